Source: an optimization exercise on an open RTL-to-GDS flow (aim: small area, a short achievable clock period and few clock cycles). Production flows keep margins and buffers that such runs may drop. In this exercise RTL edits were held to simulation tests only and were not proved equivalent to the original. Runs are listed by start time; runs that overlapped did not see each other's results, and the first one shown may already differ from the original design. Not every run is shown, and edits may drop behaviour that the tests do not exercise. Power and IR drop assume default switching activity.

<file path="flow/design.v">
package tfa_pkg;
  localparam int PACK_COUNT_DEF   = 6;
  localparam int SENSORS_PER_PACK = 12;
  localparam int HALF_SIZE        = 6;
  localparam logic [15:0] STALE_RESET  = 16'd2000;
  localparam logic [7:0]  MODULE_RESET = 8'd0;
  localparam logic [7:0]  CK_SEED      = 8'h41;
  localparam logic [7:0]  GEN_TAIL     = 8'h80;
  localparam logic [3:0]  MIN_LENGTH   = 4'd6;
  localparam logic [1:0]  MODE_RX     = 2'd0;
  localparam logic [1:0]  MODE_LOCAL  = 2'd1;
  localparam logic [1:0]  MODE_REPORT = 2'd2;
  localparam logic        KIND_SUMMARY = 1'b0;
  localparam logic        KIND_GENERAL = 1'b1;
  typedef struct packed {
    logic [1:0]        mode;
    logic [10:0]       frame_id;
    logic              frame_extended;
    logic [3:0]        frame_length;
    logic signed [7:0] temp_a;
    logic signed [7:0] temp_b;
    logic signed [7:0] temp_c;
    logic signed [7:0] temp_d;
    logic signed [7:0] temp_e;
    logic signed [7:0] temp_f;
    logic [31:0]       now_ms;
  } in_beat_t;
  typedef struct packed {
    logic       frame_kind;
    logic [7:0] byte_0;
    logic [7:0] byte_1;
    logic [7:0] byte_2;
    logic [7:0] byte_3;
    logic [7:0] byte_4;
    logic [7:0] byte_5;
    logic [7:0] byte_6;
    logic [7:0] byte_7;
    logic       last;
  } out_beat_t;
endpackage
module thermistor_frame_aggregator #(
  parameter int PACK_COUNT = tfa_pkg::PACK_COUNT_DEF
) (
  input  logic               clk,
  input  logic               rst_n,
  input  logic               start,
  output logic               busy,
  input  tfa_pkg::in_beat_t  in_data,
  output logic               out_strobe,
  output tfa_pkg::out_beat_t out_data,
  input  logic               cfg_valid,
  output logic               cfg_ready,
  input  logic [7:0]         cfg_index,
  input  logic [15:0]        cfg_data
);
  localparam int NH = 12;    
  logic [15:0] stale_r;
  logic [7:0]  module_r;
  assign cfg_ready = 1'b1;
  always_ff @(posedge clk) begin
    if (!rst_n) begin
      stale_r  <= tfa_pkg::STALE_RESET;
      module_r <= tfa_pkg::MODULE_RESET;
    end else if (cfg_valid) begin
      if (cfg_index == 8'd0) stale_r <= cfg_data;
      else if (cfg_index == 8'd1) module_r <= cfg_data[7:0];
    end
  end
  logic        busy_r;
  logic        in_v;
  logic [1:0]  in_mode;
  logic [7:0]  in_fid;
  logic        in_ext;
  logic [3:0]  in_len;
  logic [47:0] in_temps;
  logic [31:0] in_now;
  assign busy = busy_r;
  always_ff @(posedge clk) begin
    if (!busy_r) begin
      in_mode <= in_data.mode;
      in_now  <= in_data.now_ms;
    end
    in_fid   <= in_data.frame_id[7:0];
    in_ext   <= in_data.frame_extended;
    in_len   <= in_data.frame_length;
    in_temps <= {in_data.temp_f, in_data.temp_e, in_data.temp_d,
                 in_data.temp_c, in_data.temp_b, in_data.temp_a};
  end
  logic in_rep;
  assign in_rep = in_v && (in_mode == tfa_pkg::MODE_REPORT);
  always_ff @(posedge clk) begin
    if (!rst_n) begin
      in_v   <= 1'b0;
      busy_r <= 1'b0;
    end else begin
      if (!busy_r) in_v <= start;
      busy_r <= !busy_r && start && (in_data.mode == tfa_pkg::MODE_REPORT) && in_rep;
    end
  end
  logic [3:0]  pack, half;
  logic        half_ok, wr_rx, wr_lo, dec_w, dec_r;
  logic [3:0]  dec_h;
  logic signed [10:0] dec_sum;
  logic [15:0] dec_nhim1;
  logic [16:0] dec_g;
  assign pack    = in_fid[7:4];
  assign half    = in_fid[3:0];
  assign half_ok = (half == 4'd1) || (half == 4'd2);
  assign wr_rx   = (in_mode == tfa_pkg::MODE_RX) && !in_ext && (in_len >= tfa_pkg::MIN_LENGTH)
                   && (pack >= 4'd2) && ({28'd0, pack} <= PACK_COUNT) && half_ok;
  assign wr_lo   = (in_mode == tfa_pkg::MODE_LOCAL) && half_ok;
  assign dec_w   = in_v && !busy_r && (wr_rx || wr_lo);
  assign dec_r   = in_v && !busy_r && (in_mode == tfa_pkg::MODE_REPORT);
  assign dec_h   = {(wr_lo ? 3'd0 : pack[2:0] - 3'd1), half == 4'd2};
  logic signed [7:0] it [0:5];
  always_comb for (int i = 0; i < 6; i++) it[i] = in_temps[8*i +: 8];
  assign dec_sum = 11'(it[0]) + 11'(it[1]) + 11'(it[2]) + 11'(it[3]) + 11'(it[4]) + 11'(it[5]);
  assign dec_nhim1 = in_now[31:16] - 16'd1;
  assign dec_g     = {1'b0, in_now[15:0]} - {1'b0, stale_r};
  logic        p1_w, p1_r;
  logic [3:0]  p1_h;
  logic [47:0] p1_pay;    
  logic [31:0] p1_now;
  logic signed [10:0] p1_sum;
  always_ff @(posedge clk) begin
    if (!rst_n) begin
      p1_w <= 1'b0;
      p1_r <= 1'b0;
    end else begin
      p1_w <= dec_w;
      p1_r <= dec_r;
    end
  end
  always_ff @(posedge clk) begin
    p1_h   <= dec_h;
    p1_pay <= (in_mode == tfa_pkg::MODE_REPORT) ? {dec_nhim1, dec_g[15:0], 15'd0, dec_g[16]}
                                                 : in_temps;
    p1_now <= in_now;
    p1_sum <= dec_sum;
  end
  logic [NH-1:0]      valid_r;
  logic [47:0]        temps_r  [0:NH-1];
  logic [31:0]        stamp_r  [0:NH-1];
  logic signed [7:0]  minv_r   [0:NH-1];
  logic [2:0]         minp_r   [0:NH-1];
  logic signed [7:0]  maxv_r   [0:NH-1];
  logic [2:0]         maxp_r   [0:NH-1];
  logic signed [10:0] sum_r    [0:NH-1];
  logic signed [7:0] t [0:5];
  logic [5:0]        lt [0:5];    
  logic [5:0]        minsel, maxsel;
  logic signed [7:0] w_minv, w_maxv;
  logic [2:0]        w_minp, w_maxp;
  always_comb begin
    for (int i = 0; i < 6; i++) t[i] = p1_pay[8*i +: 8];
    for (int i = 0; i < 6; i++)
      for (int j = 0; j < 6; j++)
        lt[i][j] = (t[i] < t[j]);
    for (int i = 0; i < 6; i++) begin
      minsel[i] = 1'b1;
      maxsel[i] = 1'b1;
      for (int j = 0; j < 6; j++) begin
        if (j < i) begin
          minsel[i] = minsel[i] & lt[i][j];
          maxsel[i] = maxsel[i] & lt[j][i];
        end else if (j > i) begin
          minsel[i] = minsel[i] & !lt[j][i];
          maxsel[i] = maxsel[i] & !lt[i][j];
        end
      end
    end
    w_minv = '0;
    w_maxv = '0;
    w_minp = '0;
    w_maxp = '0;
    for (int i = 0; i < 6; i++) begin
      w_minv = w_minv | (minsel[i] ? t[i] : 8'sd0);
      w_maxv = w_maxv | (maxsel[i] ? t[i] : 8'sd0);
      w_minp = w_minp | (minsel[i] ? 3'(i) : 3'd0);
      w_maxp = w_maxp | (maxsel[i] ? 3'(i) : 3'd0);
    end
  end
  logic [NH-1:0] stale;
  logic [15:0]   s_a, s_nhi, s_nhim1, s_g;
  logic          s_neg;
  assign s_a     = p1_now[15:0];
  assign s_nhi   = p1_now[31:16];
  assign s_nhim1 = p1_pay[47:32];
  assign s_g     = p1_pay[31:16];
  assign s_neg   = p1_pay[0];
  always_comb begin
    for (int h = 0; h < NH; h++) begin
      logic borrow, gt, lo_gt, hi_ne;
      borrow = s_a < stamp_r[h][15:0];
      gt     = s_g > stamp_r[h][15:0];
      lo_gt  = borrow ? (!s_neg || gt) : (!s_neg && gt);
      hi_ne  = borrow ? (s_nhim1 != stamp_r[h][31:16]) : (s_nhi != stamp_r[h][31:16]);
      stale[h] = lo_gt || hi_ne;
    end
  end
  always_ff @(posedge clk) begin
    for (int h = 0; h < NH; h++) begin
      if (p1_w && p1_h == 4'(h)) begin
        temps_r[h] <= p1_pay;
        stamp_r[h] <= p1_now;
        minv_r[h]  <= w_minv;
        minp_r[h]  <= w_minp;
        maxv_r[h]  <= w_maxv;
        maxp_r[h]  <= w_maxp;
        sum_r[h]   <= p1_sum;
      end
    end
  end
  always_ff @(posedge clk) begin
    if (!rst_n) begin
      valid_r <= '0;
    end else begin
      for (int h = 0; h < NH; h++) begin
        if (p1_w && p1_h == 4'(h)) valid_r[h] <= 1'b1;
        else if (p1_r && stale[h]) valid_r[h] <= 1'b0;
      end
    end
  end
  logic p2_r;
  always_ff @(posedge clk) begin
    if (!rst_n) p2_r <= 1'b0;
    else        p2_r <= p1_r;
  end
  logic [3:0] ptr_h;
  logic [2:0] ptr_o;
  logic [3:0] m3;
  logic [NH-1:0] above;
  logic [3:0] first_all, first_above, first_h;
  logic       hv;
  logic [3:0] sel_h;
  logic [2:0] sel_o;
  logic signed [7:0] tsel;
  always_comb begin
    m3 = '0;
    for (int h = 0; h < NH; h++) m3 = m3 + 4'(valid_r[h]);
    for (int h = 0; h < NH; h++) above[h] = valid_r[h] && (4'(h) > ptr_h);
    first_all = '0;
    for (int h = NH - 1; h >= 0; h--) if (valid_r[h]) first_all = 4'(h);
    first_above = '0;
    for (int h = NH - 1; h >= 0; h--) if (above[h]) first_above = 4'(h);
    first_h = (above != '0) ? first_above : first_all;
    hv    = valid_r[ptr_h];
    sel_h = hv ? ptr_h : first_h;
    sel_o = hv ? ptr_o : 3'd0;
    tsel  = hv ? temps_r[ptr_h][8*ptr_o +: 8] : temps_r[first_h][7:0];
  end
  always_ff @(posedge clk) begin
    if (!rst_n) begin
      ptr_h <= '0;
      ptr_o <= '0;
    end else if (p2_r && m3 != '0) begin
      if (sel_o == 3'd5) begin
        ptr_o <= '0;
        ptr_h <= (sel_h == 4'(NH - 1)) ? 4'd0 : sel_h + 4'd1;
      end else begin
        ptr_o <= sel_o + 3'd1;
        ptr_h <= sel_h;
      end
    end
  end
  typedef logic [15:0] cand_t;
  function automatic logic [15:0] pick_min(logic [15:0] a, logic [15:0] b);
    logic signed [7:0] av, bv;
    av = a[14:7];
    bv = b[14:7];
    if (a[15] && (!b[15] || av <= bv)) pick_min = a;
    else pick_min = b;
  endfunction
  function automatic logic [15:0] pick_max(logic [15:0] a, logic [15:0] b);
    logic signed [7:0] av, bv;
    av = a[14:7];
    bv = b[14:7];
    if (a[15] && (!b[15] || av >= bv)) pick_max = a;
    else pick_max = b;
  endfunction
  cand_t mn0 [0:NH-1], mx0 [0:NH-1];
  cand_t mn1 [0:5], mx1 [0:5];
  cand_t mn2 [0:2], mx2 [0:2];
  logic signed [12:0] sg [0:2];
  always_comb begin
    for (int h = 0; h < NH; h++) begin
      mn0[h] = {valid_r[h], minv_r[h], 4'(h), minp_r[h]};
      mx0[h] = {valid_r[h], maxv_r[h], 4'(h), maxp_r[h]};
    end
    for (int k = 0; k < 6; k++) begin
      mn1[k] = pick_min(mn0[2*k], mn0[2*k+1]);
      mx1[k] = pick_max(mx0[2*k], mx0[2*k+1]);
    end
    for (int k = 0; k < 3; k++) begin
      mn2[k] = pick_min(mn1[2*k], mn1[2*k+1]);
      mx2[k] = pick_max(mx1[2*k], mx1[2*k+1]);
    end
    for (int k = 0; k < 3; k++) begin
      sg[k] = '0;
      for (int h = 4*k; h < 4*k + 4; h++)
        sg[k] = sg[k] + (valid_r[h] ? 13'(sum_r[h]) : 13'sd0);
    end
  end
  logic              p3_r;
  cand_t             p3_mn [0:2], p3_mx [0:2];
  logic signed [12:0] p3_sg [0:2];
  logic [3:0]        p3_m;
  logic [3:0]        p3_sh;
  logic [2:0]        p3_so;
  logic signed [7:0] p3_ts;
  always_ff @(posedge clk) begin
    if (!rst_n) p3_r <= 1'b0;
    else        p3_r <= p2_r && (m3 != '0);
  end
  always_ff @(posedge clk) begin
    for (int k = 0; k < 3; k++) begin
      p3_mn[k] <= mn2[k];
      p3_mx[k] <= mx2[k];
      p3_sg[k] <= sg[k];
    end
    p3_m  <= m3;
    p3_sh <= sel_h;
    p3_so <= sel_o;
    p3_ts <= tsel;
  end
  cand_t mn_f, mx_f;
  logic signed [14:0] s_total;
  always_comb begin
    mn_f = pick_min(pick_min(p3_mn[0], p3_mn[1]), p3_mn[2]);
    mx_f = pick_max(pick_max(p3_mx[0], p3_mx[1]), p3_mx[2]);
    s_total = 15'(p3_sg[0]) + 15'(p3_sg[1]) + 15'(p3_sg[2]);
  end
  logic              p4_r;
  logic signed [7:0] p4_lo, p4_hi, p4_ts;
  logic [3:0]        p4_loh, p4_hih, p4_sh, p4_m;
  logic [2:0]        p4_lop, p4_hip, p4_so;
  logic signed [14:0] p4_s;
  always_ff @(posedge clk) begin
    if (!rst_n) p4_r <= 1'b0;
    else        p4_r <= p3_r;
  end
  always_ff @(posedge clk) begin
    p4_lo  <= mn_f[14:7];
    p4_loh <= mn_f[6:3];
    p4_lop <= mn_f[2:0];
    p4_hi  <= mx_f[14:7];
    p4_hih <= mx_f[6:3];
    p4_hip <= mx_f[2:0];
    p4_s   <= s_total;
    p4_m   <= p3_m;
    p4_sh  <= p3_sh;
    p4_so  <= p3_so;
    p4_ts  <= p3_ts;
  end
  function automatic logic [6:0] idx_of(logic [3:0] h, logic [2:0] p);
    idx_of = {1'b0, h, 2'b00} + {2'b00, h, 1'b0} + {4'd0, p};
  endfunction
  logic        p4_neg;
  logic [14:0] p4_abs;
  logic [5:0]  p4_d;
  logic [15:0] p4_n2;
  assign p4_neg = p4_s[14];
  assign p4_abs = p4_neg ? 15'(-p4_s) : 15'(p4_s);
  assign p4_d   = {1'b0, p4_m, 1'b0} + {2'b00, p4_m};
  assign p4_n2  = 16'(p4_abs) + 16'(p4_d);
  typedef struct packed {
    logic [7:0] lo;
    logic [7:0] hi;
    logic [6:0] lid;
    logic [6:0] hid;
    logic [6:0] cnt;
    logic [6:0] sel;
    logic [7:0] ts;
  } rec_t;
  logic        p5_r;
  rec_t        p5_rec;
  logic        p5_neg;
  logic [12:0] p5_n;
  logic [5:0]  p5_d;
  always_ff @(posedge clk) begin
    if (!rst_n) p5_r <= 1'b0;
    else        p5_r <= p4_r;
  end
  always_ff @(posedge clk) begin
    p5_rec.lo  <= p4_lo;
    p5_rec.hi  <= p4_hi;
    p5_rec.lid <= idx_of(p4_loh, p4_lop);
    p5_rec.hid <= idx_of(p4_hih, p4_hip);
    p5_rec.cnt <= {p4_d, 1'b0};
    p5_rec.sel <= idx_of(p4_sh, p4_so);
    p5_rec.ts  <= p4_ts;
    p5_neg     <= p4_neg;
    p5_n       <= p4_n2[13:1];
    p5_d       <= p4_d;
  end
  function automatic logic [6:0] div_row(logic [5:0] rem, logic nb, logic [5:0] d);
    logic [6:0] tr, df;
    tr = {rem, nb};
    df = tr - {1'b0, d};
    if (tr >= {1'b0, d}) div_row = {1'b1, df[5:0]};
    else div_row = {1'b0, tr[5:0]};
  endfunction
  logic [5:0] d6_rem;
  logic [2:0] d6_q;
  always_comb begin
    logic [5:0] r;
    r = {1'b0, p5_n[12:8]};
    {d6_q[2], r} = div_row(r, p5_n[7], p5_d);
    {d6_q[1], r} = div_row(r, p5_n[6], p5_d);
    {d6_q[0], r} = div_row(r, p5_n[5], p5_d);
    d6_rem = r;
  end
  logic [7:0] ckp;
  assign ckp = tfa_pkg::CK_SEED + module_r + p5_rec.lo + p5_rec.hi + 8'(p5_rec.cnt)
             + 8'(p5_rec.hid) + 8'(p5_rec.lid);
  logic       p6_r, p6_neg;
  rec_t       p6_rec;
  logic [5:0] p6_rem, p6_d;
  logic [4:0] p6_n;
  logic [2:0] p6_q;
  logic [7:0] p6_ck;
  always_ff @(posedge clk) begin
    if (!rst_n) p6_r <= 1'b0;
    else        p6_r <= p5_r;
  end
  always_ff @(posedge clk) begin
    p6_rec <= p5_rec;
    p6_neg <= p5_neg;
    p6_rem <= d6_rem;
    p6_d   <= p5_d;
    p6_n   <= p5_n[4:0];
    p6_q   <= d6_q;
    p6_ck  <= ckp;
  end
  logic [5:0] d7_rem;
  logic [2:0] d7_q;
  always_comb begin
    logic [5:0] r;
    r = p6_rem;
    {d7_q[2], r} = div_row(r, p6_n[4], p6_d);
    {d7_q[1], r} = div_row(r, p6_n[3], p6_d);
    {d7_q[0], r} = div_row(r, p6_n[2], p6_d);
    d7_rem = r;
  end
  logic       p7_r, p7_neg;
  rec_t       p7_rec;
  logic [5:0] p7_rem, p7_d;
  logic [1:0] p7_n;
  logic [5:0] p7_q;
  logic [7:0] p7_ck;
  always_ff @(posedge clk) begin
    if (!rst_n) p7_r <= 1'b0;
    else        p7_r <= p6_r;
  end
  always_ff @(posedge clk) begin
    p7_rec <= p6_rec;
    p7_neg <= p6_neg;
    p7_rem <= d7_rem;
    p7_d   <= p6_d;
    p7_n   <= p6_n[1:0];
    p7_q   <= {p6_q, d7_q};
    p7_ck  <= p6_ck;
  end
  logic [7:0] d8_q;
  logic [7:0] d8_avg;
  always_comb begin
    logic [5:0] r;
    logic q1, q0;
    r = p7_rem;
    {q1, r} = div_row(r, p7_n[1], p7_d);
    {q0, r} = div_row(r, p7_n[0], p7_d);
    d8_q   = {p7_q, q1, q0};
    d8_avg = p7_neg ? 8'(-d8_q) : d8_q;
  end
  logic       p8_r;
  rec_t       p8_rec;
  logic [7:0] p8_avg, p8_ck;
  always_ff @(posedge clk) begin
    if (!rst_n) p8_r <= 1'b0;
    else        p8_r <= p7_r;
  end
  always_ff @(posedge clk) begin
    p8_rec <= p7_rec;
    p8_avg <= d8_avg;
    p8_ck  <= p7_ck;
  end
  logic p9_r;
  rec_t p9_rec;
  always_ff @(posedge clk) begin
    if (!rst_n) p9_r <= 1'b0;
    else        p9_r <= p8_r;
  end
  always_ff @(posedge clk) p9_rec <= p8_rec;
  logic               out_strobe_r;
  tfa_pkg::out_beat_t out_r;
  always_ff @(posedge clk) begin
    if (!rst_n) out_strobe_r <= 1'b0;
    else        out_strobe_r <= p8_r || p9_r;
  end
  always_ff @(posedge clk) begin
    if (p8_r) begin
      out_r.frame_kind <= tfa_pkg::KIND_SUMMARY;
      out_r.byte_0     <= module_r;
      out_r.byte_1     <= p8_rec.lo;
      out_r.byte_2     <= p8_rec.hi;
      out_r.byte_3     <= p8_avg;
      out_r.byte_4     <= 8'(p8_rec.cnt);
      out_r.byte_5     <= 8'(p8_rec.hid);
      out_r.byte_6     <= 8'(p8_rec.lid);
      out_r.byte_7     <= p8_ck + p8_avg;
      out_r.last       <= 1'b0;
    end else begin
      out_r.frame_kind <= tfa_pkg::KIND_GENERAL;
      out_r.byte_0     <= 8'(p9_rec.sel);
      out_r.byte_1     <= p9_rec.ts;
      out_r.byte_2     <= 8'(p9_rec.sel);
      out_r.byte_3     <= p9_rec.lo;
      out_r.byte_4     <= p9_rec.hi;
      out_r.byte_5     <= 8'(p9_rec.hid);
      out_r.byte_6     <= 8'(p9_rec.lid);
      out_r.byte_7     <= tfa_pkg::GEN_TAIL;
      out_r.last       <= 1'b1;
    end
  end
  assign out_strobe = out_strobe_r;
  assign out_data   = out_r;
endmodule
</file>
<file path="flow/run.sh">
#!/bin/bash
# synth_recipe.tcl (not shown) runs the flow's synth.tcl, then flattens the netlist and writes it again
# the make line also repeats each setting of config.mk as NAME=value (left out here)
make -C /OpenROAD-flow-scripts/flow DESIGN_CONFIG=/design/flow/config.mk WORK_HOME=/design/flow/orfs CLKGATE_MAP_FILE= SYNTH_SCRIPT=/design/flow/synth_recipe.tcl finish
</file>
<file path="flow/config.mk">
export PLATFORM = sky130hd
export DESIGN_NAME = thermistor_frame_aggregator
export DESIGN_NICKNAME = thermistor_frame_aggregator
export VERILOG_FILES = /design/flow/design.v
export SDC_FILE = /design/flow/constraint.sdc
export NUM_CORES = 4
export LEC_CHECK = 0
export CAP_MARGIN = 20
export CORE_MARGIN = 2
export CORE_UTILIZATION = 45
export PLACE_DENSITY = 0.6
export SLEW_MARGIN = 20
</file>
<file path="flow/constraint.sdc">
create_clock -name core_clock -period 8.0 [get_ports {clk}]
set_input_delay 1.6000 -clock core_clock [delete_from_list [all_inputs] [get_ports {clk}]]
set_output_delay 1.6000 -clock core_clock [all_outputs]
set_load 0.01 [all_outputs]
</file>
==> results.py, run 1 <==
metrics = {
    "logic_synthesis": {
        "syn-cell-area_sq_um": 101000,
        "ys_ff_latch": 2195,
        "synth_top_area_share": 0.414,
        "yosysSeqAreaShare": 0.574,
        "syn_avg_cell_area_sq_um": 12.8,
        "synth_compound_area_frac": 0.107,
        "synth_comb_area_leader": "adder cells",
        "yosys.area.top_type": "edfxtp_1",
        "yosysWarningCount": 21,
        "synth_fa_ha_area_frac": 0.139,
        "synth.area.mux_share": 0.0425,
        "synth-edff-count": 1390,
        "ys_types": 104,
        "async_flop_share": 0,
        "yosys.area_share.simple": 0.0688,
        "netlist_top_cells_count": "edfxtp_1 (1,390), ha_1 (856), dfxtp_1 (805), inv_1 (703), nand2_1 (337)",
        "yosys-top-cells-area": "edfxtp_1 (41%), dfxtp_1 (16%), ha_1 (11%), fa_1 (3.3%), mux2i_1 (2.8%)",
        "syn_inst": 7846,
        "synth_flop_cell": "edfxtp_1",
        "synth_xor_area_frac": 0.0319,
        "yosysMostFrequentCell": "edfxtp_1",
    },
    "grt": {
        "gr-usage-all-layers": 0.253,
        "antenna_found_initial": 11,
        "grt.overflow.total": 0,
        "grt_pass1_wl_microns": 427000,
        "grt_max_degree": 115,
        "grt_pass1_vias": 65400,
    },
    "power_and_ir_drop": {
        "p_total_uw": 25500,
        "leakage_uw": 0.0450,
        "ir_drop_mv": 0.224,
        "p_per_area_nw_per_um2": 222,
    },
    "drt": {
        "drt_iter0_markers": 5912,
        "viasPerCell": 5.70,
        "routedWlPerCell_microns": 25.8,
        "drc": 0,
        "dr.pass1.iters": 6,
        "vias": 64700,
        "wl_met3_microns": 22200,
        "wirelength_microns": 293000,
        "top_layer": "met5",
        "wl_met2_microns": 135000,
        "ant_nets": 0,
        "drt-met1-wl_microns": 117000,
    },
    "clocking": {
        "cts-buffers-inserted": 223,
        "cts_root_buf": "clkbuf_16",
        "holdBufCountCts": 0,
        "clockBufferDepth": 3,
        "cts_resized": 0,
        "cts_tree": "done",
        "clock_sinks": 2195,
        "h-tree-depth": 4,
        "post-cts-setup-buffers": 0,
        "clock_latency_ns": 0.89,
        "path_clk_slew_ns": 0.06,
    },
    "critical_path": {
        "path_common_cell": "a21o_1",
        "reg2reg_from": "p6_d[1]",
        "slowest_delay_ns": 0.46,
        "rr_endpoint": "p7_rem[2]",
        "cp_num_buf_inv": 2,
        "crit_fanout": 10,
        "crit_end": "p7_rem[2]",
        "reg2reg_depth": 29,
        "cp.depth": 29,
        "critPathRequiredTime_ns": 8.72,
        "startpoint_type": "flip-flop",
        "cpMaxStageDelayCell": "nor2_1",
        "crit_type": "flip-flop to flip-flop",
        "reg2reg_slack_ns": 1.16,
        "path_delay_family": "compound AO/OA/AOI/OAI gates",
        "worstSetupStartpoint": "p6_d[1]",
        "endpoint_kind": "flip-flop",
        "arrival_ns": 7.56,
    },
    "sta": {
        "timing.fmax_mhz": 146,
        "fin_tns_setup_ns": 0,
        "grt_setup_unrepaired": "false",
        "finalCriticalPeriod_ns": 6.84,
        "tightestPinTransition_ns": 1.17,
        "final.period_utilization": 0.855,
        "hold_viol": 0,
        "relSlewSlack": 0.218,
        "setup_viol": 0,
        "slew_violations": 0,
        "hold_ws_ns": 0.314,
        "skew_ns": 0.0665,
        "finalWorstSetupSlack_ns": 1.16,
    },
    "floorplan": {
        "die_h_microns": 477,
        "die_x_microns": 477,
        "fp.dieArea_sq_um": 228000,
        "core.rowCount": 173,
        "start_util": 0.453,
        "io_pins": 195,
        "core_area_sq_um": 222000,
    },
    "final_layout": {
        "syn_to_final_growth_pct": 13.9,
        "fin_nets": 9325,
        "drive_gt1_frac": 0.0891,
        "fillers": 18800,
        "final_util": 0.516,
    },
    "run_status": {
        "status": "finished clean",
    },
    "placed_design": {
        "gp_congestion": 0.908,
        "pre_cts_slack_ns": 1.21,
        "portBuffers": 187,
        "dpl.hpwl_microns": 192000,
    },
    "worst_hold_path": {
        "hp-class": "flip-flop to flip-flop",
    },
    "flow_run": {
        "drv_cap": 0,
    },
}
-- worst min path at each step --
stage                             to  startpoint  slack (ns)  cells past startpoint
after global placement      p7_ck[1]    p6_ck[1]        0.31                      0
after floorplan              p4_m[0]     p3_m[0]        0.31                      0
after global routing      p8_rec[22]  p7_rec[22]        0.33                      0
after detailed placement    p4_ts[0]    p3_ts[0]        0.31                      0
final                      p9_rec[3]   p8_rec[3]        0.31                      0
after CTS                    p7_d[3]     p6_d[3]        0.32                      0
-- worst reg2reg max path: cells and delay by family (launching register included) --
family          cells  cell delay, ns
flops               1            0.37
buf+inv             2            0.23
mux                 1            0.38
simple gates        5            0.93
fa+ha+maj           3            0.97
compound gates     18            3.85
-- layout by cell type (no fill, tap or decap), types with 42 or more instances in the layout --
cell type and count:
a21o_1 171, a21oi_1 290, a222oi_1 43, a22oi_1 215, and2_1 97, buf_4 151
clkbuf_16 232, clkdlybuf4s50_1 186, dfxtp_1 799, edfxtp_1 1390, fa_1 167, ha_1 856
inv_1 702, mux2_2 123, mux2i_1 280, nand2_1 337, nand2b_1 69, nand3_1 101
nand4_1 151, nor2_1 236, nor2b_1 111, nor3_1 63, nor4_1 52, o211ai_1 42
o21a_1 86, o21ai_0 268, xnor2_1 207, xor2_1 160
-- per-layer routing --
metal,track usage,up-vias
li1,-,29500
met1,0.323,31900
met2,0.412,2645
met3,0.0421,683
met4,0.138,2
met5,0,-
-- registers in the layout, summed over array words and instances (netlist names), 46 cells and up --
| name | cells |
|---|---|
| in_temps | 48 |
| maxv_r | 96 |
| minv_r | 96 |
| out_r | 63 |
| p1_pay | 48 |
| p5_rec | 46 |
| p6_rec | 46 |
| p7_rec | 46 |
| p8_rec | 51 |
| stamp_r | 384 |
| sum_r | 132 |
| temps_r | 576 |
-- layout make-up --
type	instances	area (sq um)	area share
repair buffers	346	3170	0.0276
clock buffers	296	6280	0.0547
multi-input cells	4700	39500	0.345
clock inverters	122	1500	0.0131
diodes	4	10.0	0.0000872
well taps	2975	3720	0.0324
flip-flops and latches	2195	57900	0.504
inverters	710	2670	0.0232
-- stage by stage --
| stage | std cells | area [sq um] |
|---|---|---|
| floorplan | 7847 | 101000 |
| global placement | 10900 | 107000 |
| detailed placement | 10900 | 107000 |
| CTS | 11300 | 115000 |
| global route | 11300 | 115000 |
| finish | 11300 | 115000 |
-- logic make-up (layout without fill, tap and decap cells) --
logic type | Yosys count | in the layout
XOR/XNOR | 367 | 367
buffers and inverters | 952 | 1474
multiplexers | 408 | 408
AND/OR/NAND/NOR | 1349 | 1349
adder cells (fa/ha/maj) | 1023 | 1023
AO/OA/AOI/OAI | 1550 | 1550
other | 2 | 7
flip-flops | 2195 | 2195
-- power breakdown --
part	total [uW]	internal (uW)	switching, uW
clock network	10900	6380	4510
registers	12600	12400	250
logic	1960	692	1270
total	25500	19400	6030
Testbench counts, summed over its fixed seeds: cycles 4,958.
==> run 2, diff against run 1 <==
--- a/flow/design.v
+++ b/flow/design.v
@@ -68,74 +68,47 @@
   end
   logic        busy_r;
-  logic        in_v;
-  logic [1:0]  in_mode;
-  logic [7:0]  in_fid;
-  logic        in_ext;
-  logic [3:0]  in_len;
-  logic [47:0] in_temps;
-  logic [31:0] in_now;
   assign busy = busy_r;
-  always_ff @(posedge clk) begin
-    if (!busy_r) begin
-      in_mode <= in_data.mode;
-      in_now  <= in_data.now_ms;
-    end
-    in_fid   <= in_data.frame_id[7:0];
-    in_ext   <= in_data.frame_extended;
-    in_len   <= in_data.frame_length;
-    in_temps <= {in_data.temp_f, in_data.temp_e, in_data.temp_d,
-                 in_data.temp_c, in_data.temp_b, in_data.temp_a};
-  end
-  logic in_rep;
-  assign in_rep = in_v && (in_mode == tfa_pkg::MODE_REPORT);
-  always_ff @(posedge clk) begin
-    if (!rst_n) begin
-      in_v   <= 1'b0;
-      busy_r <= 1'b0;
-    end else begin
-      if (!busy_r) in_v <= start;
-      busy_r <= !busy_r && start && (in_data.mode == tfa_pkg::MODE_REPORT) && in_rep;
-    end
-  end
   logic [3:0]  pack, half;
-  logic        half_ok, wr_rx, wr_lo, dec_w, dec_r;
-  logic [3:0]  dec_h;
-  logic signed [10:0] dec_sum;
+  logic        in_rep, half_ok, wr_rx, wr_lo, dec_w, dec_r;
   logic [15:0] dec_nhim1;
   logic [16:0] dec_g;
-  assign pack    = in_fid[7:4];
-  assign half    = in_fid[3:0];
+  assign pack    = in_data.frame_id[7:4];
+  assign half    = in_data.frame_id[3:0];
+  assign in_rep  = (in_data.mode == tfa_pkg::MODE_REPORT);
   assign half_ok = (half == 4'd1) || (half == 4'd2);
-  assign wr_rx   = (in_mode == tfa_pkg::MODE_RX) && !in_ext && (in_len >= tfa_pkg::MIN_LENGTH)
+  assign wr_rx   = (in_data.mode == tfa_pkg::MODE_RX) && !in_data.frame_extended
+                   && (in_data.frame_length >= tfa_pkg::MIN_LENGTH)
                    && (pack >= 4'd2) && ({28'd0, pack} <= PACK_COUNT) && half_ok;
-  assign wr_lo   = (in_mode == tfa_pkg::MODE_LOCAL) && half_ok;
-  assign dec_w   = in_v && !busy_r && (wr_rx || wr_lo);
-  assign dec_r   = in_v && !busy_r && (in_mode == tfa_pkg::MODE_REPORT);
-  assign dec_h   = {(wr_lo ? 3'd0 : pack[2:0] - 3'd1), half == 4'd2};
-  logic signed [7:0] it [0:5];
-  always_comb for (int i = 0; i < 6; i++) it[i] = in_temps[8*i +: 8];
-  assign dec_sum = 11'(it[0]) + 11'(it[1]) + 11'(it[2]) + 11'(it[3]) + 11'(it[4]) + 11'(it[5]);
-  assign dec_nhim1 = in_now[31:16] - 16'd1;
-  assign dec_g     = {1'b0, in_now[15:0]} - {1'b0, stale_r};
+  assign wr_lo   = (in_data.mode == tfa_pkg::MODE_LOCAL) && half_ok;
+  assign dec_w   = start && !busy_r && (wr_rx || wr_lo);
+  assign dec_r   = start && !busy_r && in_rep;
+  assign dec_nhim1 = in_data.now_ms[31:16] - 16'd1;
+  assign dec_g     = {1'b0, in_data.now_ms[15:0]} - {1'b0, stale_r};
   logic        p1_w, p1_r;
   logic [3:0]  p1_h;
   logic [47:0] p1_pay;    
   logic [31:0] p1_now;
-  logic signed [10:0] p1_sum;
   always_ff @(posedge clk) begin
     if (!rst_n) begin
-      p1_w <= 1'b0;
-      p1_r <= 1'b0;
+      p1_r   <= 1'b0;
+      busy_r <= 1'b0;
     end else begin
-      p1_w <= dec_w;
-      p1_r <= dec_r;
+      if (!busy_r) p1_r <= dec_r;
+      busy_r <= dec_r && p1_r;
     end
   end
   always_ff @(posedge clk) begin
-    p1_h   <= dec_h;
-    p1_pay <= (in_mode == tfa_pkg::MODE_REPORT) ? {dec_nhim1, dec_g[15:0], 15'd0, dec_g[16]}
-                                                 : in_temps;
-    p1_now <= in_now;
-    p1_sum <= dec_sum;
+    if (!rst_n) p1_w <= 1'b0;
+    else        p1_w <= dec_w;
+  end
+  always_ff @(posedge clk) begin
+    if (!busy_r) begin
+      p1_now        <= in_data.now_ms;
+      p1_pay[47:16] <= in_rep ? {dec_nhim1, dec_g[15:0]}
+                              : {in_data.temp_f, in_data.temp_e, in_data.temp_d, in_data.temp_c};
+      p1_pay[0]     <= in_rep ? dec_g[16] : in_data.temp_a[0];
+    end
+    p1_h         <= {(wr_lo ? 3'd0 : pack[2:0] - 3'd1), half == 4'd2};
+    p1_pay[15:1] <= {in_data.temp_b, in_data.temp_a[7:1]};
   end
   logic [NH-1:0]      valid_r;
@@ -148,4 +121,5 @@
   logic signed [10:0] sum_r    [0:NH-1];
   logic signed [7:0] t [0:5];
+  logic signed [10:0] w_sum;
   logic [5:0]        lt [0:5];    
   logic [5:0]        minsel, maxsel;
@@ -154,4 +128,5 @@
   always_comb begin
     for (int i = 0; i < 6; i++) t[i] = p1_pay[8*i +: 8];
+    w_sum = 11'(t[0]) + 11'(t[1]) + 11'(t[2]) + 11'(t[3]) + 11'(t[4]) + 11'(t[5]);
     for (int i = 0; i < 6; i++)
       for (int j = 0; j < 6; j++)
@@ -208,5 +183,5 @@
         maxv_r[h]  <= w_maxv;
         maxp_r[h]  <= w_maxp;
-        sum_r[h]   <= p1_sum;
+        sum_r[h]   <= w_sum;
       end
     end
@@ -225,5 +200,5 @@
   always_ff @(posedge clk) begin
     if (!rst_n) p2_r <= 1'b0;
-    else        p2_r <= p1_r;
+    else        p2_r <= p1_r && !busy_r;
   end
   logic [3:0] ptr_h;
@@ -378,4 +353,5 @@
   logic [12:0] p5_n;
   logic [5:0]  p5_d;
+  logic [6:0]  p5_d3;
   always_ff @(posedge clk) begin
     if (!rst_n) p5_r <= 1'b0;
@@ -393,20 +369,26 @@
     p5_n       <= p4_n2[13:1];
     p5_d       <= p4_d;
+    p5_d3      <= {p4_m, 3'b000} + {3'b000, p4_m};
   end
-  function automatic logic [6:0] div_row(logic [5:0] rem, logic nb, logic [5:0] d);
-    logic [6:0] tr, df;
+  function automatic logic [7:0] div_row(logic [5:0] rem, logic [1:0] nb, logic [5:0] d,
+                                         logic [6:0] d3);
+    logic [7:0] tr;
+    logic [8:0] s1, s2, s3;
     tr = {rem, nb};
-    df = tr - {1'b0, d};
-    if (tr >= {1'b0, d}) div_row = {1'b1, df[5:0]};
-    else div_row = {1'b0, tr[5:0]};
+    s1 = {1'b0, tr} - {3'b000, d};
+    s2 = {1'b0, tr} - {2'b00, d, 1'b0};
+    s3 = {1'b0, tr} - {2'b00, d3};
+    if (!s3[8])      div_row = {2'd3, s3[5:0]};
+    else if (!s2[8]) div_row = {2'd2, s2[5:0]};
+    else if (!s1[8]) div_row = {2'd1, s1[5:0]};
+    else             div_row = {2'd0, tr[5:0]};
   endfunction
   logic [5:0] d6_rem;
-  logic [2:0] d6_q;
+  logic [3:0] d6_q;
   always_comb begin
     logic [5:0] r;
     r = {1'b0, p5_n[12:8]};
-    {d6_q[2], r} = div_row(r, p5_n[7], p5_d);
-    {d6_q[1], r} = div_row(r, p5_n[6], p5_d);
-    {d6_q[0], r} = div_row(r, p5_n[5], p5_d);
+    {d6_q[3:2], r} = div_row(r, p5_n[7:6], p5_d, p5_d3);
+    {d6_q[1:0], r} = div_row(r, p5_n[5:4], p5_d, p5_d3);
     d6_rem = r;
   end
@@ -417,6 +399,7 @@
   rec_t       p6_rec;
   logic [5:0] p6_rem, p6_d;
-  logic [4:0] p6_n;
-  logic [2:0] p6_q;
+  logic [6:0] p6_d3;
+  logic [3:0] p6_n;
+  logic [3:0] p6_q;
   logic [7:0] p6_ck;
   always_ff @(posedge clk) begin
@@ -429,24 +412,20 @@
     p6_rem <= d6_rem;
     p6_d   <= p5_d;
-    p6_n   <= p5_n[4:0];
+    p6_d3  <= p5_d3;
+    p6_n   <= p5_n[3:0];
     p6_q   <= d6_q;
     p6_ck  <= ckp;
   end
-  logic [5:0] d7_rem;
-  logic [2:0] d7_q;
+  logic [7:0] d7_q;
   always_comb begin
     logic [5:0] r;
     r = p6_rem;
-    {d7_q[2], r} = div_row(r, p6_n[4], p6_d);
-    {d7_q[1], r} = div_row(r, p6_n[3], p6_d);
-    {d7_q[0], r} = div_row(r, p6_n[2], p6_d);
-    d7_rem = r;
+    {d7_q[3:2], r} = div_row(r, p6_n[3:2], p6_d, p6_d3);
+    {d7_q[1:0], r} = div_row(r, p6_n[1:0], p6_d, p6_d3);
+    d7_q[7:4] = p6_q;
   end
   logic       p7_r, p7_neg;
   rec_t       p7_rec;
-  logic [5:0] p7_rem, p7_d;
-  logic [1:0] p7_n;
-  logic [5:0] p7_q;
-  logic [7:0] p7_ck;
+  logic [7:0] p7_q, p7_ck, p7_avg;
   always_ff @(posedge clk) begin
     if (!rst_n) p7_r <= 1'b0;
@@ -455,68 +434,43 @@
   always_ff @(posedge clk) begin
     p7_rec <= p6_rec;
+    p7_q   <= d7_q;
     p7_neg <= p6_neg;
-    p7_rem <= d7_rem;
-    p7_d   <= p6_d;
-    p7_n   <= p6_n[1:0];
-    p7_q   <= {p6_q, d7_q};
     p7_ck  <= p6_ck;
   end
-  logic [7:0] d8_q;
-  logic [7:0] d8_avg;
-  always_comb begin
-    logic [5:0] r;
-    logic q1, q0;
-    r = p7_rem;
-    {q1, r} = div_row(r, p7_n[1], p7_d);
-    {q0, r} = div_row(r, p7_n[0], p7_d);
-    d8_q   = {p7_q, q1, q0};
-    d8_avg = p7_neg ? 8'(-d8_q) : d8_q;
-  end
-  logic       p8_r;
-  rec_t       p8_rec;
-  logic [7:0] p8_avg, p8_ck;
+  logic p8_r;
+  rec_t p8_rec;
   always_ff @(posedge clk) begin
     if (!rst_n) p8_r <= 1'b0;
     else        p8_r <= p7_r;
   end
-  always_ff @(posedge clk) begin
-    p8_rec <= p7_rec;
-    p8_avg <= d8_avg;
-    p8_ck  <= p7_ck;
-  end
-  logic p9_r;
-  rec_t p9_rec;
-  always_ff @(posedge clk) begin
-    if (!rst_n) p9_r <= 1'b0;
-    else        p9_r <= p8_r;
-  end
-  always_ff @(posedge clk) p9_rec <= p8_rec;
+  always_ff @(posedge clk) p8_rec <= p7_rec;
+  assign p7_avg = p7_neg ? 8'(-p7_q) : p7_q;
   logic               out_strobe_r;
   tfa_pkg::out_beat_t out_r;
   always_ff @(posedge clk) begin
     if (!rst_n) out_strobe_r <= 1'b0;
-    else        out_strobe_r <= p8_r || p9_r;
+    else        out_strobe_r <= p7_r || p8_r;
   end
   always_ff @(posedge clk) begin
-    if (p8_r) begin
+    if (p7_r) begin
       out_r.frame_kind <= tfa_pkg::KIND_SUMMARY;
       out_r.byte_0     <= module_r;
-      out_r.byte_1     <= p8_rec.lo;
-      out_r.byte_2     <= p8_rec.hi;
-      out_r.byte_3     <= p8_avg;
-      out_r.byte_4     <= 8'(p8_rec.cnt);
-      out_r.byte_5     <= 8'(p8_rec.hid);
-      out_r.byte_6     <= 8'(p8_rec.lid);
-      out_r.byte_7     <= p8_ck + p8_avg;
+      out_r.byte_1     <= p7_rec.lo;
+      out_r.byte_2     <= p7_rec.hi;
+      out_r.byte_3     <= p7_avg;
+      out_r.byte_4     <= 8'(p7_rec.cnt);
+      out_r.byte_5     <= 8'(p7_rec.hid);
+      out_r.byte_6     <= 8'(p7_rec.lid);
+      out_r.byte_7     <= p7_ck + p7_avg;
       out_r.last       <= 1'b0;
     end else begin
       out_r.frame_kind <= tfa_pkg::KIND_GENERAL;
-      out_r.byte_0     <= 8'(p9_rec.sel);
-      out_r.byte_1     <= p9_rec.ts;
-      out_r.byte_2     <= 8'(p9_rec.sel);
-      out_r.byte_3     <= p9_rec.lo;
-      out_r.byte_4     <= p9_rec.hi;
-      out_r.byte_5     <= 8'(p9_rec.hid);
-      out_r.byte_6     <= 8'(p9_rec.lid);
+      out_r.byte_0     <= 8'(p8_rec.sel);
+      out_r.byte_1     <= p8_rec.ts;
+      out_r.byte_2     <= 8'(p8_rec.sel);
+      out_r.byte_3     <= p8_rec.lo;
+      out_r.byte_4     <= p8_rec.hi;
+      out_r.byte_5     <= 8'(p8_rec.hid);
+      out_r.byte_6     <= 8'(p8_rec.lid);
       out_r.byte_7     <= tfa_pkg::GEN_TAIL;
       out_r.last       <= 1'b1;
--- a/flow/config.mk
+++ b/flow/config.mk
@@ -6,7 +6,9 @@
 export NUM_CORES = 4
 export LEC_CHECK = 0
+export ABC_CLOCK_PERIOD_IN_PS = 4000
 export CAP_MARGIN = 20
 export CORE_MARGIN = 2
 export CORE_UTILIZATION = 45
 export PLACE_DENSITY = 0.6
+export SETUP_SLACK_MARGIN = 3.5
 export SLEW_MARGIN = 20
==> results.py, run 2 <==
metrics = {
    "run_status": {
        "status": "finished clean",
    },
    "final_layout": {
        "final_cell_mix": "edfxtp_1 (1,421), ha_1 (869), inv_1 (716), dfxtp_1 (590), nand2_1 (403)",
        "layout_commonest_cell": "edfxtp_1",
        "regMostFlops": "temps_r",
        "fin_nets": 9576,
        "stdcell_count": 11500,
        "drive_gt1_frac": 0.109,
        "top_regs": "temps_r (576), stamp_r (384), sum_r (132)",
        "final_util": 0.522,
        "largest_reg_flops": 576,
        "syn_to_final_growth_pct": 15.6,
    },
    "floorplan": {
        "core.rowCount": 172,
        "die_h_microns": 473,
        "die_x_microns": 473,
        "io_pins": 195,
        "fp.dieArea_sq_um": 223000,
        "start_util": 0.451,
        "core_area_sq_um": 219000,
    },
    "logic_synthesis": {
        "async_flop_share": 0,
        "synth-edff-count": 1421,
        "ys_types": 105,
        "yosys-top-cells-area": "edfxtp_1 (43%), dfxtp_1 (12%), ha_1 (11%), fa_1 (3.4%), mux2i_1 (2.8%)",
        "yosysSeqAreaShare": 0.554,
        "yosys.area.top_type": "edfxtp_1",
        "yosysWarningCount": 20,
        "syn_inst": 7957,
        "yosysMostFrequentCell": "edfxtp_1",
        "synth_flop_cell": "edfxtp_1",
        "syn-cell-area_sq_um": 98900,
        "netlist_top_cells_count": "edfxtp_1 (1,421), ha_1 (876), inv_1 (731), dfxtp_1 (606), nand2_1 (403)",
        "ys_ff_latch": 2027,
        "syn_avg_cell_area_sq_um": 12.4,
        "synth_top_area_share": 0.432,
    },
    "sta": {
        "fin_tns_setup_ns": 0,
        "final.period_utilization": 0.567,
        "tightestPinTransition_ns": 1.16,
        "setup_viol": 0,
        "hold_ws_ns": 0.313,
        "skew_ns": 0.0422,
        "timing.fmax_mhz": 220,
        "hold_viol": 0,
        "finalCriticalPeriod_ns": 4.54,
        "grt_setup_unrepaired": "true",
        "relSlewSlack": 0.226,
        "slew_violations": 0,
    },
    "grt": {
        "grt.overflow.total": 0,
        "gr-usage-all-layers": 0.259,
        "grt_pass1_wl_microns": 429000,
        "antenna_found_initial": 12,
        "grt_pass1_vias": 66200,
        "grt_max_degree": 115,
    },
    "power_and_ir_drop": {
        "leakage_uw": 0.0451,
        "p_per_area_nw_per_um2": 224,
        "ir_drop_mv": 0.285,
    },
    "critical_path": {
        "crit_type": "flip-flop to flip-flop",
        "rr_endpoint": "valid_r[0]",
        "path_common_cell": "o2111ai_1",
        "startpoint_type": "flip-flop",
        "arrival_ns": 5.23,
        "slowest_delay_ns": 0.72,
        "cp_num_buf_inv": 2,
        "cpMaxStageDelayCell": "clkinv_1",
        "crit_fanout": 29,
        "reg2reg_slack_ns": 3.46,
        "path_delay_family": "compound AO/OA/AOI/OAI gates",
        "reg2reg_from": "p1_pay[43]",
        "reg2reg_depth": 10,
        "crit_chain": "buf_4 > clkinv_1 > a22o_1 > nor4_1 > nand4_1 > a31oi_1 > o2111ai_1 > nor3_1 > o2111ai_1 > o31ai_1",
        "critPathRequiredTime_ns": 8.69,
        "endpoint_kind": "flip-flop",
    },
    "placed_design": {
        "gp_congestion": 0.931,
        "placedCellCount": 11000,
        "dpl.hpwl_microns": 190000,
        "portBuffers": 187,
    },
    "clocking": {
        "path_clk_slew_ns": 0.06,
        "cts_root_buf": "clkbuf_16",
        "clock_latency_ns": 0.87,
        "clockBufferDepth": 3,
        "cts_tree": "done",
        "holdBufCountCts": 0,
        "clock_sinks": 2027,
        "cts-buffers-inserted": 211,
        "h-tree-depth": 4,
    },
    "drt": {
        "vias": 66400,
        "dr.pass1.iters": 9,
        "ant_nets": 0,
        "viasPerCell": 5.79,
        "drt_iter0_markers": 6593,
        "routedWlPerCell_microns": 25.7,
        "wirelength_microns": 295000,
        "drc": 0,
    },
    "flow_run": {
        "drv_cap": 0,
    },
    "worst_hold_path": {
        "worstHoldStart": "p6_rec[33]",
        "holdPathStages": 0,
        "worstHoldEndpoint": "p7_rec[33]",
        "hp-class": "flip-flop to flip-flop",
    },
}
## run 2: worst register-to-register path: stages, from the launching register on
cell and delay (ns):
edfxtp_1 0.61, buf_4 0.63, clkinv_1 0.73, a22o_1 0.43, nor4_1 0.33, nand4_1 0.14, a31oi_1 0.20, o2111ai_1 0.13
nor3_1 0.31, o2111ai_1 0.20, o31ai_1 0.62
## run 2: cells by family after synthesis
logic type | after synthesis | share of synthesized area
AND/OR/NAND/NOR | 1510 | 0.0780
other | 2 | 0.0000760
multiplexers | 354 | 0.0371
buffers and inverters | 985 | 0.0390
XOR/XNOR | 368 | 0.0326
AO/OA/AOI/OAI | 1665 | 0.114
flip-flops | 2027 | 0.554
adder cells (fa/ha/maj) | 1046 | 0.145
## run 2: where the power goes
part           total [uW]  internal [uW]  switching, uW
sequential          12000          11900           77.1
clock               10300           6010           4260
combinational        3360           1140           2220
total               25600          19000           6550
## run 2: repair_timing
action,CTS,global route
endpoints found under the hold margin,0,0
setup buffers,34,60
resized for setup,98,144
pin swaps,13,62
endpoints found under the setup margin,359,361
gates cloned,2,6
## run 2: worst max-delay path by stage
stage | startpoint | end | slack [ns] | cells after the start
floorplan | p1_w | valid_r[2] | 1.69 | 4
global placement | p1_pay[25] | sum_r[11][10] | 2.52 | 18
detailed placement | p1_pay[25] | sum_r[8][10] | 2.56 | 18
CTS | minv_r[2][1] | p3_mn[0][10] | 3.49 | 23
global route | minv_r[7][1] | p3_mn[1][3] | 3.44 | 26
finish | p1_pay[43] | valid_r[0] | 3.46 | 10
## run 2: per-layer routing
layer	up-vias	track usage	wire, microns
met4	4	0.113	14600
li1	30300	-	-
met1	32700	0.340	122000
met5	-	0	17
met2	2744	0.418	134000
met3	641	0.0492	24400
## run 2: area by class of cell
cell class	instances	area (sq um)
multi-input combinational	4948	41300
timing repair buffer	478	4400
clock buffer	284	6010
inverter	739	2800
antenna	3	7.51
fill	18600	105000
tap	2871	3590
sequential	2027	54800
clock inverter	114	1360
## run 2: metrics by stage
| stage | power (uW) | area, sq um | setup slack (ns) |
|---|---|---|---|
| 6_report | 25600 | 114000 | 3.46 |
| 4_1_cts | 25500 | 113000 | 3.49 |
| 3_3_place_gp | 15100 | 105000 | 2.52 |
| 3_5_place_dp | 15100 | 105000 | 2.56 |
| 5_1_grt | 26400 | 114000 | 3.44 |
| 2_1_floorplan | 13800 | 98900 | 1.69 |
Testbench counts for the RTL of run 2, summed over its fixed seeds: cycles 4,942.
==> run 3, diff against run 2 <==
--- a/flow/config.mk
+++ b/flow/config.mk
@@ -6,9 +6,7 @@
 export NUM_CORES = 4
 export LEC_CHECK = 0
-export ABC_CLOCK_PERIOD_IN_PS = 4000
 export CAP_MARGIN = 20
 export CORE_MARGIN = 2
 export CORE_UTILIZATION = 45
 export PLACE_DENSITY = 0.6
-export SETUP_SLACK_MARGIN = 3.5
 export SLEW_MARGIN = 20
==> results.py, run 3 <==
metrics = {
    "final_layout": {
        "fin_nets": 9470,
        "drive_gt1_frac": 0.0821,
        "syn_to_final_growth_pct": 13.8,
        "final_cell_mix": "edfxtp_1 (1,421), ha_1 (876), inv_1 (730), dfxtp_1 (601), nand2_1 (403)",
        "largest_reg_flops": 576,
        "regMostFlops": "temps_r",
        "final_util": 0.514,
        "layout_commonest_cell": "edfxtp_1",
        "top_regs": "temps_r (576), stamp_r (384), sum_r (132)",
    },
    "floorplan": {
        "core_area_sq_um": 219000,
        "fp.dieArea_sq_um": 223000,
        "die_h_microns": 473,
        "io_pins": 195,
        "core.rowCount": 172,
        "start_util": 0.451,
        "die_x_microns": 473,
    },
    "critical_path": {
        "crit_chain": "inv_1 > ha_1 > nor2b_1 > o21a_1 > o21ai_0 > a21oi_1 > o21ai_0 > a31oi_1 > o21ai_0 > nor4_2 > a22oi_1 > nand3_1",
        "endpoint_kind": "flip-flop",
        "critPathRequiredTime_ns": 8.50,
        "arrival_ns": 5.93,
        "crit_type": "flip-flop to flip-flop",
        "cpMaxStageDelayCell": "edfxtp_1",
        "crit_fanout": 12,
        "slowest_delay_ns": 1.12,
        "startpoint_type": "flip-flop",
        "path_common_cell": "o21ai_0",
    },
    "grt": {
        "grt.overflow.total": 0,
        "antenna_found_initial": 21,
        "gr-usage-all-layers": 0.257,
        "grt_pass1_wl_microns": 426000,
        "grt_pass1_vias": 66400,
        "grt_max_degree": 115,
    },
    "clocking": {
        "cts-buffers-inserted": 211,
        "cts_tree": "done",
        "cts_root_buf": "clkbuf_16",
        "cts_resized": 0,
        "clockBufferDepth": 3,
        "path_clk_slew_ns": 0.06,
        "post-cts-setup-buffers": 0,
        "clock_latency_ns": 0.88,
        "h-tree-depth": 4,
        "clock_sinks": 2027,
        "holdBufCountCts": 0,
    },
    "drt": {
        "wl_met3_microns": 23500,
        "drt-met1-wl_microns": 118000,
        "drt_iter0_markers": 6334,
        "viasPerCell": 5.80,
        "ant_nets": 0,
        "dr.pass1.iters": 8,
        "wirelength_microns": 290000,
        "vias": 65900,
        "wl_met2_microns": 133000,
        "routedWlPerCell_microns": 25.6,
        "drc": 0,
        "top_layer": "met5",
    },
    "logic_synthesis": {
        "yosys.area.top_type": "edfxtp_1",
        "synth_top_area_share": 0.432,
        "yosysSeqAreaShare": 0.554,
        "ys_ff_latch": 2027,
        "synth_flop_cell": "edfxtp_1",
        "async_flop_share": 0,
        "netlist_top_cells_count": "edfxtp_1 (1,421), ha_1 (876), inv_1 (731), dfxtp_1 (606), nand2_1 (403)",
        "yosys-top-cells-area": "edfxtp_1 (43%), dfxtp_1 (12%), ha_1 (11%), fa_1 (3.4%), mux2i_1 (2.8%)",
        "ys_types": 105,
        "yosysWarningCount": 20,
        "synth-edff-count": 1421,
        "syn_avg_cell_area_sq_um": 12.4,
        "syn_inst": 7957,
        "syn-cell-area_sq_um": 98900,
        "yosysMostFrequentCell": "edfxtp_1",
    },
    "sta": {
        "grt_setup_unrepaired": "false",
        "relSlewSlack": 0.166,
        "skew_ns": 0.0589,
        "setup_viol": 0,
        "final.period_utilization": 0.678,
        "finalWorstSetupSlack_ns": 2.58,
        "tightestPinTransition_ns": 1.24,
        "timing.fmax_mhz": 184,
        "fin_tns_setup_ns": 0,
        "hold_ws_ns": 0.318,
        "finalCriticalPeriod_ns": 5.42,
        "hold_viol": 0,
        "slew_violations": 0,
    },
    "placed_design": {
        "portBuffers": 187,
        "pre_cts_slack_ns": 2.71,
        "gp_congestion": 0.927,
        "dpl.hpwl_microns": 189000,
    },
    "power_and_ir_drop": {
        "ir_drop_mv": 0.254,
        "p_per_area_nw_per_um2": 225,
        "leakage_uw": 0.0444,
        "p_total_uw": 25300,
    },
    "run_status": {
        "status": "finished clean",
    },
    "flow_run": {
        "drv_cap": 0,
    },
    "worst_hold_path": {
        "hp-class": "flip-flop to flip-flop",
    },
}
run 3: cell counts after synthesis:
Identical to the previous run, type by type.
run 3: path summary, 6_finish.rpt:
check,from,to,slack [ns],cells past startpoint
min,p6_neg,p7_neg,0.32,0
min reg2reg,p6_neg,p7_neg,0.32,0
max,p1_pay[32],maxv_r[2][1],2.58,12
max reg2reg,p1_pay[32],maxv_r[2][1],2.58,12
run 3: kinds of logic after synthesis:
group | after synthesis | share of synthesized area
adders and majority gates | 1046 | 0.145
xor gates and xnor gates | 368 | 0.0326
and+or+nand+nor | 1510 | 0.0780
AOI/OAI and AO/OA | 1665 | 0.114
buffers and inverters | 985 | 0.0390
muxes | 354 | 0.0371
other | 2 | 0.0000760
DFF | 2027 | 0.554
run 3: area by class of cell:
type / count / area [sq um]
fill: 18800 / 107000
sequential: 2027 / 54800
multi-input combinational: 4946 / 40500
clock buffer: 284 / 6020
tap: 2871 / 3590
timing repair buffer: 374 / 3390
inverter: 739 / 2780
clock inverter: 116 / 1400
antenna: 6 / 15.0
run 3: metrics by stage:
stage          cell area (sq um)  std cells
3_3_place_gp              105000      11000
5_1_grt                   112000      11400
3_5_place_dp              105000      11000
4_1_cts                   112000      11400
2_1_floorplan              98900       7958
6_report                  113000      11400
run 3: per-layer routing:
layer	up-vias	track usage
li1	30100	-
met1	32400	0.331
met2	2718	0.414
met3	660	0.0499
met4	14	0.126
met5	-	0
run 3: power breakdown:
part | leakage [uW] | total [uW] | internal (uW) | switching [uW]
clock network | 0.00365 | 10300 | 6060 | 4280
logic | 0.0227 | 2960 | 931 | 2030
registers | 0.0180 | 12000 | 11900 | 98.9
total | 0.0444 | 25300 | 18900 | 6410
run 3: worst max-delay path: cells and delay by family, from the launching register on:
kind / cells / cell delay [ns]
DFF: 1 / 1.12
AOI/OAI and AO/OA: 7 / 1.37
buffers and inverters: 1 / 0.38
and+or+nand+nor: 3 / 1.85
adders and majority gates: 1 / 0.31
==> run 4, diff against run 3 <==
--- a/flow/design.v
+++ b/flow/design.v
@@ -120,39 +120,13 @@
   logic [2:0]         maxp_r   [0:NH-1];
   logic signed [10:0] sum_r    [0:NH-1];
-  logic signed [7:0] t [0:5];
+  logic signed [7:0]  t [0:5];
+  logic [5:0]         lt [0:5];    
   logic signed [10:0] w_sum;
-  logic [5:0]        lt [0:5];    
-  logic [5:0]        minsel, maxsel;
-  logic signed [7:0] w_minv, w_maxv;
-  logic [2:0]        w_minp, w_maxp;
   always_comb begin
     for (int i = 0; i < 6; i++) t[i] = p1_pay[8*i +: 8];
-    w_sum = 11'(t[0]) + 11'(t[1]) + 11'(t[2]) + 11'(t[3]) + 11'(t[4]) + 11'(t[5]);
     for (int i = 0; i < 6; i++)
       for (int j = 0; j < 6; j++)
         lt[i][j] = (t[i] < t[j]);
-    for (int i = 0; i < 6; i++) begin
-      minsel[i] = 1'b1;
-      maxsel[i] = 1'b1;
-      for (int j = 0; j < 6; j++) begin
-        if (j < i) begin
-          minsel[i] = minsel[i] & lt[i][j];
-          maxsel[i] = maxsel[i] & lt[j][i];
-        end else if (j > i) begin
-          minsel[i] = minsel[i] & !lt[j][i];
-          maxsel[i] = maxsel[i] & !lt[i][j];
-        end
-      end
-    end
-    w_minv = '0;
-    w_maxv = '0;
-    w_minp = '0;
-    w_maxp = '0;
-    for (int i = 0; i < 6; i++) begin
-      w_minv = w_minv | (minsel[i] ? t[i] : 8'sd0);
-      w_maxv = w_maxv | (maxsel[i] ? t[i] : 8'sd0);
-      w_minp = w_minp | (minsel[i] ? 3'(i) : 3'd0);
-      w_maxp = w_maxp | (maxsel[i] ? 3'(i) : 3'd0);
-    end
+    w_sum = 11'(t[0]) + 11'(t[1]) + 11'(t[2]) + 11'(t[3]) + 11'(t[4]) + 11'(t[5]);
   end
   logic [NH-1:0] stale;
@@ -175,16 +149,73 @@
   end
   always_ff @(posedge clk) begin
+    for (int h = 0; h < NH; h++)
+      if (p1_w && p1_h == 4'(h)) stamp_r[h] <= p1_now;
+  end
+  logic              p2_w, p2_r;
+  logic [3:0]        p2_h;
+  logic [47:0]       p2_t;
+  logic [5:0]        p2_lt [0:5];
+  logic signed [10:0] p2_sum;
+  logic [NH-1:0]     p2_stale;
+  always_ff @(posedge clk) begin
+    if (!rst_n) begin
+      p2_w <= 1'b0;
+      p2_r <= 1'b0;
+    end else begin
+      p2_w <= p1_w;
+      p2_r <= p1_r && !busy_r;
+    end
+  end
+  always_ff @(posedge clk) begin
+    p2_h     <= p1_h;
+    p2_t     <= p1_pay;
+    for (int i = 0; i < 6; i++) p2_lt[i] <= lt[i];
+    p2_sum   <= w_sum;
+    p2_stale <= stale;
+  end
+  logic signed [7:0] u [0:5];
+  logic [5:0]        minsel, maxsel;
+  logic signed [7:0] w_minv, w_maxv;
+  logic [2:0]        w_minp, w_maxp;
+  always_comb begin
+    for (int i = 0; i < 6; i++) u[i] = p2_t[8*i +: 8];
+    for (int i = 0; i < 6; i++) begin
+      minsel[i] = 1'b1;
+      maxsel[i] = 1'b1;
+      for (int j = 0; j < 6; j++) begin
+        if (j < i) begin
+          minsel[i] = minsel[i] & p2_lt[i][j];
+          maxsel[i] = maxsel[i] & p2_lt[j][i];
+        end else if (j > i) begin
+          minsel[i] = minsel[i] & !p2_lt[j][i];
+          maxsel[i] = maxsel[i] & !p2_lt[i][j];
+        end
+      end
+    end
+    w_minv = '0;
+    w_maxv = '0;
+    w_minp = '0;
+    w_maxp = '0;
+    for (int i = 0; i < 6; i++) begin
+      w_minv = w_minv | (minsel[i] ? u[i] : 8'sd0);
+      w_maxv = w_maxv | (maxsel[i] ? u[i] : 8'sd0);
+      w_minp = w_minp | (minsel[i] ? 3'(i) : 3'd0);
+      w_maxp = w_maxp | (maxsel[i] ? 3'(i) : 3'd0);
+    end
+  end
+  always_ff @(posedge clk) begin
     for (int h = 0; h < NH; h++) begin
-      if (p1_w && p1_h == 4'(h)) begin
-        temps_r[h] <= p1_pay;
-        stamp_r[h] <= p1_now;
+      if (p2_w && p2_h == 4'(h)) begin
+        temps_r[h] <= p2_t;
         minv_r[h]  <= w_minv;
         minp_r[h]  <= w_minp;
         maxv_r[h]  <= w_maxv;
         maxp_r[h]  <= w_maxp;
-        sum_r[h]   <= w_sum;
+        sum_r[h]   <= p2_sum;
       end
     end
   end
+  logic [NH-1:0] vld;
+  assign vld = valid_r & ~p2_stale;
   always_ff @(posedge clk) begin
     if (!rst_n) begin
@@ -192,14 +223,9 @@
     end else begin
       for (int h = 0; h < NH; h++) begin
-        if (p1_w && p1_h == 4'(h)) valid_r[h] <= 1'b1;
-        else if (p1_r && stale[h]) valid_r[h] <= 1'b0;
+        if (p2_w && p2_h == 4'(h)) valid_r[h] <= 1'b1;
+        else if (p2_r) valid_r[h] <= vld[h];
       end
     end
   end
-  logic p2_r;
-  always_ff @(posedge clk) begin
-    if (!rst_n) p2_r <= 1'b0;
-    else        p2_r <= p1_r && !busy_r;
-  end
   logic [3:0] ptr_h;
   logic [2:0] ptr_o;
@@ -213,70 +239,54 @@
   always_comb begin
     m3 = '0;
-    for (int h = 0; h < NH; h++) m3 = m3 + 4'(valid_r[h]);
-    for (int h = 0; h < NH; h++) above[h] = valid_r[h] && (4'(h) > ptr_h);
+    for (int h = 0; h < NH; h++) m3 = m3 + 4'(vld[h]);
+    for (int h = 0; h < NH; h++) above[h] = vld[h] && (4'(h) > ptr_h);
     first_all = '0;
-    for (int h = NH - 1; h >= 0; h--) if (valid_r[h]) first_all = 4'(h);
+    for (int h = NH - 1; h >= 0; h--) if (vld[h]) first_all = 4'(h);
     first_above = '0;
     for (int h = NH - 1; h >= 0; h--) if (above[h]) first_above = 4'(h);
     first_h = (above != '0) ? first_above : first_all;
-    hv    = valid_r[ptr_h];
+    hv    = vld[ptr_h];
     sel_h = hv ? ptr_h : first_h;
     sel_o = hv ? ptr_o : 3'd0;
     tsel  = hv ? temps_r[ptr_h][8*ptr_o +: 8] : temps_r[first_h][7:0];
   end
-  always_ff @(posedge clk) begin
-    if (!rst_n) begin
-      ptr_h <= '0;
-      ptr_o <= '0;
-    end else if (p2_r && m3 != '0) begin
-      if (sel_o == 3'd5) begin
-        ptr_o <= '0;
-        ptr_h <= (sel_h == 4'(NH - 1)) ? 4'd0 : sel_h + 4'd1;
-      end else begin
-        ptr_o <= sel_o + 3'd1;
-        ptr_h <= sel_h;
+  function automatic logic [15:0] pick4(logic [63:0] c, logic is_max);
+    logic [3:0]        win;
+    logic [15:0]       r;
+    logic signed [7:0] vi, vj;
+    logic              better, same;
+    for (int i = 0; i < 4; i++) begin
+      vi = c[16*i + 7 +: 8];
+      win[i] = c[16*i + 15];
+      for (int j = 0; j < 4; j++) begin
+        vj = c[16*j + 7 +: 8];
+        better = is_max ? (vi > vj) : (vi < vj);
+        same   = (vi == vj);
+        if (j != i)
+          win[i] = win[i] & (!c[16*j + 15] || better || (j > i && same));
       end
     end
-  end
-  typedef logic [15:0] cand_t;
-  function automatic logic [15:0] pick_min(logic [15:0] a, logic [15:0] b);
-    logic signed [7:0] av, bv;
-    av = a[14:7];
-    bv = b[14:7];
-    if (a[15] && (!b[15] || av <= bv)) pick_min = a;
-    else pick_min = b;
-  endfunction
-  function automatic logic [15:0] pick_max(logic [15:0] a, logic [15:0] b);
-    logic signed [7:0] av, bv;
-    av = a[14:7];
-    bv = b[14:7];
-    if (a[15] && (!b[15] || av >= bv)) pick_max = a;
-    else pick_max = b;
+    r = '0;
+    for (int i = 0; i < 4; i++) r = r | (win[i] ? c[16*i +: 16] : 16'd0);
+    pick4 = r;
   endfunction
-  cand_t mn0 [0:NH-1], mx0 [0:NH-1];
-  cand_t mn1 [0:5], mx1 [0:5];
-  cand_t mn2 [0:2], mx2 [0:2];
+  logic [15:0] gmin [0:2], gmax [0:2];
   logic signed [12:0] sg [0:2];
   always_comb begin
-    for (int h = 0; h < NH; h++) begin
-      mn0[h] = {valid_r[h], minv_r[h], 4'(h), minp_r[h]};
-      mx0[h] = {valid_r[h], maxv_r[h], 4'(h), maxp_r[h]};
-    end
-    for (int k = 0; k < 6; k++) begin
-      mn1[k] = pick_min(mn0[2*k], mn0[2*k+1]);
-      mx1[k] = pick_max(mx0[2*k], mx0[2*k+1]);
-    end
-    for (int k = 0; k < 3; k++) begin
-      mn2[k] = pick_min(mn1[2*k], mn1[2*k+1]);
-      mx2[k] = pick_max(mx1[2*k], mx1[2*k+1]);
-    end
     for (int k = 0; k < 3; k++) begin
+      logic [63:0] cmin, cmax;
+      for (int j = 0; j < 4; j++) begin
+        cmin[16*j +: 16] = {vld[4*k+j], minv_r[4*k+j], 4'(4*k+j), minp_r[4*k+j]};
+        cmax[16*j +: 16] = {vld[4*k+j], maxv_r[4*k+j], 4'(4*k+j), maxp_r[4*k+j]};
+      end
+      gmin[k] = pick4(cmin, 1'b0);
+      gmax[k] = pick4(cmax, 1'b1);
       sg[k] = '0;
-      for (int h = 4*k; h < 4*k + 4; h++)
-        sg[k] = sg[k] + (valid_r[h] ? 13'(sum_r[h]) : 13'sd0);
+      for (int j = 0; j < 4; j++)
+        sg[k] = sg[k] + (vld[4*k+j] ? 13'(sum_r[4*k+j]) : 13'sd0);
     end
   end
   logic              p3_r;
-  cand_t             p3_mn [0:2], p3_mx [0:2];
+  logic [15:0]       p3_mn [0:2], p3_mx [0:2];
   logic signed [12:0] p3_sg [0:2];
   logic [3:0]        p3_m;
@@ -290,6 +300,6 @@
   always_ff @(posedge clk) begin
     for (int k = 0; k < 3; k++) begin
-      p3_mn[k] <= mn2[k];
-      p3_mx[k] <= mx2[k];
+      p3_mn[k] <= gmin[k];
+      p3_mx[k] <= gmax[k];
       p3_sg[k] <= sg[k];
     end
@@ -299,9 +309,23 @@
     p3_ts <= tsel;
   end
-  cand_t mn_f, mx_f;
+  always_ff @(posedge clk) begin
+    if (!rst_n) begin
+      ptr_h <= '0;
+      ptr_o <= '0;
+    end else if (p3_r) begin
+      if (p3_so == 3'd5) begin
+        ptr_o <= '0;
+        ptr_h <= (p3_sh == 4'(NH - 1)) ? 4'd0 : p3_sh + 4'd1;
+      end else begin
+        ptr_o <= p3_so + 3'd1;
+        ptr_h <= p3_sh;
+      end
+    end
+  end
+  logic [15:0] mn_f, mx_f;
   logic signed [14:0] s_total;
   always_comb begin
-    mn_f = pick_min(pick_min(p3_mn[0], p3_mn[1]), p3_mn[2]);
-    mx_f = pick_max(pick_max(p3_mx[0], p3_mx[1]), p3_mx[2]);
+    mn_f = pick4({16'd0, p3_mn[2], p3_mn[1], p3_mn[0]}, 1'b0);
+    mx_f = pick4({16'd0, p3_mx[2], p3_mx[1], p3_mx[0]}, 1'b1);
     s_total = 15'(p3_sg[0]) + 15'(p3_sg[1]) + 15'(p3_sg[2]);
   end
@@ -332,11 +356,9 @@
   endfunction
   logic        p4_neg;
-  logic [14:0] p4_abs;
   logic [5:0]  p4_d;
   logic [15:0] p4_n2;
   assign p4_neg = p4_s[14];
-  assign p4_abs = p4_neg ? 15'(-p4_s) : 15'(p4_s);
   assign p4_d   = {1'b0, p4_m, 1'b0} + {2'b00, p4_m};
-  assign p4_n2  = 16'(p4_abs) + 16'(p4_d);
+  assign p4_n2  = 16'(p4_s ^ {15{p4_neg}}) + 16'(p4_neg) + 16'(p4_d);
   typedef struct packed {
     logic [7:0] lo;
@@ -344,5 +366,5 @@
     logic [6:0] lid;
     logic [6:0] hid;
-    logic [6:0] cnt;
+    logic [3:0] m;
     logic [6:0] sel;
     logic [7:0] ts;
@@ -363,5 +385,5 @@
     p5_rec.lid <= idx_of(p4_loh, p4_lop);
     p5_rec.hid <= idx_of(p4_hih, p4_hip);
-    p5_rec.cnt <= {p4_d, 1'b0};
+    p5_rec.m   <= p4_m;
     p5_rec.sel <= idx_of(p4_sh, p4_so);
     p5_rec.ts  <= p4_ts;
@@ -384,93 +406,92 @@
     else             div_row = {2'd0, tr[5:0]};
   endfunction
-  logic [5:0] d6_rem;
-  logic [3:0] d6_q;
-  always_comb begin
-    logic [5:0] r;
-    r = {1'b0, p5_n[12:8]};
-    {d6_q[3:2], r} = div_row(r, p5_n[7:6], p5_d, p5_d3);
-    {d6_q[1:0], r} = div_row(r, p5_n[5:4], p5_d, p5_d3);
-    d6_rem = r;
-  end
-  logic [7:0] ckp;
-  assign ckp = tfa_pkg::CK_SEED + module_r + p5_rec.lo + p5_rec.hi + 8'(p5_rec.cnt)
+  logic       p6_r, p7_r, p8_r, p9_r, p10_r;
+  logic       p6_neg, p7_neg, p8_neg, p9_neg;
+  logic [5:0] p6_d, p7_d, p8_d;
+  logic [6:0] p6_d3, p7_d3, p8_d3;
+  logic [5:0] p6_rem, p7_rem, p8_rem;
+  logic [7:0] p6_nq, p7_nq, p8_nq, p9_q;
+  rec_t       p6_rec, p7_rec, p8_rec, p9_rec, p10_rec;
+  logic [7:0] ckp, p6_ck, p7_ck, p8_ck, p9_ck;
+  logic [7:0] x6, x7, x8, x9;
+  assign ckp = tfa_pkg::CK_SEED + module_r + p5_rec.lo + p5_rec.hi
+             + {1'b0, p5_rec.m, 2'b00} + {2'b00, p5_rec.m, 1'b0}
              + 8'(p5_rec.hid) + 8'(p5_rec.lid);
-  logic       p6_r, p6_neg;
-  rec_t       p6_rec;
-  logic [5:0] p6_rem, p6_d;
-  logic [6:0] p6_d3;
-  logic [3:0] p6_n;
-  logic [3:0] p6_q;
-  logic [7:0] p6_ck;
-  always_ff @(posedge clk) begin
-    if (!rst_n) p6_r <= 1'b0;
-    else        p6_r <= p5_r;
-  end
-  always_ff @(posedge clk) begin
-    p6_rec <= p5_rec;
-    p6_neg <= p5_neg;
-    p6_rem <= d6_rem;
-    p6_d   <= p5_d;
-    p6_d3  <= p5_d3;
-    p6_n   <= p5_n[3:0];
-    p6_q   <= d6_q;
-    p6_ck  <= ckp;
-  end
-  logic [7:0] d7_q;
-  always_comb begin
-    logic [5:0] r;
-    r = p6_rem;
-    {d7_q[3:2], r} = div_row(r, p6_n[3:2], p6_d, p6_d3);
-    {d7_q[1:0], r} = div_row(r, p6_n[1:0], p6_d, p6_d3);
-    d7_q[7:4] = p6_q;
-  end
-  logic       p7_r, p7_neg;
-  rec_t       p7_rec;
-  logic [7:0] p7_q, p7_ck, p7_avg;
+  assign x6 = div_row({1'b0, p5_n[12:8]}, p5_n[7:6], p5_d, p5_d3);
+  assign x7 = div_row(p6_rem, p6_nq[7:6], p6_d, p6_d3);
+  assign x8 = div_row(p7_rem, p7_nq[7:6], p7_d, p7_d3);
+  assign x9 = div_row(p8_rem, p8_nq[7:6], p8_d, p8_d3);
   always_ff @(posedge clk) begin
-    if (!rst_n) p7_r <= 1'b0;
-    else        p7_r <= p6_r;
-  end
-  always_ff @(posedge clk) begin
-    p7_rec <= p6_rec;
-    p7_q   <= d7_q;
-    p7_neg <= p6_neg;
-    p7_ck  <= p6_ck;
+    if (!rst_n) begin
+      p6_r  <= 1'b0;
+      p7_r  <= 1'b0;
+      p8_r  <= 1'b0;
+      p9_r  <= 1'b0;
+      p10_r <= 1'b0;
+    end else begin
+      p6_r  <= p5_r;
+      p7_r  <= p6_r;
+      p8_r  <= p7_r;
+      p9_r  <= p8_r;
+      p10_r <= p9_r;
+    end
   end
-  logic p8_r;
-  rec_t p8_rec;
   always_ff @(posedge clk) begin
-    if (!rst_n) p8_r <= 1'b0;
-    else        p8_r <= p7_r;
+    p6_rem  <= x6[5:0];
+    p6_nq   <= {p5_n[5:0], x6[7:6]};
+    p7_rem  <= x7[5:0];
+    p7_nq   <= {p6_nq[5:0], x7[7:6]};
+    p8_rem  <= x8[5:0];
+    p8_nq   <= {p7_nq[5:0], x8[7:6]};
+    p9_q    <= {p8_nq[5:0], x9[7:6]};
+    p6_d    <= p5_d;
+    p7_d    <= p6_d;
+    p8_d    <= p7_d;
+    p6_d3   <= p5_d3;
+    p7_d3   <= p6_d3;
+    p8_d3   <= p7_d3;
+    p6_neg  <= p5_neg;
+    p7_neg  <= p6_neg;
+    p8_neg  <= p7_neg;
+    p9_neg  <= p8_neg;
+    p6_rec  <= p5_rec;
+    p7_rec  <= p6_rec;
+    p8_rec  <= p7_rec;
+    p9_rec  <= p8_rec;
+    p10_rec <= p9_rec;
+    p6_ck   <= ckp;
+    p7_ck   <= p6_ck;
+    p8_ck   <= p7_ck;
+    p9_ck   <= p8_ck;
   end
-  always_ff @(posedge clk) p8_rec <= p7_rec;
-  assign p7_avg = p7_neg ? 8'(-p7_q) : p7_q;
+  logic [7:0] avg;
+  assign avg = p9_neg ? 8'(-p9_q) : p9_q;
   logic               out_strobe_r;
   tfa_pkg::out_beat_t out_r;
   always_ff @(posedge clk) begin
     if (!rst_n) out_strobe_r <= 1'b0;
-    else        out_strobe_r <= p7_r || p8_r;
+    else        out_strobe_r <= p9_r || p10_r;
   end
   always_ff @(posedge clk) begin
-    if (p7_r) begin
+    if (p9_r) begin
       out_r.frame_kind <= tfa_pkg::KIND_SUMMARY;
       out_r.byte_0     <= module_r;
-      out_r.byte_1     <= p7_rec.lo;
-      out_r.byte_2     <= p7_rec.hi;
-      out_r.byte_3     <= p7_avg;
-      out_r.byte_4     <= 8'(p7_rec.cnt);
-      out_r.byte_5     <= 8'(p7_rec.hid);
-      out_r.byte_6     <= 8'(p7_rec.lid);
-      out_r.byte_7     <= p7_ck + p7_avg;
+      out_r.byte_1     <= p9_rec.lo;
+      out_r.byte_2     <= p9_rec.hi;
+      out_r.byte_3     <= avg;
+      out_r.byte_4     <= {1'b0, p9_rec.m, 2'b00} + {2'b00, p9_rec.m, 1'b0};
+      out_r.byte_5     <= 8'(p9_rec.hid);
+      out_r.byte_6     <= 8'(p9_rec.lid);
+      out_r.byte_7     <= p9_ck + avg;
       out_r.last       <= 1'b0;
     end else begin
       out_r.frame_kind <= tfa_pkg::KIND_GENERAL;
-      out_r.byte_0     <= 8'(p8_rec.sel);
-      out_r.byte_1     <= p8_rec.ts;
-      out_r.byte_2     <= 8'(p8_rec.sel);
-      out_r.byte_3     <= p8_rec.lo;
-      out_r.byte_4     <= p8_rec.hi;
-      out_r.byte_5     <= 8'(p8_rec.hid);
-      out_r.byte_6     <= 8'(p8_rec.lid);
+      out_r.byte_0     <= 8'(p10_rec.sel);
+      out_r.byte_1     <= p10_rec.ts;
+      out_r.byte_2     <= 8'(p10_rec.sel);
+      out_r.byte_3     <= p10_rec.lo;
+      out_r.byte_4     <= p10_rec.hi;
+      out_r.byte_5     <= 8'(p10_rec.hid);
+      out_r.byte_6     <= 8'(p10_rec.lid);
       out_r.byte_7     <= tfa_pkg::GEN_TAIL;
       out_r.last       <= 1'b1;
--- a/flow/config.mk
+++ b/flow/config.mk
@@ -6,7 +6,9 @@
 export NUM_CORES = 4
 export LEC_CHECK = 0
+export ABC_CLOCK_PERIOD_IN_PS = 3500
 export CAP_MARGIN = 20
 export CORE_MARGIN = 2
 export CORE_UTILIZATION = 45
 export PLACE_DENSITY = 0.6
+export SETUP_SLACK_MARGIN = 4.5
 export SLEW_MARGIN = 20
==> results.py, run 4 <==
metrics = {
    "clocking": {
        "path_clk_slew_ns": 0.06,
        "cts-buffers-inserted": 233,
        "cts_root_buf": "clkbuf_16",
        "clock_latency_ns": 0.92,
        "holdBufCountCts": 0,
        "h-tree-depth": 4,
        "clockBufferDepth": 3,
        "clock_sinks": 2301,
        "cts_tree": "done",
    },
    "sta": {
        "slew_violations": 0,
        "timing.fmax_mhz": 258,
        "relSlewSlack": 0.215,
        "finalCriticalPeriod_ns": 3.88,
        "tightestPinTransition_ns": 1.17,
        "hold_ws_ns": 0.304,
        "skew_ns": 0.0677,
        "final.period_utilization": 0.484,
        "setup_viol": 0,
        "hold_viol": 0,
        "grt_setup_unrepaired": "true",
        "fin_tns_setup_ns": 0,
    },
    "critical_path": {
        "reg2reg_from": "valid_r[10]",
        "startpoint_type": "flip-flop",
        "crit_type": "flip-flop to flip-flop",
        "critPathRequiredTime_ns": 8.81,
        "arrival_ns": 4.68,
        "endpoint_kind": "flip-flop",
        "crit_fanout": 10,
        "worstSetupStartpoint": "valid_r[10]",
    },
    "logic_synthesis": {
        "yosys.area_share.simple": 0.0877,
        "netlist_top_cells_count": "edfxtp_1 (1,421), ha_1 (1,036), dfxtp_1 (880), inv_1 (786), nand2_1 (415)",
        "syn_inst": 8812,
        "synth-edff-count": 1421,
        "yosysWarningCount": 18,
        "synth_comb_area_leader": "adder cells",
        "ys_types": 115,
        "synth_top_area_share": 0.393,
        "async_flop_share": 0,
        "synth.area.mux_share": 0.0151,
        "yosysMostFrequentCell": "edfxtp_1",
        "syn_avg_cell_area_sq_um": 12.3,
        "ys_ff_latch": 2301,
        "yosys-top-cells-area": "edfxtp_1 (39%), dfxtp_1 (16%), ha_1 (12%), fa_1 (3.2%), inv_1 (2.7%)",
        "syn-cell-area_sq_um": 109000,
        "synth_compound_area_frac": 0.125,
        "yosysSeqAreaShare": 0.555,
        "yosys.area.top_type": "edfxtp_1",
        "synth_fa_ha_area_frac": 0.151,
        "synth_xor_area_frac": 0.0286,
        "synth_flop_cell": "edfxtp_1",
    },
    "floorplan": {
        "fp.dieArea_sq_um": 245000,
        "start_util": 0.452,
        "core.rowCount": 180,
        "io_pins": 195,
        "die_x_microns": 495,
        "core_area_sq_um": 240000,
        "die_h_microns": 495,
    },
    "drt": {
        "vias": 74900,
        "routedWlPerCell_microns": 26.4,
        "drt_iter0_markers": 7637,
        "dr.pass1.iters": 6,
        "drc": 0,
        "ant_nets": 0,
        "wirelength_microns": 337000,
        "viasPerCell": 5.87,
    },
    "final_layout": {
        "layout_commonest_cell": "edfxtp_1",
        "top_regs": "temps_r (576), stamp_r (384), sum_r (132)",
        "largest_reg_flops": 576,
        "regMostFlops": "temps_r",
        "final_util": 0.528,
        "syn_to_final_growth_pct": 16.8,
        "final_cell_mix": "edfxtp_1 (1,421), ha_1 (1,015), dfxtp_1 (852), inv_1 (759), nand2_1 (397)",
        "fin_nets": 10700,
        "drive_gt1_frac": 0.127,
    },
    "grt": {
        "gr-usage-all-layers": 0.268,
        "grt_pass1_wl_microns": 485000,
        "antenna_found_initial": 15,
        "grt_pass1_vias": 74700,
        "grt.overflow.total": 0,
        "grt_max_degree": 83,
    },
    "placed_design": {
        "gp_congestion": 0.924,
        "dpl.hpwl_microns": 219000,
        "portBuffers": 187,
    },
    "power_and_ir_drop": {
        "p_per_area_nw_per_um2": 211,
        "leakage_uw": 0.0500,
        "ir_drop_mv": 0.203,
        "p_total_uw": 26800,
    },
    "run_status": {
        "status": "finished clean",
    },
    "worst_hold_path": {
        "hp-class": "flip-flop to flip-flop",
        "worstHoldStart": "p7_rec[1]",
    },
    "flow_run": {
        "drv_cap": 0,
    },
}
-- run 4: cell types whose count changed after synthesis, sizes merged, moves of 50 or more --
cell | previous run | this run
a221o | 13 | 76
nor3 | 74 | 124
mux2i | 279 | 100
inv | 733 | 794
o21a | 70 | 122
ha | 876 | 1036
nor2b | 136 | 205
dfxtp | 606 | 880
-- run 4: area by class of cell --
class	instances	area, sq um
diodes	3	7.51
clock buffers	301	6500
fillers	20200	113000
inverters	801	3100
clock inverters	140	1560
repair inverters	1	8.76
multi-input cells	5477	46000
flip-flops and latches	2301	60300
well taps	3185	3990
repair buffers	550	5470
-- run 4: power breakdown --
| group | internal, uW | leakage (uW) | switching, uW |
|---|---|---|---|
| clock network | 6460 | 0.00394 | 4810 |
| registers | 12900 | 0.0201 | 292 |
| logic | 870 | 0.0260 | 1460 |
| total | 20200 | 0.0500 | 6560 |
-- run 4: cell families (layout without fill, tap and decap cells) --
kind of cell / after synthesis / count (layout)
compound gates: 1937 / 1939
xor+xnor: 355 / 355
fa+ha+maj: 1208 / 1208
buf+inv: 1040 / 1793
flops: 2301 / 2301
mux: 152 / 152
other cells: 2 / 6
simple gates: 1817 / 1820
-- run 4: worst paths after layout --
path                     to  depth (start not counted)  slack, ns
hold reg to reg   p8_rec[1]                          0       0.30
setup reg to reg       p3_r                         12       4.12
setup / recovery       p3_r                         12       4.12
hold / removal    p8_rec[1]                          0       0.30
-- run 4: what timing repair did --
item / 4_1_cts / 5_1_grt
resized for setup: 244 / 199
setup endpoints to repair: 79 / 57
cloned: 6 / 5
pin swaps: 133 / 94
setup buffers: 150 / 39
-- run 4: per-layer routing --
metal	part of all wire	wire length [microns]	global-route usage	up-vias
li1	-	-	-	33900
met1	0.40	135000	0.346	36900
met2	0.46	155000	0.431	3389
met3	0.086	28900	0.0502	776
met4	0.055	18700	0.133	2
met5	0.000033	11	0	-
-- run 4: worst max-delay path, stage by stage (launching register included) --
cell,delay (ns)
dfxtp_2,0.33
nor2b_4,0.23
buf_4,0.29
inv_1,0.28
fa_1,0.63
fa_1,0.45
fa_1,0.54
inv_2,0.05
ha_4,0.15
fa_2,0.34
xor2_2,0.16
nor4_2,0.25
nor2_1,0.06
-- run 4: per-stage QoR --
step | std cells | setup WS, ns | instance area (sq um)
global placement | 12100 | 3.03 | 115000
detailed placement | 12100 | 3.02 | 115000
global route | 12800 | 4.00 | 127000
finish | 12800 | 4.12 | 127000
CTS | 12700 | 4.13 | 126000
floorplan | 8813 | 3.22 | 109000
Testbench counts for the RTL of run 4, summed over its fixed seeds: cycles 4,958.
==> run 5, diff against run 4 <==
--- a/flow/design.v
+++ b/flow/design.v
@@ -122,5 +122,5 @@
   logic signed [7:0]  t [0:5];
   logic [5:0]         lt [0:5];    
-  logic signed [10:0] w_sum;
+  logic signed [8:0]  w_ps [0:2];
   always_comb begin
     for (int i = 0; i < 6; i++) t[i] = p1_pay[8*i +: 8];
@@ -128,5 +128,5 @@
       for (int j = 0; j < 6; j++)
         lt[i][j] = (t[i] < t[j]);
-    w_sum = 11'(t[0]) + 11'(t[1]) + 11'(t[2]) + 11'(t[3]) + 11'(t[4]) + 11'(t[5]);
+    for (int k = 0; k < 3; k++) w_ps[k] = 9'(t[2*k]) + 9'(t[2*k+1]);
   end
   logic [NH-1:0] stale;
@@ -156,6 +156,9 @@
   logic [47:0]       p2_t;
   logic [5:0]        p2_lt [0:5];
-  logic signed [10:0] p2_sum;
-  logic [NH-1:0]     p2_stale;
+  logic signed [8:0] p2_ps [0:2];
+  logic [NH-1:0]     p2_vld;
+  logic [NH-1:0]     wr_set;
+  always_comb
+    for (int h = 0; h < NH; h++) wr_set[h] = valid_r[h] || (p2_w && p2_h == 4'(h));
   always_ff @(posedge clk) begin
     if (!rst_n) begin
@@ -171,6 +174,6 @@
     p2_t     <= p1_pay;
     for (int i = 0; i < 6; i++) p2_lt[i] <= lt[i];
-    p2_sum   <= w_sum;
-    p2_stale <= stale;
+    for (int k = 0; k < 3; k++) p2_ps[k] <= w_ps[k];
+    p2_vld   <= wr_set & ~stale;
   end
   logic signed [7:0] u [0:5];
@@ -178,4 +181,6 @@
   logic signed [7:0] w_minv, w_maxv;
   logic [2:0]        w_minp, w_maxp;
+  logic signed [10:0] w_sum;
+  assign w_sum = 11'(p2_ps[0]) + 11'(p2_ps[1]) + 11'(p2_ps[2]);
   always_comb begin
     for (int i = 0; i < 6; i++) u[i] = p2_t[8*i +: 8];
@@ -212,10 +217,10 @@
         maxv_r[h]  <= w_maxv;
         maxp_r[h]  <= w_maxp;
-        sum_r[h]   <= p2_sum;
+        sum_r[h]   <= w_sum;
       end
     end
   end
   logic [NH-1:0] vld;
-  assign vld = valid_r & ~p2_stale;
+  assign vld = p2_vld;
   always_ff @(posedge clk) begin
     if (!rst_n) begin
@@ -230,5 +235,4 @@
   logic [3:0] ptr_h;
   logic [2:0] ptr_o;
-  logic [3:0] m3;
   logic [NH-1:0] above;
   logic [3:0] first_all, first_above, first_h;
@@ -236,8 +240,5 @@
   logic [3:0] sel_h;
   logic [2:0] sel_o;
-  logic signed [7:0] tsel;
   always_comb begin
-    m3 = '0;
-    for (int h = 0; h < NH; h++) m3 = m3 + 4'(vld[h]);
     for (int h = 0; h < NH; h++) above[h] = vld[h] && (4'(h) > ptr_h);
     first_all = '0;
@@ -249,9 +250,7 @@
     sel_h = hv ? ptr_h : first_h;
     sel_o = hv ? ptr_o : 3'd0;
-    tsel  = hv ? temps_r[ptr_h][8*ptr_o +: 8] : temps_r[first_h][7:0];
   end
-  function automatic logic [15:0] pick4(logic [63:0] c, logic is_max);
+  function automatic logic [3:0] win4(logic [63:0] c, logic is_max);
     logic [3:0]        win;
-    logic [15:0]       r;
     logic signed [7:0] vi, vj;
     logic              better, same;
@@ -267,9 +266,15 @@
       end
     end
+    win4 = win;
+  endfunction
+  function automatic logic [15:0] pick4(logic [63:0] c, logic is_max);
+    logic [3:0]  win;
+    logic [15:0] r;
+    win = win4(c, is_max);
     r = '0;
     for (int i = 0; i < 4; i++) r = r | (win[i] ? c[16*i +: 16] : 16'd0);
     pick4 = r;
   endfunction
-  logic [15:0] gmin [0:2], gmax [0:2];
+  logic [3:0] gmin [0:2], gmax [0:2];
   logic signed [12:0] sg [0:2];
   always_comb begin
@@ -280,6 +285,6 @@
         cmax[16*j +: 16] = {vld[4*k+j], maxv_r[4*k+j], 4'(4*k+j), maxp_r[4*k+j]};
       end
-      gmin[k] = pick4(cmin, 1'b0);
-      gmax[k] = pick4(cmax, 1'b1);
+      gmin[k] = win4(cmin, 1'b0);
+      gmax[k] = win4(cmax, 1'b1);
       sg[k] = '0;
       for (int j = 0; j < 4; j++)
@@ -288,13 +293,11 @@
   end
   logic              p3_r;
-  logic [15:0]       p3_mn [0:2], p3_mx [0:2];
+  logic [3:0]        p3_mn [0:2], p3_mx [0:2];
   logic signed [12:0] p3_sg [0:2];
-  logic [3:0]        p3_m;
   logic [3:0]        p3_sh;
   logic [2:0]        p3_so;
-  logic signed [7:0] p3_ts;
   always_ff @(posedge clk) begin
     if (!rst_n) p3_r <= 1'b0;
-    else        p3_r <= p2_r && (m3 != '0);
+    else        p3_r <= p2_r && (vld != '0);
   end
   always_ff @(posedge clk) begin
@@ -304,8 +307,6 @@
       p3_sg[k] <= sg[k];
     end
-    p3_m  <= m3;
     p3_sh <= sel_h;
     p3_so <= sel_o;
-    p3_ts <= tsel;
   end
   always_ff @(posedge clk) begin
@@ -324,9 +325,26 @@
   end
   logic [15:0] mn_f, mx_f;
+  logic [47:0] mn_c, mx_c;
   logic signed [14:0] s_total;
+  logic [3:0] m4;
+  logic signed [7:0] tsel;
   always_comb begin
-    mn_f = pick4({16'd0, p3_mn[2], p3_mn[1], p3_mn[0]}, 1'b0);
-    mx_f = pick4({16'd0, p3_mx[2], p3_mx[1], p3_mx[0]}, 1'b1);
+    for (int k = 0; k < 3; k++) begin
+      logic [15:0] a, b;
+      a = '0;
+      b = '0;
+      for (int j = 0; j < 4; j++) begin
+        a = a | (p3_mn[k][j] ? {1'b1, minv_r[4*k+j], 4'(4*k+j), minp_r[4*k+j]} : 16'd0);
+        b = b | (p3_mx[k][j] ? {1'b1, maxv_r[4*k+j], 4'(4*k+j), maxp_r[4*k+j]} : 16'd0);
+      end
+      mn_c[16*k +: 16] = a;
+      mx_c[16*k +: 16] = b;
+    end
+    mn_f = pick4({16'd0, mn_c}, 1'b0);
+    mx_f = pick4({16'd0, mx_c}, 1'b1);
     s_total = 15'(p3_sg[0]) + 15'(p3_sg[1]) + 15'(p3_sg[2]);
+    m4 = '0;
+    for (int h = 0; h < NH; h++) m4 = m4 + 4'(valid_r[h]);
+    tsel = temps_r[p3_sh][8*p3_so +: 8];
   end
   logic              p4_r;
@@ -347,8 +365,8 @@
     p4_hip <= mx_f[2:0];
     p4_s   <= s_total;
-    p4_m   <= p3_m;
+    p4_m   <= m4;
     p4_sh  <= p3_sh;
     p4_so  <= p3_so;
-    p4_ts  <= p3_ts;
+    p4_ts  <= tsel;
   end
   function automatic logic [6:0] idx_of(logic [3:0] h, logic [2:0] p);
@@ -376,4 +394,5 @@
   logic [5:0]  p5_d;
   logic [6:0]  p5_d3;
+  logic [7:0]  p5_cka;
   always_ff @(posedge clk) begin
     if (!rst_n) p5_r <= 1'b0;
@@ -392,4 +411,6 @@
     p5_d       <= p4_d;
     p5_d3      <= {p4_m, 3'b000} + {3'b000, p4_m};
+    p5_cka     <= tfa_pkg::CK_SEED + module_r + p4_lo + p4_hi
+                + {1'b0, p4_m, 2'b00} + {2'b00, p4_m, 1'b0};
   end
   function automatic logic [7:0] div_row(logic [5:0] rem, logic [1:0] nb, logic [5:0] d,
@@ -415,7 +436,5 @@
   logic [7:0] ckp, p6_ck, p7_ck, p8_ck, p9_ck;
   logic [7:0] x6, x7, x8, x9;
-  assign ckp = tfa_pkg::CK_SEED + module_r + p5_rec.lo + p5_rec.hi
-             + {1'b0, p5_rec.m, 2'b00} + {2'b00, p5_rec.m, 1'b0}
-             + 8'(p5_rec.hid) + 8'(p5_rec.lid);
+  assign ckp = p5_cka + 8'(p5_rec.hid) + 8'(p5_rec.lid);
   assign x6 = div_row({1'b0, p5_n[12:8]}, p5_n[7:6], p5_d, p5_d3);
   assign x7 = div_row(p6_rem, p6_nq[7:6], p6_d, p6_d3);
==> results.py, run 5 <==
metrics = {
    "clocking": {
        "holdBufCountCts": 0,
        "cts_tree": "done",
        "clockBufferDepth": 3,
        "clock_latency_ns": 0.89,
        "path_clk_slew_ns": 0.06,
        "h-tree-depth": 4,
        "cts-buffers-inserted": 229,
        "clock_sinks": 2249,
        "cts_root_buf": "clkbuf_16",
    },
    "power_and_ir_drop": {
        "leakage_uw": 0.0489,
        "p_per_area_nw_per_um2": 226,
        "ir_drop_mv": 0.234,
    },
    "drt": {
        "viasPerCell": 5.75,
        "wirelength_microns": 316000,
        "wl_met3_microns": 23100,
        "drt-met1-wl_microns": 130000,
        "ant_nets": 0,
        "wl_met2_microns": 149000,
        "dr.pass1.iters": 9,
        "top_layer": "met5",
        "drt_iter0_markers": 6610,
        "routedWlPerCell_microns": 25.4,
        "vias": 71600,
        "drc": 0,
    },
    "placed_design": {
        "gp_congestion": 0.914,
        "placed_area_sq_um": 112000,
        "portBuffers": 187,
        "placedCellCount": 11900,
        "dpl.hpwl_microns": 209000,
    },
    "logic_synthesis": {
        "syn_avg_cell_area_sq_um": 12.2,
        "yosysWarningCount": 20,
        "ys_types": 100,
        "yosys.area.top_type": "edfxtp_1",
        "synth_flop_cell": "edfxtp_1",
        "async_flop_share": 0,
        "synth-edff-count": 1421,
        "netlist_top_cells_count": "edfxtp_1 (1,421), ha_1 (1,073), dfxtp_1 (828), inv_1 (766), nand2_1 (442)",
        "syn_inst": 8633,
        "synth_top_area_share": 0.404,
        "syn-cell-area_sq_um": 106000,
        "yosysSeqAreaShare": 0.561,
        "ys_ff_latch": 2249,
        "yosys-top-cells-area": "edfxtp_1 (40%), dfxtp_1 (16%), ha_1 (13%), fa_1 (2.8%), inv_1 (2.7%)",
        "yosysMostFrequentCell": "edfxtp_1",
    },
    "final_layout": {
        "syn_to_final_growth_pct": 16.1,
        "final_util": 0.526,
        "layout_commonest_cell": "edfxtp_1",
        "final_cell_mix": "edfxtp_1 (1,421), ha_1 (1,058), dfxtp_1 (800), inv_1 (757), nand2_1 (430)",
        "regMostFlops": "temps_r",
        "top_regs": "temps_r (576), stamp_r (384), sum_r (132)",
        "fin_nets": 10500,
        "largest_reg_flops": 576,
        "stdcell_count": 12500,
        "drive_gt1_frac": 0.104,
        "fillers": 19900,
        "fin_area_sq_um": 123000,
    },
    "grt": {
        "antenna_found_initial": 22,
        "grt_max_degree": 61,
        "grt_pass1_vias": 71700,
        "grt.overflow.total": 0,
        "grt_pass1_wl_microns": 460000,
        "gr-usage-all-layers": 0.259,
    },
    "sta": {
        "hold_ws_ns": 0.320,
        "fin_tns_setup_ns": 0,
        "setup_viol": 0,
        "tightestPinTransition_ns": 1.21,
        "slew_violations": 0,
        "skew_ns": 0.0638,
        "timing.fmax_mhz": 276,
        "hold_viol": 0,
        "final.period_utilization": 0.454,
        "finalCriticalPeriod_ns": 3.63,
        "grt_setup_unrepaired": "true",
        "relSlewSlack": 0.193,
    },
    "floorplan": {
        "core.rowCount": 177,
        "core_area_sq_um": 233000,
        "die_h_microns": 488,
        "start_util": 0.453,
        "die_x_microns": 488,
        "fp.dieArea_sq_um": 239000,
        "io_pins": 195,
    },
    "critical_path": {
        "startpoint_type": "flip-flop",
        "path_common_cell": "a21oi_2",
        "crit_fanout": 5,
        "crit_type": "flip-flop to flip-flop",
        "cpMaxStageDelayCell": "fa_1",
        "slowest_delay_ns": 0.56,
        "critPathRequiredTime_ns": 8.77,
        "crit_chain": "buf_12 > and2_4 > fa_1 > fa_1 > ha_1 > a21o_1 > a21oi_2 > o21ai_2 > a21oi_2 > o21ai_2 > a21oi_2 > nor2b_1 > o21a_1 > o41a_1 > xnor2_1",
        "endpoint_kind": "flip-flop",
        "arrival_ns": 4.40,
    },
    "flow_run": {
        "drv_cap": 0,
    },
    "run_status": {
        "status": "finished clean",
    },
    "worst_hold_path": {
        "hp-class": "flip-flop to flip-flop",
    },
}
## run 5: changes by cell type in the layout (fill, tap and decap cells not counted), sizes merged, moves of 50 or more
cell    before  now
nand3      122  172
nor2b      205  147
a222oi      65   13
nor2       324  420
a221oi      73  123
a221o       76   11
dfxtp      880  828
nor3       124   71
buf        358  284
a22oi      165  254
## run 5: worst paths after layout
kind / startpoint / endpoint / slack, ns / cells past startpoint
worst min register to register: p8_rec[36] / p9_rec[36] / 0.32 / 0
worst min-delay path: p8_rec[36] / p9_rec[36] / 0.32 / 0
worst max-delay path: p2_vld[2] / p3_sg[0][12] / 4.37 / 15
worst max register to register: p2_vld[2] / p3_sg[0][12] / 4.37 / 15
## run 5: area by class of cell
class	count	area, sq um	share of cell area
Clock buffer	318	6610	0.0539
Antenna cell	2	5.00	0.0000408
Timing Repair Buffer	482	4810	0.0393
Clock inverter	116	1260	0.0103
Sequential cell	2249	59300	0.484
Multi-Input combinational cell	5377	43700	0.357
Tap cell	3132	3920	0.0320
Inverter	785	2960	0.0241
## run 5: what timing repair did
action	4_1_cts	5_1_grt
setup buffers	87	43
cloned	6	5
gates resized for setup	186	144
setup endpoints to repair	87	110
pin swaps	65	56
## run 5: power breakdown
group	switching [uW]	total (uW)	internal, uW	leakage (uW)
clock	4660	11000	6320	0.00385
combinational	2160	3320	1160	0.0253
sequential	264	13400	13100	0.0197
total	7080	27700	20600	0.0489
## run 5: worst max-delay path, delay by kind of cell, from the launching register on
family / cells / cell delay (ns)
DFF: 1 / 0.38
buffers and inverters: 1 / 0.14
AOI/OAI and AO/OA: 8 / 1.36
xor gates and xnor gates: 1 / 0.13
adders and majority gates: 3 / 1.29
and+or+nand+nor: 2 / 0.20
## run 5: layer usage
layer	GRT usage	vias to the layer above
met5	0	-
met2	0.432	2838
li1	-	32700
met1	0.334	35300
met3	0.0435	689
met4	0.109	20
## run 5: stage by stage
step           power [uW]  setup slack [ns]
2_1_floorplan       15600              3.21
3_3_place_gp        16700              3.13
3_5_place_dp        16800              3.08
4_1_cts             27700              4.27
5_1_grt             28600              4.23
6_report            27700              4.37
## run 5: cells by family (layout without fill, tap and decap cells)
| group | Yosys count | in the layout | share of synthesized area |
|---|---|---|---|
| multiplexers | 122 | 122 | 0.0129 |
| adder cells (fa/ha/maj) | 1219 | 1219 | 0.155 |
| AO/OA/AOI/OAI | 1919 | 1920 | 0.123 |
| other | 2 | 5 | 0.0000711 |
| XOR/XNOR | 375 | 375 | 0.0311 |
| buffers and inverters | 1009 | 1701 | 0.0364 |
| flip-flops | 2249 | 2249 | 0.561 |
| AND/OR/NAND/NOR | 1738 | 1738 | 0.0807 |
Testbench counts for the RTL of run 5, summed over its fixed seeds: cycles 4,958.
==> run 6, diff against run 5 <==
--- a/flow/design.v
+++ b/flow/design.v
@@ -125,7 +125,10 @@
   always_comb begin
     for (int i = 0; i < 6; i++) t[i] = p1_pay[8*i +: 8];
+    for (int i = 0; i < 6; i++) lt[i] = '0;
     for (int i = 0; i < 6; i++)
-      for (int j = 0; j < 6; j++)
+      for (int j = i + 1; j < 6; j++) begin
         lt[i][j] = (t[i] < t[j]);
+        lt[j][i] = !lt[i][j] && (t[i] != t[j]);
+      end
     for (int k = 0; k < 3; k++) w_ps[k] = 9'(t[2*k]) + 9'(t[2*k+1]);
   end
@@ -254,16 +257,14 @@
     logic [3:0]        win;
     logic signed [7:0] vi, vj;
-    logic              better, same;
-    for (int i = 0; i < 4; i++) begin
-      vi = c[16*i + 7 +: 8];
-      win[i] = c[16*i + 15];
-      for (int j = 0; j < 4; j++) begin
+    logic              i_ok;
+    win = {c[63], c[47], c[31], c[15]};
+    for (int i = 0; i < 4; i++)
+      for (int j = i + 1; j < 4; j++) begin
+        vi = c[16*i + 7 +: 8];
         vj = c[16*j + 7 +: 8];
-        better = is_max ? (vi > vj) : (vi < vj);
-        same   = (vi == vj);
-        if (j != i)
-          win[i] = win[i] & (!c[16*j + 15] || better || (j > i && same));
+        i_ok = is_max ? !(vi < vj) : !(vj < vi);
+        win[i] = win[i] & (!c[16*j + 15] || i_ok);
+        win[j] = win[j] & (!c[16*i + 15] || !i_ok);
       end
-    end
     win4 = win;
   endfunction
@@ -297,4 +298,10 @@
   logic [3:0]        p3_sh;
   logic [2:0]        p3_so;
+  logic [3:0]        p3_m;
+  logic [3:0]        m3;
+  always_comb begin
+    m3 = '0;
+    for (int h = 0; h < NH; h++) m3 = m3 + 4'(vld[h]);
+  end
   always_ff @(posedge clk) begin
     if (!rst_n) p3_r <= 1'b0;
@@ -309,4 +316,5 @@
     p3_sh <= sel_h;
     p3_so <= sel_o;
+    p3_m  <= m3;
   end
   always_ff @(posedge clk) begin
@@ -326,6 +334,4 @@
   logic [15:0] mn_f, mx_f;
   logic [47:0] mn_c, mx_c;
-  logic signed [14:0] s_total;
-  logic [3:0] m4;
   logic signed [7:0] tsel;
   always_comb begin
@@ -343,14 +349,25 @@
     mn_f = pick4({16'd0, mn_c}, 1'b0);
     mx_f = pick4({16'd0, mx_c}, 1'b1);
-    s_total = 15'(p3_sg[0]) + 15'(p3_sg[1]) + 15'(p3_sg[2]);
-    m4 = '0;
-    for (int h = 0; h < NH; h++) m4 = m4 + 4'(valid_r[h]);
     tsel = temps_r[p3_sh][8*p3_so +: 8];
   end
+  logic [5:0]  m3x;
+  logic signed [15:0] n_pos, n_neg;
+  logic        sum_neg;
+  logic signed [14:0] s_total;
+  assign m3x   = {1'b0, p3_m, 1'b0} + {2'b00, p3_m};
+  assign n_pos = 16'(p3_sg[0]) + 16'(p3_sg[1]) + 16'(p3_sg[2])
+               + {11'd0, p3_m, 1'b0} + {12'd0, p3_m};
+  assign n_neg = {11'd0, p3_m, 1'b0} + {12'd0, p3_m}
+               - 16'(p3_sg[0]) - 16'(p3_sg[1]) - 16'(p3_sg[2]);
+  assign s_total = 15'(p3_sg[0]) + 15'(p3_sg[1]) + 15'(p3_sg[2]);
+  assign sum_neg = s_total[14];
   logic              p4_r;
   logic signed [7:0] p4_lo, p4_hi, p4_ts;
   logic [3:0]        p4_loh, p4_hih, p4_sh, p4_m;
   logic [2:0]        p4_lop, p4_hip, p4_so;
-  logic signed [14:0] p4_s;
+  logic              p4_neg;
+  logic [12:0]       p4_n;
+  logic [5:0]        p4_d;
+  logic [6:0]        p4_d3;
   always_ff @(posedge clk) begin
     if (!rst_n) p4_r <= 1'b0;
@@ -364,54 +381,16 @@
     p4_hih <= mx_f[6:3];
     p4_hip <= mx_f[2:0];
-    p4_s   <= s_total;
-    p4_m   <= m4;
+    p4_m   <= p3_m;
     p4_sh  <= p3_sh;
     p4_so  <= p3_so;
     p4_ts  <= tsel;
+    p4_neg <= sum_neg;
+    p4_n   <= sum_neg ? n_neg[13:1] : n_pos[13:1];
+    p4_d   <= m3x;
+    p4_d3  <= {1'b0, m3x} + {m3x, 1'b0};
   end
   function automatic logic [6:0] idx_of(logic [3:0] h, logic [2:0] p);
     idx_of = {1'b0, h, 2'b00} + {2'b00, h, 1'b0} + {4'd0, p};
   endfunction
-  logic        p4_neg;
-  logic [5:0]  p4_d;
-  logic [15:0] p4_n2;
-  assign p4_neg = p4_s[14];
-  assign p4_d   = {1'b0, p4_m, 1'b0} + {2'b00, p4_m};
-  assign p4_n2  = 16'(p4_s ^ {15{p4_neg}}) + 16'(p4_neg) + 16'(p4_d);
-  typedef struct packed {
-    logic [7:0] lo;
-    logic [7:0] hi;
-    logic [6:0] lid;
-    logic [6:0] hid;
-    logic [3:0] m;
-    logic [6:0] sel;
-    logic [7:0] ts;
-  } rec_t;
-  logic        p5_r;
-  rec_t        p5_rec;
-  logic        p5_neg;
-  logic [12:0] p5_n;
-  logic [5:0]  p5_d;
-  logic [6:0]  p5_d3;
-  logic [7:0]  p5_cka;
-  always_ff @(posedge clk) begin
-    if (!rst_n) p5_r <= 1'b0;
-    else        p5_r <= p4_r;
-  end
-  always_ff @(posedge clk) begin
-    p5_rec.lo  <= p4_lo;
-    p5_rec.hi  <= p4_hi;
-    p5_rec.lid <= idx_of(p4_loh, p4_lop);
-    p5_rec.hid <= idx_of(p4_hih, p4_hip);
-    p5_rec.m   <= p4_m;
-    p5_rec.sel <= idx_of(p4_sh, p4_so);
-    p5_rec.ts  <= p4_ts;
-    p5_neg     <= p4_neg;
-    p5_n       <= p4_n2[13:1];
-    p5_d       <= p4_d;
-    p5_d3      <= {p4_m, 3'b000} + {3'b000, p4_m};
-    p5_cka     <= tfa_pkg::CK_SEED + module_r + p4_lo + p4_hi
-                + {1'b0, p4_m, 2'b00} + {2'b00, p4_m, 1'b0};
-  end
   function automatic logic [7:0] div_row(logic [5:0] rem, logic [1:0] nb, logic [5:0] d,
                                          logic [6:0] d3);
@@ -427,90 +406,107 @@
     else             div_row = {2'd0, tr[5:0]};
   endfunction
-  logic       p6_r, p7_r, p8_r, p9_r, p10_r;
-  logic       p6_neg, p7_neg, p8_neg, p9_neg;
-  logic [5:0] p6_d, p7_d, p8_d;
-  logic [6:0] p6_d3, p7_d3, p8_d3;
-  logic [5:0] p6_rem, p7_rem, p8_rem;
-  logic [7:0] p6_nq, p7_nq, p8_nq, p9_q;
-  rec_t       p6_rec, p7_rec, p8_rec, p9_rec, p10_rec;
-  logic [7:0] ckp, p6_ck, p7_ck, p8_ck, p9_ck;
-  logic [7:0] x6, x7, x8, x9;
-  assign ckp = p5_cka + 8'(p5_rec.hid) + 8'(p5_rec.lid);
-  assign x6 = div_row({1'b0, p5_n[12:8]}, p5_n[7:6], p5_d, p5_d3);
+  typedef struct packed {
+    logic [7:0] lo;
+    logic [7:0] hi;
+    logic [6:0] lid;
+    logic [6:0] hid;
+    logic [3:0] m;
+    logic [6:0] sel;
+    logic [7:0] ts;
+  } rec_t;
+  logic       p5_r, p6_r, p7_r, p8_r, p9_r;
+  logic       p5_neg, p6_neg, p7_neg, p8_neg;
+  logic [5:0] p5_d, p6_d, p7_d;
+  logic [6:0] p5_d3, p6_d3, p7_d3;
+  logic [5:0] p5_rem, p6_rem, p7_rem;
+  logic [7:0] p5_nq, p6_nq, p7_nq, p8_q;
+  rec_t       p5_rec, p6_rec, p7_rec, p8_rec;
+  logic [6:0] p9_sel;
+  logic [7:0] p9_ts;
+  logic [7:0] p5_cka, ckp, p6_ck, p7_ck, p8_ck;
+  logic [7:0] x5, x6, x7, x8;
+  assign x5 = div_row({1'b0, p4_n[12:8]}, p4_n[7:6], p4_d, p4_d3);
+  assign x6 = div_row(p5_rem, p5_nq[7:6], p5_d, p5_d3);
   assign x7 = div_row(p6_rem, p6_nq[7:6], p6_d, p6_d3);
   assign x8 = div_row(p7_rem, p7_nq[7:6], p7_d, p7_d3);
-  assign x9 = div_row(p8_rem, p8_nq[7:6], p8_d, p8_d3);
+  assign ckp = p5_cka + 8'(p5_rec.hid) + 8'(p5_rec.lid);
   always_ff @(posedge clk) begin
     if (!rst_n) begin
-      p6_r  <= 1'b0;
-      p7_r  <= 1'b0;
-      p8_r  <= 1'b0;
-      p9_r  <= 1'b0;
-      p10_r <= 1'b0;
+      p5_r <= 1'b0;
+      p6_r <= 1'b0;
+      p7_r <= 1'b0;
+      p8_r <= 1'b0;
+      p9_r <= 1'b0;
     end else begin
-      p6_r  <= p5_r;
-      p7_r  <= p6_r;
-      p8_r  <= p7_r;
-      p9_r  <= p8_r;
-      p10_r <= p9_r;
+      p5_r <= p4_r;
+      p6_r <= p5_r;
+      p7_r <= p6_r;
+      p8_r <= p7_r;
+      p9_r <= p8_r;
     end
   end
   always_ff @(posedge clk) begin
+    p5_rec.lo  <= p4_lo;
+    p5_rec.hi  <= p4_hi;
+    p5_rec.lid <= idx_of(p4_loh, p4_lop);
+    p5_rec.hid <= idx_of(p4_hih, p4_hip);
+    p5_rec.m   <= p4_m;
+    p5_rec.sel <= idx_of(p4_sh, p4_so);
+    p5_rec.ts  <= p4_ts;
+    p5_cka     <= tfa_pkg::CK_SEED + module_r + p4_lo + p4_hi
+                + {1'b0, p4_m, 2'b00} + {2'b00, p4_m, 1'b0};
+    p5_rem  <= x5[5:0];
+    p5_nq   <= {p4_n[5:0], x5[7:6]};
     p6_rem  <= x6[5:0];
-    p6_nq   <= {p5_n[5:0], x6[7:6]};
+    p6_nq   <= {p5_nq[5:0], x6[7:6]};
     p7_rem  <= x7[5:0];
     p7_nq   <= {p6_nq[5:0], x7[7:6]};
-    p8_rem  <= x8[5:0];
-    p8_nq   <= {p7_nq[5:0], x8[7:6]};
-    p9_q    <= {p8_nq[5:0], x9[7:6]};
+    p8_q    <= {p7_nq[5:0], x8[7:6]};
+    p5_d    <= p4_d;
     p6_d    <= p5_d;
     p7_d    <= p6_d;
-    p8_d    <= p7_d;
+    p5_d3   <= p4_d3;
     p6_d3   <= p5_d3;
     p7_d3   <= p6_d3;
-    p8_d3   <= p7_d3;
+    p5_neg  <= p4_neg;
     p6_neg  <= p5_neg;
     p7_neg  <= p6_neg;
     p8_neg  <= p7_neg;
-    p9_neg  <= p8_neg;
     p6_rec  <= p5_rec;
     p7_rec  <= p6_rec;
     p8_rec  <= p7_rec;
-    p9_rec  <= p8_rec;
-    p10_rec <= p9_rec;
+    p9_sel  <= p8_rec.sel;
+    p9_ts   <= p8_rec.ts;
     p6_ck   <= ckp;
     p7_ck   <= p6_ck;
     p8_ck   <= p7_ck;
-    p9_ck   <= p8_ck;
   end
   logic [7:0] avg;
-  assign avg = p9_neg ? 8'(-p9_q) : p9_q;
+  assign avg = p8_neg ? 8'(-p8_q) : p8_q;
   logic               out_strobe_r;
   tfa_pkg::out_beat_t out_r;
   always_ff @(posedge clk) begin
     if (!rst_n) out_strobe_r <= 1'b0;
-    else        out_strobe_r <= p9_r || p10_r;
+    else        out_strobe_r <= p8_r || p9_r;
   end
   always_ff @(posedge clk) begin
-    if (p9_r) begin
+    if (p8_r) begin
       out_r.frame_kind <= tfa_pkg::KIND_SUMMARY;
       out_r.byte_0     <= module_r;
-      out_r.byte_1     <= p9_rec.lo;
-      out_r.byte_2     <= p9_rec.hi;
+      out_r.byte_1     <= p8_rec.lo;
+      out_r.byte_2     <= p8_rec.hi;
       out_r.byte_3     <= avg;
-      out_r.byte_4     <= {1'b0, p9_rec.m, 2'b00} + {2'b00, p9_rec.m, 1'b0};
-      out_r.byte_5     <= 8'(p9_rec.hid);
-      out_r.byte_6     <= 8'(p9_rec.lid);
-      out_r.byte_7     <= p9_ck + avg;
+      out_r.byte_4     <= {1'b0, p8_rec.m, 2'b00} + {2'b00, p8_rec.m, 1'b0};
+      out_r.byte_5     <= 8'(p8_rec.hid);
+      out_r.byte_6     <= 8'(p8_rec.lid);
+      out_r.byte_7     <= p8_ck + avg;
       out_r.last       <= 1'b0;
     end else begin
       out_r.frame_kind <= tfa_pkg::KIND_GENERAL;
-      out_r.byte_0     <= 8'(p10_rec.sel);
-      out_r.byte_1     <= p10_rec.ts;
-      out_r.byte_2     <= 8'(p10_rec.sel);
-      out_r.byte_3     <= p10_rec.lo;
-      out_r.byte_4     <= p10_rec.hi;
-      out_r.byte_5     <= 8'(p10_rec.hid);
-      out_r.byte_6     <= 8'(p10_rec.lid);
+      out_r.byte_0     <= 8'(p9_sel);
+      out_r.byte_1     <= p9_ts;
+      out_r.byte_2     <= 8'(p9_sel);
+      out_r.byte_3     <= out_r.byte_1;
+      out_r.byte_4     <= out_r.byte_2;
       out_r.byte_7     <= tfa_pkg::GEN_TAIL;
       out_r.last       <= 1'b1;
--- a/flow/config.mk
+++ b/flow/config.mk
@@ -6,8 +6,9 @@
 export NUM_CORES = 4
 export LEC_CHECK = 0
-export ABC_CLOCK_PERIOD_IN_PS = 3500
 export CAP_MARGIN = 20
 export CORE_MARGIN = 2
 export CORE_UTILIZATION = 45
+export CTS_CLUSTER_DIAMETER = 55
+export CTS_CLUSTER_SIZE = 24
 export PLACE_DENSITY = 0.6
 export SETUP_SLACK_MARGIN = 4.5
==> results.py, run 6 <==
metrics = {
    "final_layout": {
        "final_cell_mix": "edfxtp_1 (1,435), ha_1 (1,058), inv_1 (818), dfxtp_1 (684), nand2_1 (398)",
        "largest_reg_flops": 576,
        "fin_nets": 10300,
        "syn_to_final_growth_pct": 14.4,
        "final_util": 0.517,
        "drive_gt1_frac": 0.102,
        "layout_commonest_cell": "edfxtp_1",
        "regMostFlops": "temps_r",
        "top_regs": "temps_r (576), stamp_r (384), sum_r (132)",
        "fin_area_sq_um": 120000,
    },
    "logic_synthesis": {
        "syn_inst": 8549,
        "synth_top_area_share": 0.411,
        "ys_ff_latch": 2158,
        "synth_flop_cell": "edfxtp_1",
        "yosysWarningCount": 20,
        "synth-edff-count": 1435,
        "async_flop_share": 0,
        "yosys-top-cells-area": "edfxtp_1 (41%), dfxtp_1 (14%), ha_1 (13%), fa_1 (3.2%), inv_1 (3.0%)",
        "ys_types": 88,
        "yosysSeqAreaShare": 0.549,
        "yosys.area.top_type": "edfxtp_1",
        "syn-cell-area_sq_um": 105000,
        "yosysMostFrequentCell": "edfxtp_1",
        "netlist_top_cells_count": "edfxtp_1 (1,435), ha_1 (1,072), inv_1 (840), dfxtp_1 (723), nand2_1 (401)",
        "syn_avg_cell_area_sq_um": 12.3,
    },
    "sta": {
        "finalCriticalPeriod_ns": 4.05,
        "slew_violations": 0,
        "final.period_utilization": 0.507,
        "finalWorstSetupSlack_ns": 3.95,
        "timing.fmax_mhz": 247,
        "fin_tns_setup_ns": 0,
        "tightestPinTransition_ns": 1.20,
        "hold_viol": 0,
        "grt_setup_unrepaired": "true",
        "hold_ws_ns": 0.318,
        "skew_ns": 0.0688,
        "setup_viol": 0,
        "relSlewSlack": 0.201,
    },
    "floorplan": {
        "io_pins": 195,
        "core_area_sq_um": 232000,
        "core.rowCount": 177,
        "die_x_microns": 487,
        "start_util": 0.452,
        "die_h_microns": 487,
        "fp.dieArea_sq_um": 237000,
    },
    "drt": {
        "vias": 70000,
        "viasPerCell": 5.76,
        "wirelength_microns": 303000,
        "routedWlPerCell_microns": 24.9,
        "dr.pass1.iters": 6,
        "ant_nets": 0,
        "drc": 0,
        "drt_iter0_markers": 6595,
    },
    "critical_path": {
        "critPathRequiredTime_ns": 8.73,
        "crit_type": "flip-flop to flip-flop",
        "path_delay_family": "adder cells",
        "crit_fanout": 5,
        "cpMaxStageDelayCell": "fa_1",
        "endpoint_kind": "flip-flop",
        "crit_chain": "ha_4 > inv_2 > fa_2 > xnor2_2 > fa_1 > inv_2 > ha_4 > and3_4 > a221o_1 > or4_4 > a31oi_4 > o21bai_4 > a2111oi_4 > o41a_1 > xnor2_1 > mux2i_1",
        "startpoint_type": "flip-flop",
        "cp_num_buf_inv": 2,
        "arrival_ns": 4.78,
        "slowest_delay_ns": 0.53,
    },
    "grt": {
        "antenna_found_initial": 13,
        "grt_max_degree": 76,
        "grt.overflow.total": 0,
        "grt_pass1_wl_microns": 447000,
        "grt_pass1_vias": 70100,
        "gr-usage-all-layers": 0.252,
    },
    "placed_design": {
        "pre_cts_slack_ns": 3.59,
        "placed_area_sq_um": 111000,
        "gp_congestion": 0.895,
        "dpl.hpwl_microns": 198000,
        "portBuffers": 187,
    },
    "clocking": {
        "clockBufferDepth": 3,
        "path_clk_slew_ns": 0.08,
        "h-tree-depth": 4,
        "clock_sinks": 2158,
        "holdBufCountCts": 0,
        "cts-buffers-inserted": 185,
        "clock_latency_ns": 0.88,
        "cts_root_buf": "clkbuf_16",
        "cts_tree": "done",
    },
    "power_and_ir_drop": {
        "ir_drop_mv": 0.239,
        "p_per_area_nw_per_um2": 209,
        "leakage_uw": 0.0482,
    },
    "worst_hold_path": {
        "hp-class": "flip-flop to flip-flop",
    },
    "flow_run": {
        "drv_cap": 0,
    },
    "run_status": {
        "status": "finished clean",
    },
}
==> run 6: cell types whose count changed in the layout (fill, tap and decap cells not counted), moves of 53 or more <==
cell / change
inv_1: +61
o21ai_1: -110
a21o_1: +126
nand2b_1: +53
clkbuf_16: -56
nand3_1: -75
nor2_1: -81
a22oi_1: +62
o21a_1: -87
dfxtp_1: -116
==> run 6: final timing paths <==
path / from / endpoint / slack (ns) / cells after the start
hold / removal: p6_rec[25] / p7_rec[25] / 0.32 / 0
hold reg to reg: p6_rec[25] / p7_rec[25] / 0.32 / 0
setup reg to reg: p3_m[1] / p4_n[12] / 3.95 / 16
setup / recovery: p3_m[1] / p4_n[12] / 3.95 / 16
==> run 6: kinds of logic (layout without fill, tap and decap cells) <==
family                   count (synthesis)  in the layout  synth area share
other                                    2             10         0.0000717
flip-flops                            2158           2158             0.549
adder cells (fa/ha/maj)               1240           1240             0.160
buffers and inverters                 1083           1646            0.0391
AND/OR/NAND/NOR                       1619           1619            0.0778
XOR/XNOR                               380            380            0.0318
multiplexers                           119            119            0.0127
AO/OA/AOI/OAI                         1948           1949             0.129
==> run 6: through the flow <==
step,total power [uW],std cells
after floorplan,14100,8550
after global placement,15400,11700
after detailed placement,15500,11700
after CTS,25200,12100
after global routing,25900,12200
final,25100,12200
==> run 6: final cells by class <==
class,instances,area [sq um]
repair buffers,445,4240
inverters,852,3240
clock inverters,153,2000
well taps,3043,3810
diodes,7,17.5
fillers,19800,112000
flip-flops and latches,2158,57600
clock buffers,196,4740
multi-input cells,5310,44200
==> run 6: power breakdown <==
group          total, uW  switching, uW  internal (uW)
Clock               9800           4820           4980
Sequential         12700            185          12500
Combinational       2590           1800            786
==> run 6: routing by layer <==
layer | share of wire | track usage | vias up
met4 | 0.040 | 0.0937 | 6
met3 | 0.073 | 0.0433 | 621
met5 | 0.00015 | 0 | -
met1 | 0.42 | 0.330 | 34600
met2 | 0.47 | 0.419 | 2559
li1 | - | - | 32300
==> run 6: timing repair <==
action,CTS,global route
resized for setup,144,117
setup buffers,77,24
setup endpoints to repair,83,83
pin swaps,76,61
cloned,4,1
Testbench counts for the RTL of run 6, summed over its fixed seeds: cycles 4,950.
==> run 7, diff against run 6 <==
--- a/flow/design.v
+++ b/flow/design.v
@@ -125,10 +125,7 @@
   always_comb begin
     for (int i = 0; i < 6; i++) t[i] = p1_pay[8*i +: 8];
-    for (int i = 0; i < 6; i++) lt[i] = '0;
     for (int i = 0; i < 6; i++)
-      for (int j = i + 1; j < 6; j++) begin
+      for (int j = 0; j < 6; j++)
         lt[i][j] = (t[i] < t[j]);
-        lt[j][i] = !lt[i][j] && (t[i] != t[j]);
-      end
     for (int k = 0; k < 3; k++) w_ps[k] = 9'(t[2*k]) + 9'(t[2*k+1]);
   end
@@ -257,14 +254,16 @@
     logic [3:0]        win;
     logic signed [7:0] vi, vj;
-    logic              i_ok;
-    win = {c[63], c[47], c[31], c[15]};
-    for (int i = 0; i < 4; i++)
-      for (int j = i + 1; j < 4; j++) begin
-        vi = c[16*i + 7 +: 8];
+    logic              better, same;
+    for (int i = 0; i < 4; i++) begin
+      vi = c[16*i + 7 +: 8];
+      win[i] = c[16*i + 15];
+      for (int j = 0; j < 4; j++) begin
         vj = c[16*j + 7 +: 8];
-        i_ok = is_max ? !(vi < vj) : !(vj < vi);
-        win[i] = win[i] & (!c[16*j + 15] || i_ok);
-        win[j] = win[j] & (!c[16*i + 15] || !i_ok);
+        better = is_max ? (vi > vj) : (vi < vj);
+        same   = (vi == vj);
+        if (j != i)
+          win[i] = win[i] & (!c[16*j + 15] || better || (j > i && same));
       end
+    end
     win4 = win;
   endfunction
@@ -298,10 +297,4 @@
   logic [3:0]        p3_sh;
   logic [2:0]        p3_so;
-  logic [3:0]        p3_m;
-  logic [3:0]        m3;
-  always_comb begin
-    m3 = '0;
-    for (int h = 0; h < NH; h++) m3 = m3 + 4'(vld[h]);
-  end
   always_ff @(posedge clk) begin
     if (!rst_n) p3_r <= 1'b0;
@@ -316,5 +309,4 @@
     p3_sh <= sel_h;
     p3_so <= sel_o;
-    p3_m  <= m3;
   end
   always_ff @(posedge clk) begin
@@ -334,4 +326,6 @@
   logic [15:0] mn_f, mx_f;
   logic [47:0] mn_c, mx_c;
+  logic signed [14:0] s_total;
+  logic [3:0] m4;
   logic signed [7:0] tsel;
   always_comb begin
@@ -349,25 +343,14 @@
     mn_f = pick4({16'd0, mn_c}, 1'b0);
     mx_f = pick4({16'd0, mx_c}, 1'b1);
+    s_total = 15'(p3_sg[0]) + 15'(p3_sg[1]) + 15'(p3_sg[2]);
+    m4 = '0;
+    for (int h = 0; h < NH; h++) m4 = m4 + 4'(valid_r[h]);
     tsel = temps_r[p3_sh][8*p3_so +: 8];
   end
-  logic [5:0]  m3x;
-  logic signed [15:0] n_pos, n_neg;
-  logic        sum_neg;
-  logic signed [14:0] s_total;
-  assign m3x   = {1'b0, p3_m, 1'b0} + {2'b00, p3_m};
-  assign n_pos = 16'(p3_sg[0]) + 16'(p3_sg[1]) + 16'(p3_sg[2])
-               + {11'd0, p3_m, 1'b0} + {12'd0, p3_m};
-  assign n_neg = {11'd0, p3_m, 1'b0} + {12'd0, p3_m}
-               - 16'(p3_sg[0]) - 16'(p3_sg[1]) - 16'(p3_sg[2]);
-  assign s_total = 15'(p3_sg[0]) + 15'(p3_sg[1]) + 15'(p3_sg[2]);
-  assign sum_neg = s_total[14];
   logic              p4_r;
   logic signed [7:0] p4_lo, p4_hi, p4_ts;
   logic [3:0]        p4_loh, p4_hih, p4_sh, p4_m;
   logic [2:0]        p4_lop, p4_hip, p4_so;
-  logic              p4_neg;
-  logic [12:0]       p4_n;
-  logic [5:0]        p4_d;
-  logic [6:0]        p4_d3;
+  logic signed [14:0] p4_s;
   always_ff @(posedge clk) begin
     if (!rst_n) p4_r <= 1'b0;
@@ -381,29 +364,19 @@
     p4_hih <= mx_f[6:3];
     p4_hip <= mx_f[2:0];
-    p4_m   <= p3_m;
+    p4_s   <= s_total;
+    p4_m   <= m4;
     p4_sh  <= p3_sh;
     p4_so  <= p3_so;
     p4_ts  <= tsel;
-    p4_neg <= sum_neg;
-    p4_n   <= sum_neg ? n_neg[13:1] : n_pos[13:1];
-    p4_d   <= m3x;
-    p4_d3  <= {1'b0, m3x} + {m3x, 1'b0};
   end
   function automatic logic [6:0] idx_of(logic [3:0] h, logic [2:0] p);
     idx_of = {1'b0, h, 2'b00} + {2'b00, h, 1'b0} + {4'd0, p};
   endfunction
-  function automatic logic [7:0] div_row(logic [5:0] rem, logic [1:0] nb, logic [5:0] d,
-                                         logic [6:0] d3);
-    logic [7:0] tr;
-    logic [8:0] s1, s2, s3;
-    tr = {rem, nb};
-    s1 = {1'b0, tr} - {3'b000, d};
-    s2 = {1'b0, tr} - {2'b00, d, 1'b0};
-    s3 = {1'b0, tr} - {2'b00, d3};
-    if (!s3[8])      div_row = {2'd3, s3[5:0]};
-    else if (!s2[8]) div_row = {2'd2, s2[5:0]};
-    else if (!s1[8]) div_row = {2'd1, s1[5:0]};
-    else             div_row = {2'd0, tr[5:0]};
-  endfunction
+  logic        p4_neg;
+  logic [5:0]  p4_d;
+  logic [15:0] p4_n2;
+  assign p4_neg = p4_s[14];
+  assign p4_d   = {1'b0, p4_m, 1'b0} + {2'b00, p4_m};
+  assign p4_n2  = 16'(p4_s ^ {15{p4_neg}}) + 16'(p4_neg) + 16'(p4_d);
   typedef struct packed {
     logic [7:0] lo;
@@ -415,34 +388,14 @@
     logic [7:0] ts;
   } rec_t;
-  logic       p5_r, p6_r, p7_r, p8_r, p9_r;
-  logic       p5_neg, p6_neg, p7_neg, p8_neg;
-  logic [5:0] p5_d, p6_d, p7_d;
-  logic [6:0] p5_d3, p6_d3, p7_d3;
-  logic [5:0] p5_rem, p6_rem, p7_rem;
-  logic [7:0] p5_nq, p6_nq, p7_nq, p8_q;
-  rec_t       p5_rec, p6_rec, p7_rec, p8_rec;
-  logic [6:0] p9_sel;
-  logic [7:0] p9_ts;
-  logic [7:0] p5_cka, ckp, p6_ck, p7_ck, p8_ck;
-  logic [7:0] x5, x6, x7, x8;
-  assign x5 = div_row({1'b0, p4_n[12:8]}, p4_n[7:6], p4_d, p4_d3);
-  assign x6 = div_row(p5_rem, p5_nq[7:6], p5_d, p5_d3);
-  assign x7 = div_row(p6_rem, p6_nq[7:6], p6_d, p6_d3);
-  assign x8 = div_row(p7_rem, p7_nq[7:6], p7_d, p7_d3);
-  assign ckp = p5_cka + 8'(p5_rec.hid) + 8'(p5_rec.lid);
+  logic        p5_r;
+  rec_t        p5_rec;
+  logic        p5_neg;
+  logic [12:0] p5_n;
+  logic [5:0]  p5_d;
+  logic [6:0]  p5_d3;
+  logic [7:0]  p5_cka;
   always_ff @(posedge clk) begin
-    if (!rst_n) begin
-      p5_r <= 1'b0;
-      p6_r <= 1'b0;
-      p7_r <= 1'b0;
-      p8_r <= 1'b0;
-      p9_r <= 1'b0;
-    end else begin
-      p5_r <= p4_r;
-      p6_r <= p5_r;
-      p7_r <= p6_r;
-      p8_r <= p7_r;
-      p9_r <= p8_r;
-    end
+    if (!rst_n) p5_r <= 1'b0;
+    else        p5_r <= p4_r;
   end
   always_ff @(posedge clk) begin
@@ -454,57 +407,109 @@
     p5_rec.sel <= idx_of(p4_sh, p4_so);
     p5_rec.ts  <= p4_ts;
+    p5_neg     <= p4_neg;
+    p5_n       <= p4_n2[13:1];
+    p5_d       <= p4_d;
+    p5_d3      <= {p4_m, 3'b000} + {3'b000, p4_m};
     p5_cka     <= tfa_pkg::CK_SEED + module_r + p4_lo + p4_hi
                 + {1'b0, p4_m, 2'b00} + {2'b00, p4_m, 1'b0};
-    p5_rem  <= x5[5:0];
-    p5_nq   <= {p4_n[5:0], x5[7:6]};
+  end
+  function automatic logic [7:0] div_row(logic [5:0] rem, logic [1:0] nb, logic [5:0] d,
+                                         logic [6:0] d3);
+    logic [7:0] tr;
+    logic [8:0] s1, s2, s3;
+    tr = {rem, nb};
+    s1 = {1'b0, tr} - {3'b000, d};
+    s2 = {1'b0, tr} - {2'b00, d, 1'b0};
+    s3 = {1'b0, tr} - {2'b00, d3};
+    if (!s3[8])      div_row = {2'd3, s3[5:0]};
+    else if (!s2[8]) div_row = {2'd2, s2[5:0]};
+    else if (!s1[8]) div_row = {2'd1, s1[5:0]};
+    else             div_row = {2'd0, tr[5:0]};
+  endfunction
+  logic       p6_r, p7_r, p8_r, p9_r, p10_r;
+  logic       p6_neg, p7_neg, p8_neg, p9_neg;
+  logic [5:0] p6_d, p7_d, p8_d;
+  logic [6:0] p6_d3, p7_d3, p8_d3;
+  logic [5:0] p6_rem, p7_rem, p8_rem;
+  logic [7:0] p6_nq, p7_nq, p8_nq, p9_q;
+  rec_t       p6_rec, p7_rec, p8_rec, p9_rec;
+  logic [6:0] p10_sel;
+  logic [7:0] p10_ts;
+  logic [7:0] ckp, p6_ck, p7_ck, p8_ck, p9_ck;
+  logic [7:0] x6, x7, x8, x9;
+  assign ckp = p5_cka + 8'(p5_rec.hid) + 8'(p5_rec.lid);
+  assign x6 = div_row({1'b0, p5_n[12:8]}, p5_n[7:6], p5_d, p5_d3);
+  assign x7 = div_row(p6_rem, p6_nq[7:6], p6_d, p6_d3);
+  assign x8 = div_row(p7_rem, p7_nq[7:6], p7_d, p7_d3);
+  assign x9 = div_row(p8_rem, p8_nq[7:6], p8_d, p8_d3);
+  always_ff @(posedge clk) begin
+    if (!rst_n) begin
+      p6_r  <= 1'b0;
+      p7_r  <= 1'b0;
+      p8_r  <= 1'b0;
+      p9_r  <= 1'b0;
+      p10_r <= 1'b0;
+    end else begin
+      p6_r  <= p5_r;
+      p7_r  <= p6_r;
+      p8_r  <= p7_r;
+      p9_r  <= p8_r;
+      p10_r <= p9_r;
+    end
+  end
+  always_ff @(posedge clk) begin
     p6_rem  <= x6[5:0];
-    p6_nq   <= {p5_nq[5:0], x6[7:6]};
+    p6_nq   <= {p5_n[5:0], x6[7:6]};
     p7_rem  <= x7[5:0];
     p7_nq   <= {p6_nq[5:0], x7[7:6]};
-    p8_q    <= {p7_nq[5:0], x8[7:6]};
-    p5_d    <= p4_d;
+    p8_rem  <= x8[5:0];
+    p8_nq   <= {p7_nq[5:0], x8[7:6]};
+    p9_q    <= {p8_nq[5:0], x9[7:6]};
     p6_d    <= p5_d;
     p7_d    <= p6_d;
-    p5_d3   <= p4_d3;
+    p8_d    <= p7_d;
     p6_d3   <= p5_d3;
     p7_d3   <= p6_d3;
-    p5_neg  <= p4_neg;
+    p8_d3   <= p7_d3;
     p6_neg  <= p5_neg;
     p7_neg  <= p6_neg;
     p8_neg  <= p7_neg;
+    p9_neg  <= p8_neg;
     p6_rec  <= p5_rec;
     p7_rec  <= p6_rec;
     p8_rec  <= p7_rec;
-    p9_sel  <= p8_rec.sel;
-    p9_ts   <= p8_rec.ts;
+    p9_rec  <= p8_rec;
+    p10_sel <= p9_rec.sel;
+    p10_ts  <= p9_rec.ts;
     p6_ck   <= ckp;
     p7_ck   <= p6_ck;
     p8_ck   <= p7_ck;
+    p9_ck   <= p8_ck;
   end
   logic [7:0] avg;
-  assign avg = p8_neg ? 8'(-p8_q) : p8_q;
+  assign avg = p9_neg ? 8'(-p9_q) : p9_q;
   logic               out_strobe_r;
   tfa_pkg::out_beat_t out_r;
   always_ff @(posedge clk) begin
     if (!rst_n) out_strobe_r <= 1'b0;
-    else        out_strobe_r <= p8_r || p9_r;
+    else        out_strobe_r <= p9_r || p10_r;
   end
   always_ff @(posedge clk) begin
-    if (p8_r) begin
+    if (p9_r) begin
       out_r.frame_kind <= tfa_pkg::KIND_SUMMARY;
       out_r.byte_0     <= module_r;
-      out_r.byte_1     <= p8_rec.lo;
-      out_r.byte_2     <= p8_rec.hi;
+      out_r.byte_1     <= p9_rec.lo;
+      out_r.byte_2     <= p9_rec.hi;
       out_r.byte_3     <= avg;
-      out_r.byte_4     <= {1'b0, p8_rec.m, 2'b00} + {2'b00, p8_rec.m, 1'b0};
-      out_r.byte_5     <= 8'(p8_rec.hid);
-      out_r.byte_6     <= 8'(p8_rec.lid);
-      out_r.byte_7     <= p8_ck + avg;
+      out_r.byte_4     <= {1'b0, p9_rec.m, 2'b00} + {2'b00, p9_rec.m, 1'b0};
+      out_r.byte_5     <= 8'(p9_rec.hid);
+      out_r.byte_6     <= 8'(p9_rec.lid);
+      out_r.byte_7     <= p9_ck + avg;
       out_r.last       <= 1'b0;
     end else begin
       out_r.frame_kind <= tfa_pkg::KIND_GENERAL;
-      out_r.byte_0     <= 8'(p9_sel);
-      out_r.byte_1     <= p9_ts;
-      out_r.byte_2     <= 8'(p9_sel);
+      out_r.byte_0     <= 8'(p10_sel);
+      out_r.byte_1     <= p10_ts;
+      out_r.byte_2     <= 8'(p10_sel);
       out_r.byte_3     <= out_r.byte_1;
       out_r.byte_4     <= out_r.byte_2;
--- a/flow/config.mk
+++ b/flow/config.mk
@@ -6,9 +6,8 @@
 export NUM_CORES = 4
 export LEC_CHECK = 0
+export ABC_CLOCK_PERIOD_IN_PS = 3500
 export CAP_MARGIN = 20
 export CORE_MARGIN = 2
 export CORE_UTILIZATION = 45
-export CTS_CLUSTER_DIAMETER = 55
-export CTS_CLUSTER_SIZE = 24
 export PLACE_DENSITY = 0.6
 export SETUP_SLACK_MARGIN = 4.5
==> results.py, run 7 <==
metrics = {
    "run_status": {
        "status": "finished clean",
    },
    "critical_path": {
        "cpMaxStageDelayCell": "fa_1",
        "arrival_ns": 4.48,
        "crit_chain": "buf_12 > nand2_4 > fa_1 > inv_2 > fa_1 > ha_2 > inv_2 > fa_2 > nor2b_4 > o21ai_2 > buf_4 > buf_6 > buf_6 > buf_6 > buf_6 > buf_6 > buf_6 > buf_6 > nand2_2 > nor2_1 > nor2_1",
        "reg2reg_slack_ns": 4.30,
        "slowest_delay_ns": 0.54,
        "cp_num_buf_inv": 11,
        "reg2reg_from": "p2_vld[0]",
        "startpoint_type": "flip-flop",
        "crit_type": "flip-flop to flip-flop",
        "endpoint_kind": "flip-flop",
        "reg2reg_depth": 21,
        "critPathRequiredTime_ns": 8.79,
        "rr_endpoint": "p3_sg[0][5]",
        "path_delay_family": "adder cells",
        "path_common_cell": "buf_6",
        "crit_fanout": 5,
    },
    "logic_synthesis": {
        "yosysWarningCount": 20,
        "yosys-top-cells-area": "edfxtp_1 (41%), dfxtp_1 (15%), ha_1 (13%), fa_1 (2.8%), inv_1 (2.7%)",
        "ys_types": 90,
        "syn_avg_cell_area_sq_um": 12.3,
        "yosys.area.top_type": "edfxtp_1",
        "ys_ff_latch": 2219,
        "yosysMostFrequentCell": "edfxtp_1",
        "async_flop_share": 0,
        "synth_top_area_share": 0.409,
        "yosysSeqAreaShare": 0.558,
        "syn_inst": 8568,
        "syn-cell-area_sq_um": 105000,
        "synth-edff-count": 1435,
        "netlist_top_cells_count": "edfxtp_1 (1,435), ha_1 (1,072), dfxtp_1 (784), inv_1 (763), nand2_1 (415)",
        "synth_flop_cell": "edfxtp_1",
    },
    "clocking": {
        "clock_sinks": 2219,
        "clock_latency_ns": 0.89,
        "h-tree-depth": 4,
        "clockBufferDepth": 3,
        "path_clk_slew_ns": 0.06,
        "cts-buffers-inserted": 229,
        "cts_tree": "done",
        "cts_root_buf": "clkbuf_16",
    },
    "sta": {
        "setup_viol": 0,
        "finalCriticalPeriod_ns": 3.70,
        "grt_setup_unrepaired": "true",
        "skew_ns": 0.0517,
        "slew_violations": 0,
        "final.period_utilization": 0.462,
        "fin_tns_setup_ns": 0,
        "relSlewSlack": 0.135,
        "timing.fmax_mhz": 271,
        "finalWorstSetupSlack_ns": 4.30,
        "hold_viol": 0,
        "tightestPinTransition_ns": 1.29,
    },
    "drt": {
        "vias": 71800,
        "routedWlPerCell_microns": 25.8,
        "viasPerCell": 5.82,
        "wirelength_microns": 318000,
        "dr.pass1.iters": 7,
        "top_layer": "met5",
        "wl_met3_microns": 24200,
        "drt_iter0_markers": 6956,
        "drc": 0,
        "drt-met1-wl_microns": 132000,
        "ant_nets": 0,
        "wl_met2_microns": 149000,
    },
    "final_layout": {
        "fin_nets": 10400,
        "largest_reg_flops": 576,
        "top_regs": "temps_r (576), stamp_r (384), sum_r (132)",
        "syn_to_final_growth_pct": 16.6,
        "final_cell_mix": "edfxtp_1 (1,435), ha_1 (1,052), inv_1 (750), dfxtp_1 (742), nand2_1 (404)",
        "drive_gt1_frac": 0.112,
        "regMostFlops": "temps_r",
        "final_util": 0.528,
        "layout_commonest_cell": "edfxtp_1",
    },
    "floorplan": {
        "core.rowCount": 177,
        "die_h_microns": 488,
        "start_util": 0.453,
        "io_pins": 195,
        "die_x_microns": 488,
        "core_area_sq_um": 233000,
        "fp.dieArea_sq_um": 238000,
    },
    "placed_design": {
        "gp_congestion": 0.908,
        "portBuffers": 187,
        "pre_cts_slack_ns": 3.09,
        "dpl.hpwl_microns": 207000,
    },
    "worst_hold_path": {
        "holdPathStages": 0,
        "worstHoldEndpoint": "p8_ck[2]",
        "hp-class": "flip-flop to flip-flop",
        "worstHoldStart": "p7_ck[2]",
    },
    "power_and_ir_drop": {
        "netSwitchingFraction": 0.263,
        "leakage_uw": 0.0490,
        "p_per_area_nw_per_um2": 230,
        "ir_drop_mv": 0.267,
        "p_seq_frac": 0.469,
        "clkPwrFrac": 0.399,
        "p_total_uw": 28200,
        "power.net_switching_uw": 7420,
        "p_int_uw": 20800,
        "combPwrFrac": 0.132,
    },
    "grt": {
        "gr-usage-all-layers": 0.263,
        "grt_max_degree": 84,
        "grt.overflow.total": 0,
        "grt_pass1_vias": 71400,
        "antenna_found_initial": 28,
        "grt_pass1_wl_microns": 464000,
    },
    "flow_run": {
        "drv_cap": 0,
    },
}
==> run 7: cell types whose count changed after synthesis, sizes merged, moves of 61 or more <==
cell	previous run	this run
a21o	262	155
o21ai	257	362
o21a	67	147
inv	842	764
a21oi	396	325
dfxtp	723	784
==> run 7: worst register-to-register path: cells and delay by family (launching register included) <==
kind                     cells  cell delay [ns]
adder cells (fa/ha/maj)      4             1.66
buffers and inverters       11             1.08
AND/OR/NAND/NOR              5             0.42
flip-flops                   1             0.36
AO/OA/AOI/OAI                1             0.08
==> run 7: logic make-up (layout without fill, tap and decap cells) <==
| kind of cell | count (synthesis) | count (layout) | synth area share |
|---|---|---|---|
| other cells | 2 | 9 | 0.0000713 |
| fa+ha+maj | 1218 | 1218 | 0.155 |
| flops | 2219 | 2219 | 0.558 |
| simple gates | 1712 | 1712 | 0.0810 |
| compound gates | 1915 | 1916 | 0.125 |
| xor+xnor | 384 | 384 | 0.0319 |
| mux | 120 | 120 | 0.0126 |
| buf+inv | 998 | 1717 | 0.0362 |
==> run 7: stage by stage <==
step	area (sq um)	std cells	hold slack (ns)
floorplan	106000	8569	0.310
global placement	112000	11700	0.310
detailed placement	112000	11700	0.312
CTS	121000	12300	0.309
global route	123000	12300	0.321
finish	123000	12300	0.305
==> run 7: what timing repair did <==
item | 4_1_cts | 5_1_grt
pin swaps | 79 | 111
resized for setup | 151 | 193
setup buffers | 117 | 48
setup endpoints to repair | 68 | 65
hold buffers | 0 | 0
cloned | 8 | 2
==> run 7: power groups by stage <==
stage	Combinational [uW]	Sequential [uW]	Clock [uW]
after global routing	4070	13300	11900
after detailed placement	3600	13500	0
after CTS	3680	13300	11400
final	3720	13300	11300
after global placement	3500	13500	0
after floorplan	2100	13400	0
==> run 7: routing by layer <==
| metal | track usage | vias to the layer above |
|---|---|---|
| li1 | - | 32700 |
| met1 | 0.343 | 35600 |
| met2 | 0.434 | 2846 |
| met3 | 0.0478 | 671 |
| met4 | 0.0992 | 18 |
| met5 | 0 | - |
==> run 7: worst max-delay path by stage <==
stage	startpoint	to	slack (ns)	depth (start not counted)
floorplan	p2_h[2]	p2_vld[8]	3.52	6
global placement	in_data[0]	p1_pay[30]	3.11	14
detailed placement	in_data[0]	p1_pay[30]	3.09	14
CTS	p2_vld[2]	p3_sg[0][11]	4.36	18
global route	p2_vld[0]	p3_sg[0][5]	4.19	21
finish	p2_vld[0]	p3_sg[0][5]	4.30	21
==> run 7: area by class of cell <==
| type | count | area [sq um] |
|---|---|---|
| Sequential cell | 2219 | 58900 |
| Inverter | 771 | 2900 |
| Fill cell | 19700 | 110000 |
| Tap cell | 3043 | 3810 |
| Timing Repair Buffer | 509 | 5000 |
| Clock inverter | 131 | 1610 |
| Clock buffer | 306 | 6520 |
| Multi-Input combinational cell | 5353 | 44000 |
| Antenna cell | 6 | 15.0 |
Testbench counts for the RTL of run 7, summed over its fixed seeds: cycles 4,958.
==> run 8, diff against run 7 <==
--- a/flow/config.mk
+++ b/flow/config.mk
@@ -6,8 +6,9 @@
 export NUM_CORES = 4
 export LEC_CHECK = 0
-export ABC_CLOCK_PERIOD_IN_PS = 3500
 export CAP_MARGIN = 20
 export CORE_MARGIN = 2
 export CORE_UTILIZATION = 45
+export CTS_CLUSTER_DIAMETER = 55
+export CTS_CLUSTER_SIZE = 24
 export PLACE_DENSITY = 0.6
 export SETUP_SLACK_MARGIN = 4.5
==> results.py, run 8 <==
metrics = {
    "final_layout": {
        "layout_commonest_cell": "edfxtp_1",
        "final-seq-area_sq_um": 58900,
        "fin_nets": 10400,
        "regMostFlops": "temps_r",
        "syn_to_final_growth_pct": 15.1,
        "top_regs": "temps_r (576), stamp_r (384), sum_r (132)",
        "multiInputGateArea_sq_um": 43900,
        "fin_area_sq_um": 121000,
        "final_cell_mix": "edfxtp_1 (1,435), ha_1 (1,054), inv_1 (750), dfxtp_1 (746), nand2_1 (402)",
        "fillers": 19900,
        "stdcell_count": 12200,
        "largest_reg_flops": 576,
        "drive_gt1_frac": 0.105,
    },
    "clocking": {
        "holdBufCountCts": 0,
        "cts-buffers-inserted": 185,
        "clockBufferDepth": 3,
        "cts_root_buf": "clkbuf_16",
        "h-tree-depth": 4,
        "clock_sinks": 2219,
        "clock_latency_ns": 0.87,
        "path_clk_slew_ns": 0.09,
        "cts_tree": "done",
    },
    "critical_path": {
        "cpMaxStageDelayCell": "edfxtp_1",
        "startpoint_type": "flip-flop",
        "path_common_cell": "buf_4",
        "arrival_ns": 4.36,
        "critPathRequiredTime_ns": 8.76,
        "crit_type": "flip-flop to flip-flop",
        "endpoint_kind": "flip-flop",
        "slowest_delay_ns": 0.43,
        "crit_fanout": 12,
        "crit_chain": "buf_12 > buf_4 > buf_4 > ha_1 > a21o_1 > a21o_1 > a21oi_1 > o31a_1 > o21a_2 > o21ai_4 > buf_4 > nor2_1 > a221oi_1 > a2111oi_0 > and4_1",
    },
    "drt": {
        "viasPerCell": 5.82,
        "drt_iter0_markers": 6975,
        "vias": 71200,
        "ant_nets": 0,
        "drc": 0,
        "wirelength_microns": 316000,
        "dr.pass1.iters": 6,
        "routedWlPerCell_microns": 25.9,
    },
    "floorplan": {
        "core_area_sq_um": 233000,
        "die_x_microns": 488,
        "fp.dieArea_sq_um": 238000,
        "start_util": 0.453,
        "io_pins": 195,
        "core.rowCount": 177,
        "die_h_microns": 488,
    },
    "power_and_ir_drop": {
        "ir_drop_mv": 0.257,
        "p_per_area_nw_per_um2": 221,
        "p_seq_frac": 0.493,
        "netSwitchingFraction": 0.280,
        "power.net_switching_uw": 7500,
        "p_int_uw": 19300,
        "combPwrFrac": 0.138,
        "leakage_uw": 0.0482,
        "clkPwrFrac": 0.369,
    },
    "logic_synthesis": {
        "syn_avg_cell_area_sq_um": 12.3,
        "synth_comb_area_leader": "adder cells",
        "synth.area.mux_share": 0.0126,
        "async_flop_share": 0,
        "yosys.area.top_type": "edfxtp_1",
        "yosys-top-cells-area": "edfxtp_1 (41%), dfxtp_1 (15%), ha_1 (13%), fa_1 (2.8%), inv_1 (2.7%)",
        "syn-cell-area_sq_um": 105000,
        "synth_compound_area_frac": 0.125,
        "yosys.area_share.simple": 0.0810,
        "synth_xor_area_frac": 0.0319,
        "synth_top_area_share": 0.409,
        "netlist_top_cells_count": "edfxtp_1 (1,435), ha_1 (1,072), dfxtp_1 (784), inv_1 (763), nand2_1 (415)",
        "ys_types": 90,
        "synth-edff-count": 1435,
        "synth_fa_ha_area_frac": 0.155,
        "ys_ff_latch": 2219,
        "yosysSeqAreaShare": 0.558,
        "syn_inst": 8568,
        "yosysMostFrequentCell": "edfxtp_1",
        "yosysWarningCount": 20,
        "synth_flop_cell": "edfxtp_1",
    },
    "sta": {
        "timing.fmax_mhz": 278,
        "hold_viol": 0,
        "setup_viol": 0,
        "relSlewSlack": 0.153,
        "tightestPinTransition_ns": 1.26,
        "finalCriticalPeriod_ns": 3.60,
        "slew_violations": 0,
        "skew_ns": 0.0426,
        "fin_tns_setup_ns": 0,
        "final.period_utilization": 0.450,
        "grt_setup_unrepaired": "true",
    },
    "run_status": {
        "status": "finished clean",
    },
    "flow_run": {
        "drv_cap": 0,
    },
    "grt": {
        "grt.overflow.total": 0,
        "gr-usage-all-layers": 0.261,
        "antenna_found_initial": 30,
        "grt_max_degree": 84,
        "grt_pass1_vias": 70900,
        "grt_pass1_wl_microns": 461000,
    },
    "placed_design": {
        "placed_area_sq_um": 112000,
        "gp_congestion": 0.908,
        "portBuffers": 187,
        "dpl.hpwl_microns": 207000,
        "placedCellCount": 11700,
    },
    "worst_hold_path": {
        "hp-class": "flip-flop to flip-flop",
    },
}
## run 8: stage by stage
step | worst slack (ns) | power, uW | hold WS [ns] | util
after global routing | 4.26 | 27800 | 0.320 | 0.521
after floorplan | 3.52 | 15500 | 0.310 | -
after detailed placement | 3.09 | 17100 | 0.312 | 0.480
final | 4.40 | 26800 | 0.321 | 0.521
after CTS | 4.39 | 27000 | 0.323 | 0.516
after global placement | 3.11 | 17000 | 0.310 | 0.480
## run 8: power by group through the flow
stage | clock [uW] | sequential [uW] | combinational [uW]
3_3_place_gp | 0 | 13500 | 3500
3_5_place_dp | 0 | 13500 | 3600
5_1_grt | 10500 | 13300 | 4070
4_1_cts | 10100 | 13200 | 3680
6_report | 9900 | 13200 | 3700
2_1_floorplan | 0 | 13400 | 2100
## run 8: final cells by class
type                            instances  share of cell area
Antenna cell                            5            0.000103
Clock buffer                          209              0.0410
Clock inverter                        138              0.0145
Inverter                              771              0.0240
Multi-Input combinational cell       5352               0.362
Sequential cell                      2219               0.486
Tap cell                             3043              0.0314
Timing Repair Buffer                  501              0.0410
## run 8: critical path, delay by kind of cell (launching register included)
kind	cells	cell delay, ns
adders and majority gates	1	0.31
AOI/OAI and AO/OA	8	1.61
DFF	1	0.43
and+or+nand+nor	2	0.50
buffers and inverters	4	0.66
## run 8: cell families (layout without fill, tap and decap cells)
kind of cell | count (synthesis) | after routing
fa+ha+maj | 1218 | 1218
buf+inv | 998 | 1619
simple gates | 1712 | 1712
mux | 120 | 120
compound gates | 1915 | 1915
other cells | 2 | 8
flops | 2219 | 2219
xor+xnor | 384 | 384
## run 8: repair_timing
| item | CTS | global route |
|---|---|---|
| cloned | 8 | 0 |
| setup buffers | 113 | 45 |
| endpoints found under the setup margin | 69 | 57 |
| resized for setup | 149 | 172 |
| pin swaps | 66 | 91 |
## run 8: metal layers
| metal | part of all wire | GRT usage | up-vias |
|---|---|---|---|
| li1 | - | - | 32600 |
| met1 | 0.42 | 0.341 | 35200 |
| met2 | 0.47 | 0.432 | 2760 |
| met3 | 0.072 | 0.0474 | 681 |
| met4 | 0.044 | 0.0987 | 30 |
| met5 | 0.00064 | 0 | - |
## run 8: path summary, 6_finish.rpt
| kind | from | end | slack [ns] | cells after the start |
|---|---|---|---|---|
| max | p1_now[5] | p2_vld[1] | 4.40 | 15 |
| min | p8_rec[13] | p9_rec[13] | 0.32 | 0 |
| max reg2reg | p1_now[5] | p2_vld[1] | 4.40 | 15 |
| min reg2reg | p8_rec[13] | p9_rec[13] | 0.32 | 0 |
==> run 9, diff against run 8 <==
--- a/flow/design.v
+++ b/flow/design.v
@@ -433,7 +433,5 @@
   logic [5:0] p6_rem, p7_rem, p8_rem;
   logic [7:0] p6_nq, p7_nq, p8_nq, p9_q;
-  rec_t       p6_rec, p7_rec, p8_rec, p9_rec;
-  logic [6:0] p10_sel;
-  logic [7:0] p10_ts;
+  rec_t       p6_rec, p7_rec, p8_rec, p9_rec, p10_rec;
   logic [7:0] ckp, p6_ck, p7_ck, p8_ck, p9_ck;
   logic [7:0] x6, x7, x8, x9;
@@ -480,6 +478,5 @@
     p8_rec  <= p7_rec;
     p9_rec  <= p8_rec;
-    p10_sel <= p9_rec.sel;
-    p10_ts  <= p9_rec.ts;
+    p10_rec <= p9_rec;
     p6_ck   <= ckp;
     p7_ck   <= p6_ck;
@@ -509,9 +506,11 @@
     end else begin
       out_r.frame_kind <= tfa_pkg::KIND_GENERAL;
-      out_r.byte_0     <= 8'(p10_sel);
-      out_r.byte_1     <= p10_ts;
-      out_r.byte_2     <= 8'(p10_sel);
-      out_r.byte_3     <= out_r.byte_1;
-      out_r.byte_4     <= out_r.byte_2;
+      out_r.byte_0     <= 8'(p10_rec.sel);
+      out_r.byte_1     <= p10_rec.ts;
+      out_r.byte_2     <= 8'(p10_rec.sel);
+      out_r.byte_3     <= p10_rec.lo;
+      out_r.byte_4     <= p10_rec.hi;
+      out_r.byte_5     <= 8'(p10_rec.hid);
+      out_r.byte_6     <= 8'(p10_rec.lid);
       out_r.byte_7     <= tfa_pkg::GEN_TAIL;
       out_r.last       <= 1'b1;
--- a/flow/config.mk
+++ b/flow/config.mk
@@ -12,4 +12,4 @@
 export CTS_CLUSTER_SIZE = 24
 export PLACE_DENSITY = 0.6
-export SETUP_SLACK_MARGIN = 4.5
+export SETUP_SLACK_MARGIN = 4.8
 export SLEW_MARGIN = 20
==> results.py, run 9 <==
metrics = {
    "critical_path": {
        "critPathRequiredTime_ns": 8.75,
        "arrival_ns": 4.44,
        "cp_num_buf_inv": 1,
        "slowest_delay_ns": 0.56,
        "path_common_cell": "a21oi_2",
        "cpMaxStageDelayCell": "fa_1",
        "crit_fanout": 6,
        "crit_chain": "buf_12 > and2_4 > fa_1 > fa_1 > ha_1 > a21o_1 > a21oi_2 > o21ai_2 > a21oi_2 > o21ai_2 > a21oi_2 > nor2b_1 > o21a_1 > o41a_1 > xnor2_1",
        "startpoint_type": "flip-flop",
        "crit_type": "flip-flop to flip-flop",
        "endpoint_kind": "flip-flop",
        "path_delay_family": "compound AO/OA/AOI/OAI gates",
    },
    "final_layout": {
        "final_cell_mix": "edfxtp_1 (1,421), ha_1 (1,032), dfxtp_1 (777), inv_1 (752), nand2_1 (416)",
        "drive_gt1_frac": 0.136,
        "largest_reg_flops": 576,
        "fin_nets": 10500,
        "top_regs": "temps_r (576), stamp_r (384), sum_r (132)",
        "fillers": 19500,
        "syn_to_final_growth_pct": 18.0,
        "layout_commonest_cell": "edfxtp_1",
        "regMostFlops": "temps_r",
    },
    "grt": {
        "gr-usage-all-layers": 0.268,
        "grt_max_degree": 83,
        "grt.overflow.total": 0,
        "grt_pass1_wl_microns": 473000,
        "antenna_found_initial": 23,
        "grt_pass1_vias": 72300,
    },
    "flow_run": {
        "drv_cap": 0,
    },
    "logic_synthesis": {
        "netlist_top_cells_count": "edfxtp_1 (1,421), ha_1 (1,073), dfxtp_1 (828), inv_1 (766), nand2_1 (442)",
        "async_flop_share": 0,
        "synth_xor_area_frac": 0.0311,
        "synth_fa_ha_area_frac": 0.155,
        "ys_types": 100,
        "syn-cell-area_sq_um": 106000,
        "yosysMostFrequentCell": "edfxtp_1",
        "synth_flop_cell": "edfxtp_1",
        "syn_inst": 8633,
        "yosysWarningCount": 20,
        "synth_comb_area_leader": "adder cells",
        "synth-edff-count": 1421,
        "yosys.area_share.simple": 0.0807,
        "yosys-top-cells-area": "edfxtp_1 (40%), dfxtp_1 (16%), ha_1 (13%), fa_1 (2.8%), inv_1 (2.7%)",
        "synth_top_area_share": 0.404,
        "ys_ff_latch": 2249,
        "synth_compound_area_frac": 0.123,
        "synth.area.mux_share": 0.0129,
        "yosysSeqAreaShare": 0.561,
        "yosys.area.top_type": "edfxtp_1",
        "syn_avg_cell_area_sq_um": 12.2,
    },
    "drt": {
        "drc": 0,
        "vias": 72400,
        "routedWlPerCell_microns": 26.1,
        "dr.pass1.iters": 6,
        "wirelength_microns": 326000,
        "drt_iter0_markers": 6787,
        "viasPerCell": 5.79,
        "ant_nets": 0,
    },
    "clocking": {
        "cts_root_buf": "clkbuf_16",
        "cts-buffers-inserted": 188,
        "cts_tree": "done",
        "clock_sinks": 2249,
        "clockBufferDepth": 3,
        "holdBufCountCts": 0,
        "path_clk_slew_ns": 0.08,
        "clock_latency_ns": 0.90,
        "h-tree-depth": 4,
    },
    "placed_design": {
        "gp_congestion": 0.905,
        "portBuffers": 187,
        "pre_cts_slack_ns": 2.97,
        "dpl.hpwl_microns": 209000,
    },
    "floorplan": {
        "die_x_microns": 488,
        "core_area_sq_um": 233000,
        "io_pins": 195,
        "start_util": 0.453,
        "core.rowCount": 177,
        "fp.dieArea_sq_um": 239000,
        "die_h_microns": 488,
    },
    "sta": {
        "setup_viol": 0,
        "final.period_utilization": 0.462,
        "tightestPinTransition_ns": 1.19,
        "timing.fmax_mhz": 271,
        "relSlewSlack": 0.203,
        "finalCriticalPeriod_ns": 3.69,
        "skew_ns": 0.0899,
        "slew_violations": 0,
        "fin_tns_setup_ns": 0,
        "finalWorstSetupSlack_ns": 4.31,
        "grt_setup_unrepaired": "true",
        "hold_viol": 0,
        "hold_ws_ns": 0.292,
    },
    "power_and_ir_drop": {
        "p_per_area_nw_per_um2": 217,
        "ir_drop_mv": 0.236,
        "leakage_uw": 0.0497,
    },
    "run_status": {
        "status": "finished clean",
    },
    "worst_hold_path": {
        "hp-class": "flip-flop to flip-flop",
    },
}
==> run 9: changes by cell type in the layout (fill, tap and decap cells not counted), moves of 31 or more <==
| cell | before | now |
|---|---|---|
| a21oi_1 | 303 | 349 |
| buf_4 | 224 | 262 |
| clkdlybuf4s50_1 | 180 | 107 |
| dfxtp_1 | 746 | 777 |
| dlygate4sd2_1 | 1 | 65 |
| o21ai_0 | 337 | 211 |
| o21ai_1 | 11 | 110 |
| xor2_1 | 175 | 144 |
==> run 9: layer usage <==
metal  part of all wire  GRT usage  wire length, microns  vias up
li1                   -          -                     -    32900
met2               0.48      0.450                155000     2812
met3              0.067     0.0386                 21900      665
met1               0.41      0.346                133000    35900
met5            0.00039    0.00163                   126        -
met4              0.048      0.113                 15700       16
==> run 9: logic make-up after synthesis <==
logic type | Yosys count
simple gates | 1738
compound gates | 1919
buf+inv | 1009
mux | 122
other cells | 2
fa+ha+maj | 1219
flops | 2249
xor+xnor | 375
==> run 9: worst reg2reg max path, cell delays in order (launching register included) <==
cell and delay [ns]:
dfxtp_2 0.33, buf_12 0.14, and2_4 0.16, fa_1 0.56, fa_1 0.45, ha_1 0.28, a21o_1 0.18, a21oi_2 0.20
o21ai_2 0.09, a21oi_2 0.18, o21ai_2 0.08, a21oi_2 0.16, nor2b_1 0.07, o21a_1 0.22, o41a_1 0.34, xnor2_1 0.13
==> run 9: metrics by stage <==
step	total power, uW	util	area, sq um	instances
2_1_floorplan	15600	-	106000	8634
3_3_place_gp	16700	0.480	112000	11900
3_5_place_dp	16800	0.480	112000	11900
4_1_cts	27000	0.526	123000	12400
5_1_grt	28000	0.535	125000	12500
6_report	27000	0.535	125000	12500
==> run 9: final timing paths <==
kind                            startpoint            to  slack, ns  cells past startpoint
worst min register to register  p7_rec[42]    p8_rec[42]       0.29                      0
worst max register to register   p2_vld[2]  p3_sg[0][12]       4.31                     15
worst min-delay path            p7_rec[42]    p8_rec[42]       0.29                      0
worst max-delay path             p2_vld[2]  p3_sg[0][12]       4.31                     15
==> run 9: timing repair <==
item	CTS	global route
cloned	16	2
endpoints found under the setup margin	299	111
setup buffers	177	70
gates resized for setup	528	246
pin swaps	143	133
==> run 9: layout make-up <==
type                       instances  area [sq um]  area share
antenna                            4          10.0   0.0000803
sequential                      2249         59400       0.476
clock buffer                     194          4770      0.0383
clock inverter                   159          2220      0.0178
multi-input combinational       5379         45100       0.362
inverter                         785          2950      0.0237
tap                             3132          3920      0.0315
timing repair buffer             599          6240      0.0501
==> run 9: power by group <==
group          internal [uW]  switching [uW]
clock network           4970            5150
logic                   1320            2250
registers              13100             267
total                  19400            7670
Testbench counts for the RTL of run 9, summed over its fixed seeds: cycles 4,958.
==> run 10, diff against run 9 <==
--- a/flow/design.v
+++ b/flow/design.v
@@ -433,5 +433,7 @@
   logic [5:0] p6_rem, p7_rem, p8_rem;
   logic [7:0] p6_nq, p7_nq, p8_nq, p9_q;
-  rec_t       p6_rec, p7_rec, p8_rec, p9_rec, p10_rec;
+  rec_t       p6_rec, p7_rec, p8_rec, p9_rec;
+  logic [6:0] p10_sel;
+  logic [7:0] p10_ts;
   logic [7:0] ckp, p6_ck, p7_ck, p8_ck, p9_ck;
   logic [7:0] x6, x7, x8, x9;
@@ -478,5 +480,6 @@
     p8_rec  <= p7_rec;
     p9_rec  <= p8_rec;
-    p10_rec <= p9_rec;
+    p10_sel <= p9_rec.sel;
+    p10_ts  <= p9_rec.ts;
     p6_ck   <= ckp;
     p7_ck   <= p6_ck;
@@ -506,11 +509,9 @@
     end else begin
       out_r.frame_kind <= tfa_pkg::KIND_GENERAL;
-      out_r.byte_0     <= 8'(p10_rec.sel);
-      out_r.byte_1     <= p10_rec.ts;
-      out_r.byte_2     <= 8'(p10_rec.sel);
-      out_r.byte_3     <= p10_rec.lo;
-      out_r.byte_4     <= p10_rec.hi;
-      out_r.byte_5     <= 8'(p10_rec.hid);
-      out_r.byte_6     <= 8'(p10_rec.lid);
+      out_r.byte_0     <= 8'(p10_sel);
+      out_r.byte_1     <= p10_ts;
+      out_r.byte_2     <= 8'(p10_sel);
+      out_r.byte_3     <= out_r.byte_1;
+      out_r.byte_4     <= out_r.byte_2;
       out_r.byte_7     <= tfa_pkg::GEN_TAIL;
       out_r.last       <= 1'b1;
--- a/flow/config.mk
+++ b/flow/config.mk
@@ -8,8 +8,8 @@
 export CAP_MARGIN = 20
 export CORE_MARGIN = 2
-export CORE_UTILIZATION = 45
+export CORE_UTILIZATION = 55
 export CTS_CLUSTER_DIAMETER = 55
 export CTS_CLUSTER_SIZE = 24
-export PLACE_DENSITY = 0.6
-export SETUP_SLACK_MARGIN = 4.8
+export PLACE_DENSITY = 0.7
+export SETUP_SLACK_MARGIN = 4.5
 export SLEW_MARGIN = 20
==> results.py, run 10 <==
metrics = {
    "run_status": {
        "status": "finished clean",
    },
    "logic_synthesis": {
        "syn_avg_cell_area_sq_um": 12.3,
        "yosysMostFrequentCell": "edfxtp_1",
        "synth_flop_cell": "edfxtp_1",
        "synth-edff-count": 1435,
        "synth_xor_area_frac": 0.0319,
        "yosys.area.top_type": "edfxtp_1",
        "synth_fa_ha_area_frac": 0.155,
        "yosys-top-cells-area": "edfxtp_1 (41%), dfxtp_1 (15%), ha_1 (13%), fa_1 (2.8%), inv_1 (2.7%)",
        "synth_top_area_share": 0.409,
        "yosysSeqAreaShare": 0.558,
        "synth_compound_area_frac": 0.125,
        "ys_types": 90,
        "yosys.area_share.simple": 0.0810,
        "synth_comb_area_leader": "adder cells",
        "synth.area.mux_share": 0.0126,
        "netlist_top_cells_count": "edfxtp_1 (1,435), ha_1 (1,072), dfxtp_1 (784), inv_1 (763), nand2_1 (415)",
        "yosysWarningCount": 20,
        "syn_inst": 8568,
        "ys_ff_latch": 2219,
        "async_flop_share": 0,
        "syn-cell-area_sq_um": 105000,
    },
    "critical_path": {
        "cpMaxStageDelayCell": "fa_1",
        "reg2reg_slack_ns": 4.39,
        "endpoint_kind": "flip-flop",
        "slowest_delay_ns": 0.53,
        "critPathRequiredTime_ns": 8.80,
        "path_common_cell": "buf_6",
        "crit_fanout": 6,
        "startpoint_type": "flip-flop",
        "crit_chain": "buf_12 > buf_4 > buf_4 > nand2_1 > fa_1 > inv_1 > fa_1 > ha_1 > a21boi_1 > buf_4 > buf_6 > buf_6 > buf_6 > buf_6 > buf_6 > buf_6 > buf_6 > buf_6 > nor2_2",
        "arrival_ns": 4.41,
        "crit_type": "flip-flop to flip-flop",
    },
    "sta": {
        "hold_viol": 0,
        "setup_viol": 0,
        "slew_violations": 0,
        "final.period_utilization": 0.451,
        "relSlewSlack": 0.180,
        "timing.fmax_mhz": 277,
        "finalCriticalPeriod_ns": 3.61,
        "tightestPinTransition_ns": 1.22,
        "hold_ws_ns": 0.320,
        "grt_setup_unrepaired": "true",
        "fin_tns_setup_ns": 0,
        "skew_ns": 0.0454,
    },
    "drt": {
        "wirelength_microns": 303000,
        "drt-met1-wl_microns": 117000,
        "drt_iter0_markers": 6961,
        "dr.pass1.iters": 8,
        "viasPerCell": 6.16,
        "wl_met3_microns": 25200,
        "ant_nets": 0,
        "vias": 71600,
        "top_layer": "met5",
        "wl_met2_microns": 145000,
        "drc": 0,
        "routedWlPerCell_microns": 26.1,
    },
    "floorplan": {
        "die_h_microns": 442,
        "fp.dieArea_sq_um": 195000,
        "io_pins": 195,
        "die_x_microns": 442,
        "core.rowCount": 160,
        "core_area_sq_um": 190000,
        "start_util": 0.554,
    },
    "clocking": {
        "path_clk_slew_ns": 0.09,
        "h-tree-depth": 4,
        "clock_latency_ns": 0.87,
        "clock_sinks": 2219,
        "cts_tree": "done",
        "cts_root_buf": "clkbuf_16",
        "holdBufCountCts": 0,
        "clockBufferDepth": 3,
        "cts-buffers-inserted": 166,
    },
    "power_and_ir_drop": {
        "p_per_area_nw_per_um2": 217,
        "combPwrFrac": 0.136,
        "leakage_uw": 0.0476,
        "clkPwrFrac": 0.351,
        "netSwitchingFraction": 0.278,
        "power.net_switching_uw": 7180,
        "ir_drop_mv": 0.230,
        "p_seq_frac": 0.513,
        "p_int_uw": 18600,
    },
    "final_layout": {
        "fin_nets": 10300,
        "syn_to_final_growth_pct": 12.9,
        "regMostFlops": "temps_r",
        "top_regs": "temps_r (576), stamp_r (384), sum_r (132)",
        "largest_reg_flops": 576,
        "fillers": 14400,
        "final-seq-area_sq_um": 58900,
        "multiInputGateArea_sq_um": 43700,
        "drive_gt1_frac": 0.0933,
        "layout_commonest_cell": "edfxtp_1",
        "final_cell_mix": "edfxtp_1 (1,435), ha_1 (1,063), inv_1 (756), dfxtp_1 (740), nand2_1 (403)",
    },
    "placed_design": {
        "portBuffers": 187,
        "gp_congestion": 0.933,
        "dpl.hpwl_microns": 202000,
    },
    "grt": {
        "grt.overflow.total": 0,
        "grt_max_degree": 68,
        "antenna_found_initial": 12,
        "grt_pass1_wl_microns": 443000,
        "gr-usage-all-layers": 0.306,
        "grt_pass1_vias": 71000,
    },
    "flow_run": {
        "drv_cap": 0,
    },
    "worst_hold_path": {
        "hp-class": "flip-flop to flip-flop",
    },
}
==> run 10: cell types whose count changed in the layout (fill, tap and decap cells not counted), sizes merged, moves of 22 or more <==
cell	previous run	this run
nand2b	72	101
a21oi	401	325
inv	855	822
xor2	145	175
clkdlybuf4s50	107	180
nand3	172	150
nand2	444	415
dfxtp	828	784
buf	404	265
dlygate4sd2	65	0
a21o	133	155
nor2	420	386
==> run 10: path summary, 6_finish.rpt <==
check	endpoint	startpoint	depth (start not counted)
hold reg to reg	p6_rec[18]	p5_rec[18]	0
hold / removal	p6_rec[18]	p5_rec[18]	0
setup / recovery	p3_sg[2][5]	p2_vld[8]	19
setup reg to reg	p3_sg[2][5]	p2_vld[8]	19
==> run 10: worst max-delay path, delay by kind of cell (launching register included) <==
family / cells / cell delay, ns
buffers and inverters: 13 / 1.41
AO/OA/AOI/OAI: 1 / 0.17
AND/OR/NAND/NOR: 2 / 0.20
flip-flops: 1 / 0.36
adder cells (fa/ha/maj): 3 / 1.39
==> run 10: final cells by class <==
type / instances / share of cell area
flip-flops and latches: 2219 / 0.495
multi-input cells: 5353 / 0.367
clock buffers: 183 / 0.0367
repair buffers: 458 / 0.0361
well taps: 2511 / 0.0264
inverters: 771 / 0.0244
clock inverters: 122 / 0.0137
diodes: 4 / 0.0000842
==> run 10: per-layer routing <==
layer | track usage | vias to the layer above
met1 | 0.385 | 35200
met5 | 0 | -
met2 | 0.515 | 3248
met3 | 0.0532 | 790
li1 | - | 32400
met4 | 0.146 | 4
==> run 10: power by group through the flow <==
| stage | Sequential (uW) | Clock, uW | Combinational [uW] |
|---|---|---|---|
| 2_1_floorplan | 13400 | 0 | 2100 |
| 3_3_place_gp | 13500 | 0 | 3240 |
| 3_5_place_dp | 13500 | 0 | 3360 |
| 4_1_cts | 13200 | 9170 | 3400 |
| 5_1_grt | 13300 | 9580 | 3810 |
| 6_report | 13200 | 9050 | 3510 |
==> run 10: cells by family after synthesis <==
kind of cell             after synthesis
multiplexers                         120
flip-flops                          2219
adder cells (fa/ha/maj)             1218
AO/OA/AOI/OAI                       1915
XOR/XNOR                             384
buffers and inverters                998
AND/OR/NAND/NOR                     1712
other                                  2
==> run 10: per-stage QoR <==
stage	setup slack, ns	area [sq um]	util	cells	power [uW]
6_report	4.39	119000	0.625	11600	25800
4_1_cts	4.38	118000	0.621	11600	25800
5_1_grt	4.28	119000	0.625	11600	26600
3_3_place_gp	3.51	111000	0.583	11200	16700
2_1_floorplan	3.52	106000	-	8569	15500
3_5_place_dp	3.42	111000	0.583	11200	16900
==> run 10: repair_timing <==
action	CTS	global route
setup buffers	67	35
pin swaps	48	79
gates resized for setup	123	135
cloned	6	2
endpoints found under the setup margin	64	79
Testbench counts for the RTL of run 10, summed over its fixed seeds: cycles 4,958.
==> run 11, diff against run 10 <==
--- a/flow/config.mk
+++ b/flow/config.mk
@@ -8,8 +8,8 @@
 export CAP_MARGIN = 20
 export CORE_MARGIN = 2
-export CORE_UTILIZATION = 55
+export CORE_UTILIZATION = 45
 export CTS_CLUSTER_DIAMETER = 55
 export CTS_CLUSTER_SIZE = 24
-export PLACE_DENSITY = 0.7
-export SETUP_SLACK_MARGIN = 4.5
+export PLACE_DENSITY = 0.6
+export SETUP_SLACK_MARGIN = 4.2
 export SLEW_MARGIN = 20
==> results.py, run 11 <==
metrics = {
    "run_status": {
        "status": "finished clean",
    },
    "sta": {
        "skew_ns": 0.0378,
        "fin_tns_setup_ns": 0,
        "final.period_utilization": 0.468,
        "grt_setup_unrepaired": "true",
        "timing.fmax_mhz": 267,
        "finalCriticalPeriod_ns": 3.74,
        "hold_viol": 0,
        "relSlewSlack": 0.234,
        "tightestPinTransition_ns": 1.14,
        "setup_viol": 0,
        "slew_violations": 0,
    },
    "critical_path": {
        "critPathRequiredTime_ns": 8.75,
        "crit_type": "flip-flop to flip-flop",
        "endpoint_kind": "flip-flop",
        "cp_num_buf_inv": 1,
        "path_common_cell": "fa_1",
        "path_delay_family": "adder cells",
        "cpMaxStageDelayCell": "fa_1",
        "crit_chain": "buf_4 > and2_1 > fa_1 > fa_1 > ha_1 > a21o_1 > a21oi_2 > o21ai_0 > a21oi_1 > nand2b_1 > a21boi_1 > nor3_1 > nor2_1 > o41a_1 > xnor2_1",
        "slowest_delay_ns": 0.56,
        "startpoint_type": "flip-flop",
        "crit_fanout": 4,
        "arrival_ns": 4.50,
    },
    "logic_synthesis": {
        "syn-cell-area_sq_um": 105000,
        "syn_inst": 8568,
        "yosys.area.top_type": "edfxtp_1",
        "synth.area.mux_share": 0.0126,
        "synth_top_area_share": 0.409,
        "synth_flop_cell": "edfxtp_1",
        "syn_avg_cell_area_sq_um": 12.3,
        "ys_ff_latch": 2219,
        "yosysSeqAreaShare": 0.558,
        "synth_xor_area_frac": 0.0319,
        "ys_types": 90,
        "yosysMostFrequentCell": "edfxtp_1",
        "synth_fa_ha_area_frac": 0.155,
        "async_flop_share": 0,
        "synth-edff-count": 1435,
        "synth_compound_area_frac": 0.125,
        "yosys.area_share.simple": 0.0810,
        "synth_comb_area_leader": "adder cells",
        "netlist_top_cells_count": "edfxtp_1 (1,435), ha_1 (1,072), dfxtp_1 (784), inv_1 (763), nand2_1 (415)",
        "yosysWarningCount": 20,
        "yosys-top-cells-area": "edfxtp_1 (41%), dfxtp_1 (15%), ha_1 (13%), fa_1 (2.8%), inv_1 (2.7%)",
    },
    "power_and_ir_drop": {
        "leakage_uw": 0.0475,
        "p_per_area_nw_per_um2": 228,
        "combPwrFrac": 0.134,
        "ir_drop_mv": 0.231,
        "p_int_uw": 19500,
        "p_seq_frac": 0.486,
        "netSwitchingFraction": 0.283,
        "power.net_switching_uw": 7700,
        "clkPwrFrac": 0.379,
    },
    "clocking": {
        "path_clk_slew_ns": 0.09,
        "cts_tree": "done",
        "clockBufferDepth": 3,
        "holdBufCountCts": 0,
        "cts_root_buf": "clkbuf_16",
        "h-tree-depth": 4,
        "clock_latency_ns": 0.88,
        "clock_sinks": 2219,
        "cts-buffers-inserted": 190,
    },
    "final_layout": {
        "fin_nets": 10300,
        "largest_reg_flops": 576,
        "layout_commonest_cell": "edfxtp_1",
        "regMostFlops": "temps_r",
        "top_regs": "temps_r (576), stamp_r (384), sum_r (132)",
        "final_cell_mix": "edfxtp_1 (1,435), ha_1 (1,071), dfxtp_1 (766), inv_1 (762), nand2_1 (413)",
        "fin_area_sq_um": 120000,
        "fillers": 20000,
        "final_util": 0.514,
        "syn_to_final_growth_pct": 13.6,
        "drive_gt1_frac": 0.0800,
    },
    "floorplan": {
        "die_h_microns": 488,
        "io_pins": 195,
        "start_util": 0.453,
        "core.rowCount": 177,
        "die_x_microns": 488,
        "fp.dieArea_sq_um": 238000,
        "core_area_sq_um": 233000,
    },
    "flow_run": {
        "drv_cap": 0,
    },
    "drt": {
        "viasPerCell": 5.79,
        "drt_iter0_markers": 6642,
        "vias": 70200,
        "wirelength_microns": 312000,
        "dr.pass1.iters": 8,
        "routedWlPerCell_microns": 25.7,
        "drc": 0,
        "ant_nets": 0,
    },
    "placed_design": {
        "placed_area_sq_um": 111000,
        "dpl.hpwl_microns": 206000,
        "gp_congestion": 0.902,
        "portBuffers": 187,
    },
    "grt": {
        "grt_max_degree": 83,
        "antenna_found_initial": 28,
        "gr-usage-all-layers": 0.256,
        "grt.overflow.total": 0,
        "grt_pass1_wl_microns": 452000,
        "grt_pass1_vias": 69300,
    },
    "worst_hold_path": {
        "hp-class": "flip-flop to flip-flop",
    },
}
run 11: cell counts after synthesis:
Identical to the previous run, type by type.
run 11: metrics by stage:
stage	instances	setup slack [ns]	power [uW]	hold slack [ns]
final	12100	4.26	27200	0.315
after global routing	12100	4.08	28200	0.325
after CTS	12100	4.11	27400	0.309
after detailed placement	11700	2.96	17100	0.312
after global placement	11700	2.88	17000	0.310
after floorplan	8569	3.04	15500	0.310
run 11: final cells by class:
| class | count | area (sq um) | share of cell area |
|---|---|---|---|
| Clock inverter | 155 | 2190 | 0.0183 |
| Timing Repair Buffer | 384 | 3670 | 0.0307 |
| Clock buffer | 204 | 4970 | 0.0415 |
| Sequential cell | 2219 | 58800 | 0.492 |
| Antenna cell | 7 | 17.5 | 0.000146 |
| Inverter | 771 | 2890 | 0.0242 |
| Multi-Input combinational cell | 5353 | 43200 | 0.361 |
| Tap cell | 3043 | 3810 | 0.0318 |
run 11: final timing paths:
path | end | slack, ns | cells after the start | startpoint
max reg2reg | p3_sg[0][12] | 4.26 | 15 | p2_vld[0]
min reg2reg | p7_rec[0] | 0.31 | 0 | p6_rec[0]
min | p7_rec[0] | 0.31 | 0 | p6_rec[0]
max | p3_sg[0][12] | 4.26 | 15 | p2_vld[0]
run 11: worst reg2reg max path, cell delays in order (launching register included):
cell and delay, ns:
dfxtp_4 0.38, buf_4 0.15, and2_1 0.15, fa_1 0.56
fa_1 0.45, ha_1 0.32, a21o_1 0.19, a21oi_2 0.16
o21ai_0 0.11, a21oi_1 0.20, nand2b_1 0.16, a21boi_1 0.09
nor3_1 0.14, nor2_1 0.10, o41a_1 0.33, xnor2_1 0.13
run 11: logic make-up (layout without fill, tap and decap cells):
logic type | after synthesis | after routing
buffers and inverters | 998 | 1514
muxes | 120 | 120
AOI/OAI and AO/OA | 1915 | 1916
DFF | 2219 | 2219
and+or+nand+nor | 1712 | 1712
xor gates and xnor gates | 384 | 384
other | 2 | 10
adders and majority gates | 1218 | 1218
run 11: metal layers:
layer	vias up	wire length, microns	part of all wire	GRT usage
met3	601	22800	0.073	0.0459
met1	34700	134000	0.43	0.345
li1	32300	-	-	-
met4	20	11500	0.037	0.0875
met5	-	121	0.00039	0
met2	2642	144000	0.46	0.417
run 11: timing repair:
action / CTS / global route
endpoints found under the setup margin: 50 / 48
resized for setup: 52 / 66
gates cloned: 1 / 7
setup buffers: 8 / 25
pin swaps: 9 / 28
run 11: power by group through the flow:
| stage | registers, uW | logic [uW] | clock network (uW) |
|---|---|---|---|
| 2_1_floorplan | 13400 | 2100 | 0 |
| 3_3_place_gp | 13500 | 3520 | 0 |
| 3_5_place_dp | 13500 | 3630 | 0 |
| 4_1_cts | 13200 | 3650 | 10500 |
| 5_1_grt | 13300 | 3990 | 10900 |
| 6_report | 13200 | 3660 | 10300 |
==> run 12, diff against run 11 <==
--- a/flow/config.mk
+++ b/flow/config.mk
@@ -8,8 +8,8 @@
 export CAP_MARGIN = 20
 export CORE_MARGIN = 2
-export CORE_UTILIZATION = 45
+export CORE_UTILIZATION = 65
 export CTS_CLUSTER_DIAMETER = 55
 export CTS_CLUSTER_SIZE = 24
-export PLACE_DENSITY = 0.6
-export SETUP_SLACK_MARGIN = 4.2
+export PLACE_DENSITY = 0.8
+export SETUP_SLACK_MARGIN = 4.5
 export SLEW_MARGIN = 20
==> results.py, run 12 <==
metrics = {
    "run_status": {
        "status": "finished clean",
    },
    "floorplan": {
        "start_util": 0.655,
        "die_x_microns": 406,
        "io_pins": 195,
        "core_area_sq_um": 161000,
        "die_h_microns": 406,
        "fp.dieArea_sq_um": 165000,
        "core.rowCount": 147,
    },
    "critical_path": {
        "crit_chain": "buf_12 > nand2_4 > fa_1 > inv_2 > fa_2 > ha_4 > inv_2 > fa_2 > nor2b_4 > o21ai_2 > a21boi_2 > o21ai_2 > a21boi_2 > o21a_1 > o21ai_1 > nand2b_1 > a21oi_2 > xnor2_1",
        "crit_fanout": 5,
        "cpMaxStageDelayCell": "fa_1",
        "slowest_delay_ns": 0.55,
        "crit_type": "flip-flop to flip-flop",
        "cp_num_buf_inv": 3,
        "reg2reg_from": "p2_vld[4]",
        "startpoint_type": "flip-flop",
        "reg2reg_depth": 18,
        "reg2reg_slack_ns": 4.36,
        "endpoint_kind": "flip-flop",
        "path_delay_family": "adder cells",
        "arrival_ns": 4.37,
        "critPathRequiredTime_ns": 8.73,
        "rr_endpoint": "p3_sg[1][11]",
    },
    "logic_synthesis": {
        "synth-edff-count": 1435,
        "synth_flop_cell": "edfxtp_1",
        "yosys.area.top_type": "edfxtp_1",
        "syn-cell-area_sq_um": 105000,
        "ys_ff_latch": 2219,
        "syn_inst": 8568,
        "syn_avg_cell_area_sq_um": 12.3,
        "yosysSeqAreaShare": 0.558,
        "netlist_top_cells_count": "edfxtp_1 (1,435), ha_1 (1,072), dfxtp_1 (784), inv_1 (763), nand2_1 (415)",
        "yosys-top-cells-area": "edfxtp_1 (41%), dfxtp_1 (15%), ha_1 (13%), fa_1 (2.8%), inv_1 (2.7%)",
        "synth_top_area_share": 0.409,
        "yosysWarningCount": 20,
        "yosysMostFrequentCell": "edfxtp_1",
        "async_flop_share": 0,
        "ys_types": 90,
    },
    "grt": {
        "use_met2": 0.587,
        "gr-usage-all-layers": 0.362,
        "grt_pass1_wl_microns": 445000,
        "grt_pass1_vias": 73600,
        "grt_max_degree": 68,
        "use_met3": 0.0828,
        "antenna_found_initial": 6,
        "use_met1": 0.446,
        "grt_busiest_layer": "met2",
        "grt.overflow.total": 0,
    },
    "drt": {
        "wirelength_microns": 306000,
        "drc": 0,
        "drt_iter0_markers": 9122,
        "routedWlPerCell_microns": 27.1,
        "viasPerCell": 6.53,
        "dr.pass1.iters": 19,
        "vias": 73800,
        "ant_nets": 0,
    },
    "final_layout": {
        "drive_gt1_frac": 0.0986,
        "regMostFlops": "temps_r",
        "fin_area_sq_um": 119000,
        "final_cell_mix": "edfxtp_1 (1,435), ha_1 (1,054), inv_1 (755), dfxtp_1 (736), nand2_1 (403)",
        "layout_commonest_cell": "edfxtp_1",
        "fin_nets": 10300,
        "top_regs": "temps_r (576), stamp_r (384), sum_r (132)",
        "fillers": 10200,
        "syn_to_final_growth_pct": 13.0,
        "largest_reg_flops": 576,
        "stdcell_count": 11300,
    },
    "worst_hold_path": {
        "worstHoldStart": "p8_rec[45]",
        "hp-class": "flip-flop to flip-flop",
        "worstHoldEndpoint": "p9_rec[45]",
        "holdPathStages": 0,
    },
    "sta": {
        "grt_setup_unrepaired": "true",
        "setup_viol": 0,
        "slew_violations": 0,
        "fin_tns_setup_ns": 0,
        "hold_ws_ns": 0.319,
        "skew_ns": 0.0453,
        "relSlewSlack": 0.196,
        "hold_viol": 0,
        "tightestPinTransition_ns": 1.20,
        "finalCriticalPeriod_ns": 3.64,
        "timing.fmax_mhz": 275,
        "final.period_utilization": 0.455,
    },
    "clocking": {
        "holdBufCountCts": 0,
        "cts_root_buf": "clkbuf_16",
        "clock_sinks": 2219,
        "cts-buffers-inserted": 165,
        "h-tree-depth": 4,
        "cts_tree": "done",
        "clockBufferDepth": 3,
        "path_clk_slew_ns": 0.08,
        "clock_latency_ns": 0.85,
    },
    "placed_design": {
        "placed_area_sq_um": 110000,
        "gp_congestion": 0.957,
        "placedCellCount": 10800,
        "portBuffers": 187,
        "dpl.hpwl_microns": 195000,
    },
    "power_and_ir_drop": {
        "ir_drop_mv": 0.269,
        "leakage_uw": 0.0477,
        "p_per_area_nw_per_um2": 215,
    },
    "flow_run": {
        "drv_cap": 0,
    },
}
run 12: cell families after synthesis:
group	Yosys count	share of synthesized area
adders and majority gates	1218	0.155
DFF	2219	0.558
xor gates and xnor gates	384	0.0319
other	2	0.0000713
muxes	120	0.0126
buffers and inverters	998	0.0362
AOI/OAI and AO/OA	1915	0.125
and+or+nand+nor	1712	0.0810
run 12: power breakdown:
part	internal, uW	leakage [uW]	total (uW)	switching [uW]
combinational	1240	0.0254	3480	2240
clock	4430	0.00279	8870	4440
sequential	13000	0.0195	13200	284
run 12: per-layer routing:
metal	share of wire	routed length, microns
met2	0.46	141000
met5	0.00031	94
met1	0.36	109000
met4	0.068	20900
met3	0.11	34800
run 12: stage by stage:
stage          power (uW)  setup slack, ns  utilization
2_1_floorplan       15500             3.52            -
3_3_place_gp        16600             3.59        0.687
3_5_place_dp        16800             3.54        0.687
4_1_cts             25400             4.34        0.732
5_1_grt             26300             4.24        0.740
6_report            25600             4.36        0.740
run 12: worst max path at each step:
stage | depth (start not counted) | endpoint | slack, ns | startpoint
after floorplan | 6 | p2_vld[8] | 3.52 | p2_h[2]
after global placement | 14 | p1_pay[30] | 3.59 | in_data[0]
after detailed placement | 14 | p1_pay[30] | 3.54 | in_data[0]
after CTS | 18 | p3_sg[1][11] | 4.34 | p2_vld[6]
after global routing | 18 | p3_sg[1][11] | 4.24 | p2_vld[4]
final | 18 | p3_sg[1][11] | 4.36 | p2_vld[4]
run 12: area by class of cell:
| class | instances | area (sq um) | share of cell area |
|---|---|---|---|
| well taps | 2160 | 2700 | 0.0227 |
| clock buffers | 198 | 4520 | 0.0380 |
| diodes | 3 | 7.51 | 0.0000631 |
| inverters | 771 | 2900 | 0.0244 |
| multi-input cells | 5353 | 43900 | 0.369 |
| repair buffers | 492 | 4770 | 0.0401 |
| flip-flops and latches | 2219 | 58900 | 0.495 |
| clock inverters | 104 | 1260 | 0.0106 |
run 12: timing repair:
action / in CTS / in global routing
resized for setup: 152 / 151
endpoints found under the setup margin: 60 / 82
hold endpoints to repair: 0 / 0
pin swaps: 58 / 88
setup buffers: 77 / 64
cloned: 9 / 6

[separate check: timing with driven ports]
No port has a modelled driver above. Below, the same layouts with a new extraction and two added sets of constraints. Step 1 (the two cells are an assumption about what drives the block):
set clk [get_ports {clk}]
set_driving_cell -lib_cell sky130_fd_sc_hd__clkbuf_16 $clk
set_driving_cell -lib_cell sky130_fd_sc_hd__buf_2 [delete_from_list [all_inputs] $clk]
Step 2 adds t to the input delays and takes it off the output delays; t is the mean of the earliest and latest rising clock arrival at the registers after step 1. Input paths then give back, and output paths get back, about the clock's delay inside the block. a / b / c = ideal / step 1 / step 2; a / b = the first two.
run | shift t [ns] | slack for setup (ns) | worst setup path at the end | pins driven straight from the clock port
run 1 | 0.955 | 1.161 / 1.161 / 1.161 | register to register | 1
run 2 | 0.945 | 3.462 / 3.462 / 2.923 | input to register | 1
run 3 | 0.948 | 2.577 / 2.577 / 2.577 | register to register | 1
run 4 | 0.991 | 4.124 / 4.124 / 3.650 | input to register | 1
run 5 | 0.957 | 4.372 / 4.372 / 3.494 | input to register | 1
run 6 | 0.948 | 3.947 / 3.947 / 3.755 | input to register | 1
run 7 | 0.973 | 4.304 / 4.304 / 3.614 | input to register | 1
run 8 | 0.948 | 4.401 / 4.401 / 3.650 | input to register | 1
run 9 | 0.954 | 4.308 / 4.308 / 3.993 | input to register | 1
run 10 | 0.939 | 4.391 / 4.391 / 3.711 | input to register | 1
run 11 | 0.951 | 4.258 / 4.258 / 3.494 | input to register | 1
run 12 | 0.909 | 4.358 / 4.358 / 3.720 | input to register | 1
After both steps every run listed still meets setup and hold. For run 5, which loses most, drivers alone change the setup slack by 0.000 ns; drivers and shift together by -0.878 ns.
